What follows belongs to an exercise in optimizing a design on an open flow for small area; a production flow would make more cautious choices.
RTL that was checked went through simulation tests only; none was proved equivalent to the original.
Runs are listed by start time; runs that overlapped did not see each other's results, and the first one shown may already differ from the original design.
Not every run is shown, and edits may drop behaviour that the tests do not exercise.
The RTL of runs 3 to 5, 10 and 14 was laid out without a check of its function.
Power figures rest on the tool's default switching activity, not on a simulated workload. The clock port is modelled as an ideal driver; clocking choices that lean on that would not hold on a real chip.

[design/flow/config.mk]
export PLATFORM = sky130hd
export DESIGN_NAME = band_filter_sequencer
export DESIGN_NICKNAME = band_filter_sequencer
export VERILOG_FILES = /design/flow/design.v
export SDC_FILE = /design/flow/constraint.sdc
export NUM_CORES = 4
export LEC_CHECK = 0
export CAP_MARGIN = 20
export CORE_MARGIN = 2
export CORE_UTILIZATION = 40
export SLEW_MARGIN = 20
[design/flow/run.sh]
#!/bin/bash
# synth_recipe.tcl (not shown) runs the flow's synth.tcl, then flattens the netlist and writes it again
# the make line also repeats each setting of config.mk as NAME=value (left out here)
make -C /OpenROAD-flow-scripts/flow DESIGN_CONFIG=/design/flow/config.mk WORK_HOME=/design/flow/orfs CLKGATE_MAP_FILE= SYNTH_SCRIPT=/design/flow/synth_recipe.tcl finish
[design/flow/constraint.sdc]
create_clock -name core_clock -period 6.5 [get_ports {clock}]
set_input_delay 1.3000 -clock core_clock [delete_from_list [all_inputs] [get_ports {clock}]]
set_output_delay 1.3000 -clock core_clock [all_outputs]
set_load 0.01 [all_outputs]
[design/flow/design.v]
package band_pkg;
  localparam int DEFAULT_FREQ_W    = 32;
  localparam int DEFAULT_NUM_BANDS = 8;
  typedef enum logic [1:0] {
    ST_IDLE   = 2'd0,
    ST_BREAK  = 2'd1,
    ST_SETTLE = 2'd2
  } band_state_e;
  typedef struct packed {
    logic [DEFAULT_FREQ_W-1:0] lo;
    logic [DEFAULT_FREQ_W-1:0] hi;
    logic                      en;
  } band_entry_t;
  localparam int ENTRY_W = 2 * DEFAULT_FREQ_W + 1;
endpackage
import band_pkg::*;
module band_match
#(
  parameter int  FREQ_W    = DEFAULT_FREQ_W,
  parameter int  NUM_BANDS = DEFAULT_NUM_BANDS,
  parameter int  HYST_HZ   = 10000,
  localparam int IDX_W     = $clog2(NUM_BANDS)
) (
  input  logic              clock,
  input  logic              reset,
  input  logic [FREQ_W-1:0] freq,
  input  logic [NUM_BANDS-1:0][ENTRY_W-1:0] entries,
  input  logic [IDX_W-1:0]  cur_band,
  input  logic              tx,
  output logic [IDX_W-1:0]  cand
);
  localparam logic [FREQ_W:0] HYST_EXT = (FREQ_W+1)'(HYST_HZ);
  logic [NUM_BANDS-1:1] hit_d, hit_q;
  logic                 hyst_d, hyst_q;
  logic [IDX_W-1:0]     cur_s1_d, cur_s1_q;
  logic                 tx_s1_d, tx_s1_q;
  logic [IDX_W-1:0]     cand_d, cand_q;
  band_pkg::band_entry_t cur_ent;
  band_pkg::band_entry_t hit_ent;
  logic [FREQ_W-1:0]    cur_lo, cur_hi, win_lo, win_hi;
  logic [FREQ_W:0]      lo_ext, hi_sum;
  always_comb begin
    hit_d = '0;
    for (int k = 1; k < NUM_BANDS; k++) begin
      hit_ent  = entries[k];
      hit_d[k] = hit_ent.en
              && (freq >= FREQ_W'(hit_ent.lo))
              && (freq <  FREQ_W'(hit_ent.hi));
    end
  end
  always_comb begin
    cur_ent  = entries[cur_band];
    cur_lo   = FREQ_W'(cur_ent.lo);
    cur_hi   = FREQ_W'(cur_ent.hi);
    lo_ext   = {1'b0, cur_lo};
    hi_sum   = {1'b0, cur_hi} + HYST_EXT;
    win_lo   = (lo_ext >= HYST_EXT) ? FREQ_W'(lo_ext - HYST_EXT) : '0;
    win_hi   = hi_sum[FREQ_W] ? '1 : hi_sum[FREQ_W-1:0];
    hyst_d   = (cur_band != '0) && cur_ent.en && (freq >= win_lo) && (freq < win_hi);
    cur_s1_d = cur_band;
    tx_s1_d  = tx;
  end
  always_comb begin
    cand_d = '0;
    for (int k = NUM_BANDS - 1; k >= 1; k--) begin
      if (hit_q[k]) cand_d = IDX_W'(k);
    end
    if (hyst_q)  cand_d = cur_s1_q;
    if (tx_s1_q) cand_d = '0;
  end
  always_ff @(posedge clock) begin
    if (reset) begin
      hit_q    <= '0;
      hyst_q   <= 1'b0;
      cur_s1_q <= '0;
      tx_s1_q  <= 1'b0;
      cand_q   <= '0;
    end else begin
      hit_q    <= hit_d;
      hyst_q   <= hyst_d;
      cur_s1_q <= cur_s1_d;
      tx_s1_q  <= tx_s1_d;
      cand_q   <= cand_d;
    end
  end
  assign cand = cand_q;
endmodule
import band_pkg::*;
module band_filter_sequencer
#(
  parameter int  FREQ_W        = DEFAULT_FREQ_W,
  parameter int  NUM_BANDS     = DEFAULT_NUM_BANDS,
  parameter int  BREAK_CYCLES  = 4,
  parameter int  SETTLE_CYCLES = 8,
  parameter int  HYST_HZ       = 10000,
  localparam int IDX_W         = $clog2(NUM_BANDS)
) (
  input  logic                 clock,
  input  logic                 reset,
  input  logic [FREQ_W-1:0]    frequency,
  input  logic                 freq_valid,
  input  logic                 tx,
  input  logic                 tbl_we,
  input  logic [IDX_W-1:0]     tbl_addr,
  input  logic [FREQ_W-1:0]    tbl_lo,
  input  logic [FREQ_W-1:0]    tbl_hi,
  input  logic                 tbl_en,
  output logic [NUM_BANDS-1:0] filt_sel,
  output logic                 mute,
  output logic                 busy
);
  localparam int CNT_MAX = (BREAK_CYCLES > SETTLE_CYCLES) ? BREAK_CYCLES : SETTLE_CYCLES;
  localparam int CNT_W   = $clog2(CNT_MAX + 1);
  localparam logic [CNT_W-1:0] BRK_LAST = CNT_W'(BREAK_CYCLES - 1);
  localparam logic [CNT_W-1:0] STL_LAST = CNT_W'(SETTLE_CYCLES - 1);
  logic [FREQ_W-1:0]    freq_d, freq_q;
  logic [NUM_BANDS-1:0][ENTRY_W-1:0] table_d;
  logic [NUM_BANDS-1:0][ENTRY_W-1:0] table_q;
  band_pkg::band_entry_t wr_ent;
  band_pkg::band_state_e state_d, state_q;
  logic [IDX_W-1:0]     target_d, target_q;
  logic [IDX_W-1:0]     cur_d, cur_q;
  logic [CNT_W-1:0]     cnt_d, cnt_q;
  logic [NUM_BANDS-1:0] filt_sel_d, filt_sel_q;
  logic                 mute_d, mute_q;
  logic [IDX_W-1:0]     cand;
  band_match #(
    .FREQ_W    (FREQ_W),
    .NUM_BANDS (NUM_BANDS),
    .HYST_HZ   (HYST_HZ)
  ) u_match (
    .clock    (clock),
    .reset    (reset),
    .freq     (freq_q),
    .entries  (table_q),
    .cur_band (cur_q),
    .tx       (tx),
    .cand     (cand)
  );
  always_comb begin
    freq_d = freq_valid ? frequency : freq_q;
    for (int k = 0; k < NUM_BANDS; k++) begin
      wr_ent = table_q[k];
      if (k != 0 && tbl_we && tbl_addr == IDX_W'(k)) begin
        wr_ent.lo = DEFAULT_FREQ_W'(tbl_lo);
        wr_ent.hi = DEFAULT_FREQ_W'(tbl_hi);
        wr_ent.en = tbl_en;
      end
      table_d[k] = wr_ent;
    end
  end
  always_comb begin
    state_d    = state_q;
    target_d   = target_q;
    cur_d      = cur_q;
    cnt_d      = cnt_q;
    filt_sel_d = filt_sel_q;
    mute_d     = mute_q;
    case (state_q)
      ST_IDLE: begin
        if (cand != cur_q) begin
          state_d    = ST_BREAK;
          target_d   = cand;
          cnt_d      = '0;
          filt_sel_d = '0;
          mute_d     = 1'b1;
        end
      end
      ST_BREAK: begin
        target_d = cand;
        if (cnt_q == BRK_LAST) begin
          state_d    = ST_SETTLE;
          cur_d      = target_d;
          filt_sel_d = NUM_BANDS'(1) << target_d;
          cnt_d      = '0;
        end else begin
          cnt_d = cnt_q + CNT_W'(1);
        end
      end
      ST_SETTLE: begin
        if (cand != cur_q) begin
          state_d    = ST_BREAK;
          target_d   = cand;
          cnt_d      = '0;
          filt_sel_d = '0;
        end else if (cnt_q == STL_LAST) begin
          state_d = ST_IDLE;
          cnt_d   = '0;
          mute_d  = 1'b0;
        end else begin
          cnt_d = cnt_q + CNT_W'(1);
        end
      end
      default: begin
        state_d = ST_IDLE;
      end
    endcase
  end
  always_ff @(posedge clock) begin
    if (reset) begin
      freq_q     <= '0;
      state_q    <= ST_IDLE;
      target_q   <= '0;
      cur_q      <= '0;
      cnt_q      <= '0;
      filt_sel_q <= NUM_BANDS'(1);
      mute_q     <= 1'b0;
      for (int k = 0; k < NUM_BANDS; k++) begin
        table_q[k] <= '0;
      end
    end else begin
      freq_q     <= freq_d;
      state_q    <= state_d;
      target_q   <= target_d;
      cur_q      <= cur_d;
      cnt_q      <= cnt_d;
      filt_sel_q <= filt_sel_d;
      mute_q     <= mute_d;
      for (int k = 0; k < NUM_BANDS; k++) begin
        table_q[k] <= table_d[k];
      end
    end
  end
  assign filt_sel = filt_sel_q;
  assign mute     = mute_q;
  assign busy     = (state_q != ST_IDLE);
endmodule
==> flow_summary.toml, run 1 <==
[placed_design]
gp_congestion = 0.9208
placed_cell_area_mm2 = 0.03786
pre_cts_ws_ns = 0.9448
hpwl_mm = 89.66
numPortBuffers = 114

[synthesis]
ys.flop_type = "dfxtp_1"
synth_seq_cells = 520
avgSynthCellArea_um2 = 7.829
synth_edf_count = 0
async_flop_share_pct = 0
synth_top_area_cell = "dfxtp_1"
synth_area_leaders = "dfxtp_1 29%, ha_1 18%, nand2_1 11%, a21oi_1 8.5%, inv_1 4.8%"
ys.warnings.count = 2
syn_area_mm2 = 0.03569
syn_inst = 4559
ys_seq_area_share_pct = 29.17
synth_common_cells = "1011 x nand2_1, 609 x a21oi_1, 520 x dfxtp_1, 512 x ha_1, 461 x inv_1"
synth_top_area_share_pct = 29.17
synthesis.nets = 5176
yosys.cell_count.top_type = "nand2_1"
yosysUniqueCellTypes = 87

[routing]
wl_mm = 127.8
drc = 0
drtPass1Iterations = 5
vias = 32590
wl_per_cell_um = 22.06
ant_nets = 0
vias_per_cell = 5.626
first_iter_violations = 2665

[finish]
multi_input_area_mm2 = 0.02254
drive_above_1_share_pct = 7.134
regArea_mm2 = 0.01042
final_nets = 5192
num-fill-cells = 8966
final_cell_area_mm2 = 0.03996
syn_to_final_growth_pct = 11.95

[clock_network]
cts_setup_buffers = 0
cts_buffers = 60
clock_path_buffers = 3
cts.root.buffer_cell = "clkbuf_16"
h-tree-depth = 2
clock_sinks = 520
cts_tree = "done"
clk_latency_ns = 0.65
clk_pin_slew_ns = 0.06
cts_resized = 0
hold_buffers = 0

[sta]
setup_viol = 0
fin_skew_ns = 0.02503
holdWs_ns = 0.4544
fin_crit_ns = 5.603
rsz0062_at_grt = "false"
slew_headroom_pct = 17.53
hold_violations = 0
period_share_pct = 86.21
tns_ns = 0
final-max-slew-violation-count = 0
max_clock_freq_ghz = 0.1785
worst_pin_slew_ns = 1.234
setup_ws_ns = 0.8965

[min_path]
min_path_type = "reg -> reg"
hp-start = "table_q[68]"

[floorplan]
num_rows = 109
start_util_pct = 40.39
pin_count = 115
die_y_um = 302.7
die-area_mm2 = 0.09163
core_mm2 = 0.08837
die_w_um = 302.7

[critical_path]
crit_family = "simple AND/OR/NAND/NOR gates"
path_class = "reg -> reg"
cp_max_fo = 34
crit_top_cell = "nand4_1"
reg2reg_from = "cur_q[1]"
worstSetupEndpointType = "flop"
cpMaxStageDelayCell = "dfxtp_4"
critPathArrivalTime_ns = 6.15
critPathBufInv = 1
rrSetupSlack_ns = 0.90
worstPathRequired_ns = 7.04
cp_cell_sequence = "nor2b_4, buf_4, a221oi_1, a221oi_2, nand4_1, nor4b_1, and4_1, nor3_1, a21o_1, ha_1, nand4_1, nor4_1, o2111ai_1, o2111a_1"
startpoint_type = "flop"
slowest_delay_ns = 0.75
critPathLaunch = "cur_q[1]"

[power_and_ir_drop]
power.density_mw_per_mm2 = 207.9
p_leak_uw = 0.01499
ir_drop_uv = 228.2
fin_total_pwr_uw = 8308

[grt]
grt_max_degree = 185
antenna_found_initial = 2
grt_pass1_vias = 31230
gr-total-overflow = 0
grt.total_usage_pct = 27.57
grt_first_pass_wirelength_mm = 193.7

[job]
maxCapViolCount = 0

[outcome]
outcome = "no timing/DRC/antenna violations"
## registers in the layout, indices dropped and copies added, names as in the netlist
signal / cells
filt_sel_q: 8
table_q: 455
cnt_q: 4
u_match.tx_s1_q: 1
state_q: 2
u_match.cur_s1_q: 3
u_match.hyst_q: 1
u_match.cand_q: 3
u_match.hit_q: 7
mute_q: 1
freq_q: 32
cur_q: 3
## stage by stage
step                      utilization, %  std cells
after floorplan                        -       4559
after global placement             42.83       5678
after detailed placement           42.83       5678
after CTS                          45.21       5791
after global routing               45.21       5791
final                              45.21       5792
## power by group
| part | switching (uW) | internal (uW) |
|---|---|---|
| combinational | 825 | 498 |
| sequential | 84.3 | 3260 |
| clock | 1490 | 2150 |
| total | 2400 | 5910 |
## logic make-up after synthesis
| family | synth area share, % |
|---|---|
| xor gates and xnor gates | 0.8098 |
| muxes | 7.348 |
| DFF | 29.17 |
| AOI/OAI and AO/OA | 18.92 |
| adders and majority gates | 17.95 |
| and+or+nand+nor | 17.82 |
| buffers and inverters | 7.996 |
## cell type report
type / count / area share [%]
multi-input cells: 3350 / 56.42
repair buffers: 182 / 4.259
diodes: 1 / 0.006263
inverters: 461 / 4.331
clock buffers: 84 / 4.387
well taps: 1165 / 3.648
clock inverters: 29 / 0.8674
flip-flops and latches: 520 / 26.08
## cell usage in the layout (no fill, tap or decap), types with 36 or more instances in the layout
master | synthesis | routed
nand2_1 | 1011 | 1009
a21oi_1 | 609 | 609
dfxtp_1 | 520 | 517
ha_1 | 512 | 512
inv_1 | 461 | 460
nor2_1 | 182 | 176
a21o_1 | 135 | 135
o21ai_0 | 130 | 130
clkdlybuf4s50_1 | 0 | 112
mux2i_1 | 91 | 91
nand4_1 | 82 | 82
buf_4 | 7 | 64
clkbuf_16 | 0 | 61
mux2_2 | 57 | 57
mux4_2 | 46 | 46
nor2b_1 | 43 | 41
nand3_1 | 42 | 39
nor3_1 | 37 | 36
## routing by layer
layer  GRT usage [%]  vias up  part of all wire, %  routed length [um]
met5               0        -                    0                   0
met1           36.74    15720                   44               56550
li1                -    15720                    -                   -
met2           46.62      967                   47               60290
met3           3.545      185                  5.8                7461
met4           7.905        0                  2.7                3461
## worst paths after layout
path	to	depth (start not counted)
hold / removal	table_q[68]	2
setup reg to reg	u_match.hyst_q	14
hold reg to reg	table_q[68]	2
setup / recovery	u_match.hyst_q	14
## tightest hold or removal path, stage by stage, from the launching register on
cell and delay, ns:
dfxtp_1 0.31, nand2_1 0.05, a21oi_1 0.05
==> inputs of run 2 (changes only) <==
==> design/flow/design.v (replaced) <==
package band_pkg;
  localparam int DEFAULT_FREQ_W    = 32;
  localparam int DEFAULT_NUM_BANDS = 8;
endpackage
module band_match
#(
  parameter int  FREQ_W    = 32,
  parameter int  NUM_BANDS = 8,
  parameter int  HYST_HZ   = 10000,
  localparam int IDX_W     = $clog2(NUM_BANDS)
) (
  input  logic                            clock,
  input  logic                            reset,
  input  logic [FREQ_W-1:0]               freq,
  input  logic [NUM_BANDS-1:1][FREQ_W-1:0] lo,
  input  logic [NUM_BANDS-1:1][FREQ_W-1:0] hi,
  input  logic [NUM_BANDS-1:1]            en,
  input  logic [IDX_W-1:0]                cur_band,
  input  logic                            tx,
  output logic [IDX_W-1:0]                cand
);
  function automatic logic ge(input logic [FREQ_W-1:0] a, input logic [FREQ_W-1:0] b);
    ge = 1'b1;
    for (int i = 0; i < FREQ_W; i++)
      ge = (a[i] & ~b[i]) | (a[i] & ge) | (~b[i] & ge);
  endfunction
  localparam logic [FREQ_W-1:0] HYST = FREQ_W'(HYST_HZ);
  logic [NUM_BANDS-1:1] hit;
  logic [IDX_W-1:0]     prio;
  logic [FREQ_W-1:0]    cur_lo, cur_hi;
  logic [FREQ_W:0]      f_plus;
  logic [FREQ_W-1:0]    f_minus;
  logic                 hyst;
  logic [IDX_W-1:0]     c1_d, c1_q, cand_q;
  always_comb begin
    for (int k = 1; k < NUM_BANDS; k++)
      hit[k] = en[k] & ge(freq, lo[k]) & ~ge(freq, hi[k]);
    prio = '0;
    for (int k = NUM_BANDS - 1; k >= 1; k--)
      if (hit[k]) prio = IDX_W'(k);
  end
  always_comb begin
    cur_lo = '0;
    cur_hi = '0;
    for (int k = 1; k < NUM_BANDS; k++) begin
      cur_lo |= lo[k] & {FREQ_W{cur_band == IDX_W'(k)}};
      cur_hi |= hi[k] & {FREQ_W{cur_band == IDX_W'(k)}};
    end
    f_plus  = {1'b0, freq} + {1'b0, HYST};
    f_minus = freq - HYST;
    hyst = (cur_band != '0) && en[cur_band]
        && (f_plus[FREQ_W] || ge(f_plus[FREQ_W-1:0], cur_lo))
        && (freq != '1)
        && (!ge(freq, HYST) || !ge(f_minus, cur_hi));
    c1_d = tx ? '0 : (hyst ? cur_band : prio);
  end
  always_ff @(posedge clock) begin
    if (reset) begin
      c1_q   <= '0;
      cand_q <= '0;
    end else begin
      c1_q   <= c1_d;
      cand_q <= c1_q;
    end
  end
  assign cand = cand_q;
endmodule
module band_filter_sequencer
#(
  parameter int  FREQ_W        = 32,
  parameter int  NUM_BANDS     = 8,
  parameter int  BREAK_CYCLES  = 4,
  parameter int  SETTLE_CYCLES = 8,
  parameter int  HYST_HZ       = 10000,
  localparam int IDX_W         = $clog2(NUM_BANDS)
) (
  input  logic                 clock,
  input  logic                 reset,
  input  logic [FREQ_W-1:0]    frequency,
  input  logic                 freq_valid,
  input  logic                 tx,
  input  logic                 tbl_we,
  input  logic [IDX_W-1:0]     tbl_addr,
  input  logic [FREQ_W-1:0]    tbl_lo,
  input  logic [FREQ_W-1:0]    tbl_hi,
  input  logic                 tbl_en,
  output logic [NUM_BANDS-1:0] filt_sel,
  output logic                 mute,
  output logic                 busy
);
  localparam int SEQ_MAX = SETTLE_CYCLES + BREAK_CYCLES;
  localparam int SEQ_W   = $clog2(SEQ_MAX + 1);
  localparam logic [SEQ_W-1:0] SEQ_BRK  = SEQ_W'(SEQ_MAX);
  localparam logic [SEQ_W-1:0] SEQ_LAST = SEQ_W'(SETTLE_CYCLES + 1);
  logic [FREQ_W-1:0]                freq_q;
  logic [NUM_BANDS-1:1][FREQ_W-1:0] lo_q, hi_q;
  logic [NUM_BANDS-1:1]             en_q;
  logic [IDX_W-1:0]                 cur_q;
  logic [SEQ_W-1:0]                 seq_q;
  logic [IDX_W-1:0]                 cand;
  logic                             in_break;
  band_match #(
    .FREQ_W    (FREQ_W),
    .NUM_BANDS (NUM_BANDS),
    .HYST_HZ   (HYST_HZ)
  ) u_match (
    .clock    (clock),
    .reset    (reset),
    .freq     (freq_q),
    .lo       (lo_q),
    .hi       (hi_q),
    .en       (en_q),
    .cur_band (cur_q),
    .tx       (tx),
    .cand     (cand)
  );
  always_ff @(posedge clock) begin
    for (int k = 1; k < NUM_BANDS; k++) begin
      if (tbl_we && tbl_addr == IDX_W'(k)) begin
        lo_q[k] <= tbl_lo;
        hi_q[k] <= tbl_hi;
      end
    end
  end
  assign in_break = (seq_q > SEQ_W'(SETTLE_CYCLES));
  always_ff @(posedge clock) begin
    if (reset) begin
      freq_q <= '0;
      en_q   <= '0;
      cur_q  <= '0;
      seq_q  <= '0;
    end else begin
      if (freq_valid) freq_q <= frequency;
      for (int k = 1; k < NUM_BANDS; k++)
        if (tbl_we && tbl_addr == IDX_W'(k)) en_q[k] <= tbl_en;
      if (in_break) begin
        seq_q <= seq_q - SEQ_W'(1);
        if (seq_q == SEQ_LAST) cur_q <= cand;
      end else if (cand != cur_q) begin
        seq_q <= SEQ_BRK;
      end else if (seq_q != '0) begin
        seq_q <= seq_q - SEQ_W'(1);
      end
    end
  end
  assign filt_sel = in_break ? '0 : (NUM_BANDS'(1) << cur_q);
  assign mute     = (seq_q != '0);
  assign busy     = (seq_q != '0);
endmodule
==> flow_summary.toml, run 2 <==
[outcome]
outcome = "no timing/DRC/antenna violations"

[power_and_ir_drop]
p_comb_share_pct = 12.0
swShare_pct = 26.11
p_leak_uw = 0.01053
power_frac_seq_pct = 46.0
power.density_mw_per_mm2 = 255.4
ir_drop_uv = 234.1
fin_total_pwr_uw = 8167
intPower_uw = 6034
netSwitchingPower_uw = 2133
p_clk_share_pct = 41.9

[sta]
period_share_pct = 77.67
fin_skew_ns = 0.02276
fin_crit_ns = 5.049
rsz0062_at_grt = "false"
slew_headroom_pct = 23.39
tns_ns = 0
worst_pin_slew_ns = 1.148
final-max-slew-violation-count = 0
holdWs_ns = 0.4449
max_clock_freq_ghz = 0.1981
setup_viol = 0
hold_violations = 0

[routing]
vias_per_cell = 6.667
drc = 0
wl_per_cell_um = 30.11
ant_nets = 0
wl_mm = 110.5
first_iter_violations = 4508
drtPass1Iterations = 11
vias = 24470

[min_path]
hp-start = "u_match.c1_q[0]"
hold_end = "u_match.cand_q[0]"
whs_path_depth = 1
min_path_type = "reg -> reg"

[finish]
antennaDiodeCount = 0
num-fill-cells = 6248
drive_above_1_share_pct = 8.504
final_cell_area_mm2 = 0.03198
top_regs = "hi_q x224, lo_q x224, freq_q x32"
final_nets = 2808
syn_to_final_growth_pct = 15.58
final_cell_mix = "448 x edfxtp_1, 213 x nand2_1, 151 x a22oi_1, 135 x nor2_1, 117 x inv_1"
final_common_cell = "edfxtp_1"

[floorplan]
die_y_um = 267.0
pin_count = 115
start_util_pct = 40.34
die_w_um = 267.0
num_rows = 96
core_mm2 = 0.06859
die-area_mm2 = 0.07128

[clock_network]
clk_pin_slew_ns = 0.06
cts.root.buffer_cell = "clkbuf_16"
clock_path_buffers = 3
clock_sinks = 500
hold_buffers = 0
cts_tree = "done"
cts_resized = 0
clk_latency_ns = 0.65
h-tree-depth = 2
cts_setup_buffers = 0
cts_buffers = 55

[critical_path]
startpoint_type = "flop"
r2r_end = "u_match.c1_q[2]"
cp_max_fo = 25
critPathArrivalTime_ns = 5.57
r2r_cells = 12
path_class = "reg -> reg"
worstPathRequired_ns = 7.02
worstSetupEndpointType = "flop"
reg2reg_from = "freq_q[4]"
rrSetupSlack_ns = 1.45

[placed_design]
placed_cell_area_mm2 = 0.02999
numPortBuffers = 114
hpwl_mm = 77.69
gp_congestion = 1.002

[grt]
grt.total_usage_pct = 30.27
grt_max_degree = 65
antenna_found_initial = 2
grt_pass1_vias = 22590
gr-total-overflow = 0
grt_first_pass_wirelength_mm = 158.5

[synthesis]
yosys.area_share.adder_pct = 4.224
synth_seq_cells = 500
synth_top_area_cell = "edfxtp_1"
synth_comb_area_leader = "compound AO/OA/AOI/OAI gates"
yosysUniqueCellTypes = 84
synth_area_leaders = "edfxtp_1 49%, a22oi_1 4.1%, dfxtp_1 3.8%, maj3_1 3.7%, nand2_1 2.9%"
syn_area_mm2 = 0.02767
yosys.area_share.simple_pct = 14.13
ys.flop_type = "edfxtp_1"
syn_inst = 2618
ys.warnings.count = 2
synth_common_cells = "448 x edfxtp_1, 213 x nand2_1, 151 x a22oi_1, 141 x nor2_1, 127 x clkbuf_1"
avgSynthCellArea_um2 = 10.57
async_flop_share_pct = 0
synth_top_area_share_pct = 48.63
synth_compound_area_share_pct = 22.26
ys_seq_area_share_pct = 52.39
yosys.cell_count.top_type = "edfxtp_1"
synthesis.nets = 2733
synth_edf_count = 448
synthXorXnorAreaFrac_pct = 1.298
synth.area.mux_share_pct = 1.461

[job]
maxCapViolCount = 0
[run 2: cell count changes in the layout (fill, tap and decap cells not counted), sizes merged, moves of 59 or more]
cell / change
a222oi: +76
dfxtp: -468
inv: -343
o22ai: +74
a21oi: -505
mux2: -59
nand4: -67
a22oi: +137
nand2: -799
maj3: +104
a21o: -129
edfxtp: +448
ha: -502
[run 2: per-layer routing]
layer | global-route usage (%) | wire, um
met1 | 44.20 | 46200
met2 | 42.95 | 45570
met3 | 8.349 | 14810
met4 | 10.16 | 3938
met5 | 0 | 13
[run 2: cell families after synthesis]
group,Yosys count
compound gates,841
xor+xnor,41
fa+ha+maj,114
buf+inv,306
flops,500
mux,39
simple gates,777
[run 2: how the worst max path moves through the flow]
stage / to / start / slack [ns] / depth (start not counted)
after floorplan: en_q[4] / tbl_we / 0.002 / 4
after global placement: u_match.c1_q[2] / freq_q[4] / 1.64 / 13
after detailed placement: u_match.c1_q[2] / freq_q[5] / 1.56 / 13
after CTS: u_match.c1_q[2] / freq_q[5] / 1.46 / 13
after global routing: u_match.c1_q[2] / freq_q[5] / 0.97 / 13
final: u_match.c1_q[2] / freq_q[4] / 1.45 / 12
[run 2: power groups by stage]
stage          Combinational, uW  Clock (uW)  Sequential [uW]
3_5_place_dp                 948           0             3820
2_1_floorplan                565           0             3760
6_report                     983        3420             3760
4_1_cts                      954        3450             3750
3_3_place_gp                 936           0             3820
5_1_grt                     1040        3570             3770
[run 2: stage by stage]
stage	setup slack (ns)	cells	util [%]
floorplan	0.002070	2618	-
global placement	1.644	3566	43.70
detailed placement	1.556	3567	43.72
CTS	1.456	3671	46.60
global route	0.9678	3671	46.62
finish	1.451	3671	46.62
[run 2: critical path, stage by stage (launching register included)]
cell and delay [ns]:
dfxtp_1 0.51, inv_1 0.76, ha_1 0.31, nor3b_2 0.54, o211ai_1 0.47, or3_1 0.47
xnor2_1 0.28, a2111oi_0 0.16, o41ai_1 0.40, a21boi_0 0.16, a211o_2 0.39, and3_1 0.22
a32o_1 0.23
[run 2: final cells by class]
type	instances	area, um^2	area share (%)
sequential	500	14500	45.33
inverter	130	488.0	1.526
timing repair buffer	194	1747	5.463
clock buffer	66	1458	4.559
multi-input combinational	1812	12100	37.85
clock inverter	38	519.2	1.624
tap	931	1165	3.643
==> inputs of run 3 (changes only) <==
==> design/flow/design.v (replaced) <==
package band_pkg;
  localparam int DEFAULT_FREQ_W    = 32;
  localparam int DEFAULT_NUM_BANDS = 8;
endpackage
module band_gt2 (
  input  logic [1:0] a,
  input  logic [1:0] nb,
  input  logic       c,
  output logic       y
);
  logic t;
  assign t = (a[0] & nb[0]) | (a[0] & c) | (nb[0] & c);
  assign y = (a[1] & nb[1]) | (a[1] & t) | (nb[1] & t);
endmodule
module band_gt2_first #(
  parameter bit CI = 1'b0
) (
  input  logic [1:0] a,
  input  logic [1:0] nb,
  output logic       y
);
  logic t;
  assign t = CI ? (a[0] | nb[0]) : (a[0] & nb[0]);
  assign y = (a[1] & nb[1]) | (a[1] & t) | (nb[1] & t);
endmodule
module band_gt #(
  parameter int W  = 32,
  parameter bit GE = 1'b0
) (
  input  logic [W-1:0] a,
  input  logic [W-1:0] nb,
  output logic         gt
);
  logic [W/2:1] c;
  band_gt2_first #(.CI(GE)) u_first (.a(a[1:0]), .nb(nb[1:0]), .y(c[1]));
  for (genvar i = 1; i < W / 2; i++) begin : g_stage
    band_gt2 u_stage (.a(a[2*i+1:2*i]), .nb(nb[2*i+1:2*i]), .c(c[i]), .y(c[i+1]));
  end
  assign gt = c[W/2];
endmodule
module band_mux #(
  parameter int N = 7
) (
  input  logic [N-1:0] d,
  input  logic [N-1:0] s,
  output logic         y
);
  assign y = |(d & s);
endmodule
module band_nmux #(
  parameter int N = 7
) (
  input  logic [N-1:0] d,
  input  logic [N-1:0] s,
  output logic         ny
);
  assign ny = ~|(d & s);
endmodule
module band_add_bit #(
  parameter bit K = 1'b0
) (
  input  logic f,
  input  logic c,
  output logic s,
  output logic co
);
  assign s  = f ^ c ^ K;
  assign co = K ? (f | c) : (f & c);
endmodule
module band_add_const #(
  parameter int           W   = 32,
  parameter logic [W-1:0] K   = 1,
  localparam int          LSB = $clog2(K & -K)
) (
  input  logic [W-1:LSB] x,
  output logic [W-1:LSB] s,
  output logic           co
);
  logic [W:LSB+1] c;
  assign s[LSB]   = ~x[LSB];
  assign c[LSB+1] = x[LSB];
  for (genvar i = LSB + 1; i < W; i++) begin : g_bit
    band_add_bit #(.K(K[i])) u_bit (.f(x[i]), .c(c[i]), .s(s[i]), .co(c[i+1]));
  end
  assign co = c[W];
endmodule
module band_dom #(
  parameter int W = 16
) (
  input  logic [W-1:0] a,
  input  logic [W-1:0] nb,
  output logic         p
);
  assign p = &(a | nb);
endmodule
module band_gt_split #(
  parameter int W  = 32,
  parameter int L  = 16,
  parameter bit GE = 1'b0
) (
  input  logic [W-1:0] a,
  input  logic [W-1:0] nb,
  output logic         gt
);
  logic c_lo, g_hi, p_hi;
  band_gt  #(.W(L), .GE(GE)) u_lo (.a(a[L-1:0]), .nb(nb[L-1:0]), .gt(c_lo));
  band_gt  #(.W(W - L))      u_hi (.a(a[W-1:L]), .nb(nb[W-1:L]), .gt(g_hi));
  band_dom #(.W(W - L))      u_p  (.a(a[W-1:L]), .nb(nb[W-1:L]), .p(p_hi));
  assign gt = g_hi | (p_hi & c_lo);
endmodule
module band_match
#(
  parameter int  FREQ_W    = 32,
  parameter int  NUM_BANDS = 8,
  parameter int  HYST_HZ   = 10000,
  parameter int  HIT_SPLIT = 32,
  localparam int IDX_W     = $clog2(NUM_BANDS)
) (
  input  logic [FREQ_W-1:0]                freq,
  input  logic [NUM_BANDS-1:1][FREQ_W-1:0] lo,
  input  logic [NUM_BANDS-1:1][FREQ_W-1:0] hi,
  input  logic [NUM_BANDS-1:1]             en,
  input  logic [IDX_W-1:0]                 cur_band,
  output logic [NUM_BANDS-1:1]             hit,
  output logic                             hyst
);
  localparam logic [FREQ_W-1:0] HYST = FREQ_W'(HYST_HZ);
  localparam int HLSB = $clog2(HYST & -HYST);
  logic [FREQ_W-1:0]    nfreq;
  logic [NUM_BANDS-1:1] lo_gt, hi_gt;
  assign nfreq = ~freq;
  for (genvar k = 1; k < NUM_BANDS; k++) begin : g_band
    if (HIT_SPLIT < FREQ_W) begin : g_split
      band_gt_split #(.W(FREQ_W), .L(HIT_SPLIT)) u_lo (.a(lo[k]), .nb(nfreq), .gt(lo_gt[k]));
      band_gt_split #(.W(FREQ_W), .L(HIT_SPLIT)) u_hi (.a(hi[k]), .nb(nfreq), .gt(hi_gt[k]));
    end else begin : g_ripple
      band_gt #(.W(FREQ_W)) u_lo (.a(lo[k]), .nb(nfreq), .gt(lo_gt[k]));
      band_gt #(.W(FREQ_W)) u_hi (.a(hi[k]), .nb(nfreq), .gt(hi_gt[k]));
    end
    assign hit[k] = en[k] & ~lo_gt[k] & hi_gt[k];
  end
  logic [NUM_BANDS-1:1] cur_oh;
  logic [FREQ_W-1:0]    ncur_lo, cur_hi;
  logic [FREQ_W-1:0]    f_plus, nf_minus;
  logic                 plus_co, f_lt_h, win_lo_ge, win_hi_gt;
  for (genvar k = 1; k < NUM_BANDS; k++) begin : g_cur
    assign cur_oh[k] = (cur_band == IDX_W'(k));
  end
  for (genvar i = 0; i < FREQ_W; i++) begin : g_mux
    logic [NUM_BANDS-1:1] lo_i, hi_i;
    for (genvar k = 1; k < NUM_BANDS; k++) begin : g_k
      assign lo_i[k] = lo[k][i];
      assign hi_i[k] = hi[k][i];
    end
    band_nmux #(.N(NUM_BANDS - 1)) u_lo (.d(lo_i), .s(cur_oh), .ny(ncur_lo[i]));
    band_mux  #(.N(NUM_BANDS - 1)) u_hi (.d(hi_i), .s(cur_oh), .y(cur_hi[i]));
  end
  assign f_plus[HLSB-1:0]   = freq[HLSB-1:0];
  assign nf_minus[HLSB-1:0] = nfreq[HLSB-1:0];
  band_add_const #(.W(FREQ_W), .K(HYST)) u_plus (
    .x(freq[FREQ_W-1:HLSB]), .s(f_plus[FREQ_W-1:HLSB]), .co(plus_co));
  band_add_const #(.W(FREQ_W), .K(HYST)) u_minus (
    .x(nfreq[FREQ_W-1:HLSB]), .s(nf_minus[FREQ_W-1:HLSB]), .co(f_lt_h));
  band_gt_split #(.W(FREQ_W), .GE(1'b1)) u_win_lo (.a(f_plus), .nb(ncur_lo),  .gt(win_lo_ge));
  band_gt_split #(.W(FREQ_W))            u_win_hi (.a(cur_hi), .nb(nf_minus), .gt(win_hi_gt));
  assign hyst = |(en & cur_oh)
             && (plus_co || win_lo_ge)
             && (freq != '1)
             && (f_lt_h || win_hi_gt);
endmodule
module band_filter_sequencer
#(
  parameter int  FREQ_W        = 32,
  parameter int  NUM_BANDS     = 8,
  parameter int  BREAK_CYCLES  = 4,
  parameter int  SETTLE_CYCLES = 8,
  parameter int  HYST_HZ       = 10000,
  localparam int IDX_W         = $clog2(NUM_BANDS)
) (
  input  logic                 clock,
  input  logic                 reset,
  input  logic [FREQ_W-1:0]    frequency,
  input  logic                 freq_valid,
  input  logic                 tx,
  input  logic                 tbl_we,
  input  logic [IDX_W-1:0]     tbl_addr,
  input  logic [FREQ_W-1:0]    tbl_lo,
  input  logic [FREQ_W-1:0]    tbl_hi,
  input  logic                 tbl_en,
  output logic [NUM_BANDS-1:0] filt_sel,
  output logic                 mute,
  output logic                 busy
);
  localparam int SEQ_MAX = SETTLE_CYCLES + BREAK_CYCLES;
  localparam int SEQ_W   = $clog2(SEQ_MAX + 1);
  localparam logic [SEQ_W-1:0] SEQ_BRK  = SEQ_W'(SEQ_MAX);
  localparam logic [SEQ_W-1:0] SEQ_LAST = SEQ_W'(SETTLE_CYCLES + 1);
  logic [FREQ_W-1:0]                freq_q;
  logic [NUM_BANDS-1:1][FREQ_W-1:0] lo_q, hi_q;
  logic [NUM_BANDS-1:1]             en_q;
  logic [IDX_W-1:0]                 cur_q;
  logic [SEQ_W-1:0]                 seq_q;
  logic                             in_break;
  logic [NUM_BANDS-1:1]             hit, hit_q;
  logic                             hyst;
  logic [IDX_W-1:0]                 hcur_q, prio, cand_q;
  band_match #(
    .FREQ_W    (FREQ_W),
    .NUM_BANDS (NUM_BANDS),
    .HYST_HZ   (HYST_HZ)
  ) u_match (
    .freq     (freq_q),
    .lo       (lo_q),
    .hi       (hi_q),
    .en       (en_q),
    .cur_band (cur_q),
    .hit      (hit),
    .hyst     (hyst)
  );
  always_comb begin
    prio = '0;
    for (int k = NUM_BANDS - 1; k >= 1; k--)
      if (hit_q[k]) prio = IDX_W'(k);
  end
  always_ff @(posedge clock) begin
    for (int k = 1; k < NUM_BANDS; k++) begin
      if (tbl_we && tbl_addr == IDX_W'(k)) begin
        lo_q[k] <= tbl_lo;
        hi_q[k] <= tbl_hi;
      end
    end
  end
  assign in_break = (seq_q > SEQ_W'(SETTLE_CYCLES));
  always_ff @(posedge clock) begin
    if (reset) begin
      freq_q <= '0;
      en_q   <= '0;
      cur_q  <= '0;
      seq_q  <= '0;
      hit_q  <= '0;
      hcur_q <= '0;
      cand_q <= '0;
    end else begin
      hit_q  <= tx ? '0 : hit;
      hcur_q <= (hyst && !tx) ? cur_q : '0;
      cand_q <= (hcur_q != '0) ? hcur_q : prio;
      if (freq_valid) freq_q <= frequency;
      for (int k = 1; k < NUM_BANDS; k++)
        if (tbl_we && tbl_addr == IDX_W'(k)) en_q[k] <= tbl_en;
      if (in_break) begin
        seq_q <= seq_q - SEQ_W'(1);
        if (seq_q == SEQ_LAST) cur_q <= cand_q;
      end else if (cand_q != cur_q) begin
        seq_q <= SEQ_BRK;
      end else if (seq_q != '0) begin
        seq_q <= seq_q - SEQ_W'(1);
      end
    end
  end
  assign filt_sel = in_break ? '0 : (NUM_BANDS'(1) << cur_q);
  assign mute     = (seq_q != '0);
  assign busy     = (seq_q != '0);
endmodule
--- a/design/flow/config.mk
+++ b/design/flow/config.mk
@@ -9,3 +9,5 @@
 export CORE_MARGIN = 2
 export CORE_UTILIZATION = 40
 export SLEW_MARGIN = 20
+export SYNTH_HIERARCHICAL = 1
+export SYNTH_MINIMUM_KEEP_SIZE = 0
==> flow_summary.toml, run 3 <==
[sta]
fin_skew_ns = 0.02089
hold_violations = 0
fin_crit_ns = 6.242
worst_pin_slew_ns = 1.112
slew_headroom_pct = 25.84
holdWs_ns = 0.5147
tns_ns = 0
final-max-slew-violation-count = 0
rsz0062_at_grt = "true"
setup_viol = 0
setup_ws_ns = 0.2584
max_clock_freq_ghz = 0.1602
period_share_pct = 96.02

[grt]
grt_max_degree = 66
antenna_found_initial = 1
grt_pass1_vias = 18810
grt_first_pass_wirelength_mm = 111.3
grt.total_usage_pct = 23.11
gr-total-overflow = 0

[power_and_ir_drop]
power_frac_seq_pct = 49.7
p_leak_uw = 0.009815
power.density_mw_per_mm2 = 255.1
intPower_uw = 5704
ir_drop_uv = 253.1
p_comb_share_pct = 11.2
p_clk_share_pct = 39.1
netSwitchingPower_uw = 1879
swShare_pct = 24.78

[min_path]
min_path_type = "reg -> reg"

[synthesis]
synth_compound_area_share_pct = 24.76
ys.warnings.count = 7
ys_seq_area_share_pct = 60.55
syn_area_mm2 = 0.02417
yosysUniqueCellTypes = 45
synth_seq_cells = 507
async_flop_share_pct = 0
synthesis.nets = 2319
synth.area.mux_share_pct = 1.631
synth_top_area_cell = "edfxtp_1"
yosys.area_share.adder_pct = 2.951
synth_top_area_share_pct = 55.67
yosys.cell_count.top_type = "edfxtp_1"
ys.flop_type = "edfxtp_1"
avgSynthCellArea_um2 = 11.20
synth_common_cells = "448 x edfxtp_1, 267 x a21oi_1, 262 x nand2_1, 255 x o22ai_1, 239 x o21ai_1"
syn_inst = 2157
yosys.area_share.simple_pct = 8.465
synth_edf_count = 448
synth_area_leaders = "edfxtp_1 56%, o22ai_1 6.6%, a21oi_1 5.5%, o21ai_1 4.9%, dfxtp_1 4.9%"
synth_comb_area_leader = "compound AO/OA/AOI/OAI gates"
synthXorXnorAreaFrac_pct = 0.1812

[job]
maxCapViolCount = 0

[floorplan]
die_w_um = 249.8
start_util_pct = 40.26
die-area_mm2 = 0.06240
pin_count = 115
num_rows = 90
die_y_um = 249.8
core_mm2 = 0.06002

[clock_network]
clk_latency_ns = 0.63
clock_sinks = 507
clock_path_buffers = 3
clk_pin_slew_ns = 0.06
h-tree-depth = 2
cts.root.buffer_cell = "clkbuf_16"
cts_tree = "done"
cts_buffers = 55
hold_buffers = 0

[placed_design]
gp_congestion = 0.8842
pre_cts_ws_ns = -0.3300
placed_cell_area_mm2 = 0.02706
numPortBuffers = 114
hpwl_mm = 51.00

[critical_path]
path_class = "reg -> reg"
crit_top_cell = "ha_4"
slowest_delay_ns = 0.35
critPathArrivalTime_ns = 6.80
cp_max_fo = 3
startpoint_type = "flop"
worstPathRequired_ns = 7.06
worstSetupEndpointType = "flop"
cpMaxStageDelayCell = "dfxtp_2"

[finish]
final_cell_mix = "448 x edfxtp_1, 265 x a21oi_1, 262 x nand2_1, 242 x o22ai_1, 130 x o21ai_2"
drive_above_1_share_pct = 15.53
antennaDiodeCount = 0
final_cell_area_mm2 = 0.02972
top_regs = "hi_q x224, lo_q x224, freq_q x32"
regArea_mm2 = 0.01464
final_common_cell = "edfxtp_1"
multi_input_area_mm2 = 0.01036
final_nets = 2547
fin_util_pct = 49.52
syn_to_final_growth_pct = 22.98
num-fill-cells = 5228

[outcome]
outcome = "no timing/DRC/antenna violations"

[routing]
vias = 20140
drc = 0
drtPass1Iterations = 9
wl_per_cell_um = 23.37
first_iter_violations = 2004
wl_mm = 74.99
vias_per_cell = 6.276
ant_nets = 0
==> run 3: routing by layer <==
| layer | GRT usage, % | share of wire (%) |
|---|---|---|
| met4 | 6.437 | 2.2 |
| met3 | 4.078 | 8.5 |
| met2 | 37.57 | 47 |
| met5 | 0 | 0.017 |
| met1 | 31.79 | 42 |
==> run 3: kinds of logic after synthesis <==
logic type | Yosys count
compound gates | 992
flops | 507
simple gates | 471
buf+inv | 87
fa+ha+maj | 57
mux | 38
xor+xnor | 5
==> run 3: critical path, delay by kind of cell (launching register included) <==
kind	cells	cell delay [ns]
fa+ha+maj	27	4.33
compound gates	5	0.58
buf+inv	10	0.54
simple gates	3	0.42
flops	1	0.35
==> run 3: worst paths after layout <==
check / from / endpoint / cells after the start / slack, ns
worst max-delay path: freq_q[5] / hcur_q[1] / 45 / 0.26
worst min-delay path: en_q[6] / en_q[6] / 2 / 0.51
worst max register to register: freq_q[5] / hcur_q[1] / 45 / 0.26
worst min register to register: en_q[6] / en_q[6] / 2 / 0.51
==> run 3: per-module statistics from Yosys (local to each module, per instance), a selection <==
module	area (um^2)	flip-flops and latches	cells	copies in the design
band_filter_sequencer	15820	507	704	1
band_gt2	20.02	0	4	238
==> run 3: through the flow <==
stage | total power [uW] | instances
2_1_floorplan | 4270 | 2157
3_3_place_gp | 4565 | 3108
3_5_place_dp | 4592 | 3108
4_1_cts | 7555 | 3208
5_1_grt | 7852 | 3209
6_report | 7583 | 3209
==> run 3: power by group through the flow <==
stage	registers, uW	logic (uW)	clock network (uW)
3_5_place_dp	3830	760	0
6_report	3770	848	2960
2_1_floorplan	3810	460	0
3_3_place_gp	3830	738	0
4_1_cts	3770	779	3010
5_1_grt	3780	928	3140
==> run 3: layout make-up <==
cell class | instances | share of cell area, %
flip-flops and latches | 507 | 49.25
multi-input cells | 1563 | 34.87
repair buffers | 187 | 5.953
clock buffers | 71 | 4.968
well taps | 782 | 3.292
inverters | 71 | 0.9178
clock inverters | 28 | 0.7494
==> run 3: timing repair <==
action / 4_1_cts / 5_1_grt
pin swaps: 5 / 67
setup buffers: 1 / 0
endpoints found under the setup margin: 8 / 10
resized for setup: 26 / 184
cloned: 0 / 0
==> inputs of run 4 (changes only) <==
--- a/design/flow/design.v
+++ b/design/flow/design.v
@@ -207,7 +207,8 @@
   band_match #(
     .FREQ_W    (FREQ_W),
     .NUM_BANDS (NUM_BANDS),
-    .HYST_HZ   (HYST_HZ)
+    .HYST_HZ   (HYST_HZ),
+    .HIT_SPLIT (20)
   ) u_match (
     .freq     (freq_q),
     .lo       (lo_q),
==> flow_summary.toml, run 4 <==
[floorplan]
core_mm2 = 0.06171
die_w_um = 253.9
die_y_um = 253.9
pin_count = 115
start_util_pct = 40.47
num_rows = 91
die-area_mm2 = 0.06445

[routing]
wl_per_cell_um = 25.42
ant_nets = 0
m1WireLength_mm = 35.03
vias = 21580
wl_mm = 86.14
highest-signal-layer = "met5"
vias_per_cell = 6.371
wl_met3_mm = 7.338
met2_length_mm = 41.16
drtPass1Iterations = 9
first_iter_violations = 2798
drc = 0

[power_and_ir_drop]
intPower_uw = 5791
p_comb_share_pct = 11.4
power_frac_seq_pct = 48.9
p_leak_uw = 0.009882
swShare_pct = 25.26
fin_total_pwr_uw = 7748
power.density_mw_per_mm2 = 258.2
p_clk_share_pct = 39.7
ir_drop_uv = 213.4
netSwitchingPower_uw = 1957

[clock_network]
h-tree-depth = 2
cts.root.buffer_cell = "clkbuf_16"
clk_latency_ns = 0.64
clk_pin_slew_ns = 0.06
clock_sinks = 507
clock_path_buffers = 3
cts_tree = "done"
cts_buffers = 55

[finish]
syn_to_final_growth_pct = 20.16
final_common_cell = "edfxtp_1"
num-fill-cells = 5571
final_cell_mix = "448 x edfxtp_1, 321 x o22ai_1, 266 x a21oi_1, 248 x nand2_1, 224 x o21ai_1"
final_nets = 2667
drive_above_1_share_pct = 8.467
multi_input_area_mm2 = 0.01069
antennaDiodeCount = 0
top_regs = "hi_q x224, lo_q x224, freq_q x32"
regArea_mm2 = 0.01464

[synthesis]
ys.warnings.count = 7
yosysUniqueCellTypes = 45
avgSynthCellArea_um2 = 10.87
yosys.area_share.adder_pct = 2.856
synth_top_area_cell = "edfxtp_1"
synth_comb_area_leader = "compound AO/OA/AOI/OAI gates"
synth_edf_count = 448
synthXorXnorAreaFrac_pct = 0.1754
syn_area_mm2 = 0.02497
async_flop_share_pct = 0
synth_seq_cells = 507
ys_seq_area_share_pct = 58.60
synth_compound_area_share_pct = 26.20
synth_common_cells = "448 x edfxtp_1, 325 x o22ai_1, 267 x a21oi_1, 248 x nand2_1, 225 x o21ai_1"
synth.area.mux_share_pct = 1.578
synth_area_leaders = "edfxtp_1 54%, o22ai_1 8.1%, a21oi_1 5.4%, dfxtp_1 4.7%, o21ai_1 4.5%"
synth_top_area_share_pct = 53.87
syn_inst = 2297
ys.flop_type = "edfxtp_1"
synthesis.nets = 2459
yosys.area_share.simple_pct = 9.174
yosys.cell_count.top_type = "edfxtp_1"

[critical_path]
cp_max_fo = 3
cpMaxStageDelayCell = "dfxtp_2"
critPathBufInv = 10
crit_family = "adder cells"
slowest_delay_ns = 0.35
path_class = "reg -> reg"
critPathArrivalTime_ns = 6.91
r2r_end = "hcur_q[2]"
r2r_cells = 45
rrSetupSlack_ns = 0.17
reg2reg_from = "freq_q[5]"
startpoint_type = "flop"
cp_num_cells = 45
crit_top_cell = "ha_4"
worstSetupEndpointType = "flop"
worstPathRequired_ns = 7.08

[sta]
worst_pin_slew_ns = 1.031
tns_ns = 0
fin_crit_ns = 6.333
rsz0062_at_grt = "true"
fin_skew_ns = 0.03178
period_share_pct = 97.43
final-max-slew-violation-count = 0
setup_viol = 0
slew_headroom_pct = 31.27
hold_violations = 0
max_clock_freq_ghz = 0.1579

[job]
maxCapViolCount = 0

[min_path]
whs_path_depth = 2
hp-start = "en_q[3]"
min_path_type = "reg -> reg"
hold_end = "en_q[3]"

[grt]
grt_pass1_vias = 20450
grt_max_degree = 61
grt.total_usage_pct = 26.15
antenna_found_initial = 2
grt_first_pass_wirelength_mm = 126.2
gr-total-overflow = 0

[placed_design]
numPortBuffers = 114
gp_congestion = 0.9023
hpwl_mm = 57.43

[outcome]
outcome = "no timing/DRC/antenna violations"
[run 4: power by group through the flow]
stage / Clock, uW / Sequential (uW) / Combinational (uW)
4_1_cts: 3130 / 3790 / 856
3_3_place_gp: 0 / 3850 / 814
3_5_place_dp: 0 / 3850 / 835
5_1_grt: 3260 / 3800 / 962
6_report: 3070 / 3790 / 883
2_1_floorplan: 0 / 3820 / 516
[run 4: through the flow]
step / utilization, % / hold WS, ns / setup WS (ns) / std cells / cell area [um^2]
6_report: 48.62 / 0.5002 / 0.1671 / 3388 / 30010
5_1_grt: 48.62 / 0.5437 / -0.07056 / 3388 / 30010
4_1_cts: 48.25 / 0.5078 / 0.0002793 / 3387 / 29770
3_5_place_dp: 45.05 / 0.4976 / -0.4331 / 3283 / 27800
3_3_place_gp: 45.05 / 0.4935 / -0.3498 / 3283 / 27800
2_1_floorplan: - / 0.4600 / 0.002062 / 2297 / 25190
[run 4: final cells by class]
class / count / area share [%]
Multi-Input combinational cell: 1703 / 35.64
Clock inverter: 30 / 1.047
Clock buffer: 73 / 4.812
Inverter: 71 / 0.9090
Sequential cell: 507 / 48.78
Tap cell: 837 / 3.490
Timing Repair Buffer: 167 / 5.329
[run 4: worst max-delay path by stage]
stage	startpoint	to	slack [ns]
after global placement	freq_q[4]	hcur_q[2]	-0.35
final	freq_q[5]	hcur_q[2]	0.17
after floorplan	tbl_we	en_q[4]	0.002
after detailed placement	freq_q[4]	hcur_q[1]	-0.43
after CTS	freq_q[5]	hcur_q[2]	0.0003
after global routing	freq_q[5]	hcur_q[1]	-0.07
[run 4: Yosys stat by module (local to each module, per instance), excerpt]
module | cells inside | flops+latches | cell area, um^2 | times used
band_filter_sequencer | 704 | 507 | 15820 | 1
band_gt2 | 4 | 0 | 20.02 | 224
[run 4: what timing repair did]
item,CTS,global route
pin swaps,16,10
setup buffers,1,1
resized for setup,41,34
setup endpoints to repair,3,3
hold buffers,0,0
endpoints found under the hold margin,0,0
[run 4: logic make-up (layout without fill, tap and decap cells)]
family                     count (synthesis)  after routing
AOI/OAI and AO/OA                       1076           1076
xor gates and xnor gates                   5              5
adders and majority gates                 57             57
buffers and inverters                     87            341
DFF                                      507            507
muxes                                     38             38
and+or+nand+nor                          527            527
[run 4: worst register-to-register path, delay by kind of cell (launching register included)]
| family | cells | cell delay (ns) |
|---|---|---|
| adders and majority gates | 27 | 4.28 |
| AOI/OAI and AO/OA | 5 | 0.65 |
| buffers and inverters | 10 | 0.57 |
| and+or+nand+nor | 3 | 0.45 |
| DFF | 1 | 0.35 |
[run 4: metal layers]
| layer | track usage [%] | up-vias |
|---|---|---|
| li1 | - | 9769 |
| met5 | 0 | - |
| met2 | 43.60 | 1088 |
| met3 | 3.667 | 181 |
| met4 | 9.059 | 4 |
| met1 | 34.95 | 10540 |
==> inputs of run 5 (changes only) <==
--- a/design/flow/design.v
+++ b/design/flow/design.v
@@ -47,15 +47,6 @@
 );
   assign y = |(d & s);
 endmodule
-module band_nmux #(
-  parameter int N = 7
-) (
-  input  logic [N-1:0] d,
-  input  logic [N-1:0] s,
-  output logic         ny
-);
-  assign ny = ~|(d & s);
-endmodule
 module band_add_bit #(
   parameter bit K = 1'b0
 ) (
@@ -67,22 +58,47 @@
   assign s  = f ^ c ^ K;
   assign co = K ? (f | c) : (f & c);
 endmodule
+module band_inc_bit #(
+  parameter bit K = 1'b0
+) (
+  input  logic x,
+  input  logic p,
+  input  logic c,
+  output logic s,
+  output logic pn
+);
+  if (K) begin : g_one
+    assign pn = p | x;
+    assign s  = ~(x ^ (c | p));
+  end else begin : g_zero
+    assign pn = p & x;
+    assign s  = x ^ (c & p);
+  end
+endmodule
 module band_add_const #(
   parameter int           W   = 32,
   parameter logic [W-1:0] K   = 1,
-  localparam int          LSB = $clog2(K & -K)
+  parameter int           U   = W,
+  localparam int          LSB = $clog2(K & -K),
+  localparam bit          KU  = K[W-1]
 ) (
   input  logic [W-1:LSB] x,
   output logic [W-1:LSB] s,
   output logic           co
 );
-  logic [W:LSB+1] c;
+  logic [U:LSB+1] c;
+  logic [W:U+1]   p;
   assign s[LSB]   = ~x[LSB];
   assign c[LSB+1] = x[LSB];
-  for (genvar i = LSB + 1; i < W; i++) begin : g_bit
+  for (genvar i = LSB + 1; i < U; i++) begin : g_bit
     band_add_bit #(.K(K[i])) u_bit (.f(x[i]), .c(c[i]), .s(s[i]), .co(c[i+1]));
   end
-  assign co = c[W];
+  assign s[U]   = x[U] ^ c[U] ^ KU;
+  assign p[U+1] = x[U];
+  for (genvar i = U + 1; i < W; i++) begin : g_run
+    band_inc_bit #(.K(KU)) u_bit (.x(x[i]), .p(p[i]), .c(c[U]), .s(s[i]), .pn(p[i+1]));
+  end
+  assign co = KU ? (c[U] | p[W]) : (c[U] & p[W]);
 endmodule
 module band_dom #(
   parameter int W = 16
@@ -113,10 +129,9 @@
   parameter int  FREQ_W    = 32,
   parameter int  NUM_BANDS = 8,
   parameter int  HYST_HZ   = 10000,
-  parameter int  HIT_SPLIT = 32,
   localparam int IDX_W     = $clog2(NUM_BANDS)
 ) (
-  input  logic [FREQ_W-1:0]                freq,
+  input  logic [FREQ_W-1:0]                nfreq,
   input  logic [NUM_BANDS-1:1][FREQ_W-1:0] lo,
   input  logic [NUM_BANDS-1:1][FREQ_W-1:0] hi,
   input  logic [NUM_BANDS-1:1]             en,
@@ -124,25 +139,20 @@
   output logic [NUM_BANDS-1:1]             hit,
   output logic                             hyst
 );
-  localparam logic [FREQ_W-1:0] HYST = FREQ_W'(HYST_HZ);
+  localparam logic [FREQ_W-1:0] HYST  = FREQ_W'(HYST_HZ);
+  localparam logic [FREQ_W-1:0] NHYST = -HYST;
   localparam int HLSB = $clog2(HYST & -HYST);
-  logic [FREQ_W-1:0]    nfreq;
+  localparam int HRUN = $clog2(HYST + 1);
   logic [NUM_BANDS-1:1] lo_gt, hi_gt;
-  assign nfreq = ~freq;
   for (genvar k = 1; k < NUM_BANDS; k++) begin : g_band
-    if (HIT_SPLIT < FREQ_W) begin : g_split
-      band_gt_split #(.W(FREQ_W), .L(HIT_SPLIT)) u_lo (.a(lo[k]), .nb(nfreq), .gt(lo_gt[k]));
-      band_gt_split #(.W(FREQ_W), .L(HIT_SPLIT)) u_hi (.a(hi[k]), .nb(nfreq), .gt(hi_gt[k]));
-    end else begin : g_ripple
-      band_gt #(.W(FREQ_W)) u_lo (.a(lo[k]), .nb(nfreq), .gt(lo_gt[k]));
-      band_gt #(.W(FREQ_W)) u_hi (.a(hi[k]), .nb(nfreq), .gt(hi_gt[k]));
-    end
+    band_gt #(.W(FREQ_W)) u_lo (.a(lo[k]), .nb(nfreq), .gt(lo_gt[k]));
+    band_gt #(.W(FREQ_W)) u_hi (.a(hi[k]), .nb(nfreq), .gt(hi_gt[k]));
     assign hit[k] = en[k] & ~lo_gt[k] & hi_gt[k];
   end
   logic [NUM_BANDS-1:1] cur_oh;
-  logic [FREQ_W-1:0]    ncur_lo, cur_hi;
-  logic [FREQ_W-1:0]    f_plus, nf_minus;
-  logic                 plus_co, f_lt_h, win_lo_ge, win_hi_gt;
+  logic [FREQ_W-1:0]    cur_lo, cur_hi;
+  logic [FREQ_W-1:0]    nf_plus, nf_minus;
+  logic                 plus_fits, f_lt_h, win_lo_gt, win_hi_gt;
   for (genvar k = 1; k < NUM_BANDS; k++) begin : g_cur
     assign cur_oh[k] = (cur_band == IDX_W'(k));
   end
@@ -152,20 +162,20 @@
       assign lo_i[k] = lo[k][i];
       assign hi_i[k] = hi[k][i];
     end
-    band_nmux #(.N(NUM_BANDS - 1)) u_lo (.d(lo_i), .s(cur_oh), .ny(ncur_lo[i]));
-    band_mux  #(.N(NUM_BANDS - 1)) u_hi (.d(hi_i), .s(cur_oh), .y(cur_hi[i]));
-  end
-  assign f_plus[HLSB-1:0]   = freq[HLSB-1:0];
+    band_mux #(.N(NUM_BANDS - 1)) u_lo (.d(lo_i), .s(cur_oh), .y(cur_lo[i]));
+    band_mux #(.N(NUM_BANDS - 1)) u_hi (.d(hi_i), .s(cur_oh), .y(cur_hi[i]));
+  end
+  assign nf_plus[HLSB-1:0]  = nfreq[HLSB-1:0];
   assign nf_minus[HLSB-1:0] = nfreq[HLSB-1:0];
-  band_add_const #(.W(FREQ_W), .K(HYST)) u_plus (
-    .x(freq[FREQ_W-1:HLSB]), .s(f_plus[FREQ_W-1:HLSB]), .co(plus_co));
-  band_add_const #(.W(FREQ_W), .K(HYST)) u_minus (
+  band_add_const #(.W(FREQ_W), .K(NHYST), .U(HRUN)) u_plus (
+    .x(nfreq[FREQ_W-1:HLSB]), .s(nf_plus[FREQ_W-1:HLSB]), .co(plus_fits));
+  band_add_const #(.W(FREQ_W), .K(HYST), .U(HRUN)) u_minus (
     .x(nfreq[FREQ_W-1:HLSB]), .s(nf_minus[FREQ_W-1:HLSB]), .co(f_lt_h));
-  band_gt_split #(.W(FREQ_W), .GE(1'b1)) u_win_lo (.a(f_plus), .nb(ncur_lo),  .gt(win_lo_ge));
-  band_gt_split #(.W(FREQ_W))            u_win_hi (.a(cur_hi), .nb(nf_minus), .gt(win_hi_gt));
+  band_gt_split #(.W(FREQ_W)) u_win_lo (.a(cur_lo), .nb(nf_plus),  .gt(win_lo_gt));
+  band_gt_split #(.W(FREQ_W)) u_win_hi (.a(cur_hi), .nb(nf_minus), .gt(win_hi_gt));
   assign hyst = |(en & cur_oh)
-             && (plus_co || win_lo_ge)
-             && (freq != '1)
+             && !(plus_fits && win_lo_gt)
+             && (nfreq != '0)
              && (f_lt_h || win_hi_gt);
 endmodule
 module band_filter_sequencer
@@ -195,7 +205,7 @@
   localparam int SEQ_W   = $clog2(SEQ_MAX + 1);
   localparam logic [SEQ_W-1:0] SEQ_BRK  = SEQ_W'(SEQ_MAX);
   localparam logic [SEQ_W-1:0] SEQ_LAST = SEQ_W'(SETTLE_CYCLES + 1);
-  logic [FREQ_W-1:0]                freq_q;
+  logic [FREQ_W-1:0]                nfreq_q;    
   logic [NUM_BANDS-1:1][FREQ_W-1:0] lo_q, hi_q;
   logic [NUM_BANDS-1:1]             en_q;
   logic [IDX_W-1:0]                 cur_q;
@@ -207,10 +217,9 @@
   band_match #(
     .FREQ_W    (FREQ_W),
     .NUM_BANDS (NUM_BANDS),
-    .HYST_HZ   (HYST_HZ),
-    .HIT_SPLIT (20)
+    .HYST_HZ   (HYST_HZ)
   ) u_match (
-    .freq     (freq_q),
+    .nfreq    (nfreq_q),
     .lo       (lo_q),
     .hi       (hi_q),
     .en       (en_q),
@@ -234,18 +243,18 @@
   assign in_break = (seq_q > SEQ_W'(SETTLE_CYCLES));
   always_ff @(posedge clock) begin
     if (reset) begin
-      freq_q <= '0;
-      en_q   <= '0;
-      cur_q  <= '0;
-      seq_q  <= '0;
-      hit_q  <= '0;
-      hcur_q <= '0;
-      cand_q <= '0;
+      nfreq_q <= '1;
+      en_q    <= '0;
+      cur_q   <= '0;
+      seq_q   <= '0;
+      hit_q   <= '0;
+      hcur_q  <= '0;
+      cand_q  <= '0;
     end else begin
       hit_q  <= tx ? '0 : hit;
       hcur_q <= (hyst && !tx) ? cur_q : '0;
       cand_q <= (hcur_q != '0) ? hcur_q : prio;
-      if (freq_valid) freq_q <= frequency;
+      if (freq_valid) nfreq_q <= ~frequency;
       for (int k = 1; k < NUM_BANDS; k++)
         if (tbl_we && tbl_addr == IDX_W'(k)) en_q[k] <= tbl_en;
       if (in_break) begin
==> flow_summary.toml, run 5 <==
[job]
maxCapViolCount = 0

[floorplan]
start_util_pct = 40.32
die_w_um = 250.4
die_y_um = 250.4
core_mm2 = 0.06025
die-area_mm2 = 0.06272
pin_count = 115
num_rows = 90

[critical_path]
crit_family = "compound AO/OA/AOI/OAI gates"
rrSetupSlack_ns = 0.31
worstSetupEndpointType = "flop"
cpMaxStageDelayCell = "dfxtp_4"
startpoint_type = "flop"
critPathBufInv = 12
cp-endpoint = "hcur_q[2]"
r2r_end = "hcur_q[2]"
cp_num_cells = 42
crit_top_cell = "inv_1"
worstPathRequired_ns = 6.99
cp_max_fo = 15
path_class = "reg -> reg"
critPathLaunch = "nfreq_q[5]"
reg2reg_from = "nfreq_q[5]"
critPathArrivalTime_ns = 6.68
slowest_delay_ns = 0.38
r2r_cells = 42

[synthesis]
yosysUniqueCellTypes = 46
synth_comb_area_leader = "compound AO/OA/AOI/OAI gates"
synthesis.nets = 2357
async_flop_share_pct = 0
synth_common_cells = "448 x edfxtp_1, 310 x nand2_1, 267 x a21oi_1, 254 x o22ai_1, 239 x o21ai_1"
synth_edf_count = 448
synthXorXnorAreaFrac_pct = 1.478
ys_seq_area_share_pct = 60.24
avgSynthCellArea_um2 = 10.89
synth_top_area_cell = "edfxtp_1"
yosys.area_share.simple_pct = 10.62
syn_area_mm2 = 0.02429
synth_seq_cells = 507
synth_top_area_share_pct = 55.38
syn_inst = 2231
yosys.cell_count.top_type = "edfxtp_1"
ys.flop_type = "edfxtp_1"
ys.warnings.count = 7
yosys.area_share.adder_pct = 1.082
synth.area.mux_share_pct = 0.3811
synth_compound_area_share_pct = 25.21
synth_area_leaders = "edfxtp_1 55%, o22ai_1 6.5%, a21oi_1 5.5%, o21ai_1 4.9%, dfxtp_1 4.9%"

[grt]
antenna_found_initial = 2
grt_pass1_vias = 19350
grt.total_usage_pct = 23.64
grt_first_pass_wirelength_mm = 114.1
grt_max_degree = 65
gr-total-overflow = 0

[clock_network]
clk_latency_ns = 0.60
cts_buffers = 55
cts_tree = "done"
h-tree-depth = 2
cts.root.buffer_cell = "clkbuf_16"
clock_sinks = 507
clk_pin_slew_ns = 0.06
clock_path_buffers = 3

[sta]
worst_pin_slew_ns = 1.068
slew_headroom_pct = 28.63
final-max-slew-violation-count = 0
hold_violations = 0
tns_ns = 0
fin_skew_ns = 0.01011
setup_viol = 0
fin_crit_ns = 6.189
setup_ws_ns = 0.3109
rsz0062_at_grt = "true"
max_clock_freq_ghz = 0.1616
period_share_pct = 95.22

[routing]
first_iter_violations = 2507
ant_nets = 0
wl_mm = 76.85
drtPass1Iterations = 10
vias = 20730
drc = 0
vias_per_cell = 6.298
wl_per_cell_um = 23.35

[min_path]
min_path_type = "reg -> reg"

[placed_design]
numPortBuffers = 114
gp_congestion = 0.8773
placed_cell_area_mm2 = 0.02705
pre_cts_ws_ns = -0.02070
hpwl_mm = 51.77

[power_and_ir_drop]
ir_drop_uv = 166.7
power.density_mw_per_mm2 = 258.6
p_leak_uw = 0.009844

[finish]
num-fill-cells = 5326
final_cell_area_mm2 = 0.02925
final_nets = 2592
drive_above_1_share_pct = 12.00
final_common_cell = "edfxtp_1"
syn_to_final_growth_pct = 20.40
final_cell_mix = "448 x edfxtp_1, 310 x nand2_1, 267 x a21oi_1, 242 x o22ai_1, 156 x o21ai_1"
top_regs = "hi_q x224, lo_q x224, nfreq_q x32"

[outcome]
outcome = "no timing/DRC/antenna violations"
==> run 5: cell families after synthesis <==
group | Yosys count
DFF | 507
and+or+nand+nor | 573
xor gates and xnor gates | 41
AOI/OAI and AO/OA | 1021
adders and majority gates | 21
muxes | 8
buffers and inverters | 60
==> run 5: final cells by class <==
| class | count | area, um^2 | share of cell area (%) |
|---|---|---|---|
| clock buffers | 72 | 1524 | 5.210 |
| flip-flops and latches | 507 | 14650 | 50.09 |
| repair buffers | 195 | 1813 | 6.199 |
| multi-input cells | 1664 | 9918 | 33.91 |
| diodes | 1 | 2.502 | 0.008556 |
| inverters | 43 | 161.4 | 0.5518 |
| clock inverters | 27 | 198.9 | 0.6802 |
| well taps | 782 | 978.4 | 3.345 |
==> run 5: worst min-delay path by stage <==
stage / start / slack, ns / depth (start not counted) / endpoint
2_1_floorplan: hcur_q[1] / 0.46 / 2 / cand_q[1]
3_3_place_gp: nfreq_q[6] / 0.47 / 2 / nfreq_q[6]
3_5_place_dp: nfreq_q[6] / 0.49 / 2 / nfreq_q[6]
4_1_cts: en_q[5] / 0.51 / 2 / en_q[5]
5_1_grt: en_q[3] / 0.53 / 2 / en_q[3]
6_report: nfreq_q[6] / 0.50 / 2 / nfreq_q[6]
==> run 5: layer usage <==
layer	part of all wire, %	track usage (%)	vias up
met3	8.1	3.315	133
met4	2.7	8.571	2
met5	0.021	0	-
met1	41	31.21	10170
li1	-	-	9416
met2	48	39.77	1005
==> run 5: tightest hold or removal path, delay by kind of cell, from the launching register on <==
family          cells  cell delay [ns]
simple gates        1             0.07
compound gates      1             0.08
flops               1             0.33
==> run 5: through the flow <==
| step | total power (uW) | utilization [%] | instances | hold WS, ns |
|---|---|---|---|---|
| 6_report | 7562 | 48.55 | 3291 | 0.5028 |
| 5_1_grt | 7823 | 48.55 | 3291 | 0.5315 |
| 4_1_cts | 7567 | 47.78 | 3285 | 0.5059 |
| 3_5_place_dp | 4565 | 44.91 | 3186 | 0.4869 |
| 3_3_place_gp | 4539 | 44.86 | 3185 | 0.4690 |
| 2_1_floorplan | 4247 | - | 2231 | 0.4600 |
==> run 5: power by group <==
group	switching (uW)	internal [uW]
logic	459	310
registers	107	3670
clock network	1260	1750
==> run 5: per-module statistics from Yosys, one instance, submodules excluded, a selection <==
module | cells | flops+latches
band_filter_sequencer | 738 | 507
band_gt2 | 4 | 0
==> run 5: what timing repair did <==
action / 4_1_cts / 5_1_grt
resized for setup: 3 / 107
setup buffers: 0 / 5
hold buffers: 0 / 0
setup endpoints to repair: 4 / 10
pin swaps: 0 / 51
==> inputs of run 6 (changes only) <==
--- a/design/flow/design.v
+++ b/design/flow/design.v
@@ -129,6 +129,7 @@
   parameter int  FREQ_W    = 32,
   parameter int  NUM_BANDS = 8,
   parameter int  HYST_HZ   = 10000,
+  parameter int  HIT_SPLIT = 24,
   localparam int IDX_W     = $clog2(NUM_BANDS)
 ) (
   input  logic [FREQ_W-1:0]                nfreq,
@@ -145,8 +146,8 @@
   localparam int HRUN = $clog2(HYST + 1);
   logic [NUM_BANDS-1:1] lo_gt, hi_gt;
   for (genvar k = 1; k < NUM_BANDS; k++) begin : g_band
-    band_gt #(.W(FREQ_W)) u_lo (.a(lo[k]), .nb(nfreq), .gt(lo_gt[k]));
-    band_gt #(.W(FREQ_W)) u_hi (.a(hi[k]), .nb(nfreq), .gt(hi_gt[k]));
+    band_gt_split #(.W(FREQ_W), .L(HIT_SPLIT)) u_lo (.a(lo[k]), .nb(nfreq), .gt(lo_gt[k]));
+    band_gt_split #(.W(FREQ_W), .L(HIT_SPLIT)) u_hi (.a(hi[k]), .nb(nfreq), .gt(hi_gt[k]));
     assign hit[k] = en[k] & ~lo_gt[k] & hi_gt[k];
   end
   logic [NUM_BANDS-1:1] cur_oh;
==> flow_summary.toml, run 6 <==
[power_and_ir_drop]
power.density_mw_per_mm2 = 262.8
ir_drop_uv = 176.3
swShare_pct = 24.77
intPower_uw = 5797
p_comb_share_pct = 10.2
netSwitchingPower_uw = 1909
power_frac_seq_pct = 49.0
p_clk_share_pct = 40.8
p_leak_uw = 0.009801

[clock_network]
clk_pin_slew_ns = 0.06
cts_tree = "done"
h-tree-depth = 2
clock_path_buffers = 3
clock_sinks = 507
cts_buffers = 57
cts_setup_buffers = 0
cts_resized = 0
hold_buffers = 0
clk_latency_ns = 0.64
cts.root.buffer_cell = "clkbuf_16"

[critical_path]
r2r_cells = 28
crit_top_cell = "o21ai_1"
worstSetupEndpointType = "flop"
path_class = "reg -> reg"
cpMaxStageDelayCell = "dfxtp_1"
worstPathRequired_ns = 7.00
startpoint_type = "flop"
reg2reg_from = "nfreq_q[0]"
slowest_delay_ns = 0.55
r2r_end = "hit_q[2]"
critPathArrivalTime_ns = 6.36
rrSetupSlack_ns = 0.64
cp_max_fo = 23

[synthesis]
ys.warnings.count = 7
synth_seq_cells = 507
ys.flop_type = "edfxtp_1"
synth_edf_count = 448
synth.area.mux_share_pct = 0.3726
yosys.cell_count.top_type = "edfxtp_1"
synthesis.nets = 2427
avgSynthCellArea_um2 = 10.80
ys_seq_area_share_pct = 58.88
async_flop_share_pct = 0
synth_common_cells = "448 x edfxtp_1, 296 x nand2_1, 296 x o22ai_1, 267 x a21oi_1, 225 x o21ai_1"
synth_compound_area_share_pct = 26.19
yosysUniqueCellTypes = 47
yosys.area_share.simple_pct = 11.08
synth_area_leaders = "edfxtp_1 54%, o22ai_1 7.5%, a21oi_1 5.4%, dfxtp_1 4.8%, o21ai_1 4.5%"
yosys.area_share.adder_pct = 1.057
syn_area_mm2 = 0.02485
synth_top_area_cell = "edfxtp_1"
synth_top_area_share_pct = 54.13
syn_inst = 2301
synthXorXnorAreaFrac_pct = 1.445
synth_comb_area_leader = "compound AO/OA/AOI/OAI gates"

[finish]
final_common_cell = "edfxtp_1"
syn_to_final_growth_pct = 17.96
antennaDiodeCount = 0
final_nets = 2638
final_cell_mix = "448 x edfxtp_1, 296 x nand2_1, 296 x o22ai_1, 267 x a21oi_1, 225 x o21ai_1"
drive_above_1_share_pct = 7.347
top_regs = "hi_q x224, lo_q x224, nfreq_q x32"
stdcell_count = 3396

[routing]
vias = 21320
first_iter_violations = 2324
drtPass1Iterations = 7
wl_mm = 79.47
wl_per_cell_um = 23.40
drc = 0
ant_nets = 0
vias_per_cell = 6.279

[floorplan]
core_mm2 = 0.06160
die-area_mm2 = 0.06414
die_w_um = 253.3
num_rows = 91
pin_count = 115
die_y_um = 253.3
start_util_pct = 40.35

[sta]
hold_violations = 0
fin_crit_ns = 5.857
holdWs_ns = 0.5053
rsz0062_at_grt = "false"
max_clock_freq_ghz = 0.1707
final-max-slew-violation-count = 0
tns_ns = 0
period_share_pct = 90.10
fin_skew_ns = 0.03187
worst_pin_slew_ns = 1.144
slew_headroom_pct = 23.73
setup_viol = 0

[min_path]
hold_end = "en_q[2]"
whs_path_depth = 2
hp-start = "en_q[2]"
min_path_type = "reg -> reg"

[grt]
grt_pass1_vias = 20480
antenna_found_initial = 1
grt.total_usage_pct = 24.26
grt_max_degree = 66
grt_first_pass_wirelength_mm = 119.0
gr-total-overflow = 0

[placed_design]
gp_congestion = 0.9040
numPortBuffers = 114
dp.cells = 3290
hpwl_mm = 52.53

[outcome]
outcome = "no timing/DRC/antenna violations"

[job]
maxCapViolCount = 0
-- run 6: cell types whose count changed in the layout (fill, tap and decap cells not counted), moves of 12 or more --
| cell | before | now |
|---|---|---|
| o21ai_2 | 83 | 0 |
| nor2_1 | 71 | 88 |
| buf_4 | 75 | 53 |
| o22ai_2 | 12 | 0 |
| nand2_1 | 310 | 296 |
| o22ai_1 | 242 | 296 |
| o21ai_1 | 156 | 225 |
| a21o_1 | 2 | 16 |
| a31oi_1 | 20 | 34 |
| nor4_2 | 0 | 14 |
-- run 6: power by group through the flow --
stage / sequential [uW] / combinational [uW] / clock [uW]
floorplan: 3860 / 424 / 0
global placement: 3840 / 750 / 0
detailed placement: 3840 / 772 / 0
CTS: 3770 / 775 / 3200
global route: 3790 / 854 / 3330
finish: 3780 / 782 / 3150
-- run 6: modules after synthesis (local to each module, per instance), a selection --
module	copies in the design	flip-flops and latches
band_filter_sequencer	1	507
band_gt2	224	0
-- run 6: metrics by stage --
step                power [uW]  cell area (um^2)  setup WS [ns]  util, %
global route              7972             29320         0.1323    47.59
global placement          4587             27480         0.8870    44.62
CTS                       7750             29320         0.6988    47.59
floorplan                 4289             24870       0.002071        -
detailed placement        4613             27480         0.7709    44.62
finish                    7705             29320         0.6433    47.59
-- run 6: cells by family after synthesis --
kind of cell,Yosys count
flops,507
mux,8
compound gates,1077
simple gates,587
xor+xnor,41
buf+inv,60
fa+ha+maj,21
-- run 6: cell type report --
cell class                      instances  area, um^2
Clock inverter                         22       201.4
Timing Repair Buffer                  169        1569
Tap cell                              837        1047
Sequential cell                       507       14640
Inverter                               43       161.4
Clock buffer                           84        1632
Fill cell                            5549       32280
Multi-Input combinational cell       1734       10070
-- run 6: routing by layer --
metal	vias up	track usage, %	wire, um
met5	-	0	0
met4	0	9.789	2911
met3	195	3.310	5444
met2	980	41.66	38590
met1	10420	30.88	32520
li1	9725	-	-
-- run 6: worst max path at each step --
stage	from	endpoint	cells after the start
floorplan	tbl_we	en_q[4]	4
global placement	nfreq_q[6]	hcur_q[2]	40
detailed placement	nfreq_q[6]	hcur_q[2]	40
CTS	nfreq_q[6]	hcur_q[0]	40
global route	nfreq_q[6]	hcur_q[2]	40
finish	nfreq_q[0]	hit_q[2]	28
-- run 6: critical path: cells and delay by family, from the launching register on --
| family | cells | cell delay, ns |
|---|---|---|
| AO/OA/AOI/OAI | 24 | 4.49 |
| flip-flops | 1 | 0.55 |
| buffers and inverters | 1 | 0.34 |
| AND/OR/NAND/NOR | 3 | 0.31 |
==> inputs of run 7 (changes only) <==
==> design/flow/flow/run.sh (new file) <==
#!/bin/bash
# The standard layout, with the port buffers made from the smallest buffer cell.
set -euo pipefail
bash standard.sh 'BUFFER_PORTS_ARGS=-buffer_cell sky130_fd_sc_hd__buf_1' finish > make_finish.log 2>&1
==> design/flow/standard.sh (new file) <==
#!/bin/bash
# synth_recipe.tcl (not shown) runs the flow's synth.tcl, then flattens the netlist and writes it again
# the make line also repeats each setting of config.mk as NAME=value (left out here)
make -C /OpenROAD-flow-scripts/flow DESIGN_CONFIG=/design/flow/config.mk WORK_HOME=/design/flow/orfs CLKGATE_MAP_FILE= SYNTH_SCRIPT=/design/flow/synth_recipe.tcl "${@:-finish}"
--- a/design/flow/config.mk
+++ b/design/flow/config.mk
@@ -8,6 +8,8 @@
 export CAP_MARGIN = 20
 export CORE_MARGIN = 2
 export CORE_UTILIZATION = 40
+export CTS_CLUSTER_DIAMETER = 150
+export CTS_CLUSTER_SIZE = 25
 export SLEW_MARGIN = 20
 export SYNTH_HIERARCHICAL = 1
 export SYNTH_MINIMUM_KEEP_SIZE = 0
removed: design/flow/run.sh
==> flow_summary.toml, run 7 <==
[finish]
top_regs = "hi_q x224, lo_q x224, nfreq_q x32"
stdcell_count = 3338
final_common_cell = "edfxtp_1"
num-fill-cells = 5729
final_cell_mix = "448 x edfxtp_1, 296 x nand2_1, 296 x o22ai_1, 267 x a21oi_1, 225 x o21ai_1"
final_nets = 2608
syn_to_final_growth_pct = 10.60
drive_above_1_share_pct = 5.480

[clock_network]
cts_resized = 0
cts_buffers = 24
clock_sinks = 507
clock_path_buffers = 3
cts_setup_buffers = 0
clk_latency_ns = 0.61
cts_tree = "done"
hold_buffers = 0
h-tree-depth = 1
clk_pin_slew_ns = 0.11
cts.root.buffer_cell = "clkbuf_16"

[synthesis]
ys.warnings.count = 7
synth_edf_count = 448
synth_top_area_cell = "edfxtp_1"
syn_area_mm2 = 0.02485
synth_area_leaders = "edfxtp_1 54%, o22ai_1 7.5%, a21oi_1 5.4%, dfxtp_1 4.8%, o21ai_1 4.5%"
async_flop_share_pct = 0
synth_top_area_share_pct = 54.13
avgSynthCellArea_um2 = 10.80
synthesis.nets = 2427
yosys.cell_count.top_type = "edfxtp_1"
synth_seq_cells = 507
synth_common_cells = "448 x edfxtp_1, 296 x nand2_1, 296 x o22ai_1, 267 x a21oi_1, 225 x o21ai_1"
ys.flop_type = "edfxtp_1"
syn_inst = 2301
ys_seq_area_share_pct = 58.88
yosysUniqueCellTypes = 47

[floorplan]
start_util_pct = 40.35
die_w_um = 253.3
pin_count = 115
core_mm2 = 0.06160
num_rows = 91
die-area_mm2 = 0.06414
die_y_um = 253.3

[grt]
gr-usage-met1_pct = 30.23
gr-total-overflow = 0
met3_usage_pct = 3.104
grt_pass1_vias = 19440
grt_first_pass_wirelength_mm = 115.0
grtUsageMet2_pct = 40.07
antenna_found_initial = 5
grt_busiest_layer = "met2"
grt.total_usage_pct = 23.30
grt_max_degree = 65

[routing]
wl_per_cell_um = 23.08
vias_per_cell = 6.264
vias = 20910
drtPass1Iterations = 8
drc = 0
wl_mm = 77.03
first_iter_violations = 2363
ant_nets = 0

[sta]
fin_crit_ns = 6.065
setup_viol = 0
slew_headroom_pct = 30.25
final-max-slew-violation-count = 0
worst_pin_slew_ns = 1.045
holdWs_ns = 0.5261
fin_skew_ns = 0.04781
max_clock_freq_ghz = 0.1649
rsz0062_at_grt = "false"
hold_violations = 0
tns_ns = 0
period_share_pct = 93.31

[critical_path]
worstPathRequired_ns = 7.06
cpMaxStageDelayCell = "dfxtp_1"
critPathArrivalTime_ns = 6.63
slowest_delay_ns = 0.91
cp_max_fo = 24
crit_family = "compound AO/OA/AOI/OAI gates"
path_class = "reg -> reg"
critPathBufInv = 0
worstSetupEndpointType = "flop"
rrSetupSlack_ns = 0.44
startpoint_type = "flop"
r2r_cells = 28
cp_num_cells = 28
crit_top_cell = "o21ai_1"

[placed_design]
hpwl_mm = 53.07
dp.cells = 3293
numPortBuffers = 114
gp_congestion = 0.8955

[power_and_ir_drop]
power.density_mw_per_mm2 = 226.7
p_leak_uw = 0.008951
ir_drop_uv = 201.0

[outcome]
outcome = "no timing/DRC/antenna violations"

[job]
maxCapViolCount = 0

[min_path]
min_path_type = "reg -> reg"
whs_path_depth = 2
==> run 7: worst paths after layout <==
check,start,end
min,en_q[7],en_q[7]
max reg2reg,nfreq_q[0],hit_q[1]
max,nfreq_q[0],hit_q[1]
min reg2reg,en_q[7],en_q[7]
==> run 7: final cells by class <==
type / count / area (um^2) / share of cell area, %
clock inverters: 2 / 36.28 / 0.1320
well taps: 837 / 1047 / 3.810
flip-flops and latches: 507 / 14640 / 53.25
diodes: 1 / 2.502 / 0.009104
clock buffers: 42 / 668.1 / 2.431
repair buffers: 172 / 865.8 / 3.150
multi-input cells: 1734 / 10070 / 36.64
inverters: 43 / 161.4 / 0.5872
==> run 7: kinds of logic (layout without fill, tap and decap cells) <==
family          Yosys count  in the layout  synth area share [%]
buf+inv                  60            259                0.9666
flops                   507            507                 58.88
xor+xnor                 41             41                 1.445
compound gates         1077           1077                 26.19
fa+ha+maj                21             21                 1.057
simple gates            587            587                 11.08
other cells               0              1                     0
mux                       8              8                0.3726
==> run 7: where the power goes <==
group	leakage (uW)	switching, uW	internal, uW
clock network	0.000334	1030	718
logic	0.00406	462	250
registers	0.00455	112	3660
total	0.00895	1600	4630
==> run 7: per-module statistics from Yosys, one instance, submodules excluded, a selection <==
module                 cells  cell area, um^2  flip-flops and latches
band_filter_sequencer    738            15860                     507
band_gt2                   4            20.02                       0
==> run 7: metal layers <==
metal / wire length, um / part of all wire (%)
met2: 37460 / 49
met4: 2368 / 3.1
met1: 31790 / 41
met5: 47 / 0.061
met3: 5365 / 7.0
==> run 7: worst min-delay path, delay by kind of cell (launching register included) <==
kind / cells / cell delay (ns)
flip-flops: 1 / 0.35
AO/OA/AOI/OAI: 2 / 0.15
==> run 7: per-stage QoR <==
step | worst slack [ns] | total power [uW] | area [um^2] | util, %
2_1_floorplan | 0.002071 | 4289 | 24870 | -
3_3_place_gp | 0.8249 | 4524 | 26780 | 43.47
3_5_place_dp | 0.7173 | 4552 | 26780 | 43.47
4_1_cts | 0.6692 | 6269 | 27480 | 44.62
5_1_grt | 0.08388 | 6478 | 27490 | 44.62
6_report | 0.4352 | 6232 | 27490 | 44.62
==> inputs of run 8 (changes only) <==
==> design/flow/run.sh (new file) <==
#!/bin/bash
# synth_recipe.tcl (not shown) runs the flow's synth.tcl, then flattens the netlist and writes it again
# the make line also repeats each setting of config.mk as NAME=value (left out here)
make -C /OpenROAD-flow-scripts/flow DESIGN_CONFIG=/design/flow/config.mk WORK_HOME=/design/flow/orfs CLKGATE_MAP_FILE= SYNTH_SCRIPT=/design/flow/synth_recipe.tcl finish
removed: design/flow/flow/run.sh
removed: design/flow/standard.sh
==> flow_summary.toml, run 8 <==
[clock_network]
cts_buffers = 24
h-tree-depth = 1
cts_tree = "done"
clk_pin_slew_ns = 0.10
clk_latency_ns = 0.60
hold_buffers = 0
clock_sinks = 507
cts_resized = 0
cts_setup_buffers = 0
clock_path_buffers = 3
cts.root.buffer_cell = "clkbuf_16"

[synthesis]
yosysUniqueCellTypes = 47
ys.warnings.count = 7
syn_area_mm2 = 0.02485
synth_top_area_cell = "edfxtp_1"
synth_area_leaders = "edfxtp_1 54%, o22ai_1 7.5%, a21oi_1 5.4%, dfxtp_1 4.8%, o21ai_1 4.5%"
ys.flop_type = "edfxtp_1"
yosys.cell_count.top_type = "edfxtp_1"
synth_common_cells = "448 x edfxtp_1, 296 x nand2_1, 296 x o22ai_1, 267 x a21oi_1, 225 x o21ai_1"
async_flop_share_pct = 0
synth_seq_cells = 507
syn_inst = 2301
synth_edf_count = 448
synth_top_area_share_pct = 54.13
ys_seq_area_share_pct = 58.88
synthesis.nets = 2427
avgSynthCellArea_um2 = 10.80

[placed_design]
pre_cts_ws_ns = 0.7709
hpwl_mm = 52.53
numPortBuffers = 114
gp_congestion = 0.9040

[job]
maxCapViolCount = 0

[floorplan]
die-area_mm2 = 0.06414
start_util_pct = 40.35
pin_count = 115
core_mm2 = 0.06160
die_y_um = 253.3
die_w_um = 253.3
num_rows = 91

[min_path]
min_path_type = "reg -> reg"
hp-start = "en_q[7]"

[critical_path]
critPathArrivalTime_ns = 6.36
crit_top_cell = "o21ai_1"
critPathBufInv = 1
slowest_delay_ns = 0.57
cpMaxStageDelayCell = "dfxtp_1"
reg2reg_from = "nfreq_q[0]"
path_class = "reg -> reg"
worstPathRequired_ns = 7.00
worstSetupEndpointType = "flop"
crit_family = "compound AO/OA/AOI/OAI gates"
cp_max_fo = 23
critPathLaunch = "nfreq_q[0]"
startpoint_type = "flop"

[grt]
grt.total_usage_pct = 23.83
antenna_found_initial = 1
grt_first_pass_wirelength_mm = 117.4
grt_max_degree = 66
gr-total-overflow = 0
grt_pass1_vias = 20010

[sta]
max_clock_freq_ghz = 0.1706
final-max-slew-violation-count = 0
fin_skew_ns = 0.02642
hold_violations = 0
fin_crit_ns = 5.861
setup_ws_ns = 0.6385
period_share_pct = 90.18
slew_headroom_pct = 22.26
rsz0062_at_grt = "false"
setup_viol = 0
worst_pin_slew_ns = 1.166
tns_ns = 0

[finish]
antennaDiodeCount = 0
top_regs = "hi_q x224, lo_q x224, nfreq_q x32"
drive_above_1_share_pct = 5.366
final_common_cell = "edfxtp_1"
syn_to_final_growth_pct = 13.45
final_nets = 2605
num-fill-cells = 5646
final_cell_mix = "448 x edfxtp_1, 296 x nand2_1, 296 x o22ai_1, 267 x a21oi_1, 225 x o21ai_1"

[routing]
wl_per_cell_um = 23.47
vias_per_cell = 6.298
first_iter_violations = 2400
drtPass1Iterations = 9
vias = 21000
wl_mm = 78.25
ant_nets = 0
drc = 0

[power_and_ir_drop]
ir_drop_uv = 188.0
p_leak_uw = 0.009250
power.density_mw_per_mm2 = 224.1

[outcome]
outcome = "no timing/DRC/antenna violations"
run 8: cell counts after synthesis:
Identical to the previous run, type by type.
run 8: final cells by class:
class	count	area, um^2	area share, %
Sequential cell	507	14640	51.91
Multi-Input combinational cell	1734	10070	35.71
Timing Repair Buffer	169	1569	5.565
Tap cell	837	1047	3.714
Clock buffer	43	693.2	2.458
Inverter	43	161.4	0.5724
Clock inverter	1	20.02	0.07100
run 8: final timing paths:
check / endpoint / depth (start not counted) / slack, ns
worst max-delay path: hit_q[2] / 28 / 0.64
worst max register to register: hit_q[2] / 28 / 0.64
worst min-delay path: en_q[7] / 2 / 0.50
worst min register to register: en_q[7] / 2 / 0.50
run 8: through the flow:
| step | std cells | util (%) | power [uW] | hold WS (ns) | instance area (um^2) |
|---|---|---|---|---|---|
| after CTS | 3334 | 45.77 | 6353 | 0.5052 | 28200 |
| after global placement | 3290 | 44.62 | 4587 | 0.4909 | 27480 |
| final | 3334 | 45.77 | 6319 | 0.5037 | 28200 |
| after global routing | 3334 | 45.77 | 6567 | 0.5352 | 28200 |
| after floorplan | 2301 | - | 4289 | 0.4600 | 24870 |
| after detailed placement | 3290 | 44.62 | 4613 | 0.4906 | 27480 |
run 8: cell families (layout without fill, tap and decap cells):
group,count (synthesis),after routing,share of synthesized area (%)
buffers and inverters,60,256,0.9666
adders and majority gates,21,21,1.057
muxes,8,8,0.3726
DFF,507,507,58.88
and+or+nand+nor,587,587,11.08
AOI/OAI and AO/OA,1077,1077,26.19
xor gates and xnor gates,41,41,1.445
run 8: modules after synthesis (local to each module, per instance), a selection:
module	cell area [um^2]	flops+latches
band_gt2	20.02	0
band_filter_sequencer	15860	507
run 8: metal layers:
layer	GRT usage (%)	wire length, um
met1	31.01	32030
met2	41.28	38240
met3	2.806	5463
met4	7.895	2507
met5	0	0
run 8: power by group:
group          total [uW]  switching [uW]  internal [uW]
Clock                1770            1030            738
Combinational         780             474            306
Sequential           3770             108           3660
run 8: tightest hold or removal path: cells and delay by family (launching register included):
family          cells  cell delay [ns]
compound gates      2             0.13
flops               1             0.33
==> inputs of run 9 (changes only) <==
==> design/flow/flow/run.sh (new file) <==
#!/bin/bash
# The standard layout, with the port buffers made from the smallest buffer cell.
set -euo pipefail
bash standard.sh 'BUFFER_PORTS_ARGS=-buffer_cell sky130_fd_sc_hd__buf_1' finish > make_finish.log 2>&1
==> design/flow/standard.sh (new file) <==
#!/bin/bash
# synth_recipe.tcl (not shown) runs the flow's synth.tcl, then flattens the netlist and writes it again
# the make line also repeats each setting of config.mk as NAME=value (left out here)
make -C /OpenROAD-flow-scripts/flow DESIGN_CONFIG=/design/flow/config.mk WORK_HOME=/design/flow/orfs CLKGATE_MAP_FILE= SYNTH_SCRIPT=/design/flow/synth_recipe.tcl "${@:-finish}"
--- a/design/flow/config.mk
+++ b/design/flow/config.mk
@@ -10,6 +10,7 @@
 export CORE_UTILIZATION = 40
 export CTS_CLUSTER_DIAMETER = 150
 export CTS_CLUSTER_SIZE = 25
+export GPL_TIMING_DRIVEN = 0
 export SLEW_MARGIN = 20
 export SYNTH_HIERARCHICAL = 1
 export SYNTH_MINIMUM_KEEP_SIZE = 0
removed: design/flow/run.sh
==> flow_summary.toml, run 9 <==
[outcome]
outcome = "no timing/DRC/antenna violations"

[routing]
vias = 20810
ant_nets = 0
drtPass1Iterations = 9
wl_mm = 76.56
wl_per_cell_um = 22.83
drc = 0
vias_per_cell = 6.205
first_iter_violations = 2190

[floorplan]
die_y_um = 253.3
pin_count = 115
num_rows = 91
die_w_um = 253.3
die-area_mm2 = 0.06414
start_util_pct = 40.35
core_mm2 = 0.06160

[synthesis]
synth_top_area_cell = "edfxtp_1"
ys.flop_type = "edfxtp_1"
avgSynthCellArea_um2 = 10.80
synth_common_cells = "448 x edfxtp_1, 296 x nand2_1, 296 x o22ai_1, 267 x a21oi_1, 225 x o21ai_1"
synth_area_leaders = "edfxtp_1 54%, o22ai_1 7.5%, a21oi_1 5.4%, dfxtp_1 4.8%, o21ai_1 4.5%"
yosysUniqueCellTypes = 47
ys.warnings.count = 7
async_flop_share_pct = 0
synthesis.nets = 2427
syn_inst = 2301
synth_edf_count = 448
syn_area_mm2 = 0.02485
ys_seq_area_share_pct = 58.88
synth_top_area_share_pct = 54.13
synth_seq_cells = 507
yosys.cell_count.top_type = "edfxtp_1"

[critical_path]
rrSetupSlack_ns = 0.43
cpMaxStageDelayCell = "dfxtp_1"
path_class = "reg -> reg"
worstSetupEndpointType = "flop"
crit_top_cell = "or2_1"
slowest_delay_ns = 0.59
r2r_cells = 26
critPathLaunch = "nfreq_q[14]"
critPathArrivalTime_ns = 6.55
reg2reg_from = "nfreq_q[14]"
cp_max_fo = 22
startpoint_type = "flop"
worstPathRequired_ns = 6.99
r2r_end = "hcur_q[0]"

[sta]
rsz0062_at_grt = "false"
slew_headroom_pct = 27.83
tns_ns = 0
fin_crit_ns = 6.068
worst_pin_slew_ns = 1.081
period_share_pct = 93.36
hold_violations = 0
setup_viol = 0
final-max-slew-violation-count = 0
fin_skew_ns = 0.03033
max_clock_freq_ghz = 0.1648
holdWs_ns = 0.5174

[grt]
gr-total-overflow = 0
grt_first_pass_wirelength_mm = 113.2
antenna_found_initial = 6
grt.total_usage_pct = 23.04
grt_max_degree = 41
grt_pass1_vias = 19430

[min_path]
whs_path_depth = 2
min_path_type = "reg -> reg"
hp-start = "hcur_q[1]"
hold_end = "cand_q[1]"

[placed_design]
hpwl_mm = 55.46
gp_congestion = 0.8682
numPortBuffers = 113

[clock_network]
clk_pin_slew_ns = 0.11
clock_sinks = 507
cts_buffers = 24
cts_tree = "done"
cts.root.buffer_cell = "clkbuf_16"
clk_latency_ns = 0.61
h-tree-depth = 1
clock_path_buffers = 3
hold_buffers = 0

[finish]
fin_util_pct = 45.69
final_common_cell = "edfxtp_1"
drive_above_1_share_pct = 6.481
syn_to_final_growth_pct = 13.24
final_nets = 2623
final_cell_mix = "448 x edfxtp_1, 296 x nand2_1, 296 x o22ai_1, 267 x a21oi_1, 225 x o21ai_1"
num-fill-cells = 5615
top_regs = "hi_q x224, lo_q x224, nfreq_q x32"

[power_and_ir_drop]
power.density_mw_per_mm2 = 222.5
intPower_uw = 4649
swShare_pct = 25.76
p_clk_share_pct = 28.0
p_comb_share_pct = 10.7
ir_drop_uv = 248.3
netSwitchingPower_uw = 1613
power_frac_seq_pct = 61.3
p_leak_uw = 0.009147

[job]
maxCapViolCount = 0
==> run 9: modules after synthesis, one instance, submodules excluded, a selection <==
module                 flip-flops and latches  copies in the design
band_gt2                                    0                   224
band_filter_sequencer                     507                     1
==> run 9: how the worst max path moves through the flow <==
stage                 to  cells after the start
2_1_floorplan    en_q[4]                      4
3_3_place_gp     en_q[4]                      5
3_5_place_dp   hcur_q[0]                     39
4_1_cts        hcur_q[0]                     39
5_1_grt        hcur_q[0]                     42
6_report       hcur_q[0]                     26
==> run 9: final cells by class <==
cell class              count  area (um^2)  share of cell area [%]
clock inverters             2        36.28                  0.1289
diodes                      2        5.005                 0.01778
plain buffers              17        78.83                  0.2801
well taps                 837         1047                   3.721
flip-flops and latches    507        14670                   52.11
inverters                  43        165.2                  0.5869
clock buffers              42        668.1                   2.374
repair buffers            170         1371                   4.873
multi-input cells        1734        10100                   35.91
==> run 9: what timing repair did <==
item                                    4_1_cts  5_1_grt
setup buffers                                 0        6
endpoints found under the setup margin        3        3
resized for setup                             7        4
pin swaps                                     0        1
==> run 9: cell families after synthesis <==
family	synth area share (%)
AO/OA/AOI/OAI	26.19
AND/OR/NAND/NOR	11.08
flip-flops	58.88
buffers and inverters	0.9666
XOR/XNOR	1.445
adder cells (fa/ha/maj)	1.057
multiplexers	0.3726
==> run 9: power by group through the flow <==
stage	combinational, uW	sequential, uW	clock [uW]
after global routing	737	3860	1890
after global placement	597	3930	0
after CTS	657	3840	1800
after floorplan	424	3860	0
after detailed placement	654	3910	0
final	668	3840	1750
==> run 9: metrics by stage <==
stage               total power (uW)  setup WS (ns)  cells  cell area [um^2]
floorplan                       4289       0.002071   2301             24870
global placement                4523         -4.605   3251             26340
detailed placement              4565        -0.5958   3302             27330
CTS                             6290        0.04275   3346             28050
global route                    6492        0.05604   3354             28140
finish                          6262         0.4317   3354             28140
==> run 9: worst max-delay path: cells and delay by family (launching register included) <==
| kind | cells | cell delay (ns) |
|---|---|---|
| and+or+nand+nor | 22 | 4.74 |
| DFF | 1 | 0.59 |
| AOI/OAI and AO/OA | 3 | 0.37 |
| xor gates and xnor gates | 1 | 0.25 |
==> run 9: routing by layer <==
layer | up-vias | global-route usage [%] | wire (um)
met2 | 808 | 39.95 | 37140
met5 | - | 0 | 48
li1 | 9680 | - | -
met1 | 10180 | 29.71 | 31840
met3 | 140 | 2.714 | 4725
met4 | 8 | 8.233 | 2800
==> inputs of run 10 (changes only) <==
--- a/design/flow/design.v
+++ b/design/flow/design.v
@@ -129,7 +129,6 @@
   parameter int  FREQ_W    = 32,
   parameter int  NUM_BANDS = 8,
   parameter int  HYST_HZ   = 10000,
-  parameter int  HIT_SPLIT = 24,
   localparam int IDX_W     = $clog2(NUM_BANDS)
 ) (
   input  logic [FREQ_W-1:0]                nfreq,
@@ -146,8 +145,8 @@
   localparam int HRUN = $clog2(HYST + 1);
   logic [NUM_BANDS-1:1] lo_gt, hi_gt;
   for (genvar k = 1; k < NUM_BANDS; k++) begin : g_band
-    band_gt_split #(.W(FREQ_W), .L(HIT_SPLIT)) u_lo (.a(lo[k]), .nb(nfreq), .gt(lo_gt[k]));
-    band_gt_split #(.W(FREQ_W), .L(HIT_SPLIT)) u_hi (.a(hi[k]), .nb(nfreq), .gt(hi_gt[k]));
+    band_gt #(.W(FREQ_W)) u_lo (.a(lo[k]), .nb(nfreq), .gt(lo_gt[k]));
+    band_gt #(.W(FREQ_W)) u_hi (.a(hi[k]), .nb(nfreq), .gt(hi_gt[k]));
     assign hit[k] = en[k] & ~lo_gt[k] & hi_gt[k];
   end
   logic [NUM_BANDS-1:1] cur_oh;
==> design/flow/flow/run.sh (replaced) <==
#!/bin/bash
# The standard layout, with the port buffers made from the smallest buffer cell and a clock
# tree of larger sink clusters without dummy balancing loads.
set -euo pipefail
bash standard.sh \
  'BUFFER_PORTS_ARGS=-buffer_cell sky130_fd_sc_hd__buf_1' \
  'CTS_ARGS=-sink_clustering_enable -repair_clock_nets -sink_clustering_size 30 -sink_clustering_max_diameter 150 -dont_use_dummy_load' \
  finish > make_finish.log 2>&1
--- a/design/flow/config.mk
+++ b/design/flow/config.mk
@@ -8,9 +8,7 @@
 export CAP_MARGIN = 20
 export CORE_MARGIN = 2
 export CORE_UTILIZATION = 40
-export CTS_CLUSTER_DIAMETER = 150
-export CTS_CLUSTER_SIZE = 25
-export GPL_TIMING_DRIVEN = 0
+export SETUP_SLACK_MARGIN = 0.15
 export SLEW_MARGIN = 20
 export SYNTH_HIERARCHICAL = 1
 export SYNTH_MINIMUM_KEEP_SIZE = 0
==> flow_summary.toml, run 10 <==
[routing]
wl_per_cell_um = 23.68
vias = 20330
wl_mm = 76.38
vias_per_cell = 6.302
first_iter_violations = 2316
drtPass1Iterations = 10
ant_nets = 0
drc = 0

[synthesis]
syn_inst = 2231
synth_top_area_share_pct = 55.38
async_flop_share_pct = 0
yosys.cell_count.top_type = "edfxtp_1"
synth_top_area_cell = "edfxtp_1"
ys_seq_area_share_pct = 60.24
ys.flop_type = "edfxtp_1"
syn_area_mm2 = 0.02429
synth_edf_count = 448
ys.warnings.count = 7
synth_common_cells = "448 x edfxtp_1, 310 x nand2_1, 267 x a21oi_1, 254 x o22ai_1, 239 x o21ai_1"
synth_seq_cells = 507
synth_area_leaders = "edfxtp_1 55%, o22ai_1 6.5%, a21oi_1 5.5%, o21ai_1 4.9%, dfxtp_1 4.9%"
avgSynthCellArea_um2 = 10.89
yosysUniqueCellTypes = 46
synthesis.nets = 2357

[sta]
tns_ns = 0
fin_crit_ns = 6.129
period_share_pct = 94.29
max_clock_freq_ghz = 0.1632
fin_skew_ns = 0.01736
hold_violations = 0
final-max-slew-violation-count = 0
slew_headroom_pct = 21.88
worst_pin_slew_ns = 1.171
rsz0062_at_grt = "true"
setup_viol = 0

[critical_path]
rrSetupSlack_ns = 0.37
slowest_delay_ns = 0.38
critPathLaunch = "nfreq_q[0]"
reg2reg_from = "nfreq_q[0]"
cp-endpoint = "hit_q[7]"
startpoint_type = "flop"
cpMaxStageDelayCell = "dfxtp_4"
worstPathRequired_ns = 6.97
path_class = "reg -> reg"
critPathArrivalTime_ns = 6.59
cp_max_fo = 5
r2r_end = "hit_q[7]"
worstSetupEndpointType = "flop"
crit_top_cell = "o21ai_2"
r2r_cells = 37

[floorplan]
die-area_mm2 = 0.06272
core_mm2 = 0.06025
num_rows = 90
start_util_pct = 40.32
die_w_um = 250.4
pin_count = 115
die_y_um = 250.4

[grt]
antenna_found_initial = 10
gr-total-overflow = 0
grt_first_pass_wirelength_mm = 111.3
grt_max_degree = 65
grt.total_usage_pct = 22.93
grt_pass1_vias = 18500

[placed_design]
gp_congestion = 0.8495
numPortBuffers = 114
hpwl_mm = 51.77
placed_cell_area_mm2 = 0.02638

[finish]
final_cell_mix = "448 x edfxtp_1, 309 x nand2_1, 244 x a21oi_1, 196 x o22ai_1, 135 x o21ai_2"
final_cell_area_mm2 = 0.02814
regArea_mm2 = 0.01465
final_nets = 2568
num-fill-cells = 5462
final_common_cell = "edfxtp_1"
syn_to_final_growth_pct = 15.82
drive_above_1_share_pct = 15.82
multi_input_area_mm2 = 0.01056
top_regs = "hi_q x224, lo_q x224, nfreq_q x32"

[outcome]
outcome = "no timing/DRC/antenna violations"

[clock_network]
clock_path_buffers = 3
h-tree-depth = 1
cts.root.buffer_cell = "clkbuf_16"
clk_latency_ns = 0.57
cts_tree = "done"
cts_buffers = 20
clk_pin_slew_ns = 0.11
clock_sinks = 507

[power_and_ir_drop]
ir_drop_uv = 148.4
intPower_uw = 4502
power.density_mw_per_mm2 = 214.6
swShare_pct = 25.43
power_frac_seq_pct = 62.6
p_clk_share_pct = 25.0
netSwitchingPower_uw = 1535
p_comb_share_pct = 12.4
p_leak_uw = 0.009142

[job]
maxCapViolCount = 0

[min_path]
min_path_type = "reg -> reg"
==> run 10: cell count changes after synthesis, sizes merged <==
cell and delta:
a21o -14, a31oi -14, nand2 +14, nor2 -14, nor4 -14, o21ai +14, o22ai -42
==> run 10: modules after synthesis (local to each module, per instance), a selection <==
module	flops+latches	times used
band_filter_sequencer	507	1
band_gt2	0	238
==> run 10: worst min-delay path by stage <==
stage,slack [ns],start,end,cells after the start
final,0.52,en_q[7],en_q[7],2
after global routing,0.54,en_q[7],en_q[7],2
after CTS,0.52,en_q[7],en_q[7],2
after detailed placement,0.50,en_q[7],en_q[7],2
after global placement,0.49,en_q[7],en_q[7],2
after floorplan,0.46,hcur_q[1],cand_q[1],2
==> run 10: cell families (layout without fill, tap and decap cells) <==
group           count (synthesis)  count (layout)  synth area share (%)
mux                             8               8                0.3812
simple gates                  573             573                 10.62
xor+xnor                       41              41                 1.478
other cells                     0               4                     0
buf+inv                        60             269                0.9889
compound gates               1021            1021                 25.21
fa+ha+maj                      21              21                 1.082
flops                         507             507                 60.24
==> run 10: layer usage <==
metal	vias to the layer above	wire length (um)	track usage, %
li1	9321	-	-
met1	10010	31650	30.68
met2	851	36980	39.00
met3	140	5496	3.086
met4	12	2171	6.587
met5	-	84	0
==> run 10: layout make-up <==
cell class	instances	area share, %
Antenna cell	4	0.03558
Tap cell	782	3.478
Inverter	43	0.5737
Sequential cell	507	52.08
Timing Repair Buffer	206	4.518
Multi-Input combinational cell	1664	37.54
Clock buffer	20	1.779
==> run 10: worst max-delay path: cells and delay by family (launching register included) <==
| family | cells | cell delay (ns) |
|---|---|---|
| simple gates | 3 | 0.39 |
| compound gates | 31 | 4.83 |
| buf+inv | 3 | 0.42 |
| flops | 1 | 0.38 |
==> run 10: what timing repair did <==
| action | CTS | global route |
|---|---|---|
| gates cloned | 0 | 3 |
| hold buffers | 0 | 0 |
| setup buffers | 0 | 11 |
| gates resized for setup | 8 | 243 |
| pin swaps | 2 | 233 |
| endpoints found under the setup margin | 9 | 10 |
==> run 10: power groups by stage <==
stage	Combinational [uW]	Sequential, uW	Clock [uW]
CTS	662	3770	1540
finish	750	3780	1510
global placement	637	3840	0
floorplan	394	3850	0
detailed placement	658	3840	0
global route	821	3790	1650
==> run 10: per-stage QoR <==
stage | power [uW] | hold WS (ns) | worst slack [ns] | utilization (%) | cells
2_1_floorplan | 4247 | 0.4600 | 0.8592 | - | 2231
3_3_place_gp | 4477 | 0.4909 | 0.1689 | 43.73 | 3187
3_5_place_dp | 4502 | 0.4991 | 0.09666 | 43.78 | 3188
4_1_cts | 5974 | 0.5163 | 0.06688 | 44.65 | 3208
5_1_grt | 6265 | 0.5370 | 0.01629 | 46.69 | 3224
6_report | 6037 | 0.5159 | 0.3711 | 46.70 | 3226
==> inputs of run 11 (changes only) <==
--- a/design/flow/design.v
+++ b/design/flow/design.v
@@ -129,6 +129,7 @@
   parameter int  FREQ_W    = 32,
   parameter int  NUM_BANDS = 8,
   parameter int  HYST_HZ   = 10000,
+  parameter int  HIT_SPLIT = 24,
   localparam int IDX_W     = $clog2(NUM_BANDS)
 ) (
   input  logic [FREQ_W-1:0]                nfreq,
@@ -145,8 +146,8 @@
   localparam int HRUN = $clog2(HYST + 1);
   logic [NUM_BANDS-1:1] lo_gt, hi_gt;
   for (genvar k = 1; k < NUM_BANDS; k++) begin : g_band
-    band_gt #(.W(FREQ_W)) u_lo (.a(lo[k]), .nb(nfreq), .gt(lo_gt[k]));
-    band_gt #(.W(FREQ_W)) u_hi (.a(hi[k]), .nb(nfreq), .gt(hi_gt[k]));
+    band_gt_split #(.W(FREQ_W), .L(HIT_SPLIT)) u_lo (.a(lo[k]), .nb(nfreq), .gt(lo_gt[k]));
+    band_gt_split #(.W(FREQ_W), .L(HIT_SPLIT)) u_hi (.a(hi[k]), .nb(nfreq), .gt(hi_gt[k]));
     assign hit[k] = en[k] & ~lo_gt[k] & hi_gt[k];
   end
   logic [NUM_BANDS-1:1] cur_oh;
==> design/flow/flow/run.sh (replaced) <==
#!/bin/bash
# The standard layout, with the port buffers made from the smallest buffer cell and a clock
# tree of larger sink clusters without dummy balancing loads; non-critical gates are
# downsized after global routing.
set -euo pipefail
bash standard.sh \
  'BUFFER_PORTS_ARGS=-buffer_cell sky130_fd_sc_hd__buf_1' \
  'CTS_ARGS=-sink_clustering_enable -repair_clock_nets -sink_clustering_size 30 -sink_clustering_max_diameter 150 -dont_use_dummy_load' \
  'RECOVER_POWER=100' \
  finish > make_finish.log 2>&1
--- a/design/flow/config.mk
+++ b/design/flow/config.mk
@@ -8,7 +8,6 @@
 export CAP_MARGIN = 20
 export CORE_MARGIN = 2
 export CORE_UTILIZATION = 40
-export SETUP_SLACK_MARGIN = 0.15
 export SLEW_MARGIN = 20
 export SYNTH_HIERARCHICAL = 1
 export SYNTH_MINIMUM_KEEP_SIZE = 0
==> flow_summary.toml, run 11 <==
[sta]
fin_skew_ns = 0.02758
tns_ns = 0
rsz0062_at_grt = "false"
slew_headroom_pct = -115.5
worst_pin_slew_ns = 3.232
fin_crit_ns = 6.111
max_clock_freq_ghz = 0.1637
setup_viol = 0
period_share_pct = 94.01
holdWs_ns = 0.5228
final-max-slew-violation-count = 487
hold_violations = 0

[routing]
vias = 20840
drc = 0
wl_mm = 76.56
drtPass1Iterations = 9
first_iter_violations = 2333
vias_per_cell = 6.287
wl_per_cell_um = 23.10
ant_nets = 0

[synthesis]
syn_inst = 2301
yosys.cell_count.top_type = "edfxtp_1"
syn_area_mm2 = 0.02485
async_flop_share_pct = 0
synth_common_cells = "448 x edfxtp_1, 296 x nand2_1, 296 x o22ai_1, 267 x a21oi_1, 225 x o21ai_1"
synthesis.nets = 2427
yosysUniqueCellTypes = 47
ys.warnings.count = 7
avgSynthCellArea_um2 = 10.80
synth_seq_cells = 507
synth_top_area_share_pct = 54.13
synth_area_leaders = "edfxtp_1 54%, o22ai_1 7.5%, a21oi_1 5.4%, dfxtp_1 4.8%, o21ai_1 4.5%"
synth_top_area_cell = "edfxtp_1"
ys.flop_type = "edfxtp_1"
ys_seq_area_share_pct = 58.88
synth_edf_count = 448

[finish]
top_regs = "hi_q x224, lo_q x224, nfreq_q x32"
multi_input_area_mm2 = 0.01002
stdcell_count = 3315
final_cell_mix = "448 x edfxtp_1, 296 x nand2_1, 296 x o22ai_1, 267 x a21oi_1, 223 x o21ai_1"
final_cell_area_mm2 = 0.02721
syn_to_final_growth_pct = 9.475
final_nets = 2605
fin_util_pct = 44.17
final_common_cell = "edfxtp_1"
num-fill-cells = 5748
regArea_mm2 = 0.01464
drive_above_1_share_pct = 4.804

[power_and_ir_drop]
swShare_pct = 25.33
p_clk_share_pct = 25.2
p_comb_share_pct = 11.8
power.density_mw_per_mm2 = 220.2
ir_drop_uv = 215.3
power_frac_seq_pct = 63.0
p_leak_uw = 0.008840
netSwitchingPower_uw = 1518
intPower_uw = 4474

[critical_path]
worstPathRequired_ns = 6.97
critPathBufInv = 0
cpMaxStageDelayCell = "dfxtp_1"
worstSetupEndpointType = "flop"
crit_family = "compound AO/OA/AOI/OAI gates"
startpoint_type = "flop"
crit_top_cell = "o21ai_1"
critPathArrivalTime_ns = 6.58
cp_max_fo = 24
rrSetupSlack_ns = 0.39
slowest_delay_ns = 0.92
path_class = "reg -> reg"

[grt]
antenna_found_initial = 5
grt.total_usage_pct = 23.20
grt_max_degree = 65
grt_pass1_vias = 19380
grt_first_pass_wirelength_mm = 114.6
gr-total-overflow = 0

[placed_design]
dp.cells = 3293
hpwl_mm = 53.07
numPortBuffers = 114
gp_congestion = 0.8955
placed_cell_area_mm2 = 0.02678

[clock_network]
clock_path_buffers = 3
h-tree-depth = 1
clock_sinks = 507
clk_latency_ns = 0.58
cts.root.buffer_cell = "clkbuf_16"
cts_setup_buffers = 0
cts_tree = "done"
clk_pin_slew_ns = 0.12
cts_resized = 0
hold_buffers = 0
cts_buffers = 20

[floorplan]
num_rows = 91
core_mm2 = 0.06160
die_y_um = 253.3
die-area_mm2 = 0.06414
pin_count = 115
die_w_um = 253.3
start_util_pct = 40.35

[min_path]
min_path_type = "reg -> reg"

[outcome]
outcome = "failed layout checks"
so_faults = "max-capacitance violations, max-slew violations"

[job]
maxCapViolCount = 14
==> run 11: per-module statistics from Yosys (local to each module, per instance), excerpt <==
module                 cells inside  flops+latches
band_gt2                          4              0
band_filter_sequencer           738            507
==> run 11: layout make-up <==
cell class,count,share of cell area [%]
flip-flops and latches,507,53.79
multi-input cells,1734,36.83
well taps,837,3.849
repair buffers,173,3.090
clock buffers,20,1.840
inverters,43,0.5932
diodes,1,0.009198
==> run 11: cells by family after synthesis <==
logic type,share of synthesized area [%]
xor+xnor,1.445
fa+ha+maj,1.057
compound gates,26.19
flops,58.88
simple gates,11.08
mux,0.3726
buf+inv,0.9666
==> run 11: metrics by stage <==
step	setup WS, ns	total power, uW
finish	0.3895	5992
detailed placement	0.7173	4552
floorplan	0.002071	4289
CTS	0.6411	6018
global route	0.05941	6217
global placement	0.8249	4524
==> run 11: worst paths after layout <==
kind,startpoint,end,depth (start not counted)
min reg2reg,en_q[7],en_q[7],2
min,en_q[7],en_q[7],2
max reg2reg,nfreq_q[0],hit_q[1],27
max,nfreq_q[0],hit_q[1],27
==> run 11: tightest hold or removal path, cell delays in order, from the launching register on <==
cell     delay (ns)
dfxtp_1        0.35
o21ai_0        0.08
a21oi_1        0.06
==> run 11: routing by layer <==
metal | GRT usage [%] | up-vias | routed length, um
met4 | 7.709 | 8 | 2702
li1 | - | 9620 | -
met2 | 40.00 | 910 | 36920
met1 | 30.04 | 10150 | 31080
met5 | 0 | - | 49
met3 | 3.187 | 154 | 5809
==> run 11: power by group through the flow <==
stage	logic [uW]	clock network [uW]	registers, uW
after global placement	684	0	3840
final	707	1510	3780
after global routing	783	1640	3790
after floorplan	424	0	3860
after CTS	708	1540	3770
after detailed placement	706	0	3850
==> inputs of run 12 (changes only) <==
==> design/flow/flow/run.sh (replaced) <==
#!/bin/bash
# The standard layout, with the port buffers made from the smallest buffer cell and a clock
# tree of larger sink clusters without dummy balancing loads.
set -euo pipefail
bash standard.sh \
  'BUFFER_PORTS_ARGS=-buffer_cell sky130_fd_sc_hd__buf_1' \
  'CTS_ARGS=-sink_clustering_enable -repair_clock_nets -sink_clustering_size 30 -sink_clustering_max_diameter 150 -dont_use_dummy_load' \
  finish > make_finish.log 2>&1
--- a/design/flow/config.mk
+++ b/design/flow/config.mk
@@ -5,9 +5,9 @@
 export SDC_FILE = /design/flow/constraint.sdc
 export NUM_CORES = 4
 export LEC_CHECK = 0
-export CAP_MARGIN = 20
+export CAP_MARGIN = 5
 export CORE_MARGIN = 2
 export CORE_UTILIZATION = 40
-export SLEW_MARGIN = 20
+export SLEW_MARGIN = 5
 export SYNTH_HIERARCHICAL = 1
 export SYNTH_MINIMUM_KEEP_SIZE = 0
==> flow_summary.toml, run 12 <==
[outcome]
outcome = "no timing/DRC/antenna violations"

[critical_path]
worstSetupEndpointType = "flop"
slowest_delay_ns = 0.90
crit_top_cell = "o21ai_1"
critPathBufInv = 0
critPathLaunch = "nfreq_q[0]"
cp_num_cells = 27
critPathArrivalTime_ns = 6.54
cp_max_fo = 24
r2r_cells = 27
cpMaxStageDelayCell = "dfxtp_1"
reg2reg_from = "nfreq_q[0]"
path_class = "reg -> reg"
worstPathRequired_ns = 6.96
startpoint_type = "flop"
crit_family = "compound AO/OA/AOI/OAI gates"
rrSetupSlack_ns = 0.42

[min_path]
whs_path_depth = 2
min_path_type = "reg -> reg"
hp-start = "en_q[6]"

[synthesis]
yosys.cell_count.top_type = "edfxtp_1"
synthesis.nets = 2427
syn_inst = 2301
ys.warnings.count = 7
synth_edf_count = 448
yosysUniqueCellTypes = 47
synth_top_area_share_pct = 54.13
async_flop_share_pct = 0
synth_seq_cells = 507
synth_area_leaders = "edfxtp_1 54%, o22ai_1 7.5%, a21oi_1 5.4%, dfxtp_1 4.8%, o21ai_1 4.5%"
syn_area_mm2 = 0.02485
synth_top_area_cell = "edfxtp_1"
ys.flop_type = "edfxtp_1"
avgSynthCellArea_um2 = 10.80
synth_common_cells = "448 x edfxtp_1, 296 x nand2_1, 296 x o22ai_1, 267 x a21oi_1, 225 x o21ai_1"
ys_seq_area_share_pct = 58.88

[grt]
grt_pass1_vias = 19380
grt_first_pass_wirelength_mm = 114.6
grt_max_degree = 65
gr-total-overflow = 0
antenna_found_initial = 5
grt.total_usage_pct = 23.20

[finish]
final_nets = 2604
drive_above_1_share_pct = 5.291
final_cell_mix = "448 x edfxtp_1, 296 x nand2_1, 296 x o22ai_1, 267 x a21oi_1, 225 x o21ai_1"
top_regs = "hi_q x224, lo_q x224, nfreq_q x32"
final_common_cell = "edfxtp_1"
syn_to_final_growth_pct = 9.777

[power_and_ir_drop]
power.density_mw_per_mm2 = 219.6
p_leak_uw = 0.008864
ir_drop_uv = 215.3

[routing]
first_iter_violations = 2429
drc = 0
vias_per_cell = 6.287
wl_mm = 76.58
wl_per_cell_um = 23.11
ant_nets = 0
vias = 20840
drtPass1Iterations = 14

[sta]
max_clock_freq_ghz = 0.1644
setup_viol = 0
holdWs_ns = 0.5225
slew_headroom_pct = 27.25
fin_skew_ns = 0.02599
fin_crit_ns = 6.083
period_share_pct = 93.58
tns_ns = 0
worst_pin_slew_ns = 1.091
rsz0062_at_grt = "false"
final-max-slew-violation-count = 0
hold_violations = 0

[clock_network]
clk_pin_slew_ns = 0.11
clock_path_buffers = 3
cts_setup_buffers = 0
cts.root.buffer_cell = "clkbuf_16"
cts_buffers = 20
h-tree-depth = 1
cts_tree = "done"
cts_resized = 0
hold_buffers = 0
clock_sinks = 507
clk_latency_ns = 0.58

[floorplan]
die_y_um = 253.3
pin_count = 115
die_w_um = 253.3
core_mm2 = 0.06160
die-area_mm2 = 0.06414
num_rows = 91
start_util_pct = 40.35

[placed_design]
numPortBuffers = 114
gp_congestion = 0.8955
hpwl_mm = 53.07

[job]
maxCapViolCount = 0
[run 12: cell types whose count changed in the layout (fill, tap and decap cells not counted)]
cell / delta
nor2_4: +6
nor2_1: -6
o21ai_0: -2
clkbuf_1: -70
clkbuf_2: -4
nor3_1: -1
buf_1: +64
o21ai_1: +2
buf_4: +9
nor3_2: +1
[run 12: power by group]
group          leakage (uW)  internal (uW)  switching [uW]
logic               0.00407            250             461
clock network      0.000246            559             947
registers           0.00455           3660             112
total               0.00886           4470            1520
[run 12: per-stage QoR]
| step | power [uW] | worst slack, ns | util (%) | area [um^2] | instances |
|---|---|---|---|---|---|
| floorplan | 4289 | 0.002071 | - | 24870 | 2301 |
| global placement | 4524 | 0.8249 | 43.47 | 26780 | 3293 |
| detailed placement | 4552 | 0.7173 | 43.47 | 26780 | 3293 |
| CTS | 6018 | 0.6411 | 44.29 | 27280 | 3313 |
| global route | 6217 | 0.05932 | 44.29 | 27280 | 3314 |
| finish | 5992 | 0.4173 | 44.29 | 27280 | 3314 |
[run 12: cells by family (layout without fill, tap and decap cells)]
group | count (synthesis) | in the layout | synth area share, %
compound gates | 1077 | 1077 | 26.19
flops | 507 | 507 | 58.88
simple gates | 587 | 587 | 11.08
other cells | 0 | 1 | 0
fa+ha+maj | 21 | 21 | 1.057
buf+inv | 60 | 235 | 0.9666
xor+xnor | 41 | 41 | 1.445
mux | 8 | 8 | 0.3726
[run 12: modules after synthesis (local to each module, per instance), excerpt]
module | flip-flops and latches | cells
band_filter_sequencer | 507 | 738
band_gt2 | 0 | 4
[run 12: per-layer routing]
metal  wire (um)  track usage (%)
met5          49                0
met4        2525            7.709
met3        5280            3.187
met2       37070            40.00
met1       31650            30.04
[run 12: final timing paths]
| check | to |
|---|---|
| worst max register to register | hit_q[1] |
| worst min register to register | en_q[6] |
| worst min-delay path | en_q[6] |
| worst max-delay path | hit_q[1] |
[run 12: final cells by class]
type	instances	area, um^2
fill	5734	34320
sequential	507	14640
antenna	1	2.502
clock buffer	20	500.5
tap	837	1047
multi-input combinational	1734	10070
inverter	43	161.4
timing repair buffer	172	865.8
[run 12: worst reg2reg max path, stage by stage (launching register included)]
cell and delay (ns):
dfxtp_1 0.90, a31oi_1 0.19, nor2_1 0.23, a21oi_1 0.10, o21ai_1 0.22, o22ai_1 0.11, o21ai_1 0.23, o22ai_1 0.12
o21ai_1 0.30, o22ai_1 0.14, o21ai_1 0.26, a21oi_1 0.11, o21ai_1 0.28, o22ai_1 0.13, o21ai_1 0.31, o22ai_1 0.14
o21ai_1 0.23, o22ai_1 0.12, o21ai_1 0.39, o22ai_1 0.16, o21ai_1 0.25, a21oi_1 0.12, o21ai_1 0.23, o22ai_1 0.11
o21ai_1 0.28, a21o_1 0.17, nor2_1 0.04, and2_1 0.13
==> inputs of run 13 (changes only) <==
--- a/design/flow/config.mk
+++ b/design/flow/config.mk
@@ -5,9 +5,9 @@
 export SDC_FILE = /design/flow/constraint.sdc
 export NUM_CORES = 4
 export LEC_CHECK = 0
-export CAP_MARGIN = 5
+export CAP_MARGIN = 20
 export CORE_MARGIN = 2
 export CORE_UTILIZATION = 40
-export SLEW_MARGIN = 5
+export SLEW_MARGIN = 20
 export SYNTH_HIERARCHICAL = 1
 export SYNTH_MINIMUM_KEEP_SIZE = 0
==> flow_summary.toml, run 13 <==
[finish]
multi_input_area_mm2 = 0.01007
syn_to_final_growth_pct = 9.857
regArea_mm2 = 0.01464
drive_above_1_share_pct = 5.329
final_common_cell = "edfxtp_1"
final_nets = 2605
num-fill-cells = 5733
final_cell_mix = "448 x edfxtp_1, 296 x nand2_1, 296 x o22ai_1, 267 x a21oi_1, 225 x o21ai_1"
stdcell_count = 3315
top_regs = "hi_q x224, lo_q x224, nfreq_q x32"
fin_util_pct = 44.32

[min_path]
whs_path_depth = 2
min_path_type = "reg -> reg"

[floorplan]
pin_count = 115
num_rows = 91
die_y_um = 253.3
start_util_pct = 40.35
core_mm2 = 0.06160
die-area_mm2 = 0.06414
die_w_um = 253.3

[clock_network]
clk_latency_ns = 0.58
cts_setup_buffers = 0
clk_pin_slew_ns = 0.11
cts_buffers = 20
hold_buffers = 0
cts.root.buffer_cell = "clkbuf_16"
cts_tree = "done"
clock_sinks = 507
cts_resized = 0
clock_path_buffers = 3
h-tree-depth = 1

[placed_design]
hpwl_mm = 53.07
gp_congestion = 0.8955
dp.cells = 3293
numPortBuffers = 114

[grt]
gr-total-overflow = 0
grt_first_pass_wirelength_mm = 114.6
grt_pass1_vias = 19380
antenna_found_initial = 5
grt.total_usage_pct = 23.20
grt_max_degree = 65

[critical_path]
startpoint_type = "flop"
crit_family = "compound AO/OA/AOI/OAI gates"
worstPathRequired_ns = 6.96
cp_max_fo = 24
cp_num_cells = 27
crit_top_cell = "o21ai_1"
critPathArrivalTime_ns = 6.61
path_class = "reg -> reg"
r2r_cells = 27
slowest_delay_ns = 0.93
critPathBufInv = 0
cpMaxStageDelayCell = "dfxtp_1"
worstSetupEndpointType = "flop"

[job]
maxCapViolCount = 0

[synthesis]
synth_top_area_share_pct = 54.13
yosys.cell_count.top_type = "edfxtp_1"
avgSynthCellArea_um2 = 10.80
synth_common_cells = "448 x edfxtp_1, 296 x nand2_1, 296 x o22ai_1, 267 x a21oi_1, 225 x o21ai_1"
synth_area_leaders = "edfxtp_1 54%, o22ai_1 7.5%, a21oi_1 5.4%, dfxtp_1 4.8%, o21ai_1 4.5%"
synthesis.nets = 2427
async_flop_share_pct = 0
synth_top_area_cell = "edfxtp_1"
ys_seq_area_share_pct = 58.88
syn_area_mm2 = 0.02485
syn_inst = 2301
synth_edf_count = 448
ys.warnings.count = 7
yosysUniqueCellTypes = 47
ys.flop_type = "edfxtp_1"
synth_seq_cells = 507

[power_and_ir_drop]
power.density_mw_per_mm2 = 219.4
p_leak_uw = 0.008874
ir_drop_uv = 215.0

[sta]
fin_skew_ns = 0.02768
worst_pin_slew_ns = 1.064
period_share_pct = 94.50
rsz0062_at_grt = "false"
slew_headroom_pct = 28.99
fin_crit_ns = 6.143
final-max-slew-violation-count = 0
setup_viol = 0
tns_ns = 0
hold_violations = 0
max_clock_freq_ghz = 0.1628

[routing]
wl_per_cell_um = 23.12
ant_nets = 0
drtPass1Iterations = 13
wl_mm = 76.64
first_iter_violations = 2400
vias_per_cell = 6.313
vias = 20930
drc = 0

[outcome]
outcome = "no timing/DRC/antenna violations"
-- run 13: changes by cell type in the layout (fill, tap and decap cells not counted), sizes merged --
cell,before,now
buf,170,171
-- run 13: cell type report --
type	instances	share of cell area, %
diodes	1	0.009165
clock buffers	20	1.833
inverters	43	0.5912
multi-input cells	1734	36.88
flip-flops and latches	507	53.60
well taps	837	3.836
repair buffers	173	3.245
-- run 13: worst paths after layout --
| check | start | end | slack [ns] |
|---|---|---|---|
| hold / removal | en_q[6] | en_q[6] | 0.52 |
| hold reg to reg | en_q[6] | en_q[6] | 0.52 |
| setup / recovery | nfreq_q[0] | hit_q[1] | 0.36 |
| setup reg to reg | nfreq_q[0] | hit_q[1] | 0.36 |
-- run 13: kinds of logic after synthesis --
kind of cell	after synthesis	share of synthesized area, %
flip-flops	507	58.88
multiplexers	8	0.3726
AO/OA/AOI/OAI	1077	26.19
buffers and inverters	60	0.9666
AND/OR/NAND/NOR	587	11.08
XOR/XNOR	41	1.445
adder cells (fa/ha/maj)	21	1.057
-- run 13: power breakdown --
group / leakage, uW / total [uW] / internal [uW] / switching, uW
clock network: 0.000246 / 1500 / 559 / 944
registers: 0.00455 / 3770 / 3660 / 112
logic: 0.00407 / 712 / 251 / 461
-- run 13: per-layer routing --
layer  vias up  share of wire [%]  track usage (%)
li1       9619                  -                -
met1     10220                 41            30.04
met2       935                 48            40.00
met3       146                7.4            3.187
met4         8                3.4            7.709
met5         -              0.064                0
-- run 13: through the flow --
stage	worst slack [ns]	hold slack (ns)	total power (uW)	instance area [um^2]
finish	0.3574	0.5250	5989	27300
global route	0.05941	0.5476	6218	27300
CTS	0.6411	0.5284	6018	27280
detailed placement	0.7173	0.5005	4552	26780
global placement	0.8249	0.5034	4524	26780
floorplan	0.002071	0.4600	4289	24870
-- run 13: Yosys stat by module, one instance, submodules excluded, a selection --
module,flops+latches,area (um^2),cells inside,copies in the design
band_filter_sequencer,507,15860,738,1
band_gt2,0,20.02,4,224
-- run 13: worst reg2reg max path: stages, from the launching register on --
cell and delay (ns):
dfxtp_1 0.93, a31oi_1 0.18, nor2_1 0.23, a21oi_1 0.10, o21ai_1 0.22, o22ai_1 0.11, o21ai_1 0.22, o22ai_1 0.12
o21ai_1 0.28, o22ai_1 0.14, o21ai_1 0.26, a21oi_1 0.11, o21ai_1 0.28, o22ai_1 0.13, o21ai_1 0.31, o22ai_1 0.14
o21ai_1 0.24, o22ai_1 0.12, o21ai_1 0.40, o22ai_1 0.16, o21ai_1 0.25, a21oi_1 0.12, o21ai_1 0.22, o22ai_1 0.11
o21ai_1 0.31, a21o_1 0.17, nor2_1 0.04, and2_1 0.13
==> inputs of run 14 (changes only) <==
--- a/design/flow/design.v
+++ b/design/flow/design.v
@@ -84,7 +84,8 @@
 ) (
   input  logic [W-1:LSB] x,
   output logic [W-1:LSB] s,
-  output logic           co
+  output logic           co,
+  output logic           run
 );
   logic [U:LSB+1] c;
   logic [W:U+1]   p;
@@ -98,7 +99,8 @@
   for (genvar i = U + 1; i < W; i++) begin : g_run
     band_inc_bit #(.K(KU)) u_bit (.x(x[i]), .p(p[i]), .c(c[U]), .s(s[i]), .pn(p[i+1]));
   end
-  assign co = KU ? (c[U] | p[W]) : (c[U] & p[W]);
+  assign co  = KU ? (c[U] | p[W]) : (c[U] & p[W]);
+  assign run = p[W];    
 endmodule
 module band_dom #(
   parameter int W = 16
@@ -153,7 +155,7 @@
   logic [NUM_BANDS-1:1] cur_oh;
   logic [FREQ_W-1:0]    cur_lo, cur_hi;
   logic [FREQ_W-1:0]    nf_plus, nf_minus;
-  logic                 plus_fits, f_lt_h, win_lo_gt, win_hi_gt;
+  logic                 plus_fits, f_lt_h, win_lo_gt, win_hi_gt, nf_hi_any;
   for (genvar k = 1; k < NUM_BANDS; k++) begin : g_cur
     assign cur_oh[k] = (cur_band == IDX_W'(k));
   end
@@ -169,14 +171,14 @@
   assign nf_plus[HLSB-1:0]  = nfreq[HLSB-1:0];
   assign nf_minus[HLSB-1:0] = nfreq[HLSB-1:0];
   band_add_const #(.W(FREQ_W), .K(NHYST), .U(HRUN)) u_plus (
-    .x(nfreq[FREQ_W-1:HLSB]), .s(nf_plus[FREQ_W-1:HLSB]), .co(plus_fits));
+    .x(nfreq[FREQ_W-1:HLSB]), .s(nf_plus[FREQ_W-1:HLSB]), .co(plus_fits), .run(nf_hi_any));
   band_add_const #(.W(FREQ_W), .K(HYST), .U(HRUN)) u_minus (
-    .x(nfreq[FREQ_W-1:HLSB]), .s(nf_minus[FREQ_W-1:HLSB]), .co(f_lt_h));
-  band_gt_split #(.W(FREQ_W)) u_win_lo (.a(cur_lo), .nb(nf_plus),  .gt(win_lo_gt));
-  band_gt_split #(.W(FREQ_W)) u_win_hi (.a(cur_hi), .nb(nf_minus), .gt(win_hi_gt));
+    .x(nfreq[FREQ_W-1:HLSB]), .s(nf_minus[FREQ_W-1:HLSB]), .co(f_lt_h), .run());
+  band_gt_split #(.W(FREQ_W), .L(20)) u_win_lo (.a(cur_lo), .nb(nf_plus),  .gt(win_lo_gt));
+  band_gt_split #(.W(FREQ_W), .L(20)) u_win_hi (.a(cur_hi), .nb(nf_minus), .gt(win_hi_gt));
   assign hyst = |(en & cur_oh)
              && !(plus_fits && win_lo_gt)
-             && (nfreq != '0)
+             && (nf_hi_any || (nfreq[HRUN-1:0] != '0))
              && (f_lt_h || win_hi_gt);
 endmodule
 module band_filter_sequencer
==> flow_summary.toml, run 14 <==
[finish]
final_nets = 2600
fin_util_pct = 44.32
final_cell_mix = "448 x edfxtp_1, 295 x nand2_1, 293 x o22ai_1, 269 x a21oi_1, 225 x o21ai_1"
drive_above_1_share_pct = 5.340
top_regs = "hi_q x224, lo_q x224, nfreq_q x32"
final_common_cell = "edfxtp_1"
syn_to_final_growth_pct = 10.02
num-fill-cells = 5712

[critical_path]
cpMaxStageDelayCell = "dfxtp_1"
worstSetupEndpointType = "flop"
startpoint_type = "flop"
worstPathRequired_ns = 6.97
path_class = "reg -> reg"
critPathArrivalTime_ns = 6.60
slowest_delay_ns = 0.81
cp_max_fo = 19

[clock_network]
cts_tree = "done"
clk_latency_ns = 0.57
clk_pin_slew_ns = 0.12
h-tree-depth = 1
hold_buffers = 0
clock_path_buffers = 3
cts_buffers = 20
cts_resized = 0
cts.root.buffer_cell = "clkbuf_16"
cts_setup_buffers = 0
clock_sinks = 507

[synthesis]
synth_seq_cells = 507
syn_area_mm2 = 0.02477
ys.flop_type = "edfxtp_1"
synth_top_area_cell = "edfxtp_1"
synthesis.nets = 2419
async_flop_share_pct = 0
synth_edf_count = 448
synth_area_leaders = "edfxtp_1 54%, o22ai_1 7.4%, a21oi_1 5.4%, dfxtp_1 4.8%, o21ai_1 4.5%"
synthXorXnorAreaFrac_pct = 1.450
yosys.area_share.simple_pct = 10.96
avgSynthCellArea_um2 = 10.80
yosysUniqueCellTypes = 45
synth_top_area_share_pct = 54.31
ys.warnings.count = 7
synth_comb_area_leader = "compound AO/OA/AOI/OAI gates"
synth_common_cells = "448 x edfxtp_1, 295 x nand2_1, 293 x o22ai_1, 269 x a21oi_1, 225 x o21ai_1"
synth_compound_area_share_pct = 26.32
yosys.area_share.adder_pct = 1.061
synth.area.mux_share_pct = 0.2020
syn_inst = 2293
yosys.cell_count.top_type = "edfxtp_1"
ys_seq_area_share_pct = 59.08

[min_path]
min_path_type = "reg -> reg"

[sta]
fin_skew_ns = 0.01595
final-max-slew-violation-count = 0
max_clock_freq_ghz = 0.1631
rsz0062_at_grt = "false"
fin_crit_ns = 6.131
slew_headroom_pct = 42.63
holdWs_ns = 0.5139
tns_ns = 0
worst_pin_slew_ns = 0.8605
setup_ws_ns = 0.3691
hold_violations = 0
setup_viol = 0
period_share_pct = 94.32

[placed_design]
numPortBuffers = 114
gp_congestion = 0.8778
hpwl_mm = 52.19
pre_cts_ws_ns = 0.6142

[grt]
antenna_found_initial = 5
grtUsageMet2_pct = 39.54
grt_busiest_layer = "met2"
grt.total_usage_pct = 23.53
gr-total-overflow = 0
gr-usage-met1_pct = 31.55
grt_pass1_vias = 19760
grt_max_degree = 65
grt_first_pass_wirelength_mm = 116.3
met3_usage_pct = 2.971

[floorplan]
core_mm2 = 0.06148
die-area_mm2 = 0.06394
num_rows = 91
start_util_pct = 40.29
die_y_um = 252.9
die_w_um = 252.9
pin_count = 115

[routing]
vias_per_cell = 6.408
wl_per_cell_um = 23.63
wl_mm = 77.13
first_iter_violations = 2570
ant_nets = 0
drtPass1Iterations = 10
drc = 0
vias = 20920

[power_and_ir_drop]
power.density_mw_per_mm2 = 220.2
fin_total_pwr_uw = 6002
ir_drop_uv = 222.7
p_leak_uw = 0.008905

[outcome]
outcome = "no timing/DRC/antenna violations"

[job]
maxCapViolCount = 0
run 14: final timing paths:
kind	start	slack, ns	end	depth (start not counted)
setup / recovery	nfreq_q[0]	0.37	hit_q[6]	28
hold / removal	nfreq_q[30]	0.51	nfreq_q[30]	2
setup reg to reg	nfreq_q[0]	0.37	hit_q[6]	28
hold reg to reg	nfreq_q[30]	0.51	nfreq_q[30]	2
run 14: power by group:
group / total [uW] / switching (uW) / internal [uW] / leakage, uW
clock: 1520 / 958 / 560 / 0.000246
combinational: 714 / 462 / 253 / 0.00411
sequential: 3770 / 108 / 3660 / 0.00455
run 14: final cells by class:
cell class | count | area (um^2) | share of cell area [%]
diodes | 2 | 5.005 | 0.01836
well taps | 790 | 988.4 | 3.627
clock buffers | 20 | 500.5 | 1.836
repair buffers | 175 | 973.4 | 3.572
inverters | 44 | 165.2 | 0.6060
multi-input cells | 1726 | 9986 | 36.64
flip-flops and latches | 507 | 14630 | 53.70
run 14: worst max-delay path: cells and delay by family (launching register included):
family                 cells  cell delay, ns
AO/OA/AOI/OAI             24            4.50
flip-flops                 1            0.81
AND/OR/NAND/NOR            3            0.36
buffers and inverters      1            0.33
run 14: routing by layer:
metal,up-vias,part of all wire [%]
met5,-,0.057
li1,9571,-
met1,10210,42
met4,6,3.2
met2,984,47
met3,144,7.6
run 14: Yosys stat by module (local to each module, per instance), excerpt:
module / copies in the design / cell area, um^2
band_filter_sequencer: 1 / 15860
band_gt2: 224 / 20.02
run 14: kinds of logic after synthesis:
kind of cell / count (synthesis)
multiplexers: 5
adder cells (fa/ha/maj): 21
XOR/XNOR: 41
flip-flops: 507
AO/OA/AOI/OAI: 1078
buffers and inverters: 60
AND/OR/NAND/NOR: 581
run 14: per-stage QoR:
step                      cell area, um^2  std cells
after floorplan                     24770       2293
after global placement              26640       3238
after detailed placement            26700       3240
after CTS                           27200       3260
after global routing                27250       3262
final                               27250       3264
==> inputs of run 15 (changes only) <==
--- a/design/flow/design.v
+++ b/design/flow/design.v
@@ -84,8 +84,7 @@
 ) (
   input  logic [W-1:LSB] x,
   output logic [W-1:LSB] s,
-  output logic           co,
-  output logic           run
+  output logic           co
 );
   logic [U:LSB+1] c;
   logic [W:U+1]   p;
@@ -99,8 +98,7 @@
   for (genvar i = U + 1; i < W; i++) begin : g_run
     band_inc_bit #(.K(KU)) u_bit (.x(x[i]), .p(p[i]), .c(c[U]), .s(s[i]), .pn(p[i+1]));
   end
-  assign co  = KU ? (c[U] | p[W]) : (c[U] & p[W]);
-  assign run = p[W];    
+  assign co = KU ? (c[U] | p[W]) : (c[U] & p[W]);
 endmodule
 module band_dom #(
   parameter int W = 16
@@ -155,7 +153,7 @@
   logic [NUM_BANDS-1:1] cur_oh;
   logic [FREQ_W-1:0]    cur_lo, cur_hi;
   logic [FREQ_W-1:0]    nf_plus, nf_minus;
-  logic                 plus_fits, f_lt_h, win_lo_gt, win_hi_gt, nf_hi_any;
+  logic                 plus_fits, f_lt_h, win_lo_gt, win_hi_gt;
   for (genvar k = 1; k < NUM_BANDS; k++) begin : g_cur
     assign cur_oh[k] = (cur_band == IDX_W'(k));
   end
@@ -171,14 +169,14 @@
   assign nf_plus[HLSB-1:0]  = nfreq[HLSB-1:0];
   assign nf_minus[HLSB-1:0] = nfreq[HLSB-1:0];
   band_add_const #(.W(FREQ_W), .K(NHYST), .U(HRUN)) u_plus (
-    .x(nfreq[FREQ_W-1:HLSB]), .s(nf_plus[FREQ_W-1:HLSB]), .co(plus_fits), .run(nf_hi_any));
+    .x(nfreq[FREQ_W-1:HLSB]), .s(nf_plus[FREQ_W-1:HLSB]), .co(plus_fits));
   band_add_const #(.W(FREQ_W), .K(HYST), .U(HRUN)) u_minus (
-    .x(nfreq[FREQ_W-1:HLSB]), .s(nf_minus[FREQ_W-1:HLSB]), .co(f_lt_h), .run());
-  band_gt_split #(.W(FREQ_W), .L(20)) u_win_lo (.a(cur_lo), .nb(nf_plus),  .gt(win_lo_gt));
-  band_gt_split #(.W(FREQ_W), .L(20)) u_win_hi (.a(cur_hi), .nb(nf_minus), .gt(win_hi_gt));
+    .x(nfreq[FREQ_W-1:HLSB]), .s(nf_minus[FREQ_W-1:HLSB]), .co(f_lt_h));
+  band_gt_split #(.W(FREQ_W)) u_win_lo (.a(cur_lo), .nb(nf_plus),  .gt(win_lo_gt));
+  band_gt_split #(.W(FREQ_W)) u_win_hi (.a(cur_hi), .nb(nf_minus), .gt(win_hi_gt));
   assign hyst = |(en & cur_oh)
              && !(plus_fits && win_lo_gt)
-             && (nf_hi_any || (nfreq[HRUN-1:0] != '0))
+             && (nfreq != '0)
              && (f_lt_h || win_hi_gt);
 endmodule
 module band_filter_sequencer
--- a/design/flow/config.mk
+++ b/design/flow/config.mk
@@ -5,9 +5,10 @@
 export SDC_FILE = /design/flow/constraint.sdc
 export NUM_CORES = 4
 export LEC_CHECK = 0
-export CAP_MARGIN = 20
+export CAP_MARGIN = 5
 export CORE_MARGIN = 2
 export CORE_UTILIZATION = 40
-export SLEW_MARGIN = 20
+export PLACE_DENSITY = 0.5
+export SLEW_MARGIN = 5
 export SYNTH_HIERARCHICAL = 1
 export SYNTH_MINIMUM_KEEP_SIZE = 0
==> flow_summary.toml, run 15 <==
[outcome]
outcome = "no timing/DRC/antenna violations"

[critical_path]
critPathArrivalTime_ns = 6.47
worstPathRequired_ns = 7.01
crit_top_cell = "o21ai_1"
startpoint_type = "flop"
critPathBufInv = 1
slowest_delay_ns = 0.64
worstSetupEndpointType = "flop"
path_class = "reg -> reg"
crit_family = "compound AO/OA/AOI/OAI gates"
cpMaxStageDelayCell = "dfxtp_2"
cp_max_fo = 24
rrSetupSlack_ns = 0.54

[routing]
wl_per_cell_um = 24.12
ant_nets = 0
first_iter_violations = 1951
wl_mm = 80.03
vias = 20680
drc = 0
vias_per_cell = 6.234
drtPass1Iterations = 8

[grt]
grt_pass1_vias = 19640
grt_busiest_layer = "met2"
grtUsageMet2_pct = 42.83
gr-total-overflow = 0
grt.total_usage_pct = 24.55
grt_max_degree = 66
grt_first_pass_wirelength_mm = 119.9
gr-usage-met1_pct = 32.07
met3_usage_pct = 2.611
antenna_found_initial = 6

[synthesis]
synth_area_leaders = "edfxtp_1 54%, o22ai_1 7.5%, a21oi_1 5.4%, dfxtp_1 4.8%, o21ai_1 4.5%"
syn_inst = 2301
syn_area_mm2 = 0.02485
synth_top_area_cell = "edfxtp_1"
ys_seq_area_share_pct = 58.88
synthesis.nets = 2427
avgSynthCellArea_um2 = 10.80
yosys.cell_count.top_type = "edfxtp_1"
synth_common_cells = "448 x edfxtp_1, 296 x nand2_1, 296 x o22ai_1, 267 x a21oi_1, 225 x o21ai_1"
synth_top_area_share_pct = 54.13
synth_seq_cells = 507
synth_edf_count = 448
ys.warnings.count = 7
ys.flop_type = "edfxtp_1"
yosysUniqueCellTypes = 47
async_flop_share_pct = 0

[power_and_ir_drop]
intPower_uw = 4475
p_comb_share_pct = 12.0
p_clk_share_pct = 25.5
netSwitchingPower_uw = 1558
swShare_pct = 25.82
ir_drop_uv = 186.3
power_frac_seq_pct = 62.5
power.density_mw_per_mm2 = 220.7
p_leak_uw = 0.008884

[sta]
max_clock_freq_ghz = 0.1677
setup_viol = 0
final-max-slew-violation-count = 0
hold_violations = 0
fin_skew_ns = 0.04531
rsz0062_at_grt = "false"
slew_headroom_pct = 26.72
fin_crit_ns = 5.964
period_share_pct = 91.75
worst_pin_slew_ns = 1.099
tns_ns = 0

[finish]
syn_to_final_growth_pct = 9.989
num-fill-cells = 5810
fin_util_pct = 44.38
final_common_cell = "edfxtp_1"
final_cell_mix = "448 x edfxtp_1, 296 x nand2_1, 296 x o22ai_1, 267 x a21oi_1, 225 x o21ai_1"
final_nets = 2607
top_regs = "hi_q x224, lo_q x224, nfreq_q x32"
drive_above_1_share_pct = 5.526

[clock_network]
cts_buffers = 20
cts.root.buffer_cell = "clkbuf_16"
clk_pin_slew_ns = 0.12
cts_tree = "done"
clk_latency_ns = 0.60
h-tree-depth = 1
clock_path_buffers = 3
clock_sinks = 507

[min_path]
min_path_type = "reg -> reg"

[floorplan]
pin_count = 115
die_y_um = 253.3
num_rows = 91
die_w_um = 253.3
start_util_pct = 40.35
die-area_mm2 = 0.06414
core_mm2 = 0.06160

[job]
maxCapViolCount = 0

[placed_design]
hpwl_mm = 53.94
numPortBuffers = 114
gp_congestion = 0.8565
run 15: cell count changes after synthesis, sizes merged, moves of 2 or more:
cell   delta
nor4      +5
and4      +2
and3      -3
o22ai     +3
nor3b     +2
mux2i     +2
or2b      -2
a21oi     -2
and3b     +2
run 15: final timing paths:
path | startpoint | cells past startpoint | to
setup / recovery | nfreq_q[0] | 29 | hit_q[6]
hold / removal | hcur_q[1] | 2 | cand_q[1]
setup reg to reg | nfreq_q[0] | 29 | hit_q[6]
hold reg to reg | hcur_q[1] | 2 | cand_q[1]
run 15: area by class of cell:
cell class	instances	area (um^2)	share of cell area, %
timing repair buffer	175	895.9	3.277
tap	837	1047	3.831
inverter	43	161.4	0.5905
multi-input combinational	1734	10090	36.91
sequential	507	14640	53.54
antenna	2	5.005	0.01831
clock buffer	20	500.5	1.831
run 15: logic make-up after synthesis:
group           synth area share [%]
flops                          58.88
mux                           0.3726
buf+inv                       0.9666
compound gates                 26.19
simple gates                   11.08
xor+xnor                       1.445
fa+ha+maj                      1.057
run 15: through the flow:
step	total power [uW]	area [um^2]	hold WS, ns	cells	worst slack (ns)
final	6033	27340	0.5210	3318	0.5360
after global routing	6279	27330	0.5565	3317	0.02572
after CTS	6089	27290	0.5148	3315	0.4058
after detailed placement	4558	26790	0.4851	3295	0.5008
after global placement	4541	26790	0.4946	3295	0.5620
after floorplan	4289	24870	0.4600	2301	0.002071
run 15: timing repair:
item / 4_1_cts / 5_1_grt
hold endpoints to repair: 0 / 0
setup buffers: 0 / 1
setup endpoints to repair: 0 / 7
resized for setup: 0 / 6
hold buffers: 0 / 0
run 15: power by group through the flow:
| stage | clock network (uW) | registers (uW) | logic [uW] |
|---|---|---|---|
| 2_1_floorplan | 0 | 3860 | 424 |
| 3_3_place_gp | 0 | 3840 | 701 |
| 3_5_place_dp | 0 | 3840 | 716 |
| 4_1_cts | 1600 | 3770 | 718 |
| 5_1_grt | 1690 | 3790 | 800 |
| 6_report | 1540 | 3770 | 722 |
run 15: layer usage:
| layer | up-vias | wire length (um) |
|---|---|---|
| li1 | 9625 | - |
| met1 | 10130 | 33610 |
| met2 | 793 | 39190 |
| met3 | 128 | 4685 |
| met4 | 8 | 2490 |
| met5 | - | 47 |
run 15: worst min-delay path, stage by stage, from the launching register on:
cell and delay, ns:
dfxtp_1 0.37, a21oi_1 0.05, nor2_1 0.07
run 15: per-module statistics from Yosys, one instance, submodules excluded, a selection:
module | flops+latches | area [um^2] | cells inside | times used
band_gt2 | 0 | 20.02 | 4 | 224
band_filter_sequencer | 507 | 15860 | 738 | 1
==> inputs of run 16 (changes only) <==
--- a/design/flow/config.mk
+++ b/design/flow/config.mk
@@ -7,8 +7,8 @@
 export LEC_CHECK = 0
 export CAP_MARGIN = 5
 export CORE_MARGIN = 2
-export CORE_UTILIZATION = 40
-export PLACE_DENSITY = 0.5
+export CORE_UTILIZATION = 55
+export PLACE_DENSITY = 0.7
 export SLEW_MARGIN = 5
 export SYNTH_HIERARCHICAL = 1
 export SYNTH_MINIMUM_KEEP_SIZE = 0
==> flow_summary.toml, run 16 <==
[critical_path]
crit_family = "compound AO/OA/AOI/OAI gates"
crit_top_cell = "o21ai_1"
reg2reg_from = "nfreq_q[3]"
r2r_end = "hit_q[2]"
cp_max_fo = 34
path_class = "reg -> reg"
r2r_cells = 26
worstSetupEndpointType = "flop"
cpMaxStageDelayCell = "dfxtp_1"
rrSetupSlack_ns = 0.38
worstPathRequired_ns = 7.01
slowest_delay_ns = 1.12
critPathBufInv = 0
critPathArrivalTime_ns = 6.63
startpoint_type = "flop"

[finish]
drive_above_1_share_pct = 5.257
final_nets = 2601
stdcell_count = 3068
final_cell_mix = "448 x edfxtp_1, 296 x nand2_1, 296 x o22ai_1, 267 x a21oi_1, 225 x o21ai_1"
num-fill-cells = 3630
syn_to_final_growth_pct = 8.503
final_common_cell = "edfxtp_1"
top_regs = "hi_q x224, lo_q x224, nfreq_q x32"

[routing]
vias = 21390
first_iter_violations = 3205
wl_mm = 75.06
wl_per_cell_um = 24.47
vias_per_cell = 6.972
drc = 0
drtPass1Iterations = 8
ant_nets = 0

[min_path]
min_path_type = "reg -> reg"
whs_path_depth = 2
hp-start = "en_q[7]"
hold_end = "en_q[7]"

[floorplan]
core_mm2 = 0.04441
num_rows = 77
die_w_um = 216.6
die_y_um = 216.6
pin_count = 115
die-area_mm2 = 0.04690
start_util_pct = 55.96

[synthesis]
ys.flop_type = "edfxtp_1"
synth_top_area_share_pct = 54.13
ys_seq_area_share_pct = 58.88
async_flop_share_pct = 0
synth_seq_cells = 507
ys.warnings.count = 7
synth_top_area_cell = "edfxtp_1"
yosysUniqueCellTypes = 47
synth_area_leaders = "edfxtp_1 54%, o22ai_1 7.5%, a21oi_1 5.4%, dfxtp_1 4.8%, o21ai_1 4.5%"
syn_area_mm2 = 0.02485
synth_common_cells = "448 x edfxtp_1, 296 x nand2_1, 296 x o22ai_1, 267 x a21oi_1, 225 x o21ai_1"
synthesis.nets = 2427
yosys.cell_count.top_type = "edfxtp_1"
syn_inst = 2301
avgSynthCellArea_um2 = 10.80
synth_edf_count = 448

[sta]
fin_skew_ns = 0.02862
fin_crit_ns = 6.118
setup_viol = 0
rsz0062_at_grt = "false"
final-max-slew-violation-count = 0
period_share_pct = 94.13
tns_ns = 0
hold_violations = 0
worst_pin_slew_ns = 1.204
max_clock_freq_ghz = 0.1634
slew_headroom_pct = 19.62

[clock_network]
clock_path_buffers = 3
clk_pin_slew_ns = 0.12
h-tree-depth = 1
cts_tree = "done"
clock_sinks = 507
hold_buffers = 0
clk_latency_ns = 0.58
cts_setup_buffers = 0
cts_resized = 0
cts_buffers = 20
cts.root.buffer_cell = "clkbuf_16"

[power_and_ir_drop]
power.density_mw_per_mm2 = 222.2
fin_total_pwr_uw = 5992
p_leak_uw = 0.008853
ir_drop_uv = 238.8

[job]
maxCapViolCount = 0

[outcome]
outcome = "no timing/DRC/antenna violations"

[grt]
gr-total-overflow = 0
grt.total_usage_pct = 31.08
grt_first_pass_wirelength_mm = 113.0
grt_pass1_vias = 19610
grt_max_degree = 65
antenna_found_initial = 4

[placed_design]
dp.cells = 3045
hpwl_mm = 50.59
numPortBuffers = 114
gp_congestion = 0.8950
run 16: how the worst max path moves through the flow:
stage | start | to | cells past startpoint
4_1_cts | nfreq_q[5] | hcur_q[1] | 40
3_3_place_gp | nfreq_q[5] | hcur_q[1] | 40
2_1_floorplan | tbl_we | en_q[4] | 4
5_1_grt | nfreq_q[5] | hcur_q[1] | 40
3_5_place_dp | nfreq_q[5] | hcur_q[0] | 40
6_report | nfreq_q[3] | hit_q[2] | 26
run 16: cell families after synthesis:
family                   Yosys count  synth area share (%)
multiplexers                       8                0.3726
XOR/XNOR                          41                 1.445
buffers and inverters             60                0.9666
adder cells (fa/ha/maj)           21                 1.057
AO/OA/AOI/OAI                   1077                 26.19
flip-flops                       507                 58.88
AND/OR/NAND/NOR                  587                 11.08
run 16: layout make-up:
type,count,area [um^2],share of cell area (%)
tap,592,740.7,2.747
inverter,43,161.4,0.5986
multi-input combinational,1734,10070,37.34
clock buffer,20,500.5,1.856
antenna,3,7.507,0.02784
sequential,507,14640,54.30
timing repair buffer,169,843.3,3.127
run 16: per-layer routing:
layer / part of all wire (%) / routed length, um / GRT usage (%)
met1: 41 / 30650 / 43.34
met2: 46 / 34700 / 49.91
met3: 9.6 / 7231 / 4.674
met4: 3.3 / 2463 / 10.94
met5: 0.021 / 16 / 0
run 16: per-stage QoR:
stage / worst slack [ns] / area [um^2] / hold slack [ns] / utilization [%]
2_1_floorplan: 0.002071 / 24870 / 0.4600 / -
5_1_grt: 0.01600 / 26970 / 0.5467 / 60.71
3_5_place_dp: 0.4360 / 26450 / 0.5137 / 59.55
3_3_place_gp: 0.6346 / 26450 / 0.4995 / 59.55
4_1_cts: 0.3722 / 26950 / 0.5313 / 60.68
6_report: 0.3817 / 26970 / 0.5289 / 60.71
run 16: where the power goes:
part / internal [uW] / leakage (uW) / switching (uW)
logic: 249 / 0.00405 / 453
clock network: 559 / 0.000246 / 946
registers: 3660 / 0.00455 / 122
run 16: modules after synthesis, one instance, submodules excluded, excerpt:
module	copies in the design	flip-flops and latches
band_filter_sequencer	1	507
band_gt2	224	0
run 16: worst min-delay path: stages, from the launching register on:
cell and delay, ns:
dfxtp_1 0.35, o21ai_0 0.08, a21oi_1 0.06

## port drivers added, routing unchanged
The flow's constraints put no driver on any port. The routed layouts listed below were extracted and timed again, unchanged, in two steps.
Step 1, drivers: a clkbuf_16 drives clock and a buf_2 each remaining input, both assumed.
Step 2, shift: input delay + t, output delay - t, t = (earliest + latest rising clock arrival at the registers) / 2. This alone moves slack from input paths to output paths.
a / b / c = ideal / step 1 / step 2; a / b = the first two.
run	shift t [ns]	slack for setup (ns)	clock arrival spread, ns
run 1	0.702	0.897 / 0.897 / 0.897	0.027 / 0.027
run 2	0.704	1.451 / 1.451 / 1.451	0.023 / 0.023
run 3	0.673	0.258 / 0.258 / 0.258	0.032 / 0.032
run 4	0.686	0.167 / 0.167 / 0.167	0.035 / 0.036
run 5	0.655	0.311 / 0.311 / 0.311	0.014 / 0.015
run 6	0.683	0.643 / 0.643 / 0.643	0.032 / 0.032
run 7	0.647	0.435 / 0.435 / 0.435	0.048 / 0.049
run 8	0.639	0.639 / 0.639 / 0.639	0.030 / 0.030
run 9	0.648	0.432 / 0.432 / 0.432	0.034 / 0.034
run 10	0.619	0.371 / 0.371 / 0.371	0.024 / 0.024
run 11	0.623	0.389 / 0.389 / 0.389	0.034 / 0.033
run 12	0.622	0.417 / 0.417 / 0.417	0.032 / 0.032
run 13	0.622	0.357 / 0.357 / 0.357	0.033 / 0.034
run 14	0.626	0.369 / 0.369 / 0.369	0.023 / 0.022
run 15	0.631	0.536 / 0.536 / 0.536	0.058 / 0.058
run 16	0.621	0.382 / 0.382 / 0.382	0.034 / 0.035
